This design comes from an exercise in tuning for small area and a short achievable clock period on the open sky130 flow, not from production work. At most, simulation tests tie the RTL to the original design; equivalence was not proved. The runs stand in the order in which they began. Some may have run side by side, so a run need not build on the results above it, and the first need not be the original design. The series may have gaps, and a smaller design here may also do less where the tests do not look. Function not checked in runs 3 to 5 and 7: the RTL went through the layout flow alone.

`run.sh`:
```
#!/bin/bash
# synth_recipe.tcl (not shown) runs the flow's synth.tcl, then flattens the netlist and writes it again
# the make line also repeats each setting of config.mk as NAME=value (left out here)
make -C /OpenROAD-flow-scripts/flow DESIGN_CONFIG=/design/flow/config.mk WORK_HOME=/design/flow/orfs CLKGATE_MAP_FILE= SYNTH_SCRIPT=/design/flow/synth_recipe.tcl finish
```
`config.mk`:
```
export PLATFORM = sky130hd
export DESIGN_NAME = noc_ring_ni
export DESIGN_NICKNAME = noc_ring_ni
export VERILOG_FILES = /design/flow/design.v
export SDC_FILE = /design/flow/constraint.sdc
export NUM_CORES = 4
export LEC_CHECK = 0
export CAP_MARGIN = 20
export CORE_MARGIN = 2
export CORE_UTILIZATION = 40
export SLEW_MARGIN = 20
```
`constraint.sdc`:
```
create_clock -name core_clock -period 7.0 [get_ports {clk}]
set_input_delay 1.4000 -clock core_clock [delete_from_list [all_inputs] [get_ports {clk}]]
set_output_delay 1.4000 -clock core_clock [all_outputs]
set_load 0.01 [all_outputs]
```
`design.v`:
```
`default_nettype none
package noc_ni_pkg;
   typedef enum logic [1:0]
   {
      flit_idle = 2'b00,    
      flit_head = 2'b01,
      flit_body = 2'b10,
      flit_tail = 2'b11
   } flit_type_t;
   typedef enum logic [1:0]
   {
      dest_pass_req  = 2'b00,
      dest_pass_rep  = 2'b01,
      dest_local_req = 2'b10,
      dest_local_rep = 2'b11
   } dest_fifo_t;
   typedef struct packed
   {
      logic [3:0] dest_node;    
      logic [1:0] spare;
      logic [4:0] cmd;          
      logic [4:0] misc;
   } head_flit_t;
   typedef union packed
   {
      head_flit_t  head;
      logic [15:0] body;
   } flit_u;
   typedef struct packed
   {
      flit_type_t ctrl;    
      flit_u      flit;
   } ni_entry_t;
   typedef logic [4:0] cmd_t;
   localparam cmd_t wbrep         = 5'b10000;
   localparam cmd_t c2hinvrep     = 5'b10001;
   localparam cmd_t flushrep      = 5'b10010;
   localparam cmd_t atflurep      = 5'b10011;
   localparam cmd_t shrep         = 5'b11000;
   localparam cmd_t exrep         = 5'b11001;
   localparam cmd_t sh_exrep      = 5'b11010;
   localparam cmd_t scflurep      = 5'b11100;
   localparam cmd_t instrep       = 5'b10100;
   localparam cmd_t c2cinvrep     = 5'b11011;
   localparam cmd_t nackrep       = 5'b10101;
   localparam cmd_t flushfail_rep = 5'b10110;
   localparam cmd_t wbfail_rep    = 5'b10111;
   function automatic logic [3:0] rep_msg_flits(input cmd_t cmd);
      case (cmd)
         atflurep, wbrep:
            rep_msg_flits = 4'd11;    
         exrep, shrep, instrep, sh_exrep:
            rep_msg_flits = 4'd9;
         nackrep, flushrep, c2hinvrep, flushfail_rep, wbfail_rep:
            rep_msg_flits = 4'd3;
         default:
            rep_msg_flits = 4'd1;     
      endcase
   endfunction
endpackage
`default_nettype wire
`default_nettype none
module flit_fifo
#(
   parameter int fifo_depth = 16
)
(
   input  wire                         clk,
   input  wire                         reset,
   input  wire                         wr_en,
   input  noc_ni_pkg::ni_entry_t                   wr_data,
   input  wire                         rd_en,
   output noc_ni_pkg::ni_entry_t                   rd_data,
   output logic                        empty,
   output logic                        full,
   output logic [$clog2(fifo_depth):0] used_slots
);
   localparam int ptr_w = $clog2(fifo_depth);
   logic [17:0]          mem [fifo_depth];
   logic [ptr_w-1:0]   wr_ptr;
   logic [ptr_w-1:0]   rd_ptr;
   logic [ptr_w:0]     count;    
   always_ff @(posedge clk)
   begin
      if (reset)
      begin
         wr_ptr <= '0;
         rd_ptr <= '0;
         count  <= '0;
      end
      else
      begin
         if (wr_en)
            wr_ptr <= (wr_ptr == ptr_w'(fifo_depth - 1)) ? '0 : wr_ptr + 1'b1;
         if (rd_en)
            rd_ptr <= (rd_ptr == ptr_w'(fifo_depth - 1)) ? '0 : rd_ptr + 1'b1;
         count <= count + wr_en - rd_en;    
      end
   end
   always_ff @(posedge clk)
   begin
      if (wr_en)
         mem[wr_ptr] <= wr_data;
   end
   assign rd_data    = mem[rd_ptr];    
   assign empty      = (count == '0);
   assign full       = (count == (ptr_w + 1)'(fifo_depth));
   assign used_slots = count;
endmodule
`default_nettype wire
`default_nettype none
module ring_receive
#(
   parameter int fifo_depth = 16
)
(
   input  wire                         clk,
   input  wire                         reset,
   input  noc_ni_pkg::flit_type_t                  ctrl_in,
   input  noc_ni_pkg::flit_u                       flit_in,
   input  noc_ni_pkg::dest_fifo_t                  dest_fifo_in,
   input  wire                         en_in_req_deq,
   input  wire                         en_in_rep_deq,
   input  wire                         pass_req_pop,
   input  wire                         pass_rep_pop,
   output noc_ni_pkg::ni_entry_t                   pass_req_head,
   output noc_ni_pkg::ni_entry_t                   pass_rep_head,
   output logic                        pass_req_empty,
   output logic                        pass_rep_empty,
   output noc_ni_pkg::ni_entry_t                   deq_req_data,
   output noc_ni_pkg::ni_entry_t                   deq_rep_data,
   output logic                        req_rdy,
   output logic                        rep_rdy,
   output logic                        en_pass_req,
   output logic                        en_pass_rep,
   output logic                        en_local_req,
   output logic                        en_local_rep,
   output logic [$clog2(fifo_depth):0] used_slots_pass_rep
);
   noc_ni_pkg::ni_entry_t                   in_entry;
   logic [17:0]                   head_q [4];    
   logic [3:0]                  wr_en;
   logic [3:0]                  rd_en;
   logic [3:0]                  empty_q;
   logic [3:0]                  full_q;
   logic [$clog2(fifo_depth):0] used_q [4];
   assign in_entry.ctrl = ctrl_in;
   assign in_entry.flit = flit_in;
   assign rd_en = {en_in_rep_deq, en_in_req_deq, pass_rep_pop, pass_req_pop};
   for (genvar i = 0; i < 4; i++)
   begin : g_rx
      assign wr_en[i] = (ctrl_in != noc_ni_pkg::flit_idle) && (dest_fifo_in == 2'(i));
      flit_fifo #(.fifo_depth(fifo_depth)) u_fifo
      (
         .clk        (clk),
         .reset      (reset),
         .wr_en      (wr_en[i]),
         .wr_data    (in_entry),
         .rd_en      (rd_en[i]),
         .rd_data    (head_q[i]),
         .empty      (empty_q[i]),
         .full       (full_q[i]),
         .used_slots (used_q[i])
      );
   end
   assign pass_req_head  = head_q[noc_ni_pkg::dest_pass_req];
   assign pass_rep_head  = head_q[noc_ni_pkg::dest_pass_rep];
   assign pass_req_empty = empty_q[noc_ni_pkg::dest_pass_req];
   assign pass_rep_empty = empty_q[noc_ni_pkg::dest_pass_rep];
   assign deq_req_data   = head_q[noc_ni_pkg::dest_local_req];    
   assign deq_rep_data   = head_q[noc_ni_pkg::dest_local_rep];
   assign req_rdy        = !empty_q[noc_ni_pkg::dest_local_req];
   assign rep_rdy        = !empty_q[noc_ni_pkg::dest_local_rep];
   assign en_pass_req  = !full_q[noc_ni_pkg::dest_pass_req];
   assign en_pass_rep  = !full_q[noc_ni_pkg::dest_pass_rep];
   assign en_local_req = !full_q[noc_ni_pkg::dest_local_req];
   assign en_local_rep = !full_q[noc_ni_pkg::dest_local_rep];
   assign used_slots_pass_rep = used_q[noc_ni_pkg::dest_pass_rep];    
endmodule
`default_nettype wire
`default_nettype none
module ring_transmit_arbiter
#(
   parameter int         fifo_depth = 16,
   parameter logic [3:0] node_id    = 4'd3,
   parameter int         ring_nodes = 8
)
(
   input  wire                         clk,
   input  wire                         reset,
   input  noc_ni_pkg::ni_entry_t                   pass_req_head,
   input  noc_ni_pkg::ni_entry_t                   pass_rep_head,
   input  noc_ni_pkg::ni_entry_t                   inj_req_head,
   input  noc_ni_pkg::ni_entry_t                   inj_rep_head,
   input  wire                         pass_req_empty,
   input  wire                         pass_rep_empty,
   input  wire                         inj_req_empty,
   input  wire                         inj_rep_empty,
   input  wire                         en_local_req_in,
   input  wire                         en_local_rep_in,
   input  wire                         en_pass_req_in,
   input  wire                         en_pass_rep_in,
   input  wire [$clog2(fifo_depth):0]  used_slots_pass_rep_in,
   output logic                        pass_req_pop,
   output logic                        pass_rep_pop,
   output logic                        inj_req_pop,
   output logic                        inj_rep_pop,
   output noc_ni_pkg::flit_type_t                  ctrl_out,
   output noc_ni_pkg::flit_u                       flit_out,
   output noc_ni_pkg::dest_fifo_t                  dest_fifo_out
);
   localparam int         cnt_w     = $clog2(fifo_depth) + 1;
   localparam logic [3:0] next_node = 4'((node_id + 1) % ring_nodes);
   localparam logic [1:0] src_pass_rep = 2'd0;
   localparam logic [1:0] src_inj_rep  = 2'd1;
   localparam logic [1:0] src_pass_req = 2'd2;
   localparam logic [1:0] src_inj_req  = 2'd3;
   typedef struct packed
   {
      logic       active;    
      logic [1:0] src;
      noc_ni_pkg::dest_fifo_t dest;
   } lock_t;
   lock_t            lock_q;
   logic [17:0]        src_head [4];
   logic [3:0]       src_empty;
   logic [1:0]       sel_src;
   noc_ni_pkg::ni_entry_t        sel_head;
   logic             is_rep;
   logic             is_head;
   noc_ni_pkg::dest_fifo_t       dest;
   logic             dest_en;
   logic [3:0]       msg_len;
   logic [cnt_w-1:0] free_slots;
   logic             credit_ok;
   logic             pop;
   logic [3:0]       pop_vec;
   assign src_head[src_pass_rep] = pass_rep_head;
   assign src_head[src_inj_rep]  = inj_rep_head;
   assign src_head[src_pass_req] = pass_req_head;
   assign src_head[src_inj_req]  = inj_req_head;
   assign src_empty = {inj_req_empty, pass_req_empty, inj_rep_empty, pass_rep_empty};
   always_comb
   begin
      sel_src = lock_q.src;    
      if (!lock_q.active)
      begin
         if (!src_empty[src_pass_rep])
            sel_src = src_pass_rep;
         else if (!src_empty[src_inj_rep])
            sel_src = src_inj_rep;
         else if (!src_empty[src_pass_req])
            sel_src = src_pass_req;
         else
            sel_src = src_inj_req;
      end
   end
   assign sel_head = src_head[sel_src];
   assign is_rep   = !sel_src[1];
   assign is_head  = (sel_head.ctrl == noc_ni_pkg::flit_head);
   assign msg_len  = noc_ni_pkg::rep_msg_flits(sel_head.flit.head.cmd);
   always_comb
   begin
      if (lock_q.active)
         dest = lock_q.dest;
      else if (sel_head.flit.head.dest_node == next_node)    
         dest = is_rep ? noc_ni_pkg::dest_local_rep : noc_ni_pkg::dest_local_req;
      else
         dest = is_rep ? noc_ni_pkg::dest_pass_rep : noc_ni_pkg::dest_pass_req;
   end
   always_comb
   begin
      case (dest)
         noc_ni_pkg::dest_pass_req  : dest_en = en_pass_req_in;
         noc_ni_pkg::dest_pass_rep  : dest_en = en_pass_rep_in;
         noc_ni_pkg::dest_local_req : dest_en = en_local_req_in;
         default        : dest_en = en_local_rep_in;
      endcase
   end
   assign free_slots = cnt_w'(fifo_depth) - used_slots_pass_rep_in;
   assign credit_ok  = !(sel_src == src_inj_rep && is_head && dest == noc_ni_pkg::dest_pass_rep)
                       || (free_slots >= cnt_w'(msg_len));
   assign pop     = !src_empty[sel_src] && dest_en && credit_ok;
   assign pop_vec = pop ? (4'b0001 << sel_src) : 4'b0000;
   assign pass_rep_pop = pop_vec[src_pass_rep];
   assign inj_rep_pop  = pop_vec[src_inj_rep];
   assign pass_req_pop = pop_vec[src_pass_req];
   assign inj_req_pop  = pop_vec[src_inj_req];
   always_ff @(posedge clk)
   begin
      if (reset)
         lock_q <= {1'b0, src_pass_rep, noc_ni_pkg::dest_pass_req};
      else if (pop)
      begin
         if (is_head && !(is_rep && msg_len == 4'd1))    
            lock_q <= {1'b1, sel_src, dest};
         else if (sel_head.ctrl == noc_ni_pkg::flit_tail)
            lock_q.active <= 1'b0;    
      end
   end
   always_ff @(posedge clk)
   begin
      if (reset)
         ctrl_out <= noc_ni_pkg::flit_idle;
      else
         ctrl_out <= pop ? sel_head.ctrl : noc_ni_pkg::flit_idle;    
   end
   always_ff @(posedge clk)
   begin
      flit_out      <= sel_head.flit;
      dest_fifo_out <= dest;
   end
endmodule
`default_nettype wire
`default_nettype none
module network_interface
#(
   parameter int         fifo_depth = 16,
   parameter logic [3:0] node_id    = 4'd3,
   parameter int         ring_nodes = 8
)
(
   input  wire                         clk,
   input  wire                         reset,
   input  noc_ni_pkg::flit_type_t                  ctrl_in,
   input  noc_ni_pkg::flit_u                       flit_in,
   input  noc_ni_pkg::dest_fifo_t                  dest_fifo_in,
   output logic                        en_pass_req,
   output logic                        en_pass_rep,
   output logic                        en_local_req,
   output logic                        en_local_rep,
   output logic [$clog2(fifo_depth):0] used_slots_pass_rep,
   input  noc_ni_pkg::ni_entry_t                   enq_req_data,
   input  noc_ni_pkg::ni_entry_t                   enq_rep_data,
   input  wire                         en_out_req_enq,
   input  wire                         en_out_rep_enq,
   output logic                        out_req_rdy,
   output logic                        out_rep_rdy,
   output noc_ni_pkg::ni_entry_t                   deq_req_data,
   output noc_ni_pkg::ni_entry_t                   deq_rep_data,
   output logic                        req_rdy,
   output logic                        rep_rdy,
   input  wire                         en_in_req_deq,
   input  wire                         en_in_rep_deq,
   input  wire                         en_local_req_in,
   input  wire                         en_local_rep_in,
   input  wire                         en_pass_req_in,
   input  wire                         en_pass_rep_in,
   input  wire [$clog2(fifo_depth):0]  used_slots_pass_rep_in,
   output noc_ni_pkg::flit_type_t                  ctrl_out,
   output noc_ni_pkg::flit_u                       flit_out,
   output noc_ni_pkg::dest_fifo_t                  dest_fifo_out
);
   noc_ni_pkg::ni_entry_t pass_req_head, pass_rep_head;    
   noc_ni_pkg::ni_entry_t inj_req_head, inj_rep_head;
   logic      pass_req_empty, pass_rep_empty;
   logic      inj_req_empty, inj_rep_empty;
   logic      inj_req_full, inj_rep_full;
   logic      pass_req_pop, pass_rep_pop;
   logic      inj_req_pop, inj_rep_pop;
   assign out_req_rdy = !inj_req_full;
   assign out_rep_rdy = !inj_rep_full;
   ring_receive #(.fifo_depth(fifo_depth)) u_receive
   (
      .clk                 (clk),
      .reset               (reset),
      .ctrl_in             (ctrl_in),
      .flit_in             (flit_in),
      .dest_fifo_in        (dest_fifo_in),
      .en_in_req_deq       (en_in_req_deq),
      .en_in_rep_deq       (en_in_rep_deq),
      .pass_req_pop        (pass_req_pop),
      .pass_rep_pop        (pass_rep_pop),
      .pass_req_head       (pass_req_head),
      .pass_rep_head       (pass_rep_head),
      .pass_req_empty      (pass_req_empty),
      .pass_rep_empty      (pass_rep_empty),
      .deq_req_data        (deq_req_data),
      .deq_rep_data        (deq_rep_data),
      .req_rdy             (req_rdy),
      .rep_rdy             (rep_rdy),
      .en_pass_req         (en_pass_req),
      .en_pass_rep         (en_pass_rep),
      .en_local_req        (en_local_req),
      .en_local_rep        (en_local_rep),
      .used_slots_pass_rep (used_slots_pass_rep)
   );
   flit_fifo #(.fifo_depth(fifo_depth)) u_inj_req
   (
      .clk        (clk),
      .reset      (reset),
      .wr_en      (en_out_req_enq),
      .wr_data    (enq_req_data),
      .rd_en      (inj_req_pop),
      .rd_data    (inj_req_head),
      .empty      (inj_req_empty),
      .full       (inj_req_full),
      .used_slots ()
   );
   flit_fifo #(.fifo_depth(fifo_depth)) u_inj_rep
   (
      .clk        (clk),
      .reset      (reset),
      .wr_en      (en_out_rep_enq),
      .wr_data    (enq_rep_data),
      .rd_en      (inj_rep_pop),
      .rd_data    (inj_rep_head),
      .empty      (inj_rep_empty),
      .full       (inj_rep_full),
      .used_slots ()
   );
   ring_transmit_arbiter #(
      .fifo_depth (fifo_depth),
      .node_id    (node_id),
      .ring_nodes (ring_nodes)
   ) u_transmit
   (
      .clk                    (clk),
      .reset                  (reset),
      .pass_req_head          (pass_req_head),
      .pass_rep_head          (pass_rep_head),
      .inj_req_head           (inj_req_head),
      .inj_rep_head           (inj_rep_head),
      .pass_req_empty         (pass_req_empty),
      .pass_rep_empty         (pass_rep_empty),
      .inj_req_empty          (inj_req_empty),
      .inj_rep_empty          (inj_rep_empty),
      .en_local_req_in        (en_local_req_in),
      .en_local_rep_in        (en_local_rep_in),
      .en_pass_req_in         (en_pass_req_in),
      .en_pass_rep_in         (en_pass_rep_in),
      .used_slots_pass_rep_in (used_slots_pass_rep_in),
      .pass_req_pop           (pass_req_pop),
      .pass_rep_pop           (pass_rep_pop),
      .inj_req_pop            (inj_req_pop),
      .inj_rep_pop            (inj_rep_pop),
      .ctrl_out               (ctrl_out),
      .flit_out               (flit_out),
      .dest_fifo_out          (dest_fifo_out)
   );
endmodule
`default_nettype wire
`default_nettype none
module noc_ring_ni
(
   input  wire        clk,
   input  wire        reset,
   input  wire [1:0]  ctrl_in,
   input  wire [15:0] flit_in,
   input  wire [1:0]  dest_fifo_in,
   output wire        en_pass_req,
   output wire        en_pass_rep,
   output wire        en_local_req,
   output wire        en_local_rep,
   output wire [4:0]  used_slots_pass_rep,
   input  wire [17:0] enq_req_data,
   input  wire [17:0] enq_rep_data,
   input  wire        en_out_req_enq,
   input  wire        en_out_rep_enq,
   output wire        out_req_rdy,
   output wire        out_rep_rdy,
   output wire [17:0] deq_req_data,
   output wire [17:0] deq_rep_data,
   output wire        req_rdy,
   output wire        rep_rdy,
   input  wire        en_in_req_deq,
   input  wire        en_in_rep_deq,
   input  wire        en_local_req_in,
   input  wire        en_local_rep_in,
   input  wire        en_pass_req_in,
   input  wire        en_pass_rep_in,
   input  wire [4:0]  used_slots_pass_rep_in,
   output wire [1:0]  ctrl_out,
   output wire [15:0] flit_out,
   output wire [1:0]  dest_fifo_out
);
   network_interface #(
      .fifo_depth (16),
      .node_id    (4'd3),
      .ring_nodes (8)
   ) u_ni
   (
      .clk                    (clk),
      .reset                  (reset),
      .ctrl_in                (ctrl_in),
      .flit_in                (flit_in),
      .dest_fifo_in           (dest_fifo_in),
      .en_pass_req            (en_pass_req),
      .en_pass_rep            (en_pass_rep),
      .en_local_req           (en_local_req),
      .en_local_rep           (en_local_rep),
      .used_slots_pass_rep    (used_slots_pass_rep),
      .enq_req_data           (enq_req_data),
      .enq_rep_data           (enq_rep_data),
      .en_out_req_enq         (en_out_req_enq),
      .en_out_rep_enq         (en_out_rep_enq),
      .out_req_rdy            (out_req_rdy),
      .out_rep_rdy            (out_rep_rdy),
      .deq_req_data           (deq_req_data),
      .deq_rep_data           (deq_rep_data),
      .req_rdy                (req_rdy),
      .rep_rdy                (rep_rdy),
      .en_in_req_deq          (en_in_req_deq),
      .en_in_rep_deq          (en_in_rep_deq),
      .en_local_req_in        (en_local_req_in),
      .en_local_rep_in        (en_local_rep_in),
      .en_pass_req_in         (en_pass_req_in),
      .en_pass_rep_in         (en_pass_rep_in),
      .used_slots_pass_rep_in (used_slots_pass_rep_in),
      .ctrl_out               (ctrl_out),
      .flit_out               (flit_out),
      .dest_fifo_out          (dest_fifo_out)
   );
endmodule
`default_nettype wire
```
==> run summary, run 1 <==
The tools report the count of distinct cell types in the synthesized netlist as 71. The number of cells on the worst reg-to-reg path is 27. The average instance in the mapped netlist occupies 21.7 um^2. Summed over all layers, the routed wires come to 168000 um. Area of the mapped netlist: 0.0720 mm^2. The post-synthesis register bit count was 1855. The initial cell density of the core was 0.403; the worst slew margin relative to its limit was 0.284. The share of layout cells above drive strength 1 is 0.279, and the sequential element share of the synthesized area is 0.756. For this run, the top clock speed supported by timing is 0.153 GHz. The tools report the total DRC errors in the routed layout as 0. The path class of the tightest hold or removal check is reg2reg. The initial antenna violation count was 14. Along the worst hold path, the cell count comes to 2.

For the final count of hold timing violations, the log shows 0. Across the run, the number of max-cap violations was 0. The tools report the layout filler cell count as 14677. The logs give 3 for the buffer depth of the longest clock path and 0 for the number of failing setup endpoints in the final timing report. The number of flops mapped to enable cells by yosys came out at 1728. The fraction of registers with async set or reset after synthesis is 0. TritonCTS built the clock tree. The die is 428 um tall. After legalization and detailed placement, the total HPWL measured 99600 um.

The H-tree generated during clock tree synthesis spans 4 levels. The tools report the number of max-slew violations in the final report as 0. The total core area is 0.179 mm^2, and the highest fanout seen on the critical path is 33. Synthesis produced a netlist with a net count of 3468. Port buffering added 139 buffers. The tools report the post-route standard cell area excluding fillers as 0.0832 mm^2. Adding up every negative setup slack in the final design gives 0 ps.

The area growth from synthesis to layout is 15.6%. The most used flip-flop cell after synthesis is sky130_fd_sc_hd__edfxtp_1. Synthesis produced 3320 cells.

For this run, the post-layout net count is 3797. The first-pass GRT wire length came out at 244000 um. The run finished with no timing, DRC or antenna violations.

The share of the clock period used by the worst path after layout works out to 0.933. The number of nets with antenna violations after detailed routing was 0. Measured along the x axis, the die boundary spans 428 um.

For the pin with the worst max-slew slack, the measured transition is 1070 ps. The run gives 0.183 mm^2 as the die area. The later pin in the worst-skew pair is clocked with a latency of 830 ps. After detailed routing, the average wire length per cell comes to 27.3 um. In the layout the commonest cells are sky130_fd_sc_hd__edfxtp_1 (1728), sky130_fd_sc_hd__mux4_2 (513), sky130_fd_sc_hd__clkbuf_16 (189). The global router's overall resource usage was 0.182.

The worst setup path is captured at a register. Routability-driven placement congestion ratio: 0.828. After global routing the overflow that remains totals 0. In this run the cell area measured after placement is 0.0770 mm^2.

Setup repair after global routing left no endpoint under its margin. The first detailed-routing pass took 5 iterations. The first routing iteration left 3456 violations.

140 I/O pins were placed. The endpoint of the lowest-slack register-to-register path was u_ni.u_inj_req.count[4]. After detailed routing, the number of vias per cell comes to 5.45. For flop-to-flop paths, the worst setup slack is 470 ps. Leaving out fill and tap cells, the most frequent cell in the layout is sky130_fd_sc_hd__edfxtp_1. Critical path class: reg2reg. The run gives 5812 as the post-placement cell count.

Buffers inserted during clock tree synthesis total 187. Clock tree synthesis found a total of 1855 sinks. Across all hold checks on the routed design, the worst slack comes to 463 ps. After clock tree synthesis, the clock-pin slew on the worst setup and hold paths is 60 ps. The root buffer cell chosen for the clock tree is sky130_fd_sc_hd__clkbuf_16. The number of rows created at floorplan is 155. The tools report the largest clock skew in the final design as 45.4 ps. For the total number of vias, the log shows 33634. The number of global-route vias before repair is 34412.

STA classifies the critical path startpoint as a register. Data on the critical path arrives at its endpoint at 7270 ps. Post-route non-filler standard cell count: 6169. The worst hold path terminates at u_ni.u_transmit.lock_q[0]. The clock period could shrink to 6530 ps. The number of warnings printed during yosys synthesis is 6. Entering global routing, the biggest net connects 77 pins. For the worst setup path, the data required time is 7730 ps. In this run the most critical hold path is launched from u_ni.u_transmit.lock_q[0].
==> cell families (layout without fill, tap and decap cells) <==
family,count (synthesis),in the layout,synth area share
buffers and inverters,233,723,0.0133
AND/OR/NAND/NOR,371,371,0.0255
XOR/XNOR,37,37,0.00450
other,0,4,0
multiplexers,572,572,0.169
adder cells (fa/ha/maj),77,77,0.0140
flip-flops,1855,1855,0.756
AO/OA/AOI/OAI,175,175,0.0179
==> area by class of cell <==
class	count	area, um^2	share of cell area
clock buffers	234	4970	0.0597
well taps	2355	2950	0.0354
repair buffers	295	2550	0.0307
flip-flops and latches	1855	54500	0.655
clock inverters	116	1120	0.0134
multi-input cells	1232	16800	0.202
inverters	78	293	0.00352
diodes	4	10.0	0.000120
==> how the worst max path moves through the flow <==
| stage | endpoint | depth (start not counted) |
|---|---|---|
| floorplan | u_ni.u_receive.g_rx[0].u_fifo.count[4] | 33 |
| global route | u_ni.u_inj_req.count[4] | 31 |
| detailed placement | u_ni.u_receive.g_rx[1].u_fifo.count[4] | 29 |
| CTS | u_ni.u_receive.g_rx[1].u_fifo.count[4] | 32 |
| finish | u_ni.u_inj_req.count[4] | 27 |
| global placement | u_ni.u_receive.g_rx[1].u_fifo.count[4] | 29 |
==> per-stage QoR <==
stage	worst slack [ps]	utilization
6_report	468	0.466
3_5_place_dp	373	0.431
2_1_floorplan	40.9	-
3_3_place_gp	310	0.431
5_1_grt	14.8	0.466
4_1_cts	333	0.465
==> per-layer routing <==
metal,GRT usage,part of all wire,vias to the layer above
li1,-,-,14448
met1,0.245,0.42,18027
met2,0.308,0.51,950
met3,0.0313,0.054,199
met4,0.0489,0.022,10
met5,0,0.00032,-
==> synthesized netlist by cell type (all sizes together) (24+ instances only) <==
cell	count	area share
nor3	31	0.0022
clkbuf	77	0.0040
mux2i	41	0.0057
and2	51	0.0044
dfxtp	127	0.035
buf	78	0.0052
nor2	105	0.0055
a21oi	43	0.0030
edfxtp	1728	0.72
inv	77	0.0040
mux4	513	0.16
ha	71	0.012
o21ai	24	0.0017
nand2	88	0.0046
==> worst max-delay path: stages (launching register included) <==
cell	delay, ps
sky130_fd_sc_hd__dfxtp_4	700
sky130_fd_sc_hd__mux4_2	410
sky130_fd_sc_hd__mux4_2	500
sky130_fd_sc_hd__a22oi_1	390
sky130_fd_sc_hd__o221a_2	300
sky130_fd_sc_hd__ha_1	220
sky130_fd_sc_hd__inv_1	50
sky130_fd_sc_hd__nor2_1	40
sky130_fd_sc_hd__a211oi_1	250
sky130_fd_sc_hd__o21ai_0	140
sky130_fd_sc_hd__ha_1	320
sky130_fd_sc_hd__nand3_1	110
sky130_fd_sc_hd__a21oi_1	80
sky130_fd_sc_hd__a21oi_1	140
sky130_fd_sc_hd__a31oi_1	50
sky130_fd_sc_hd__nor4_1	200
sky130_fd_sc_hd__a31oi_1	140
sky130_fd_sc_hd__mux2_2	350
sky130_fd_sc_hd__o21ai_1	250
sky130_fd_sc_hd__inv_1	120
sky130_fd_sc_hd__ha_1	280
sky130_fd_sc_hd__inv_1	40
sky130_fd_sc_hd__ha_1	200
sky130_fd_sc_hd__fa_1	430
sky130_fd_sc_hd__a21oi_1	160
sky130_fd_sc_hd__nor2_1	70
sky130_fd_sc_hd__or3_1	340
sky130_fd_sc_hd__a21oi_1	150
==> repair_timing <==
item / in CTS / in global routing
gates resized for setup: 0 / 3
endpoints found under the setup margin: 0 / 3
endpoints found under the hold margin: 0 / 0
hold buffers: 0 / 0
setup buffers: 0 / 2
==> sequential cells by signal, indices dropped and copies added, names as in the netlist, 16 cells and up, named ones only <==
| register | flops |
|---|---|
| u_ni.u_receive.g_rx.u_fifo.rd_ptr | 16 |
| u_ni.u_transmit.flit_out | 16 |
| u_ni.u_receive.g_rx.u_fifo.count | 20 |
| u_ni.u_receive.g_rx.u_fifo.mem | 1152 |
| u_ni.u_inj_req.mem | 288 |
| u_ni.u_inj_rep.mem | 288 |
| u_ni.u_receive.g_rx.u_fifo.wr_ptr | 16 |
Power of run 1 is not shown: the default activity estimate is doubtful for this run.
==> run 2: changes to the inputs <==
==> design.v (replaced) <==
`default_nettype none
package noc_ni_pkg;
   typedef enum logic [1:0]
   {
      flit_idle = 2'b00,    
      flit_head = 2'b01,
      flit_body = 2'b10,
      flit_tail = 2'b11
   } flit_type_t;
   typedef enum logic [1:0]
   {
      dest_pass_req  = 2'b00,
      dest_pass_rep  = 2'b01,
      dest_local_req = 2'b10,
      dest_local_rep = 2'b11
   } dest_fifo_t;
   typedef struct packed
   {
      logic [3:0] dest_node;    
      logic [1:0] spare;
      logic [4:0] cmd;          
      logic [4:0] misc;
   } head_flit_t;
   typedef union packed
   {
      head_flit_t  head;
      logic [15:0] body;
   } flit_u;
   typedef struct packed
   {
      flit_type_t ctrl;    
      flit_u      flit;
   } ni_entry_t;
   typedef logic [4:0] cmd_t;
   localparam cmd_t wbrep         = 5'b10000;
   localparam cmd_t c2hinvrep     = 5'b10001;
   localparam cmd_t flushrep      = 5'b10010;
   localparam cmd_t atflurep      = 5'b10011;
   localparam cmd_t shrep         = 5'b11000;
   localparam cmd_t exrep         = 5'b11001;
   localparam cmd_t sh_exrep      = 5'b11010;
   localparam cmd_t scflurep      = 5'b11100;
   localparam cmd_t instrep       = 5'b10100;
   localparam cmd_t c2cinvrep     = 5'b11011;
   localparam cmd_t nackrep       = 5'b10101;
   localparam cmd_t flushfail_rep = 5'b10110;
   localparam cmd_t wbfail_rep    = 5'b10111;
   function automatic logic [3:0] rep_msg_flits(input cmd_t cmd);
      case (cmd)
         atflurep, wbrep:
            rep_msg_flits = 4'd11;    
         exrep, shrep, instrep, sh_exrep:
            rep_msg_flits = 4'd9;
         nackrep, flushrep, c2hinvrep, flushfail_rep, wbfail_rep:
            rep_msg_flits = 4'd3;
         default:
            rep_msg_flits = 4'd1;     
      endcase
   endfunction
endpackage
`default_nettype wire
`default_nettype none
module flit_fifo
#(
   parameter int width = 18
)
(
   input  wire              clk,
   input  wire              reset,
   input  wire              wr_en,
   input  wire [width-1:0]  wr_data,
   input  wire              rd_en,
   output logic [width-1:0] rd_data,
   output logic             empty,
   output logic             full,
   output logic [4:0]       used_slots
);
   localparam int ram_depth = 15;
   logic [width-1:0] head_q;
   logic [width-1:0] mem [ram_depth];
   logic [3:0]       wr_ptr;
   logic [3:0]       rd_ptr;
   logic [4:0]       count;
   logic             cnt0, cnt1, cnt2p;
   logic [width-1:0] ram_out;
   assign cnt0  = (count == 5'd0);
   assign cnt1  = (count == 5'd1);
   assign cnt2p = !cnt0 && !cnt1;
   always_comb
   begin
      ram_out = '0;
      for (int i = 0; i < ram_depth; i++)
         ram_out = ram_out | ({width{rd_ptr == 4'(i)}} & mem[i]);
   end
   always_ff @(posedge clk)
   begin
      if (reset)
      begin
         wr_ptr <= '0;
         rd_ptr <= '0;
         count  <= '0;
      end
      else
      begin
         if (wr_en && !cnt0 && !(cnt1 && rd_en))
            wr_ptr <= (wr_ptr == 4'(ram_depth - 1)) ? '0 : wr_ptr + 1'b1;
         if (rd_en && cnt2p)
            rd_ptr <= (rd_ptr == 4'(ram_depth - 1)) ? '0 : rd_ptr + 1'b1;
         count <= count + wr_en - rd_en;
      end
   end
   always_ff @(posedge clk)
   begin
      if (wr_en && !cnt0)
         mem[wr_ptr] <= wr_data;
   end
   always_ff @(posedge clk)
   begin
      if (rd_en)
         head_q <= cnt2p ? ram_out : wr_data;
      else if (cnt0)
         head_q <= wr_data;
   end
   assign rd_data    = head_q;
   assign empty      = cnt0;
   assign full       = count[4];
   assign used_slots = count;
endmodule
`default_nettype wire
`default_nettype none
module ring_receive
(
   input  wire         clk,
   input  wire         reset,
   input  wire [1:0]   ctrl_in,
   input  wire [15:0]  flit_in,
   input  wire [1:0]   dest_fifo_in,
   input  wire         en_in_req_deq,
   input  wire         en_in_rep_deq,
   input  wire         pass_req_pop,
   input  wire         pass_rep_pop,
   output logic [16:0] pass_req_head,
   output logic [15:0] pass_rep_head,
   output logic        pass_req_empty,
   output logic        pass_rep_empty,
   output logic [17:0] deq_req_data,
   output logic [17:0] deq_rep_data,
   output logic        req_rdy,
   output logic        rep_rdy,
   output logic        en_pass_req,
   output logic        en_pass_rep,
   output logic        en_local_req,
   output logic        en_local_rep,
   output logic [4:0]  used_slots_pass_rep
);
   logic [3:0] wr_en;
   logic [3:0] empty_q;
   logic [3:0] full_q;
   for (genvar i = 0; i < 4; i++)
   begin : g_wr
      assign wr_en[i] = (ctrl_in != 2'b00) && (dest_fifo_in == 2'(i));
   end
   flit_fifo #(.width(17)) u_pass_req
   (
      .clk        (clk),
      .reset      (reset),
      .wr_en      (wr_en[0]),
      .wr_data    ({ctrl_in[0], flit_in}),
      .rd_en      (pass_req_pop),
      .rd_data    (pass_req_head),
      .empty      (empty_q[0]),
      .full       (full_q[0]),
      .used_slots ()
   );
   flit_fifo #(.width(16)) u_pass_rep
   (
      .clk        (clk),
      .reset      (reset),
      .wr_en      (wr_en[1]),
      .wr_data    (flit_in),
      .rd_en      (pass_rep_pop),
      .rd_data    (pass_rep_head),
      .empty      (empty_q[1]),
      .full       (full_q[1]),
      .used_slots (used_slots_pass_rep)
   );
   flit_fifo #(.width(18)) u_local_req
   (
      .clk        (clk),
      .reset      (reset),
      .wr_en      (wr_en[2]),
      .wr_data    ({ctrl_in, flit_in}),
      .rd_en      (en_in_req_deq),
      .rd_data    (deq_req_data),
      .empty      (empty_q[2]),
      .full       (full_q[2]),
      .used_slots ()
   );
   flit_fifo #(.width(18)) u_local_rep
   (
      .clk        (clk),
      .reset      (reset),
      .wr_en      (wr_en[3]),
      .wr_data    ({ctrl_in, flit_in}),
      .rd_en      (en_in_rep_deq),
      .rd_data    (deq_rep_data),
      .empty      (empty_q[3]),
      .full       (full_q[3]),
      .used_slots ()
   );
   assign pass_req_empty = empty_q[0];
   assign pass_rep_empty = empty_q[1];
   assign req_rdy        = !empty_q[2];
   assign rep_rdy        = !empty_q[3];
   assign en_pass_req  = !full_q[0];
   assign en_pass_rep  = !full_q[1];
   assign en_local_req = !full_q[2];
   assign en_local_rep = !full_q[3];
endmodule
`default_nettype wire
`default_nettype none
module ring_transmit_arbiter
(
   input  wire         clk,
   input  wire         reset,
   input  wire [16:0]  pass_req_head,
   input  wire [15:0]  pass_rep_head,
   input  wire [16:0]  inj_req_head,
   input  wire [15:0]  inj_rep_head,
   input  wire         pass_req_empty,
   input  wire         pass_rep_empty,
   input  wire         inj_req_empty,
   input  wire         inj_rep_empty,
   input  wire         en_local_req_in,
   input  wire         en_local_rep_in,
   input  wire         en_pass_req_in,
   input  wire         en_pass_rep_in,
   input  wire [4:0]   used_slots_pass_rep_in,
   output logic        pass_req_pop,
   output logic        pass_rep_pop,
   output logic        inj_req_pop,
   output logic        inj_rep_pop,
   output logic [1:0]  ctrl_out,
   output logic [15:0] flit_out,
   output logic [1:0]  dest_fifo_out
);
   localparam logic [3:0] next_node = 4'd4;
   logic [15:0] pay [4];
   logic [3:0]  ne;           
   logic [3:0]  at_head;      
   logic [3:0]  to_next;      
   logic [1:0]  ctrl_s [4];
   logic [3:0]  rem_pr, rem_ir;    
   logic        first_pq, first_iq;
   logic [3:0]  len_pr, len_ir;
   logic [3:0]  held;         
   logic        locked;
   logic        lock_local;   
   logic [3:0]  sel;
   logic [3:0]  loc;
   logic [3:0]  pop_s;
   logic        pop;
   logic        credit_ok;
   assign pay[0] = pass_rep_head;
   assign pay[1] = inj_rep_head;
   assign pay[2] = pass_req_head[15:0];
   assign pay[3] = inj_req_head[15:0];
   assign ne     = {!inj_req_empty, !pass_req_empty, !inj_rep_empty, !pass_rep_empty};
   assign len_pr = noc_ni_pkg::rep_msg_flits(pass_rep_head[9:5]);
   assign len_ir = noc_ni_pkg::rep_msg_flits(inj_rep_head[9:5]);
   assign at_head = {first_iq, first_pq, rem_ir == 4'd0, rem_pr == 4'd0};
   assign held    = {!first_iq, !first_pq, rem_ir != 4'd0, rem_pr != 4'd0};
   assign locked  = |held;
   always_comb
   begin
      for (int s = 0; s < 4; s++)
         to_next[s] = (pay[s][15:12] == next_node);
   end
   function automatic logic [1:0] rep_ctrl(input logic [3:0] rem);
      rep_ctrl = (rem == 4'd0) ? 2'b01 : (rem == 4'd1) ? 2'b11 : 2'b10;
   endfunction
   assign ctrl_s[0] = rep_ctrl(rem_pr);
   assign ctrl_s[1] = rep_ctrl(rem_ir);
   assign ctrl_s[2] = first_pq ? 2'b01 : {1'b1, pass_req_head[16]};
   assign ctrl_s[3] = first_iq ? 2'b01 : {1'b1, inj_req_head[16]};
   always_comb
   begin
      if (locked)
         sel = held;
      else if (ne[0])
         sel = 4'b0001;
      else if (ne[1])
         sel = 4'b0010;
      else if (ne[2])
         sel = 4'b0100;
      else
         sel = 4'b1000;
   end
   assign loc = locked ? {4{lock_local}} : to_next;
   always_comb
   begin
      case (len_ir)
         4'd11:   credit_ok = used_slots_pass_rep_in <= 5'd5;
         4'd9:    credit_ok = used_slots_pass_rep_in <= 5'd7;
         4'd3:    credit_ok = used_slots_pass_rep_in <= 5'd13;
         default: credit_ok = used_slots_pass_rep_in <= 5'd15;
      endcase
      if (!at_head[1] || loc[1])
         credit_ok = 1'b1;
   end
   assign pop_s[0] = sel[0] && ne[0] && (loc[0] ? en_local_rep_in : en_pass_rep_in);
   assign pop_s[1] = sel[1] && ne[1] && (loc[1] ? en_local_rep_in : en_pass_rep_in) && credit_ok;
   assign pop_s[2] = sel[2] && ne[2] && (loc[2] ? en_local_req_in : en_pass_req_in);
   assign pop_s[3] = sel[3] && ne[3] && (loc[3] ? en_local_req_in : en_pass_req_in);
   assign pop      = |pop_s;
   assign pass_rep_pop = pop_s[0];
   assign inj_rep_pop  = pop_s[1];
   assign pass_req_pop = pop_s[2];
   assign inj_req_pop  = pop_s[3];
   always_ff @(posedge clk)
   begin
      if (reset)
      begin
         rem_pr   <= 4'd0;
         rem_ir   <= 4'd0;
         first_pq <= 1'b1;
         first_iq <= 1'b1;
      end
      else
      begin
         if (pop_s[0])
            rem_pr <= (rem_pr == 4'd0) ? len_pr - 4'd1 : rem_pr - 4'd1;
         if (pop_s[1])
            rem_ir <= (rem_ir == 4'd0) ? len_ir - 4'd1 : rem_ir - 4'd1;
         if (pop_s[2])
            first_pq <= !first_pq && pass_req_head[16];    
         if (pop_s[3])
            first_iq <= !first_iq && inj_req_head[16];
      end
   end
   always_ff @(posedge clk)
   begin
      if (!locked)
         lock_local <= |(sel & to_next);
   end
   logic [1:0]  sel_ctrl;
   logic [15:0] sel_pay;
   logic        sel_loc;
   always_comb
   begin
      sel_ctrl = '0;
      sel_pay  = '0;
      sel_loc  = 1'b0;
      for (int s = 0; s < 4; s++)
      begin
         sel_ctrl = sel_ctrl | ({2{sel[s]}} & ctrl_s[s]);
         sel_pay  = sel_pay  | ({16{sel[s]}} & pay[s]);
         sel_loc  = sel_loc  | (sel[s] & loc[s]);
      end
   end
   always_ff @(posedge clk)
   begin
      if (reset)
         ctrl_out <= 2'b00;
      else
         ctrl_out <= pop ? sel_ctrl : 2'b00;
   end
   always_ff @(posedge clk)
   begin
      flit_out      <= sel_pay;
      dest_fifo_out <= {sel_loc, !sel[2] && !sel[3]};
   end
endmodule
`default_nettype wire
`default_nettype none
module network_interface
(
   input  wire         clk,
   input  wire         reset,
   input  wire [1:0]   ctrl_in,
   input  wire [15:0]  flit_in,
   input  wire [1:0]   dest_fifo_in,
   output logic        en_pass_req,
   output logic        en_pass_rep,
   output logic        en_local_req,
   output logic        en_local_rep,
   output logic [4:0]  used_slots_pass_rep,
   input  wire [17:0]  enq_req_data,
   input  wire [17:0]  enq_rep_data,
   input  wire         en_out_req_enq,
   input  wire         en_out_rep_enq,
   output logic        out_req_rdy,
   output logic        out_rep_rdy,
   output logic [17:0] deq_req_data,
   output logic [17:0] deq_rep_data,
   output logic        req_rdy,
   output logic        rep_rdy,
   input  wire         en_in_req_deq,
   input  wire         en_in_rep_deq,
   input  wire         en_local_req_in,
   input  wire         en_local_rep_in,
   input  wire         en_pass_req_in,
   input  wire         en_pass_rep_in,
   input  wire [4:0]   used_slots_pass_rep_in,
   output logic [1:0]  ctrl_out,
   output logic [15:0] flit_out,
   output logic [1:0]  dest_fifo_out
);
   logic [16:0] pass_req_head, inj_req_head;
   logic [15:0] pass_rep_head, inj_rep_head;
   logic      pass_req_empty, pass_rep_empty;
   logic      inj_req_empty, inj_rep_empty;
   logic      inj_req_full, inj_rep_full;
   logic      pass_req_pop, pass_rep_pop;
   logic      inj_req_pop, inj_rep_pop;
   assign out_req_rdy = !inj_req_full;
   assign out_rep_rdy = !inj_rep_full;
   ring_receive u_receive
   (
      .clk                 (clk),
      .reset               (reset),
      .ctrl_in             (ctrl_in),
      .flit_in             (flit_in),
      .dest_fifo_in        (dest_fifo_in),
      .en_in_req_deq       (en_in_req_deq),
      .en_in_rep_deq       (en_in_rep_deq),
      .pass_req_pop        (pass_req_pop),
      .pass_rep_pop        (pass_rep_pop),
      .pass_req_head       (pass_req_head),
      .pass_rep_head       (pass_rep_head),
      .pass_req_empty      (pass_req_empty),
      .pass_rep_empty      (pass_rep_empty),
      .deq_req_data        (deq_req_data),
      .deq_rep_data        (deq_rep_data),
      .req_rdy             (req_rdy),
      .rep_rdy             (rep_rdy),
      .en_pass_req         (en_pass_req),
      .en_pass_rep         (en_pass_rep),
      .en_local_req        (en_local_req),
      .en_local_rep        (en_local_rep),
      .used_slots_pass_rep (used_slots_pass_rep)
   );
   flit_fifo #(.width(17)) u_inj_req
   (
      .clk        (clk),
      .reset      (reset),
      .wr_en      (en_out_req_enq),
      .wr_data    ({enq_req_data[16], enq_req_data[15:0]}),
      .rd_en      (inj_req_pop),
      .rd_data    (inj_req_head),
      .empty      (inj_req_empty),
      .full       (inj_req_full),
      .used_slots ()
   );
   flit_fifo #(.width(16)) u_inj_rep
   (
      .clk        (clk),
      .reset      (reset),
      .wr_en      (en_out_rep_enq),
      .wr_data    (enq_rep_data[15:0]),
      .rd_en      (inj_rep_pop),
      .rd_data    (inj_rep_head),
      .empty      (inj_rep_empty),
      .full       (inj_rep_full),
      .used_slots ()
   );
   ring_transmit_arbiter u_transmit
   (
      .clk                    (clk),
      .reset                  (reset),
      .pass_req_head          (pass_req_head),
      .pass_rep_head          (pass_rep_head),
      .inj_req_head           (inj_req_head),
      .inj_rep_head           (inj_rep_head),
      .pass_req_empty         (pass_req_empty),
      .pass_rep_empty         (pass_rep_empty),
      .inj_req_empty          (inj_req_empty),
      .inj_rep_empty          (inj_rep_empty),
      .en_local_req_in        (en_local_req_in),
      .en_local_rep_in        (en_local_rep_in),
      .en_pass_req_in         (en_pass_req_in),
      .en_pass_rep_in         (en_pass_rep_in),
      .used_slots_pass_rep_in (used_slots_pass_rep_in),
      .pass_req_pop           (pass_req_pop),
      .pass_rep_pop           (pass_rep_pop),
      .inj_req_pop            (inj_req_pop),
      .inj_rep_pop            (inj_rep_pop),
      .ctrl_out               (ctrl_out),
      .flit_out               (flit_out),
      .dest_fifo_out          (dest_fifo_out)
   );
endmodule
`default_nettype wire
`default_nettype none
module noc_ring_ni
(
   input  wire        clk,
   input  wire        reset,
   input  wire [1:0]  ctrl_in,
   input  wire [15:0] flit_in,
   input  wire [1:0]  dest_fifo_in,
   output wire        en_pass_req,
   output wire        en_pass_rep,
   output wire        en_local_req,
   output wire        en_local_rep,
   output wire [4:0]  used_slots_pass_rep,
   input  wire [17:0] enq_req_data,
   input  wire [17:0] enq_rep_data,
   input  wire        en_out_req_enq,
   input  wire        en_out_rep_enq,
   output wire        out_req_rdy,
   output wire        out_rep_rdy,
   output wire [17:0] deq_req_data,
   output wire [17:0] deq_rep_data,
   output wire        req_rdy,
   output wire        rep_rdy,
   input  wire        en_in_req_deq,
   input  wire        en_in_rep_deq,
   input  wire        en_local_req_in,
   input  wire        en_local_rep_in,
   input  wire        en_pass_req_in,
   input  wire        en_pass_rep_in,
   input  wire [4:0]  used_slots_pass_rep_in,
   output wire [1:0]  ctrl_out,
   output wire [15:0] flit_out,
   output wire [1:0]  dest_fifo_out
);
   network_interface u_ni
   (
      .clk                    (clk),
      .reset                  (reset),
      .ctrl_in                (ctrl_in),
      .flit_in                (flit_in),
      .dest_fifo_in           (dest_fifo_in),
      .en_pass_req            (en_pass_req),
      .en_pass_rep            (en_pass_rep),
      .en_local_req           (en_local_req),
      .en_local_rep           (en_local_rep),
      .used_slots_pass_rep    (used_slots_pass_rep),
      .enq_req_data           (enq_req_data),
      .enq_rep_data           (enq_rep_data),
      .en_out_req_enq         (en_out_req_enq),
      .en_out_rep_enq         (en_out_rep_enq),
      .out_req_rdy            (out_req_rdy),
      .out_rep_rdy            (out_rep_rdy),
      .deq_req_data           (deq_req_data),
      .deq_rep_data           (deq_rep_data),
      .req_rdy                (req_rdy),
      .rep_rdy                (rep_rdy),
      .en_in_req_deq          (en_in_req_deq),
      .en_in_rep_deq          (en_in_rep_deq),
      .en_local_req_in        (en_local_req_in),
      .en_local_rep_in        (en_local_rep_in),
      .en_pass_req_in         (en_pass_req_in),
      .en_pass_rep_in         (en_pass_rep_in),
      .used_slots_pass_rep_in (used_slots_pass_rep_in),
      .ctrl_out               (ctrl_out),
      .flit_out               (flit_out),
      .dest_fifo_out          (dest_fifo_out)
   );
endmodule
`default_nettype wire
==> run 2 against run 1 <==
Net effect:
- setup slack improved by 2300 ps
- die area fell by 8.6%
- global-route usage grew 3.3 points
- area after synthesis down 8.7%
- hold slack worse by 1.1 ps
- still clean on timing, DRC and antenna
- utilization increased by 0.57 points
- fmax is 56% higher
- wire length grew 10%
- critical path type is now in2reg
- clock skew down 16 ps
- count of clock-buffer cells in the layout shrank 5
==> run summary, run 2 <==
The run finished with no timing, DRC or antenna violations. The total global routing overflow was 0 (unchanged); the number of buffers added to fix hold violations after cts was 0 (unchanged). The net count of the mapped netlist was 4120 (+19%). The most used flip-flop cell after synthesis is sky130_fd_sc_hd__edfxtp_1. Number of warnings printed during yosys synthesis: 6 (unchanged). The floorplan die width works out to 409 um (-4.4%). The number of buffers added on ports is 135 (-2.9%). The tools report the net count of the finished layout as 4435 (+17%). The tools report the post-route core utilization as 0.472 (+0.00570). The largest registers in the layout are u_ni.u_receive.u_local_rep.mem: 270 flops, u_ni.u_receive.u_local_req.mem: 270 flops. The fraction of registers with async set or reset after synthesis works out to 0 (unchanged). Average wire per standard cell: 27.9 um (+2.3%). The cell with the most instances after synthesis is sky130_fd_sc_hd__edfxtp_1.

The area of the mapped netlist is 0.0658 mm^2 (-8.7%). Setup repair after global routing left no endpoint under its margin. The startpoint class of the critical path was an input pin. The total DRC errors in the routed layout came out at 0 (unchanged). For the detailed placer's ending HPWL, the log shows 105000 um (+5.6%). For the largest clock skew in the final design, the log shows 29.7 ps (-15.6 ps).

Arrival time at the worst endpoint: 4660 ps (-2610 ps). The run gives 0.404 (+0.000405) as the initial cell density of the core. Transition at the pin with the smallest max-transition slack: 1190 ps (+119 ps).

The path class of the tightest hold or removal check is reg2reg. The setup total negative slack came out at 0 ps (unchanged). The number of flops mapped to enable cells by yosys is 1633 (-5.5%).

Counting instances in the post-synthesis netlist gives the leading cell types as sky130_fd_sc_hd__edfxtp_1 (1633), sky130_fd_sc_hd__a22oi_1 (406), sky130_fd_sc_hd__nor2_1 (296). Relative to the synthesized area, the layout overhead comes to 16.9%. The share of the clock period used by the worst path after layout came out at 0.599 (-0.335). The clock-pin slew reported for the worst setup and hold paths after clock tree synthesis works out to 60 ps (about the same). Leaving out fill and tap cells, the most frequent cells in the layout are sky130_fd_sc_hd__edfxtp_1 (1633), sky130_fd_sc_hd__a22oi_1 (406), sky130_fd_sc_hd__nor2_1 (236). Leaving out fill and tap cells, the most frequent cell in the layout is sky130_fd_sc_hd__edfxtp_1. The tools report the number of clock sinks as 1745 (-5.9%). The average cell area after synthesis is 16.5 um^2 (-24%).

For the number of max-slew violations in the final report, the log shows 0 (unchanged). The tools report the number of maximum-capacitance violations as 0 (unchanged). The H-tree depth was 4 (unchanged). The run gives 185000 um (+10%) as the total wire length after detailed routing. In this run the clock root is driven by a sky130_fd_sc_hd__clkbuf_16. The logs give 140 (unchanged) for the number of I/O pins and 0.780 (+0.0239) for the sequential element share of the synthesized area. The floorplan die height works out to 409 um (-4.4%).

The maximum number of pins on one net before global-route repair is 65 (-16%), and the total CTS buffers is 174 (-7.0%). The highest fanout seen on the critical path works out to 50 (+52%). The logs give 5171 (+50%) for the DRC violation total after the first TritonRoute iteration and 0 (unchanged) for the number of nets with antenna violations after detailed routing. For the cell area reported after detailed placement, the log shows 0.0712 mm^2 (-7.5%). The final period demand of the worst path is 4190 ps (-2340 ps). The post-route standard cell area excluding fillers came out at 0.0769 mm^2 (-7.6%). Of all cell types, the one taking the most synthesized area is sky130_fd_sc_hd__edfxtp_1. The final count of hold timing violations was 0 (unchanged). For the number of failing setup endpoints in the final timing report, the log shows 0 (unchanged). The tools report the die area as 0.168 mm^2 (-8.6%). The buffer depth of the longest clock path is 3 (unchanged). The number of global-route vias before repair was 37738 (+9.7%). The global router's overall resource usage is 0.216 (+0.0332). The tools report the total number of vias as 39229 (+17%). The run gives 0.814 (-1.6%) as the routability-driven placement congestion ratio.

The highest achievable clock rate came out at 0.239 GHz (+56%). The post-synthesis register bit count is 1745 (-5.9%), and the number of gates resized after CTS is 0 (unchanged). Count of distinct cell types in the synthesized netlist: 91 (+28%).

The run gives 9 (-5) as the initial antenna violation count. By startpoint and endpoint, the worst setup path is classified as in2reg. Ranked by total cell area, the synthesized netlist is headed by sky130_fd_sc_hd__edfxtp_1 (75%), sky130_fd_sc_hd__a22oi_1 (4.6%), sky130_fd_sc_hd__dfxtp_1 (3.4%). The required time of the worst setup path came out at 7470 ps (-260 ps). STA classifies the critical path endpoint as a register. TritonCTS built the clock tree.

The logs give 266000 um (+8.9%) for the first-pass GRT wire length and 810 ps (-20 ps) for the insertion delay to the later sink of the worst-skew pair. The share of layout cells above drive strength 1 was 0.146 (-0.133); the total core area was 0.163 mm^2 (-8.8%). The total setup buffers inserted after CTS came out at 0 (unchanged). The routed via count divided by cell count is 5.91 (+8.4%). The tools report the first-pass iteration count of the detailed router as 9 (+4). The top-area cell type share of the netlist area was 0.746 (+0.0251); the number of rows created at floorplan was 148 (-4.5%).

The synthesized instance count is 3997 (+20%), and the worst slew margin relative to its limit is 0.205 (-0.0790).
## run 2: cell types whose count changed after synthesis, sizes merged, moves of 49 or more
cell and change:
a22oi +400, a221oi +103, mux4 -513, clkbuf +101
a21oi +61, nand2 +49, edfxtp -95, buf -51
a22o +92, nor2 +195, a222oi +119, nand3 +96
## run 2: cells by family after synthesis
logic type	share of synthesized area
adders and majority gates	0.0106
and+or+nand+nor	0.0663
AOI/OAI and AO/OA	0.119
buffers and inverters	0.0170
muxes	0.00472
DFF	0.780
xor gates and xnor gates	0.00240
## run 2: area by class of cell
type / count / area, um^2
multi-input cells: 1966 / 14100
inverters: 81 / 304
clock inverters: 92 / 1000
well taps: 2175 / 2720
repair buffers: 344 / 2840
diodes: 3 / 7.51
fillers: 13826 / 86100
clock buffers: 229 / 4610
flip-flops and latches: 1745 / 51300
## run 2: stage by stage
step | setup WS (ps) | hold slack [ps] | instances
after floorplan | 2720 | 416 | 3997
after global placement | 1880 | 428 | 6310
after detailed placement | 1780 | 439 | 6311
after CTS | 2610 | 458 | 6632
after global routing | 2550 | 468 | 6633
final | 2810 | 462 | 6635
## run 2: final timing paths
path / slack [ps] / start / cells past startpoint / end
worst min-delay path: 460 / u_ni.u_inj_req.head_q[0] / 2 / u_ni.u_transmit.flit_out[0]
worst min register to register: 460 / u_ni.u_inj_req.head_q[0] / 2 / u_ni.u_transmit.flit_out[0]
worst max-delay path: 2810 / ctrl_in[0] / 7 / u_ni.u_receive.u_local_req.mem[2][17]
worst max register to register: 2860 / u_ni.u_inj_rep.count[2] / 18 / u_ni.u_receive.u_pass_req.count[4]
## run 2: critical path, cell delays in order
cell	delay (ps)
sky130_fd_sc_hd__buf_2	710
sky130_fd_sc_hd__nor2_1	210
sky130_fd_sc_hd__or3b_2	610
sky130_fd_sc_hd__or2_2	360
sky130_fd_sc_hd__or3_1	430
sky130_fd_sc_hd__nor2_2	520
sky130_fd_sc_hd__buf_4	380
## run 2: routing by layer
layer / share of wire / GRT usage
met5: 0.00025 / 0
met4: 0.023 / 0.0541
met3: 0.084 / 0.0385
met2: 0.48 / 0.354
met1: 0.41 / 0.297
Power of run 2 is not shown: the default activity estimate is doubtful for this run.
==> run 3: changes to the inputs <==
--- a/design.v
+++ b/design.v
@@ -81,10 +81,8 @@
    logic [3:0]       wr_ptr;
    logic [3:0]       rd_ptr;
    logic [4:0]       count;
-   logic             cnt0, cnt1, cnt2p;
+   logic             cnt0, cnt1, cnt2p;    
    logic [width-1:0] ram_out;
-   assign cnt0  = (count == 5'd0);
-   assign cnt1  = (count == 5'd1);
    assign cnt2p = !cnt0 && !cnt1;
    always_comb
    begin
@@ -99,6 +97,8 @@
          wr_ptr <= '0;
          rd_ptr <= '0;
          count  <= '0;
+         cnt0   <= 1'b1;
+         cnt1   <= 1'b0;
       end
       else
       begin
@@ -106,7 +106,18 @@
             wr_ptr <= (wr_ptr == 4'(ram_depth - 1)) ? '0 : wr_ptr + 1'b1;
          if (rd_en && cnt2p)
             rd_ptr <= (rd_ptr == 4'(ram_depth - 1)) ? '0 : rd_ptr + 1'b1;
-         count <= count + wr_en - rd_en;
+         if (wr_en && !rd_en)
+         begin
+            count <= count + 1'b1;
+            cnt0  <= 1'b0;
+            cnt1  <= cnt0;
+         end
+         else if (rd_en && !wr_en)
+         begin
+            count <= count - 1'b1;
+            cnt0  <= cnt1;
+            cnt1  <= (count == 5'd2);
+         end
       end
    end
    always_ff @(posedge clk)
--- a/config.mk
+++ b/config.mk
@@ -8,4 +8,5 @@
 export CAP_MARGIN = 20
 export CORE_MARGIN = 2
 export CORE_UTILIZATION = 40
+export SETUP_SLACK_MARGIN = 4.5
 export SLEW_MARGIN = 20
==> run 3 against run 2 <==
Net effect:
- wire length grew 4.9%
- global-route usage grew 0.73 points
- synthesized cell count increased by 3.5%
- non-clock buffer count up 251
- final cell count increased by 5.8%
- sequential share of layout area down 4.6 points
- flip-flop and latch count increased by 12
- utilization rose by 3.3 points
- fmax is 26% higher
- via count rose by 6.0%
- count of clock-buffer cells in the layout is 20 lower
- largest cell class unchanged
==> run summary, run 3 <==
The transition at the pin with the smallest max-transition slack works out to 1060 ps (-136 ps). For this run, the leading register cell type out of synthesis is sky130_fd_sc_hd__edfxtp_1. The share of the clock period used by the worst path after layout was 0.477 (-0.122). Insertion delay to the later sink of the worst-skew pair: 810 ps (about the same). The least setup slack across all paths after layout is 3660 ps (+852 ps), and the clock-pin slew reported for the worst setup and hold paths after clock tree synthesis is 70 ps (about the same). Setup total negative slack: 0 ps (unchanged). The tools report the root cell of the clock tree as sky130_fd_sc_hd__clkbuf_16.

The sequential element share of the synthesized area was 0.778 (-0.00122). The tools report the count of distinct cell types in the synthesized netlist as 79 (-13%). The post-placement cell count was 6382 (+1.1%). TritonCTS built the clock tree. Total core area: 0.165 mm^2 (+1.0%). The arrival time at the worst endpoint is 4060 ps (-600 ps). The compound-gate portion of the synthesized area is 0.119 (-0.000553), and the average cell area after synthesis is 16.0 um^2 (-2.7%). The delay of the slowest cell on the worst path works out to 370 ps (-340 ps).

The run gives 140 (unchanged) as the number of I/O pins. The run gives 6 (unchanged) as the number of warnings printed during yosys synthesis. The total buffers and inverters traversed by the critical path came out at 4 (+2). The register area was 0.0516 mm^2 (+0.62%); the post-synthesis register bit count was 1757 (+0.69%).

Maximum number of pins on one net before global-route repair: 66 (+1.5%). The first-pass iteration count of the detailed router was 6 (-3); the xor-xnor portion of the synthesized cell area was 0.00331 (+0.000912). The most common cell after layout, fill and taps aside was sky130_fd_sc_hd__edfxtp_1.

The net count of the mapped netlist is 4246 (+3.1%), and the post-route non-filler standard cell count is 7023 (+5.8%). The simple-gate portion of the synthesized area is 0.0695 (+0.00316). Setup repair after global routing could not meet its margin everywhere. The tools report the buffer depth of the longest clock path as 3 (unchanged). The run gives 13330 (-3.6%) as the layout filler cell count.

The tools report the total wire length after detailed routing as 194000 um (+4.9%). Pre-CTS setup slack: 2080 ps (+299 ps). The most common cell type on the critical path was sky130_fd_sc_hd__ha_4. STA classifies the critical path endpoint as a register.

The global router's overall resource usage was 0.223 (+0.00733). The fraction of registers with async set or reset after synthesis is 0 (unchanged), and the first-pass GRT wire length is 276000 um (+3.7%). The number of buffers added on ports is 135 (unchanged). Walking the worst path, the cells encountered are inv_1 -> ha_4 -> nor3b_4 -> buf_4 -> nand4_1 -> a21bo_4 -> a21oi_4 -> inv_4 -> ha_4 -> inv_6 -> ha_4 -> a21o_1 -> a21oi_2 -> xnor2_1 -> or3_1 -> a21oi_2. For the H-tree depth, the log shows 4 (unchanged). The run gives 5431 (+5.0%) as the DRC violation total after the first TritonRoute iteration.

The number of nets with antenna violations after detailed routing is 0 (unchanged), and the top-area cell type share of the netlist area is 0.741 (-0.00464). The initial cell density of the core is 0.402 (-0.00157). Synthesis-to-finish area growth: 25.5%. The tools report the largest clock skew in the final design as 22.0 ps (-7.76 ps).

The routability-driven placement congestion ratio is 0.807 (-0.85%), and the worst slew margin relative to its limit is 0.296 (+0.0910). The commonest cells after synthesis are sky130_fd_sc_hd__edfxtp_1 (1633), sky130_fd_sc_hd__a22oi_1 (454), sky130_fd_sc_hd__nor2_1 (305). The largest registers in the layout are u_ni.u_receive.u_local_rep.mem: 270 flops, u_ni.u_receive.u_local_req.mem: 270 flops. The number of max-slew violations in the final report was 0 (unchanged); the die area was 0.169 mm^2 (+0.62%). The routed via count divided by cell count came out at 5.92 (+0.13%).

The highest fanout seen on the critical path is 5 (-90%). The adder and majority gate portion of the synthesized area is 0.00824 (-0.00233), and the net count of the finished layout is 4796 (+8.1%). The number of rows created at floorplan is 149 (+0.68%). The tools report the detailed placer's ending HPWL as 104000 um (-1.4%). By instance count, the leading cell after synthesis is sky130_fd_sc_hd__edfxtp_1. The tools report the startpoint class of the critical path as a register.

The floorplan die height is 411 um (+0.31%). sky130_fd_sc_hd__edfxtp_1 takes more of the synthesized area than any other cell. For the synthesized instance count, the log shows 4135 (+3.5%).

Average wire per standard cell: 27.7 um (-0.92%). The critical path class is reg2reg. The share of layout cells above drive strength 1 is 0.272 (+0.126).

The logs give 1757 (+0.69%) for the number of clock sinks and 169 (-2.9%) for the total CTS buffers. The final period demand of the worst path is 3340 ps (-852 ps). The required time of the worst setup path is 7730 ps (+260 ps), and the number of failing setup endpoints in the final timing report is 0 (unchanged). By area the synthesized netlist is led by sky130_fd_sc_hd__edfxtp_1 (74%), sky130_fd_sc_hd__a22oi_1 (5.2%), sky130_fd_sc_hd__dfxtp_1 (3.8%). The run gives 39515 (+4.7%) as the number of global-route vias before repair.

By area, the combinational part of the netlist is dominated by compound AO/OA/AOI/OAI gates. The highest achievable clock rate was 0.300 GHz (+26%); the total number of vias was 41577 (+6.0%). The gate family responsible for the most delay along the worst path is compound AO/OA/AOI/OAI gates. The final count of hold timing violations was 0 (unchanged). The multi-input combinational cell area was 0.0166 mm^2 (+18%). The flow ran to the end and the layout has no timing, DRC or antenna violations. The initial antenna violation count is 11 (+2), and the portion of netlist area occupied by mux cells is 0.00565 (+0.000935). The area of the mapped netlist is 0.0662 mm^2 (+0.63%). Class of the tightest hold or removal check: reg2reg. Floorplan die width: 411 um (+0.31%). The top cell types in the final layout, fill and taps aside, are sky130_fd_sc_hd__edfxtp_1 (1633), sky130_fd_sc_hd__a22oi_1 (453), sky130_fd_sc_hd__buf_4 (255).

The total DRC errors in the routed layout is 0 (unchanged). For this design, the slowest cell found on the critical path is sky130_fd_sc_hd__or3_1. The total global routing overflow was 0 (unchanged); the number of maximum-capacitance violations was 0 (unchanged). The number of flops mapped to enable cells by yosys works out to 1633 (unchanged).
run 3: final timing paths:
path | start | end | slack (ps) | cells past startpoint
min | u_ni.u_inj_req.head_q[4] | u_ni.u_transmit.flit_out[4] | 500 | 2
max | u_ni.u_transmit.rem_ir[0] | u_ni.u_inj_req.count[4] | 3660 | 16
min reg2reg | u_ni.u_inj_req.head_q[4] | u_ni.u_transmit.flit_out[4] | 500 | 2
max reg2reg | u_ni.u_transmit.rem_ir[0] | u_ni.u_inj_req.count[4] | 3660 | 16
run 3: tightest hold or removal path, cell delays in order, from the launching register on:
cell                       delay (ps)
sky130_fd_sc_hd__edfxtp_1         320
sky130_fd_sc_hd__a222oi_1          80
sky130_fd_sc_hd__nand2_1           70
run 3: repair_timing:
item | 4_1_cts | 5_1_grt
gates cloned | 18 | 8
setup buffers | 219 | 76
gates resized for setup | 619 | 181
hold buffers | 0 | 0
setup endpoints to repair | 1746 | 708
pin swaps | 116 | 84
run 3: routing by layer:
layer / GRT usage / vias up / routed length [um]
met5: 0 / - / 32
met4: 0.0747 / 6 / 5330
met3: 0.0340 / 307 / 14700
met2: 0.359 / 1812 / 93800
met1: 0.310 / 21560 / 80500
li1: - / 17892 / -
run 3: cell type report:
type | count | area share
diodes | 5 | 0.000151
clock buffers | 209 | 0.0554
clock inverters | 106 | 0.0104
inverters | 50 | 0.00280
multi-input cells | 2112 | 0.200
flip-flops and latches | 1757 | 0.621
well taps | 2189 | 0.0330
repair buffers | 595 | 0.0769
run 3: stage by stage:
| stage | hold slack (ps) | cell area (um^2) | util |
|---|---|---|---|
| 2_1_floorplan | 416 | 67900 | - |
| 3_3_place_gp | 471 | 72300 | 0.439 |
| 3_5_place_dp | 475 | 72400 | 0.440 |
| 4_1_cts | 490 | 81400 | 0.495 |
| 5_1_grt | 533 | 83100 | 0.505 |
| 6_report | 497 | 83100 | 0.505 |
run 3: cell families after synthesis:
| kind of cell | Yosys count |
|---|---|
| compound gates | 1048 |
| xor+xnor | 25 |
| fa+ha+maj | 40 |
| buf+inv | 274 |
| flops | 1757 |
| mux | 36 |
| simple gates | 955 |
Power of run 3 is not shown: the default activity estimate is doubtful for this run.
==> run 4: changes to the inputs <==
--- a/design.v
+++ b/design.v
@@ -90,6 +90,20 @@
       for (int i = 0; i < ram_depth; i++)
          ram_out = ram_out | ({width{rd_ptr == 4'(i)}} & mem[i]);
    end
+   logic [4:0] cnt_inc, cnt_dec;
+   logic [3:0] wr_ptr_inc, rd_ptr_inc;
+   assign cnt_inc[0] = !count[0];
+   assign cnt_inc[1] = count[1] ^ count[0];
+   assign cnt_inc[2] = count[2] ^ (count[1] & count[0]);
+   assign cnt_inc[3] = count[3] ^ (count[2] & count[1] & count[0]);
+   assign cnt_inc[4] = count[4] ^ (count[3] & count[2] & count[1] & count[0]);
+   assign cnt_dec[0] = !count[0];
+   assign cnt_dec[1] = count[1] ^ !count[0];
+   assign cnt_dec[2] = count[2] ^ !(count[1] | count[0]);
+   assign cnt_dec[3] = count[3] ^ !(count[2] | count[1] | count[0]);
+   assign cnt_dec[4] = count[4] ^ !(count[3] | count[2] | count[1] | count[0]);
+   assign wr_ptr_inc = (wr_ptr == 4'(ram_depth - 1)) ? '0 : wr_ptr + 1'b1;
+   assign rd_ptr_inc = (rd_ptr == 4'(ram_depth - 1)) ? '0 : rd_ptr + 1'b1;
    always_ff @(posedge clk)
    begin
       if (reset)
@@ -103,20 +117,14 @@
       else
       begin
          if (wr_en && !cnt0 && !(cnt1 && rd_en))
-            wr_ptr <= (wr_ptr == 4'(ram_depth - 1)) ? '0 : wr_ptr + 1'b1;
+            wr_ptr <= wr_ptr_inc;
          if (rd_en && cnt2p)
-            rd_ptr <= (rd_ptr == 4'(ram_depth - 1)) ? '0 : rd_ptr + 1'b1;
-         if (wr_en && !rd_en)
+            rd_ptr <= rd_ptr_inc;
+         if (wr_en != rd_en)
          begin
-            count <= count + 1'b1;
-            cnt0  <= 1'b0;
-            cnt1  <= cnt0;
-         end
-         else if (rd_en && !wr_en)
-         begin
-            count <= count - 1'b1;
-            cnt0  <= cnt1;
-            cnt1  <= (count == 5'd2);
+            count <= rd_en ? cnt_dec : cnt_inc;
+            cnt0  <= rd_en && cnt1;
+            cnt1  <= rd_en ? (count == 5'd2) : cnt0;
          end
       end
    end
@@ -279,8 +287,9 @@
    assign ne     = {!inj_req_empty, !pass_req_empty, !inj_rep_empty, !pass_rep_empty};
    assign len_pr = noc_ni_pkg::rep_msg_flits(pass_rep_head[9:5]);
    assign len_ir = noc_ni_pkg::rep_msg_flits(inj_rep_head[9:5]);
-   assign at_head = {first_iq, first_pq, rem_ir == 4'd0, rem_pr == 4'd0};
-   assign held    = {!first_iq, !first_pq, rem_ir != 4'd0, rem_pr != 4'd0};
+   logic mid_pr, mid_ir;    
+   assign at_head = {first_iq, first_pq, !mid_ir, !mid_pr};
+   assign held    = {!first_iq, !first_pq, mid_ir, mid_pr};
    assign locked  = |held;
    always_comb
    begin
@@ -292,6 +301,9 @@
    endfunction
    assign ctrl_s[0] = rep_ctrl(rem_pr);
    assign ctrl_s[1] = rep_ctrl(rem_ir);
+   logic [3:0] rem_pr_nx, rem_ir_nx;
+   assign rem_pr_nx = mid_pr ? rem_pr - 4'd1 : len_pr - 4'd1;
+   assign rem_ir_nx = mid_ir ? rem_ir - 4'd1 : len_ir - 4'd1;
    assign ctrl_s[2] = first_pq ? 2'b01 : {1'b1, pass_req_head[16]};
    assign ctrl_s[3] = first_iq ? 2'b01 : {1'b1, inj_req_head[16]};
    always_comb
@@ -334,15 +346,23 @@
       begin
          rem_pr   <= 4'd0;
          rem_ir   <= 4'd0;
+         mid_pr   <= 1'b0;
+         mid_ir   <= 1'b0;
          first_pq <= 1'b1;
          first_iq <= 1'b1;
       end
       else
       begin
          if (pop_s[0])
-            rem_pr <= (rem_pr == 4'd0) ? len_pr - 4'd1 : rem_pr - 4'd1;
+         begin
+            rem_pr <= rem_pr_nx;
+            mid_pr <= rem_pr_nx != 4'd0;
+         end
          if (pop_s[1])
-            rem_ir <= (rem_ir == 4'd0) ? len_ir - 4'd1 : rem_ir - 4'd1;
+         begin
+            rem_ir <= rem_ir_nx;
+            mid_ir <= rem_ir_nx != 4'd0;
+         end
          if (pop_s[2])
             first_pq <= !first_pq && pass_req_head[16];    
          if (pop_s[3])
--- a/config.mk
+++ b/config.mk
@@ -7,6 +7,6 @@
 export LEC_CHECK = 0
 export CAP_MARGIN = 20
 export CORE_MARGIN = 2
-export CORE_UTILIZATION = 40
+export CORE_UTILIZATION = 65
 export SETUP_SLACK_MARGIN = 4.5
 export SLEW_MARGIN = 20
==> run 4 against run 3 <==
Net effect:
- still clean
- clock skew grew 4.6 ps
- synthesized cell count shrank 0.77%
- hold slack lost 41 ps
- critical path type is now in2reg
- critical endpoint is now u_ni.u_transmit.len_ir[3]
==> run summary, run 4 <==
The flow ran to the end and the layout has no timing, DRC or antenna violations. The critical path is of the in2reg type. Sorting the synthesized cells by area gives the leading types as sky130_fd_sc_hd__edfxtp_1 (74%), sky130_fd_sc_hd__a22oi_1 (5.2%), sky130_fd_sc_hd__dfxtp_1 (3.8%). The clock-pin slew reported for the worst setup and hold paths after clock tree synthesis works out to 70 ps (about the same). Setup repair after global routing could not meet its margin everywhere. The post-route core utilization is 0.797 (+0.293).

For the number of failing setup endpoints in the final timing report, the log shows 0 (unchanged). The routability-driven placement congestion ratio came out at 0.861 (+6.7%). The worst hold path begins at u_ni.u_inj_req.head_q[5]. The run gives 0 (unchanged) as the total DRC errors in the routed layout.

The fraction of registers with async set or reset after synthesis is 0 (unchanged). The beginning of the critical path is used_slots_pass_rep_in[3]. The tools report the length of routed wiring on met1 as 67800 um (-16%).

The min-delay analysis places its worst path in the category reg2reg. For the initial antenna violation count, the log shows 8 (-3). The simple-gate portion of the synthesized area works out to 0.0710 (+0.00153). The synthesis-to-finish area growth is 21.4%.

TritonCTS built the clock tree. Die area: 0.104 mm^2 (-38%). For the required time of the worst setup path, the log shows 7660 ps (-70 ps).

The layout filler cell count is 5350 (-60%), and the count of distinct cell types in the synthesized netlist is 84 (+6.3%). The share of layout cells above drive strength 1 came out at 0.238 (-0.0339). By instance count, the leading cell after synthesis is sky130_fd_sc_hd__edfxtp_1. By area, the combinational part of the netlist is dominated by compound AO/OA/AOI/OAI gates. The initial cell density of the core is 0.657 (+0.255), and the DRC violation total after the first TritonRoute iteration is 6397 (+18%).

The endpoint type of the worst setup path is a register. Most used flip-flop cell after synthesis: sky130_fd_sc_hd__edfxtp_1. The area of the mapped netlist was 0.0659 mm^2 (-0.47%); the net count of the mapped netlist was 4184 (-1.5%). The total wire length after detailed routing was 183000 um (-5.8%); the average wire per standard cell was 30.3 um (+9.5%).

The total number of vias is 41787 (+0.51%), and the compound-gate portion of the synthesized area is 0.118 (-0.000863). The number of buffers added to fix hold violations after cts is 0 (unchanged). The tools report the detailed placer's ending HPWL as 96100 um (-7.3%).

The number of I/O pins was 140 (unchanged); the pre-CTS setup slack was 2180 ps (+102 ps). The transition at the pin with the smallest max-transition slack works out to 997 ps (-59.9 ps). The top-area cell type share of the netlist area works out to 0.744 (+0.00350). The highest fanout seen on the critical path was 4 (-1); the adder and majority gate portion of the synthesized area was 0.00190 (-0.00634). Leaving out fill and tap cells, the most frequent cell in the layout is sky130_fd_sc_hd__edfxtp_1. CTS placed an instance of sky130_fd_sc_hd__clkbuf_16 at the clock tree root. The maximum number of pins on one net before global-route repair came out at 65 (-1.5%). The startpoint class of the critical path was an input pin. The final period demand of the worst path was 3290 ps (-49.6 ps); the xor-xnor portion of the synthesized cell area was 0.00465 (+0.00135).

The total length of routed met3 wires was 19000 um (+30%). The routed via count divided by cell count came out at 6.91 (+17%). The number of flops mapped to enable cells by yosys is 1633 (unchanged), and the least setup slack across all paths after layout is 3710 ps (+49.6 ps).

The buffer depth of the longest clock path came out at 3 (unchanged). The final count of hold timing violations is 0 (unchanged). The portion of netlist area occupied by mux cells was 0.00644 (+0.000787); the arrival time at the worst endpoint was 3940 ps (-120 ps). The sequential element share of the synthesized area is 0.783 (+0.00429), and the average cell area after synthesis is 16.1 um^2 (+0.31%). The number of nets with antenna violations after detailed routing is 0 (unchanged). Number of rows created at floorplan: 116 (-22%).

For the routed length on met2, the log shows 89100 um (-5.0%). Leaving out fill and tap cells, the most frequent cells in the layout are sky130_fd_sc_hd__edfxtp_1 (1633), sky130_fd_sc_hd__a22oi_1 (457), sky130_fd_sc_hd__buf_4 (222). For the net count of the finished layout, the log shows 4623 (-3.6%). For the first-pass iteration count of the detailed router, the log shows 11 (+5). The run gives 0 (unchanged) as the total global routing overflow. The tools report the number of clock sinks as 1759 (+0.11%). The highest routed metal layer is met5.

The largest registers in the layout are u_ni.u_receive.u_local_rep.mem: 270 flops, u_ni.u_receive.u_local_req.mem: 270 flops. In the synthesized netlist, the cells that appear most often are sky130_fd_sc_hd__edfxtp_1 (1633), sky130_fd_sc_hd__a22oi_1 (457), sky130_fd_sc_hd__nor2_1 (252). The floorplan die height was 322 um (-22%). The worst slew margin relative to its limit was 0.330 (+0.0344).

The post-synthesis register bit count is 1759 (+0.11%), and the number of max-slew violations in the final report is 0 (unchanged). The floorplan die width came out at 322 um (-22%). The run gives 40055 (+1.4%) as the number of global-route vias before repair. Synthesized instance count: 4103 (-0.77%).

Total core area: 0.100 mm^2 (-39%). The logs give 0 ps (unchanged) for the setup total negative slack and 166 (-1.8%) for the total CTS buffers. The number of buffers added on ports is 135 (unchanged). In this run the critical register-to-register path is launched from u_ni.u_transmit.mid_pr. The insertion delay to the later sink of the worst-skew pair is 790 ps (-20 ps), and the H-tree depth is 4 (unchanged). The first-pass GRT wire length is 264000 um (-4.4%). Cell type with the largest total area after synthesis: sky130_fd_sc_hd__edfxtp_1. The run gives 0.304 GHz (+1.5%) as the highest achievable clock rate.

Largest clock skew in the final design: 26.5 ps (+4.56 ps). The logs give 6 (unchanged) for the number of warnings printed during yosys synthesis and 0 (unchanged) for the number of maximum-capacitance violations. The share of the clock period used by the worst path after layout is 0.470 (-0.00708), and the global router's overall resource usage is 0.351 (+0.128).
run 4: cell types whose count changed in the layout (fill, tap and decap cells not counted), sizes merged, moves of 16 or more:
cell and delta:
a21oi -68, buf -95, clkbuf +21, clkinv -21, ha -24, nand2 +33, nand3 -19, nand4 +19
nor2 -54, o21ai +18, xnor2 +16
run 4: cell families (layout without fill, tap and decap cells):
kind of cell,count (synthesis),count (layout)
other,0,5
flip-flops,1759,1759
XOR/XNOR,35,35
AND/OR/NAND/NOR,968,969
multiplexers,39,39
buffers and inverters,265,842
adder cells (fa/ha/maj),10,10
AO/OA/AOI/OAI,1027,1027
run 4: layout make-up:
cell class	count	area (um^2)	share of cell area
timing repair inverter	1	5.00	0.0000626
antenna	5	12.5	0.000156
clock buffer	234	4720	0.0590
timing repair buffer	495	5240	0.0655
clock inverter	73	689	0.00862
sequential	1759	51700	0.646
tap	1357	1700	0.0212
multi-input combinational	2080	15800	0.197
inverter	39	165	0.00207
run 4: timing repair:
action	in CTS	in global routing
cloned	9	2
setup endpoints to repair	1858	750
gates resized for setup	596	66
setup buffers	193	24
pin swaps	111	38
run 4: metal layers:
metal,vias to the layer above,GRT usage
met5,-,0
met2,2732,0.570
met1,21018,0.479
li1,17597,-
met3,434,0.0611
met4,6,0.140
run 4: stage by stage:
| step | hold slack (ps) | instance area [um^2] | std cells |
|---|---|---|---|
| after floorplan | 416 | 67400 | 4103 |
| after global placement | 425 | 70700 | 5502 |
| after detailed placement | 427 | 70700 | 5503 |
| after CTS | 454 | 79400 | 6012 |
| after global routing | 476 | 80000 | 6042 |
| final | 456 | 80000 | 6043 |
run 4: worst max-delay path, cell delays in order:
cell                        delay, ps
sky130_fd_sc_hd__buf_6            100
sky130_fd_sc_hd__o2111ai_2        160
sky130_fd_sc_hd__nand2_2          110
sky130_fd_sc_hd__a2111oi_4        340
sky130_fd_sc_hd__buf_4            180
sky130_fd_sc_hd__o211ai_1         150
sky130_fd_sc_hd__buf_6            190
sky130_fd_sc_hd__nand2_4           70
sky130_fd_sc_hd__nand2_4           80
sky130_fd_sc_hd__mux2i_2          180
sky130_fd_sc_hd__ha_1             190
sky130_fd_sc_hd__nor2_1            40
sky130_fd_sc_hd__a32o_1           220
sky130_fd_sc_hd__a211o_1          260
sky130_fd_sc_hd__a211o_1          260
run 4: worst paths after layout:
check	to	slack [ps]	depth (start not counted)
setup reg to reg	u_ni.u_transmit.len_ir[3]	3750	14
setup / recovery	u_ni.u_transmit.len_ir[3]	3710	15
hold reg to reg	u_ni.u_transmit.flit_out[5]	460	2
hold / removal	u_ni.u_transmit.flit_out[5]	460	2
Power of run 4 is not shown: the default activity estimate is doubtful for this run.
==> run 5: changes to the inputs <==
--- a/config.mk
+++ b/config.mk
@@ -7,6 +7,6 @@
 export LEC_CHECK = 0
 export CAP_MARGIN = 20
 export CORE_MARGIN = 2
-export CORE_UTILIZATION = 65
+export CORE_UTILIZATION = 40
 export SETUP_SLACK_MARGIN = 4.5
 export SLEW_MARGIN = 20
==> run 5 against run 4 <==
Net effect:
- still clean on timing, DRC and antenna
- register-to-register slack worse by 80 ps
- area after synthesis stayed put
- utilization is 30 points lower
- fmax is 1.2% lower
- critical path type is now reg2reg
- highest routed layer unchanged
==> run summary, run 5 <==
The flow ran to the end and the layout has no timing, DRC or antenna violations. The worst setup path is launched from a register. In the synthesized netlist, the cells that appear most often are sky130_fd_sc_hd__edfxtp_1 (1633), sky130_fd_sc_hd__a22oi_1 (457), sky130_fd_sc_hd__nor2_1 (252). For the count of distinct cell types in the synthesized netlist, the log shows 84 (unchanged).

The number of global-route vias before repair came out at 39142 (-2.3%). The arrival time at the worst endpoint was 4030 ps (+90 ps); the highest fanout seen on the critical path was 4 (unchanged). STA classifies the critical path endpoint as a register. Compound-gate portion of the synthesized area: 0.118 (unchanged).

The logs give 102000 um (+6.0%) for the detailed placer's ending HPWL and 1759 (unchanged) for the number of clock sinks. The number of failing setup endpoints in the final timing report was 0 (unchanged). The min-delay analysis places its worst path in the category reg2reg. The tools report the number of max-slew violations in the final report as 0 (unchanged). The portion of netlist area occupied by mux cells works out to 0.00644 (unchanged). The layout filler cell count was 13433 (+150%); the share of layout cells above drive strength 1 was 0.237 (-0.000486). The logs give 0.163 mm^2 (+63%) for the total core area and 188000 um (+2.9%) for the total wire length after detailed routing. The number of maximum-capacitance violations is 0 (unchanged), and the total global routing overflow is 0 (unchanged). The average cell area after synthesis came out at 16.1 um^2 (unchanged).

DRC violation total after the first TritonRoute iteration: 5706 (-11%). The top-area cell type share of the netlist area was 0.744 (unchanged). The run gives 0 ps (unchanged) as the setup total negative slack. For the final count of hold timing violations, the log shows 0 (unchanged).

For this run, the leading register cell type out of synthesis is sky130_fd_sc_hd__edfxtp_1. Setup repair after global routing could not meet its margin everywhere. The total DRC errors in the routed layout was 0 (unchanged); the number of flops mapped to enable cells by yosys was 1633 (unchanged). The clock-pin slew reported for the worst setup and hold paths after clock tree synthesis was 70 ps (about the same).

The tools report the synthesized instance count as 4103 (unchanged). Leaving out fill and tap cells, the most frequent cell in the layout is sky130_fd_sc_hd__edfxtp_1. Initial cell density of the core: 0.404 (-0.253). The floorplan die width works out to 410 um (+27%).

The combinational family with the most area after synthesis is compound AO/OA/AOI/OAI gates. The number of I/O pins is 140 (unchanged), and the share of the clock period used by the worst path after layout is 0.476 (+0.00582). The run gives 3 (unchanged) as the buffer depth of the longest clock path. The synthesis-to-finish area growth is 23.1%.

The highest achievable clock rate is 0.300 GHz (-1.2%), and the transition at the pin with the smallest max-transition slack is 1110 ps (+117 ps). The cell type with the largest total area after synthesis was sky130_fd_sc_hd__edfxtp_1. The adder and majority gate portion of the synthesized area is 0.00190 (unchanged), and the post-synthesis register bit count is 1759 (unchanged). In the layout the commonest cells are sky130_fd_sc_hd__edfxtp_1 (1633), sky130_fd_sc_hd__a22oi_1 (457), sky130_fd_sc_hd__buf_4 (237).

The total CTS buffers was 171 (+3.0%); the insertion delay to the later sink of the worst-skew pair was 820 ps (+30 ps). The run gives 10 (-1) as the first-pass iteration count of the detailed router. The maximum number of pins on one net before global-route repair was 68 (+4.6%); the worst slew margin relative to its limit was 0.257 (-0.0730). Sequential element share of the synthesized area: 0.783 (unchanged). The simple-gate portion of the synthesized area was 0.0710 (unchanged); the net count of the mapped netlist was 4184 (unchanged). The xor-xnor portion of the synthesized cell area came out at 0.00465 (unchanged). The number of buffers added on ports was 135 (unchanged). The tools report the net count of the finished layout as 4638 (+0.32%). The largest clock skew in the final design came out at 36.7 ps (+10.2 ps). Number of warnings printed during yosys synthesis: 6 (unchanged). The average wire per standard cell is 27.4 um (-9.6%). The routability-driven placement congestion ratio was 0.849 (-1.4%); the routed via count divided by cell count was 5.91 (-15%). The largest registers in the layout are u_ni.u_receive.u_local_rep.mem: 270 flops, u_ni.u_receive.u_local_req.mem: 270 flops.

The tools report the first-pass GRT wire length as 272000 um (+3.3%). The run gives 7700 ps (+40 ps) as the required time of the worst setup path. The fraction of registers with async set or reset after synthesis is 0 (unchanged). For the number of rows created at floorplan, the log shows 148 (+28%).

Among all cell types in the netlist, the one instantiated most often is sky130_fd_sc_hd__edfxtp_1. The root buffer cell chosen for the clock tree is sky130_fd_sc_hd__clkbuf_16. The initial antenna violation count is 10 (+2), and the H-tree depth is 4 (unchanged). TritonCTS built the clock tree. The final period demand of the worst path came out at 3330 ps (+40.8 ps).

The floorplan die height is 410 um (+27%), and the global router's overall resource usage is 0.220 (-0.131). The run gives 0 (unchanged) as the number of nets with antenna violations after detailed routing. For the die area, the log shows 0.168 mm^2 (+62%).

The run gives 0.497 (-0.301) as the post-route core utilization. The critical path class was reg2reg. The tools report the total number of vias as 40645 (-2.7%). The area of the mapped netlist is 0.0659 mm^2 (unchanged). In the post-synthesis netlist, the biggest area contributors are sky130_fd_sc_hd__edfxtp_1 (74%), sky130_fd_sc_hd__a22oi_1 (5.2%), sky130_fd_sc_hd__dfxtp_1 (3.8%).
run 5: metal layers:
layer / vias up / track usage / share of wire
met4: 14 / 0.0611 / 0.023
met1: 20710 / 0.312 / 0.42
met2: 1992 / 0.346 / 0.47
met5: - / 0 / 0.00042
met3: 282 / 0.0417 / 0.091
li1: 17647 / - / -
run 5: cell type report:
| class | count | area [um^2] | area share |
|---|---|---|---|
| repair buffers | 504 | 5270 | 0.0650 |
| flip-flops and latches | 1759 | 51700 | 0.637 |
| repair inverters | 1 | 5.00 | 0.0000617 |
| clock inverters | 91 | 931 | 0.0115 |
| diodes | 3 | 7.51 | 0.0000926 |
| well taps | 2175 | 2720 | 0.0336 |
| clock buffers | 224 | 4630 | 0.0572 |
| inverters | 39 | 164 | 0.00202 |
| multi-input cells | 2081 | 15700 | 0.193 |
run 5: worst paths after layout:
check,startpoint,to,slack [ps],depth (start not counted)
max,u_ni.u_inj_rep.head_q[13],u_ni.u_transmit.len_ir[3],3670,13
min,u_ni.u_inj_req.head_q[2],u_ni.u_transmit.flit_out[2],440,2
max reg2reg,u_ni.u_inj_rep.head_q[13],u_ni.u_transmit.len_ir[3],3670,13
min reg2reg,u_ni.u_inj_req.head_q[2],u_ni.u_transmit.flit_out[2],440,2
run 5: cell families after synthesis:
family                     Yosys count
muxes                               39
buffers and inverters              265
adders and majority gates           10
AOI/OAI and AO/OA                 1027
DFF                               1759
and+or+nand+nor                    968
xor gates and xnor gates            35
run 5: per-stage QoR:
step / instance area (um^2) / setup WS (ps) / hold WS [ps] / instances
2_1_floorplan: 67400 / 3110 / 416 / 4103
3_5_place_dp: 71900 / 1740 / 430 / 6330
6_report: 81100 / 3670 / 443 / 6877
4_1_cts: 80400 / 3790 / 445 / 6837
3_3_place_gp: 71800 / 1760 / 428 / 6327
5_1_grt: 81100 / 3560 / 473 / 6876
run 5: critical path, cell delays in order, from the launching register on:
cell	delay [ps]
sky130_fd_sc_hd__edfxtp_1	440
sky130_fd_sc_hd__nor4b_4	390
sky130_fd_sc_hd__mux2i_4	140
sky130_fd_sc_hd__a2111oi_4	480
sky130_fd_sc_hd__buf_4	190
sky130_fd_sc_hd__o211a_4	210
sky130_fd_sc_hd__o21ai_2	80
sky130_fd_sc_hd__nand2_2	90
sky130_fd_sc_hd__mux2i_2	90
sky130_fd_sc_hd__ha_1	340
sky130_fd_sc_hd__nor2_1	50
sky130_fd_sc_hd__a32o_1	220
sky130_fd_sc_hd__a211o_1	240
sky130_fd_sc_hd__a211o_1	250
run 5: repair_timing:
action	in CTS	in global routing
gates cloned	9	2
setup buffers	183	35
endpoints found under the setup margin	1858	606
pin swaps	107	42
resized for setup	563	92
hold buffers	0	0
Power of run 5 is not shown: the default activity estimate is doubtful for this run.
==> run 6: changes to the inputs <==
--- a/design.v
+++ b/design.v
@@ -62,7 +62,8 @@
 `default_nettype none
 module flit_fifo
 #(
-   parameter int width = 18
+   parameter int width       = 18,
+   parameter bit lagged_read = 1'b0
 )
 (
    input  wire              clk,
@@ -71,27 +72,20 @@
    input  wire [width-1:0]  wr_data,
    input  wire              rd_en,
    output logic [width-1:0] rd_data,
+   output logic [width-1:0] peek_data,    
    output logic             empty,
    output logic             full,
-   output logic [4:0]       used_slots
+   output logic             not_empty_q,    
+   output logic             not_full_q,
+   output logic [4:0]       used_slots_q
 );
    localparam int ram_depth = 15;
    logic [width-1:0] head_q;
    logic [width-1:0] mem [ram_depth];
-   logic [3:0]       wr_ptr;
-   logic [3:0]       rd_ptr;
    logic [4:0]       count;
-   logic             cnt0, cnt1, cnt2p;    
+   logic             cnt0, cnt1;    
    logic [width-1:0] ram_out;
-   assign cnt2p = !cnt0 && !cnt1;
-   always_comb
-   begin
-      ram_out = '0;
-      for (int i = 0; i < ram_depth; i++)
-         ram_out = ram_out | ({width{rd_ptr == 4'(i)}} & mem[i]);
-   end
    logic [4:0] cnt_inc, cnt_dec;
-   logic [3:0] wr_ptr_inc, rd_ptr_inc;
    assign cnt_inc[0] = !count[0];
    assign cnt_inc[1] = count[1] ^ count[0];
    assign cnt_inc[2] = count[2] ^ (count[1] & count[0]);
@@ -102,48 +96,116 @@
    assign cnt_dec[2] = count[2] ^ !(count[1] | count[0]);
    assign cnt_dec[3] = count[3] ^ !(count[2] | count[1] | count[0]);
    assign cnt_dec[4] = count[4] ^ !(count[3] | count[2] | count[1] | count[0]);
-   assign wr_ptr_inc = (wr_ptr == 4'(ram_depth - 1)) ? '0 : wr_ptr + 1'b1;
-   assign rd_ptr_inc = (rd_ptr == 4'(ram_depth - 1)) ? '0 : rd_ptr + 1'b1;
    always_ff @(posedge clk)
    begin
       if (reset)
       begin
-         wr_ptr <= '0;
-         rd_ptr <= '0;
-         count  <= '0;
-         cnt0   <= 1'b1;
-         cnt1   <= 1'b0;
+         count <= '0;
+         cnt0  <= 1'b1;
+         cnt1  <= 1'b0;
       end
-      else
+      else if (wr_en != rd_en)
       begin
-         if (wr_en && !cnt0 && !(cnt1 && rd_en))
-            wr_ptr <= wr_ptr_inc;
-         if (rd_en && cnt2p)
-            rd_ptr <= rd_ptr_inc;
-         if (wr_en != rd_en)
-         begin
-            count <= rd_en ? cnt_dec : cnt_inc;
-            cnt0  <= rd_en && cnt1;
-            cnt1  <= rd_en ? (count == 5'd2) : cnt0;
-         end
+         count <= rd_en ? cnt_dec : cnt_inc;
+         cnt0  <= rd_en && cnt1;
+         cnt1  <= rd_en ? (count == 5'd2) : cnt0;
       end
    end
    always_ff @(posedge clk)
    begin
       if (wr_en && !cnt0)
-         mem[wr_ptr] <= wr_data;
+      begin
+         mem[0] <= wr_data;
+         for (int i = 1; i < ram_depth; i++)
+            mem[i] <= mem[i - 1];
+      end
+   end
+   if (lagged_read)
+   begin : g_lag
+      logic rd_q;    
+      always_ff @(posedge clk)
+      begin
+         if (reset)
+            rd_q <= 1'b0;
+         else
+            rd_q <= rd_en;
+      end
+      always_comb
+      begin
+         ram_out = '0;
+         for (int i = 0; i < ram_depth; i++)
+            ram_out = ram_out | ({width{count == 5'(i + 1)}} & mem[i]);
+      end
+      assign rd_data = rd_q ? ram_out : head_q;
+      logic [width-1:0] ram_next;
+      always_comb
+      begin
+         ram_next = '0;
+         for (int i = 0; i < ram_depth; i++)
+            ram_next = ram_next | ({width{count == 5'(i + 2)}} & mem[i]);
+      end
+      assign peek_data = (cnt0 || cnt1) ? wr_data : ram_next;
+      always_ff @(posedge clk)
+      begin
+         head_q <= cnt0 ? wr_data : rd_data;
+      end
+   end
+   else
+   begin : g_now
+      always_comb
+      begin
+         ram_out = '0;
+         for (int i = 0; i < ram_depth; i++)
+            ram_out = ram_out | ({width{count == 5'(i + 2)}} & mem[i]);
+      end
+      logic             take;    
+      logic [width-1:0] head_d;
+      logic [width-1:0] head_nx;
+      logic [width-1:0] port_q;
+      assign take    = rd_en || cnt0;
+      assign head_d  = (!cnt0 && !cnt1 && rd_en) ? ram_out : wr_data;
+      assign head_nx = take ? head_d : head_q;
+      always_ff @(posedge clk)
+      begin
+         head_q <= head_nx;
+      end
+      always_ff @(posedge clk)
+      begin
+         port_q <= (rd_en || (cnt0 && wr_en)) ? head_d : head_q;
+      end
+      assign rd_data   = port_q;
+      assign peek_data = '0;
    end
+   assign empty = cnt0;
+   assign full  = count[4];
+   logic [4:0] used_q;
+   logic [4:0] used_inc, used_dec;
+   assign used_inc[0] = !used_q[0];
+   assign used_inc[1] = used_q[1] ^ used_q[0];
+   assign used_inc[2] = used_q[2] ^ (used_q[1] & used_q[0]);
+   assign used_inc[3] = used_q[3] ^ (used_q[2] & used_q[1] & used_q[0]);
+   assign used_inc[4] = used_q[4] ^ (used_q[3] & used_q[2] & used_q[1] & used_q[0]);
+   assign used_dec[0] = !used_q[0];
+   assign used_dec[1] = used_q[1] ^ !used_q[0];
+   assign used_dec[2] = used_q[2] ^ !(used_q[1] | used_q[0]);
+   assign used_dec[3] = used_q[3] ^ !(used_q[2] | used_q[1] | used_q[0]);
+   assign used_dec[4] = used_q[4] ^ !(used_q[3] | used_q[2] | used_q[1] | used_q[0]);
    always_ff @(posedge clk)
    begin
-      if (rd_en)
-         head_q <= cnt2p ? ram_out : wr_data;
-      else if (cnt0)
-         head_q <= wr_data;
-   end
-   assign rd_data    = head_q;
-   assign empty      = cnt0;
-   assign full       = count[4];
-   assign used_slots = count;
+      if (reset)
+      begin
+         used_q      <= '0;
+         not_empty_q <= 1'b0;
+         not_full_q  <= 1'b1;
+      end
+      else if (wr_en != rd_en)
+      begin
+         used_q      <= rd_en ? used_dec : used_inc;
+         not_empty_q <= !(rd_en && cnt1);
+         not_full_q  <= rd_en || !(count == 5'd15);
+      end
+   end
+   assign used_slots_q = used_q;
 endmodule
 `default_nettype wire
 `default_nettype none
@@ -160,6 +222,8 @@
    input  wire         pass_rep_pop,
    output logic [16:0] pass_req_head,
    output logic [15:0] pass_rep_head,
+   output logic [16:0] pass_req_peek,
+   output logic [15:0] pass_rep_peek,
    output logic        pass_req_empty,
    output logic        pass_rep_empty,
    output logic [17:0] deq_req_data,
@@ -174,12 +238,13 @@
 );
    logic [3:0] wr_en;
    logic [3:0] empty_q;
-   logic [3:0] full_q;
+   logic [3:0] ne_port;    
+   logic [3:0] nf_port;
    for (genvar i = 0; i < 4; i++)
    begin : g_wr
       assign wr_en[i] = (ctrl_in != 2'b00) && (dest_fifo_in == 2'(i));
    end
-   flit_fifo #(.width(17)) u_pass_req
+   flit_fifo #(.width(17), .lagged_read(1)) u_pass_req
    (
       .clk        (clk),
       .reset      (reset),
@@ -187,11 +252,14 @@
       .wr_data    ({ctrl_in[0], flit_in}),
       .rd_en      (pass_req_pop),
       .rd_data    (pass_req_head),
+      .peek_data  (pass_req_peek),
       .empty      (empty_q[0]),
-      .full       (full_q[0]),
-      .used_slots ()
+      .full       (),
+      .not_empty_q (ne_port[0]),
+      .not_full_q  (nf_port[0]),
+      .used_slots_q ()
    );
-   flit_fifo #(.width(16)) u_pass_rep
+   flit_fifo #(.width(16), .lagged_read(1)) u_pass_rep
    (
       .clk        (clk),
       .reset      (reset),
@@ -199,9 +267,12 @@
       .wr_data    (flit_in),
       .rd_en      (pass_rep_pop),
       .rd_data    (pass_rep_head),
+      .peek_data  (pass_rep_peek),
       .empty      (empty_q[1]),
-      .full       (full_q[1]),
-      .used_slots (used_slots_pass_rep)
+      .full       (),
+      .not_empty_q (ne_port[1]),
+      .not_full_q  (nf_port[1]),
+      .used_slots_q (used_slots_pass_rep)
    );
    flit_fifo #(.width(18)) u_local_req
    (
@@ -211,9 +282,12 @@
       .wr_data    ({ctrl_in, flit_in}),
       .rd_en      (en_in_req_deq),
       .rd_data    (deq_req_data),
+      .peek_data  (),
       .empty      (empty_q[2]),
-      .full       (full_q[2]),
-      .used_slots ()
+      .full       (),
+      .not_empty_q (ne_port[2]),
+      .not_full_q  (nf_port[2]),
+      .used_slots_q ()
    );
    flit_fifo #(.width(18)) u_local_rep
    (
@@ -223,18 +297,21 @@
       .wr_data    ({ctrl_in, flit_in}),
       .rd_en      (en_in_rep_deq),
       .rd_data    (deq_rep_data),
+      .peek_data  (),
       .empty      (empty_q[3]),
-      .full       (full_q[3]),
-      .used_slots ()
+      .full       (),
+      .not_empty_q (ne_port[3]),
+      .not_full_q  (nf_port[3]),
+      .used_slots_q ()
    );
    assign pass_req_empty = empty_q[0];
    assign pass_rep_empty = empty_q[1];
-   assign req_rdy        = !empty_q[2];
-   assign rep_rdy        = !empty_q[3];
-   assign en_pass_req  = !full_q[0];
-   assign en_pass_rep  = !full_q[1];
-   assign en_local_req = !full_q[2];
-   assign en_local_rep = !full_q[3];
+   assign req_rdy        = ne_port[2];
+   assign rep_rdy        = ne_port[3];
+   assign en_pass_req  = nf_port[0];
+   assign en_pass_rep  = nf_port[1];
+   assign en_local_req = nf_port[2];
+   assign en_local_rep = nf_port[3];
 endmodule
 `default_nettype wire
 `default_nettype none
@@ -246,6 +323,13 @@
    input  wire [15:0]  pass_rep_head,
    input  wire [16:0]  inj_req_head,
    input  wire [15:0]  inj_rep_head,
+   input  wire [15:0]  pass_req_peek,
+   input  wire [15:0]  pass_rep_peek,
+   input  wire [15:0]  inj_req_peek,
+   input  wire [15:0]  inj_rep_peek,
+   input  wire [15:0]  pass_fill,
+   input  wire [15:0]  inj_req_fill,
+   input  wire [15:0]  inj_rep_fill,
    input  wire         pass_req_empty,
    input  wire         pass_rep_empty,
    input  wire         inj_req_empty,
@@ -264,14 +348,15 @@
    output logic [1:0]  dest_fifo_out
 );
    localparam logic [3:0] next_node = 4'd4;
-   logic [15:0] pay [4];
+   logic [15:0] pay  [4];
+   logic [15:0] peek [4];
+   logic [15:0] fill [4];
    logic [3:0]  ne;           
-   logic [3:0]  at_head;      
-   logic [3:0]  to_next;      
-   logic [1:0]  ctrl_s [4];
+   logic [3:0]  to_next_q;    
+   logic [1:0]  lh_q [2];     
    logic [3:0]  rem_pr, rem_ir;    
+   logic        mid_pr, mid_ir;    
    logic        first_pq, first_iq;
-   logic [3:0]  len_pr, len_ir;
    logic [3:0]  held;         
    logic        locked;
    logic        lock_local;   
@@ -280,30 +365,49 @@
    logic [3:0]  pop_s;
    logic        pop;
    logic        credit_ok;
-   assign pay[0] = pass_rep_head;
-   assign pay[1] = inj_rep_head;
-   assign pay[2] = pass_req_head[15:0];
-   assign pay[3] = inj_req_head[15:0];
-   assign ne     = {!inj_req_empty, !pass_req_empty, !inj_rep_empty, !pass_rep_empty};
-   assign len_pr = noc_ni_pkg::rep_msg_flits(pass_rep_head[9:5]);
-   assign len_ir = noc_ni_pkg::rep_msg_flits(inj_rep_head[9:5]);
-   logic mid_pr, mid_ir;    
-   assign at_head = {first_iq, first_pq, !mid_ir, !mid_pr};
-   assign held    = {!first_iq, !first_pq, mid_ir, mid_pr};
-   assign locked  = |held;
-   always_comb
+   logic [1:0]  ctrl_s [4];
+   assign pay[0]  = pass_rep_head;
+   assign pay[1]  = inj_rep_head;
+   assign pay[2]  = pass_req_head[15:0];
+   assign pay[3]  = inj_req_head[15:0];
+   assign peek[0] = pass_rep_peek;
+   assign peek[1] = inj_rep_peek;
+   assign peek[2] = pass_req_peek;
+   assign peek[3] = inj_req_peek;
+   assign fill[0] = pass_fill;
+   assign fill[1] = inj_rep_fill;
+   assign fill[2] = pass_fill;
+   assign fill[3] = inj_req_fill;
+   assign ne      = {!inj_req_empty, !pass_req_empty, !inj_rep_empty, !pass_rep_empty};
+   assign held   = {!first_iq, !first_pq, mid_ir, mid_pr};
+   assign locked = |held;
+   function automatic logic [1:0] len_bits(input logic [4:0] cmd);
+      logic [3:0] len;
+      len      = noc_ni_pkg::rep_msg_flits(cmd);
+      len_bits = {len[3], len[1]};
+   endfunction
+   always_ff @(posedge clk)
    begin
       for (int s = 0; s < 4; s++)
-         to_next[s] = (pay[s][15:12] == next_node);
+      begin
+         if (pop_s[s])
+            to_next_q[s] <= (peek[s][15:12] == next_node);
+         else if (!ne[s])
+            to_next_q[s] <= (fill[s][15:12] == next_node);
+      end
+      for (int s = 0; s < 2; s++)
+      begin
+         if (pop_s[s])
+            lh_q[s] <= len_bits(peek[s][9:5]);
+         else if (!ne[s])
+            lh_q[s] <= len_bits(fill[s][9:5]);
+      end
    end
-   function automatic logic [1:0] rep_ctrl(input logic [3:0] rem);
-      rep_ctrl = (rem == 4'd0) ? 2'b01 : (rem == 4'd1) ? 2'b11 : 2'b10;
+   function automatic logic [1:0] rep_ctrl(input logic mid, input logic [3:0] rem);
+      rep_ctrl = !mid ? 2'b01 : (rem == 4'd1) ? 2'b11 : 2'b10;
    endfunction
-   assign ctrl_s[0] = rep_ctrl(rem_pr);
-   assign ctrl_s[1] = rep_ctrl(rem_ir);
-   logic [3:0] rem_pr_nx, rem_ir_nx;
-   assign rem_pr_nx = mid_pr ? rem_pr - 4'd1 : len_pr - 4'd1;
-   assign rem_ir_nx = mid_ir ? rem_ir - 4'd1 : len_ir - 4'd1;
+   assign ctrl_s[0] = rep_ctrl(mid_pr, rem_pr);
+   assign ctrl_s[1] = rep_ctrl(mid_ir, rem_ir);
    assign ctrl_s[2] = first_pq ? 2'b01 : {1'b1, pass_req_head[16]};
    assign ctrl_s[3] = first_iq ? 2'b01 : {1'b1, inj_req_head[16]};
    always_comb
@@ -319,16 +423,23 @@
       else
          sel = 4'b1000;
    end
-   assign loc = locked ? {4{lock_local}} : to_next;
+   assign loc = locked ? {4{lock_local}} : to_next_q;
+   logic ok11, ok9, ok3, ok1;
+   logic [4:0] u;
+   assign u    = used_slots_pass_rep_in;
+   assign ok1  = !u[4];
+   assign ok3  = !u[4] && !(u[3] && u[2] && u[1]);
+   assign ok9  = !u[4] && !u[3];
+   assign ok11 = !u[4] && !u[3] && !(u[2] && u[1]);
    always_comb
    begin
-      case (len_ir)
-         4'd11:   credit_ok = used_slots_pass_rep_in <= 5'd5;
-         4'd9:    credit_ok = used_slots_pass_rep_in <= 5'd7;
-         4'd3:    credit_ok = used_slots_pass_rep_in <= 5'd13;
-         default: credit_ok = used_slots_pass_rep_in <= 5'd15;
+      case (lh_q[1])
+         2'b11:   credit_ok = ok11;
+         2'b10:   credit_ok = ok9;
+         2'b01:   credit_ok = ok3;
+         default: credit_ok = ok1;
       endcase
-      if (!at_head[1] || loc[1])
+      if (mid_ir || loc[1])
          credit_ok = 1'b1;
    end
    assign pop_s[0] = sel[0] && ne[0] && (loc[0] ? en_local_rep_in : en_pass_rep_in);
@@ -340,6 +451,15 @@
    assign inj_rep_pop  = pop_s[1];
    assign pass_req_pop = pop_s[2];
    assign inj_req_pop  = pop_s[3];
+   function automatic logic [3:0] dec4(input logic [3:0] x);
+      dec4[0] = !x[0];
+      dec4[1] = x[1] ^ !x[0];
+      dec4[2] = x[2] ^ !(x[1] | x[0]);
+      dec4[3] = x[3] ^ !(x[2] | x[1] | x[0]);
+   endfunction
+   logic [3:0] rem_pr_nx, rem_ir_nx;
+   assign rem_pr_nx = mid_pr ? dec4(rem_pr) : {lh_q[0][1], 1'b0, lh_q[0][0], 1'b0};
+   assign rem_ir_nx = mid_ir ? dec4(rem_ir) : {lh_q[1][1], 1'b0, lh_q[1][0], 1'b0};
    always_ff @(posedge clk)
    begin
       if (reset)
@@ -372,7 +492,7 @@
    always_ff @(posedge clk)
    begin
       if (!locked)
-         lock_local <= |(sel & to_next);
+         lock_local <= |(sel & to_next_q);
    end
    logic [1:0]  sel_ctrl;
    logic [15:0] sel_pay;
@@ -439,13 +559,15 @@
 );
    logic [16:0] pass_req_head, inj_req_head;
    logic [15:0] pass_rep_head, inj_rep_head;
+   logic [16:0] pass_req_peek, inj_req_peek;    
+   logic [15:0] pass_rep_peek, inj_rep_peek;
    logic      pass_req_empty, pass_rep_empty;
    logic      inj_req_empty, inj_rep_empty;
-   logic      inj_req_full, inj_rep_full;
+   logic      inj_req_nf, inj_rep_nf;
    logic      pass_req_pop, pass_rep_pop;
    logic      inj_req_pop, inj_rep_pop;
-   assign out_req_rdy = !inj_req_full;
-   assign out_rep_rdy = !inj_rep_full;
+   assign out_req_rdy = inj_req_nf;
+   assign out_rep_rdy = inj_rep_nf;
    ring_receive u_receive
    (
       .clk                 (clk),
@@ -459,6 +581,8 @@
       .pass_rep_pop        (pass_rep_pop),
       .pass_req_head       (pass_req_head),
       .pass_rep_head       (pass_rep_head),
+      .pass_req_peek       (pass_req_peek),
+      .pass_rep_peek       (pass_rep_peek),
       .pass_req_empty      (pass_req_empty),
       .pass_rep_empty      (pass_rep_empty),
       .deq_req_data        (deq_req_data),
@@ -471,7 +595,7 @@
       .en_local_rep        (en_local_rep),
       .used_slots_pass_rep (used_slots_pass_rep)
    );
-   flit_fifo #(.width(17)) u_inj_req
+   flit_fifo #(.width(17), .lagged_read(1)) u_inj_req
    (
       .clk        (clk),
       .reset      (reset),
@@ -479,11 +603,14 @@
       .wr_data    ({enq_req_data[16], enq_req_data[15:0]}),
       .rd_en      (inj_req_pop),
       .rd_data    (inj_req_head),
+      .peek_data  (inj_req_peek),
       .empty      (inj_req_empty),
-      .full       (inj_req_full),
-      .used_slots ()
+      .full       (),
+      .not_empty_q (),
+      .not_full_q  (inj_req_nf),
+      .used_slots_q ()
    );
-   flit_fifo #(.width(16)) u_inj_rep
+   flit_fifo #(.width(16), .lagged_read(1)) u_inj_rep
    (
       .clk        (clk),
       .reset      (reset),
@@ -491,9 +618,12 @@
       .wr_data    (enq_rep_data[15:0]),
       .rd_en      (inj_rep_pop),
       .rd_data    (inj_rep_head),
+      .peek_data  (inj_rep_peek),
       .empty      (inj_rep_empty),
-      .full       (inj_rep_full),
-      .used_slots ()
+      .full       (),
+      .not_empty_q (),
+      .not_full_q  (inj_rep_nf),
+      .used_slots_q ()
    );
    ring_transmit_arbiter u_transmit
    (
@@ -503,6 +633,13 @@
       .pass_rep_head          (pass_rep_head),
       .inj_req_head           (inj_req_head),
       .inj_rep_head           (inj_rep_head),
+      .pass_req_peek          (pass_req_peek[15:0]),
+      .pass_rep_peek          (pass_rep_peek),
+      .inj_req_peek           (inj_req_peek[15:0]),
+      .inj_rep_peek           (inj_rep_peek),
+      .pass_fill              (flit_in),
+      .inj_req_fill           (enq_req_data[15:0]),
+      .inj_rep_fill           (enq_rep_data[15:0]),
       .pass_req_empty         (pass_req_empty),
       .pass_rep_empty         (pass_rep_empty),
       .inj_req_empty          (inj_req_empty),
--- a/config.mk
+++ b/config.mk
@@ -7,6 +7,6 @@
 export LEC_CHECK = 0
 export CAP_MARGIN = 20
 export CORE_MARGIN = 2
-export CORE_UTILIZATION = 40
+export CORE_UTILIZATION = 65
 export SETUP_SLACK_MARGIN = 4.5
 export SLEW_MARGIN = 20
==> run 6 against run 5 <==
Net effect:
- still clean
- clock skew decreased by 14 ps
- area after synthesis increased by 3.5%
- non-clock buffer count increased by 94
- sequential share of layout area down 1.9 points
- synthesized cell count rose by 6.8%
- hold slack got worse by 3.0 ps
- flip-flop and latch count increased by 9
- register-to-register slack better by 510 ps
- setup slack better by 510 ps
- critical path depth fell by 5
- critical endpoint is now u_ni.u_transmit.lh_q[0][1]
==> run summary, run 6 <==
The run finished with no timing, DRC or antenna violations. The largest clock skew in the final design was 22.2 ps (-14.5 ps); the share of layout cells above drive strength 1 was 0.251 (+0.0138). Cell with the most instances after synthesis: sky130_fd_sc_hd__edfxtp_1. Class of the tightest hold or removal check: reg2reg. The final count of hold timing violations is 0 (unchanged).

Cell type with the largest total area after synthesis: sky130_fd_sc_hd__edfxtp_1. Fraction of registers with async set or reset after synthesis: 0 (unchanged). Required time of the worst setup path: 7610 ps (-90 ps). Sorting the synthesized cells by area gives the leading types as sky130_fd_sc_hd__edfxtp_1 (69%), sky130_fd_sc_hd__a22oi_1 (6.1%), sky130_fd_sc_hd__dfxtp_1 (5.7%). The pre-CTS setup slack came out at 2710 ps (+964 ps).

The floorplan die height works out to 328 um (-20%). The worst min-delay path endpoint is u_ni.u_receive.u_pass_req.mem[4][16]. The layout filler cell count was 5503 (-59%). The run gives 0 (unchanged) as the number of failing setup endpoints in the final timing report.

The number of I/O pins was 140 (unchanged); the total number of vias was 46549 (+15%). The insertion delay to the later sink of the worst-skew pair was 790 ps (-30 ps). The share of the clock period used by the worst path after layout was 0.403 (-0.0725).

The compound-gate portion of the synthesized area is 0.135 (+0.0174). The routed via count divided by cell count was 7.23 (+22%). The most common cell after layout, fill and taps aside is sky130_fd_sc_hd__edfxtp_1. The logs give 0 (unchanged) for the number of maximum-capacitance violations and 0 (unchanged) for the total global routing overflow.

The initial antenna violation count was 5 (-5). Sequential element share of the synthesized area: 0.750 (-0.0325). The tools report the number of global-route vias before repair as 43757 (+12%). The tools report the count of distinct cell types in the synthesized netlist as 91 (+8.3%).

Gate family responsible for the most delay along the worst path: simple AND/OR/NAND/NOR gates. Worst hold path stage count: 0 (-2). The top-area cell type share of the netlist area was 0.694 (-0.0509). For the number of max-slew violations in the final report, the log shows 0 (unchanged). In this run the most critical hold path is launched from u_ni.u_receive.u_pass_req.mem[3][16]. The slowest stage of the critical path belongs to the cell sky130_fd_sc_hd__o32a_1.

The global router's overall resource usage was 0.355 (+0.135). STA classifies the critical path endpoint as a register. The post-synthesis register bit count works out to 1768 (+0.51%).

The simple-gate portion of the synthesized area is 0.0705 (-0.000453). The average wire per standard cell is 31.1 um (+13%), and the highest fanout seen on the critical path is 5 (+1). The highest achievable clock rate is 0.354 GHz (+18%). The arrival time at the worst endpoint is 3430 ps (-600 ps), and the least setup slack across all paths after layout is 4180 ps (+508 ps).

The xor-xnor portion of the synthesized cell area works out to 0.00527 (+0.000612). Delay of the slowest cell on the worst path: 400 ps (-80 ps). TritonCTS built the clock tree. The tools report the net count of the mapped netlist as 4460 (+6.6%). The worst setup path is launched from a register. The tools report the total wire length after detailed routing as 200000 um (+6.1%). The number of rows created at floorplan is 118 (-20%), and the final period demand of the worst path is 2820 ps (-508 ps).

The logs give 0.108 mm^2 (-36%) for the die area and 4986 (+7.5%) for the net count of the finished layout. Setup repair after global routing could not meet its margin everywhere. Walking the worst path, the cells encountered are bufbuf_16 -> nand2b_1 -> nor2_1 -> a221o_1 -> o32a_1 -> or2_4 -> or3_4 -> o311ai_4. The clock-pin slew reported for the worst setup and hold paths after clock tree synthesis works out to 60 ps (about the same). The largest registers in the layout are u_ni.u_receive.u_local_rep.mem: 270 flops, u_ni.u_receive.u_local_req.mem: 270 flops. The number of nets with antenna violations after detailed routing is 0 (unchanged), and the first-pass iteration count of the detailed router is 10 (unchanged). The portion of netlist area occupied by mux cells came out at 0.0204 (+0.0140).

After synthesis, the largest family of logic cells by area is compound AO/OA/AOI/OAI gates. In the layout the commonest cells are sky130_fd_sc_hd__edfxtp_1 (1575), sky130_fd_sc_hd__a22oi_1 (506), sky130_fd_sc_hd__buf_4 (300). In this run the critical register-to-register path is captured at u_ni.u_transmit.lh_q[0][1].

The synthesized instance count was 4381 (+6.8%). The cell depth of the worst flop-to-flop path was 8 (-5); the transition at the pin with the smallest max-transition slack was 988 ps (-125 ps). In this run the clock root is driven by a sky130_fd_sc_hd__clkbuf_16.

The logs give 0.0513 mm^2 (-0.58%) for the register area and 0.339 (+0.0820) for the worst slew margin relative to its limit. The number of flops mapped to enable cells by yosys is 1575 (-3.6%). The critical path in this run is classified as reg2reg. The number of buffers added on ports is 135 (unchanged).

For the buffer depth of the longest clock path, the log shows 3 (unchanged). The tools report the detailed placer's ending HPWL as 109000 um (+6.8%). Launch point of the worst reg-to-reg path: u_ni.u_receive.u_pass_rep.count[0]. The H-tree depth was 4 (unchanged); the floorplan die width was 328 um (-20%). The total DRC errors in the routed layout came out at 0 (unchanged).

Routability-driven placement congestion ratio: 0.937 (+10%). The logs give 0.0682 mm^2 (+3.5%) for the area of the mapped netlist and 0 ps (unchanged) for the setup total negative slack. The number of clock sinks was 1768 (+0.51%). The total CTS buffers was 172 (+0.58%); the initial cell density of the core was 0.657 (+0.253). For the multi-input combinational cell area, the log shows 0.0178 mm^2 (+14%). The number of warnings printed during yosys synthesis was 12 (+6); the average cell area after synthesis was 15.6 um^2 (-3.0%). The tools report the total core area as 0.104 mm^2 (-36%). The most used flip-flop cell after synthesis was sky130_fd_sc_hd__edfxtp_1.

The DRC violation total after the first TritonRoute iteration was 7323 (+28%); the synthesis-to-finish area growth was 21.8%. The total buffers and inverters traversed by the critical path is 1 (unchanged). The reg2reg setup slack is 4180 ps (+510 ps). The run gives 281000 um (+3.4%) as the first-pass GRT wire length. The run gives 116 (+71%) as the maximum number of pins on one net before global-route repair.

After synthesis, the most frequently instantiated cells are sky130_fd_sc_hd__edfxtp_1 (1575), sky130_fd_sc_hd__a22oi_1 (558), sky130_fd_sc_hd__nand2_1 (202). The adder and majority gate portion of the synthesized area came out at 0.00147 (-0.000432).
==> run 6: changes by cell type after synthesis, sizes merged, moves of 66 or more <==
cell	previous run	this run
nor2	252	186
nand4	49	128
buf	7	78
a222oi	114	16
dfxtp	126	193
mux2	7	92
a22oi	457	558
==> run 6: metal layers <==
layer	global-route usage	vias up	share of wire
met2	0.545	3647	0.46
met1	0.493	23130	0.37
met5	0	-	0.00012
met4	0.177	2	0.053
li1	-	19032	-
met3	0.0686	738	0.11
==> run 6: cell families after synthesis <==
logic type | count (synthesis)
mux | 125
xor+xnor | 41
simple gates | 927
compound gates | 1236
buf+inv | 276
fa+ha+maj | 8
flops | 1768
==> run 6: worst max path at each step <==
| stage | from | endpoint | slack [ps] | cells past startpoint |
|---|---|---|---|---|
| floorplan | dest_fifo_in[0] | u_ni.u_receive.u_pass_req.mem[0][0] | -3140 | 2 |
| global placement | ctrl_in[1] | u_ni.u_receive.u_pass_rep.mem[5][11] | 2770 | 6 |
| detailed placement | ctrl_in[1] | u_ni.u_receive.u_pass_rep.mem[7][2] | 2710 | 6 |
| CTS | u_ni.u_receive.u_pass_req.not_full_q | en_pass_req | 4270 | 1 |
| global route | u_ni.u_receive.u_pass_rep.count[0] | u_ni.u_transmit.lh_q[0][1] | 4140 | 11 |
| finish | u_ni.u_receive.u_pass_rep.count[0] | u_ni.u_transmit.lh_q[0][1] | 4180 | 8 |
==> run 6: timing repair <==
action / 4_1_cts / 5_1_grt
gates resized for setup: 793 / 247
cloned: 28 / 12
pin swaps: 86 / 90
setup buffers: 188 / 98
hold buffers: 0 / 0
setup endpoints to repair: 1821 / 1203
==> run 6: stage by stage <==
stage / hold slack [ps] / instance area [um^2] / instances / utilization
4_1_cts: 438 / 81100 / 6323 / 0.781
2_1_floorplan: 418 / 68300 / 4381 / -
3_3_place_gp: 423 / 71600 / 5787 / 0.690
6_report: 440 / 83000 / 6435 / 0.800
3_5_place_dp: 428 / 71600 / 5787 / 0.690
5_1_grt: 446 / 83000 / 6434 / 0.800
==> run 6: worst reg2reg max path: cells and delay by family (launching register included) <==
| family | cells | cell delay, ps |
|---|---|---|
| buf+inv | 1 | 260 |
| flops | 1 | 370 |
| simple gates | 4 | 1160 |
| compound gates | 3 | 870 |
==> run 6: area by class of cell <==
type / count / share of cell area
antenna: 2 / 0.0000603
tap: 1380 / 0.0208
timing repair buffer: 598 / 0.0787
sequential: 1768 / 0.618
inverter: 28 / 0.00145
clock inverter: 75 / 0.00752
multi-input combinational: 2339 / 0.215
clock buffer: 245 / 0.0580
Power of run 6 is not shown: the default activity estimate is doubtful for this run.
==> run 7: changes to the inputs <==
--- a/design.v
+++ b/design.v
@@ -75,9 +75,7 @@
    output logic [width-1:0] peek_data,    
    output logic             empty,
    output logic             full,
-   output logic             not_empty_q,    
-   output logic             not_full_q,
-   output logic [4:0]       used_slots_q
+   output logic [4:0]       used_slots
 );
    localparam int ram_depth = 15;
    logic [width-1:0] head_q;
@@ -158,54 +156,19 @@
          for (int i = 0; i < ram_depth; i++)
             ram_out = ram_out | ({width{count == 5'(i + 2)}} & mem[i]);
       end
-      logic             take;    
-      logic [width-1:0] head_d;
-      logic [width-1:0] head_nx;
-      logic [width-1:0] port_q;
-      assign take    = rd_en || cnt0;
-      assign head_d  = (!cnt0 && !cnt1 && rd_en) ? ram_out : wr_data;
-      assign head_nx = take ? head_d : head_q;
-      always_ff @(posedge clk)
-      begin
-         head_q <= head_nx;
-      end
-      always_ff @(posedge clk)
-      begin
-         port_q <= (rd_en || (cnt0 && wr_en)) ? head_d : head_q;
-      end
-      assign rd_data   = port_q;
+      assign rd_data   = head_q;
       assign peek_data = '0;
-   end
-   assign empty = cnt0;
-   assign full  = count[4];
-   logic [4:0] used_q;
-   logic [4:0] used_inc, used_dec;
-   assign used_inc[0] = !used_q[0];
-   assign used_inc[1] = used_q[1] ^ used_q[0];
-   assign used_inc[2] = used_q[2] ^ (used_q[1] & used_q[0]);
-   assign used_inc[3] = used_q[3] ^ (used_q[2] & used_q[1] & used_q[0]);
-   assign used_inc[4] = used_q[4] ^ (used_q[3] & used_q[2] & used_q[1] & used_q[0]);
-   assign used_dec[0] = !used_q[0];
-   assign used_dec[1] = used_q[1] ^ !used_q[0];
-   assign used_dec[2] = used_q[2] ^ !(used_q[1] | used_q[0]);
-   assign used_dec[3] = used_q[3] ^ !(used_q[2] | used_q[1] | used_q[0]);
-   assign used_dec[4] = used_q[4] ^ !(used_q[3] | used_q[2] | used_q[1] | used_q[0]);
-   always_ff @(posedge clk)
-   begin
-      if (reset)
-      begin
-         used_q      <= '0;
-         not_empty_q <= 1'b0;
-         not_full_q  <= 1'b1;
-      end
-      else if (wr_en != rd_en)
+      always_ff @(posedge clk)
       begin
-         used_q      <= rd_en ? used_dec : used_inc;
-         not_empty_q <= !(rd_en && cnt1);
-         not_full_q  <= rd_en || !(count == 5'd15);
+         if (rd_en)
+            head_q <= (!cnt0 && !cnt1) ? ram_out : wr_data;
+         else if (cnt0)
+            head_q <= wr_data;
       end
    end
-   assign used_slots_q = used_q;
+   assign empty      = cnt0;
+   assign full       = count[4];
+   assign used_slots = count;
 endmodule
 `default_nettype wire
 `default_nettype none
@@ -238,8 +201,7 @@
 );
    logic [3:0] wr_en;
    logic [3:0] empty_q;
-   logic [3:0] ne_port;    
-   logic [3:0] nf_port;
+   logic [3:0] full_q;
    for (genvar i = 0; i < 4; i++)
    begin : g_wr
       assign wr_en[i] = (ctrl_in != 2'b00) && (dest_fifo_in == 2'(i));
@@ -254,10 +216,8 @@
       .rd_data    (pass_req_head),
       .peek_data  (pass_req_peek),
       .empty      (empty_q[0]),
-      .full       (),
-      .not_empty_q (ne_port[0]),
-      .not_full_q  (nf_port[0]),
-      .used_slots_q ()
+      .full       (full_q[0]),
+      .used_slots ()
    );
    flit_fifo #(.width(16), .lagged_read(1)) u_pass_rep
    (
@@ -269,10 +229,8 @@
       .rd_data    (pass_rep_head),
       .peek_data  (pass_rep_peek),
       .empty      (empty_q[1]),
-      .full       (),
-      .not_empty_q (ne_port[1]),
-      .not_full_q  (nf_port[1]),
-      .used_slots_q (used_slots_pass_rep)
+      .full       (full_q[1]),
+      .used_slots (used_slots_pass_rep)
    );
    flit_fifo #(.width(18)) u_local_req
    (
@@ -284,10 +242,8 @@
       .rd_data    (deq_req_data),
       .peek_data  (),
       .empty      (empty_q[2]),
-      .full       (),
-      .not_empty_q (ne_port[2]),
-      .not_full_q  (nf_port[2]),
-      .used_slots_q ()
+      .full       (full_q[2]),
+      .used_slots ()
    );
    flit_fifo #(.width(18)) u_local_rep
    (
@@ -299,19 +255,17 @@
       .rd_data    (deq_rep_data),
       .peek_data  (),
       .empty      (empty_q[3]),
-      .full       (),
-      .not_empty_q (ne_port[3]),
-      .not_full_q  (nf_port[3]),
-      .used_slots_q ()
+      .full       (full_q[3]),
+      .used_slots ()
    );
    assign pass_req_empty = empty_q[0];
    assign pass_rep_empty = empty_q[1];
-   assign req_rdy        = ne_port[2];
-   assign rep_rdy        = ne_port[3];
-   assign en_pass_req  = nf_port[0];
-   assign en_pass_rep  = nf_port[1];
-   assign en_local_req = nf_port[2];
-   assign en_local_rep = nf_port[3];
+   assign req_rdy        = !empty_q[2];
+   assign rep_rdy        = !empty_q[3];
+   assign en_pass_req  = !full_q[0];
+   assign en_pass_rep  = !full_q[1];
+   assign en_local_req = !full_q[2];
+   assign en_local_rep = !full_q[3];
 endmodule
 `default_nettype wire
 `default_nettype none
@@ -563,11 +517,11 @@
    logic [15:0] pass_rep_peek, inj_rep_peek;
    logic      pass_req_empty, pass_rep_empty;
    logic      inj_req_empty, inj_rep_empty;
-   logic      inj_req_nf, inj_rep_nf;
+   logic      inj_req_full, inj_rep_full;
    logic      pass_req_pop, pass_rep_pop;
    logic      inj_req_pop, inj_rep_pop;
-   assign out_req_rdy = inj_req_nf;
-   assign out_rep_rdy = inj_rep_nf;
+   assign out_req_rdy = !inj_req_full;
+   assign out_rep_rdy = !inj_rep_full;
    ring_receive u_receive
    (
       .clk                 (clk),
@@ -605,10 +559,8 @@
       .rd_data    (inj_req_head),
       .peek_data  (inj_req_peek),
       .empty      (inj_req_empty),
-      .full       (),
-      .not_empty_q (),
-      .not_full_q  (inj_req_nf),
-      .used_slots_q ()
+      .full       (inj_req_full),
+      .used_slots ()
    );
    flit_fifo #(.width(16), .lagged_read(1)) u_inj_rep
    (
@@ -620,10 +572,8 @@
       .rd_data    (inj_rep_head),
       .peek_data  (inj_rep_peek),
       .empty      (inj_rep_empty),
-      .full       (),
-      .not_empty_q (),
-      .not_full_q  (inj_rep_nf),
-      .used_slots_q ()
+      .full       (inj_rep_full),
+      .used_slots ()
    );
    ring_transmit_arbiter u_transmit
    (
==> run 7 against run 6 <==
Net effect:
- sequential share of layout area fell by 0.094 points
- flip-flop and latch count shrank 49
- count of clock-buffer cells in the layout decreased by 25
- wire length shrank 0.82%
- critical path type unchanged
- largest cell class unchanged
- still clean
==> run summary, run 7 <==
The share of layout cells above drive strength 1 was 0.253 (+0.00205). The total global routing overflow is 0 (unchanged). For this design, the slowest cell found on the critical path is sky130_fd_sc_hd__or4b_4. The synthesized instance count is 4244 (-3.1%). From synthesis to final layout, the design area changed by 22.1%. Launch point of the worst reg-to-reg path: u_ni.u_inj_rep.count[4]. The cell depth of the worst flop-to-flop path is 11 (+3), and the final count of hold timing violations is 0 (unchanged). The final period demand of the worst path was 2850 ps (+32.0 ps). The transition at the pin with the smallest max-transition slack is 1170 ps (+178 ps). The number of failing setup endpoints in the final timing report was 0 (unchanged). The area of the mapped netlist was 0.0667 mm^2 (-2.1%). By count the netlist is led by sky130_fd_sc_hd__edfxtp_1 (1575), sky130_fd_sc_hd__a22oi_1 (499), sky130_fd_sc_hd__nand2_1 (221).

The number of buffers added on ports is 135 (unchanged). The initial antenna violation count was 6 (+1). The number of I/O pins was 140 (unchanged); the highest fanout seen on the critical path was 5 (unchanged). The worst slew margin relative to its limit is 0.220 (-0.119). The clock-pin slew reported for the worst setup and hold paths after clock tree synthesis works out to 60 ps (about the same). The library cell used most frequently in the layout, excluding fill and tap cells, is sky130_fd_sc_hd__edfxtp_1. The number of global-route vias before repair was 43515 (-0.55%); the average cell area after synthesis was 15.7 um^2 (+1.0%). The tools report the buffer depth of the longest clock path as 3 (unchanged). In the final layout, the registers with the most flip-flops are u_ni.u_receive.u_local_rep.mem: 270 flops, u_ni.u_receive.u_local_req.mem: 270 flops. The global router's overall resource usage came out at 0.362 (+0.00673). The capturing instance or port of the critical path is u_ni.u_transmit.lh_q[1][1]. The floorplan die width came out at 324 um (-1.1%). The average wire per standard cell is 31.4 um (+1.1%), and the share of the clock period used by the worst path after layout is 0.408 (+0.00457). The fraction of registers with async set or reset after synthesis came out at 0 (unchanged).

The run gives 0 (unchanged) as the number of buffers added to fix hold violations after cts. Tracing the worst setup path back leads to its startpoint at u_ni.u_inj_rep.count[4]. Class of the tightest hold or removal check: reg2reg. The logs give 168 (-2.3%) for the total CTS buffers and 4323 (-3.1%) for the net count of the mapped netlist. The detailed placer's ending HPWL came out at 108000 um (-1.1%). The sequential element share of the synthesized area came out at 0.752 (+0.00176).

The number of maximum-capacitance violations was 0 (unchanged); the die area was 0.105 mm^2 (-2.1%). The critical path goes through buf_12 -> buf_8 -> buf_8 -> buf_4 -> or4b_4 -> o221ai_1 -> a2111oi_2 -> a31oi_2 -> nand2_1 -> xor2_1 -> o311ai_1. Total buffers and inverters traversed by the critical path: 4 (+3). The net count of the finished layout was 4877 (-2.2%). For the H-tree depth, the log shows 4 (unchanged). TritonCTS built the clock tree. The number of rows created at floorplan came out at 117 (-0.85%). The tools report the initial cell density of the core as 0.656 (-0.00115). The maximum number of pins on one net before global-route repair was 93 (-20%); the number of flops mapped to enable cells by yosys was 1575 (unchanged). The tools report the arrival time at the worst endpoint as 3460 ps (+30 ps).

The tools report the endpoint of the lowest-slack register-to-register path as u_ni.u_transmit.lh_q[1][1]. The cell with the most instances after synthesis is sky130_fd_sc_hd__edfxtp_1. The logs give 98 (+7.7%) for the count of distinct cell types in the synthesized netlist and 198000 um (-0.82%) for the total wire length after detailed routing. The worst setup path is captured at a register. The run gives 0 (unchanged) as the total DRC errors in the routed layout. The tools report the insertion delay to the later sink of the worst-skew pair as 800 ps (about the same). Number of nets with antenna violations after detailed routing: 0 (unchanged). Among cell families on the critical path, the largest total delay comes from compound AO/OA/AOI/OAI gates. The run gives 283000 um (+0.51%) as the first-pass GRT wire length. The most used flip-flop cell after synthesis was sky130_fd_sc_hd__edfxtp_1.

The reg2reg setup slack was 4150 ps (-30 ps); the required time of the worst setup path was 7600 ps (about the same). Highest achievable clock rate: 0.350 GHz (-1.1%). The post-synthesis register bit count came out at 1719 (-2.8%). The total number of vias came out at 45720 (-1.8%). The layout filler cell count was 5404 (-1.8%); the floorplan die height was 324 um (-1.1%). The top-area cell type share of the netlist area is 0.709 (+0.0152), and the total core area is 0.102 mm^2 (-2.0%).

The number of warnings printed during yosys synthesis came out at 12 (unchanged). Yosys attributes the largest share of cell area to sky130_fd_sc_hd__edfxtp_1 (71%), sky130_fd_sc_hd__a22oi_1 (5.6%), sky130_fd_sc_hd__dfxtp_1 (4.3%). The routability-driven placement congestion ratio came out at 0.935 (-0.26%). In the layout the commonest cells are sky130_fd_sc_hd__edfxtp_1 (1575), sky130_fd_sc_hd__a22oi_1 (428), sky130_fd_sc_hd__buf_4 (314). The number of stages on the worst setup path works out to 11 (+3).

The worst setup path is launched from a register. The largest clock skew in the final design is 34.2 ps (+12.0 ps), and the number of max-slew violations in the final report is 0 (unchanged). The most common cell type on the critical path was sky130_fd_sc_hd__buf_8. Setup repair after global routing could not meet its margin everywhere. The tools report the setup total negative slack as 0 ps (unchanged). The delay of the slowest cell on the worst path was 530 ps (+130 ps). The logs give 1719 (-2.8%) for the number of clock sinks and 11 (+1) for the first-pass iteration count of the detailed router. DRC violation total after the first TritonRoute iteration: 7815 (+6.7%). The tree is rooted in a sky130_fd_sc_hd__clkbuf_16. The run finished with no timing, DRC or antenna violations. The biggest area contributor in the post-synthesis netlist is sky130_fd_sc_hd__edfxtp_1. By startpoint and endpoint, the worst setup path is classified as reg2reg. The routed via count divided by cell count works out to 7.24 (+0.15%).
==> run 7: kinds of logic after synthesis <==
group / after synthesis / synth area share
DFF: 1719 / 0.752
AOI/OAI and AO/OA: 1182 / 0.135
and+or+nand+nor: 904 / 0.0713
buffers and inverters: 286 / 0.0183
muxes: 110 / 0.0177
xor gates and xnor gates: 35 / 0.00459
adders and majority gates: 8 / 0.00150
==> run 7: final cells by class <==
type,instances,area (um^2),area share
clock inverter,93,932,0.0114
inverter,42,196,0.00241
antenna,2,5.00,0.0000614
multi-input combinational,2245,17300,0.212
clock buffer,220,4640,0.0569
timing repair buffer,622,6370,0.0782
tap,1368,1710,0.0210
sequential,1719,50300,0.618
==> run 7: what timing repair did <==
action	CTS	global route
resized for setup	769	256
setup endpoints to repair	1748	680
setup buffers	219	109
cloned	20	5
pin swaps	124	133
hold endpoints to repair	0	0
==> run 7: how the worst min path moves through the flow <==
stage | start | endpoint | slack (ps) | cells after the start
finish | u_ni.u_receive.u_local_rep.mem[13][13] | u_ni.u_receive.u_local_rep.mem[14][13] | 430 | 0
floorplan | u_ni.u_receive.u_pass_rep.mem[7][8] | u_ni.u_receive.u_pass_rep.mem[8][8] | 420 | 0
global placement | u_ni.u_receive.u_pass_rep.mem[7][8] | u_ni.u_receive.u_pass_rep.mem[8][8] | 420 | 0
CTS | u_ni.u_receive.u_local_req.mem[5][13] | u_ni.u_receive.u_local_req.mem[6][13] | 430 | 0
detailed placement | u_ni.u_inj_rep.mem[1][5] | u_ni.u_inj_rep.mem[2][5] | 430 | 0
global route | u_ni.u_receive.u_local_req.mem[13][2] | u_ni.u_receive.u_local_req.mem[14][2] | 450 | 0
==> run 7: routing by layer <==
metal,track usage,routed length [um]
met1,0.498,72100
met2,0.548,89200
met3,0.0874,24800
met4,0.176,12200
met5,0,22
==> run 7: stage by stage <==
step	area (um^2)	hold WS, ps	util	setup WS [ps]	cells
after floorplan	66800	417	-	-2960	4244
after global placement	70000	421	0.688	2100	5643
after detailed placement	70000	428	0.688	2030	5643
after CTS	79500	434	0.781	4180	6195
after global routing	81500	447	0.801	4110	6309
final	81500	429	0.801	4150	6311
Power of run 7 is not shown: the default activity estimate is doubtful for this run.
==> run 8: changes to the inputs <==
==> design.v: back to that of run 6 <==
--- a/config.mk
+++ b/config.mk
@@ -7,6 +7,8 @@
 export LEC_CHECK = 0
 export CAP_MARGIN = 20
 export CORE_MARGIN = 2
-export CORE_UTILIZATION = 65
-export SETUP_SLACK_MARGIN = 4.5
+export CORE_UTILIZATION = 75
+export CTS_CLUSTER_DIAMETER = 80
+export CTS_CLUSTER_SIZE = 20
+export SETUP_SLACK_MARGIN = 4.3
 export SLEW_MARGIN = 20
==> run 8 against run 7 <==
Net effect:
- still clean
- die area shrank 11%
- hold slack better by 8.8 ps
- clock skew shrank 9.7 ps
- count of clock-buffer cells in the layout fell by 40
- synthesized cell count increased by 3.2%
- cell area fell by 6.1%
- setup slack better by 29 ps
- critical path depth shrank 2
- critical path type unchanged
- highest routed layer unchanged
==> run summary, run 8 <==
The largest clock skew in the final design is 24.5 ps (-9.70 ps), and the reg2reg setup slack is 4180 ps (+30 ps). The number of failing setup endpoints in the final timing report is 0 (unchanged), and the number of warnings printed during yosys synthesis is 12 (unchanged). The fraction of registers with async set or reset after synthesis was 0 (unchanged); the top-area cell type share of the netlist area was 0.694 (-0.0152). The run gives 7550 ps (-50 ps) as the required time of the worst setup path. The tools report the DRC violation total after the first TritonRoute iteration as 7871 (+0.72%).

The number of global-route vias before repair was 43262 (-0.58%); the total DRC errors in the routed layout was 0 (unchanged). The post-synthesis register bit count is 1768 (+2.9%), and the total global routing overflow is 0 (unchanged). The tools report the area of the mapped netlist as 0.0682 mm^2 (+2.2%). The number of maximum-capacitance violations came out at 0 (unchanged).

The number of buffers added on ports was 135 (unchanged). For the number of nets with antenna violations after detailed routing, the log shows 0 (unchanged). The class of the tightest hold or removal check was reg2reg.

The transition at the pin with the smallest max-transition slack came out at 1250 ps (+80.1 ps). The cell with the most instances after synthesis was sky130_fd_sc_hd__edfxtp_1. After synthesis, the largest family of logic cells by area is compound AO/OA/AOI/OAI gates.

The average wire per standard cell is 31.9 um (+1.5%), and the initial cell density of the core is 0.758 (+0.102). The critical path is of the reg2reg type. The first-pass iteration count of the detailed router is 7 (-4). Startpoint class of the critical path: a register. The share of layout cells above drive strength 1 is 0.166 (-0.0869).

The post-route core utilization came out at 0.850 (+0.0490). TritonCTS built the clock tree. The logs give 0.0900 mm^2 (-12%) for the total core area and 91 (-7.1%) for the count of distinct cell types in the synthesized netlist.

The worst hold path stage count was 0 (unchanged). The highest achievable clock rate is 0.354 GHz (+1.0%), and the post-placement cell count is 5579 (-1.1%). Worst slew margin relative to its limit: 0.166 (-0.0536). The worst hold path terminates at u_ni.u_inj_req.mem[8][2]. The global router's overall resource usage was 0.391 (+0.0297).

By area the synthesized netlist is led by sky130_fd_sc_hd__edfxtp_1 (69%), sky130_fd_sc_hd__a22oi_1 (6.1%), sky130_fd_sc_hd__dfxtp_1 (5.7%). The adder and majority gate portion of the synthesized area is 0.00147 (-0.0000322). STA classifies the critical path endpoint as a register. The maximum number of pins on one net before global-route repair is 167 (+80%).

For the number of max-slew violations in the final report, the log shows 0 (unchanged). The floorplan die height came out at 306 um (-5.8%). The register area is 0.0513 mm^2 (+1.9%), and the simple-gate portion of the synthesized area is 0.0705 (-0.000760). Most common cell after layout, fill and taps aside: sky130_fd_sc_hd__edfxtp_1.

The portion of netlist area occupied by mux cells is 0.0204 (+0.00274). The net count of the finished layout came out at 4698 (-3.7%). The commonest cells after synthesis are sky130_fd_sc_hd__edfxtp_1 (1575), sky130_fd_sc_hd__a22oi_1 (558), sky130_fd_sc_hd__nand2_1 (202).

The run gives 3 (unchanged) as the buffer depth of the longest clock path. In this run the most critical hold path is launched from u_ni.u_inj_req.mem[7][2]. The layout filler cell count was 4183 (-23%); the initial antenna violation count was 7 (+1). Total CTS buffers: 98 (-42%). The run finished with no timing, DRC or antenna violations. The run gives 271000 um (-4.1%) as the first-pass GRT wire length.

The number of clock sinks came out at 1768 (+2.9%). The number of flops mapped to enable cells by yosys is 1575 (unchanged). The compound-gate portion of the synthesized area was 0.135 (+0.000634); the die area was 0.0933 mm^2 (-11%). The synthesized instance count was 4381 (+3.2%). The final period demand of the worst path came out at 2820 ps (-29.2 ps). The multi-input combinational cell area came out at 0.0170 mm^2 (-2.0%).

Number of buffers added to fix hold violations after cts: 0 (unchanged). For the sequential element share of the synthesized area, the log shows 0.750 (-0.00176). In this run the clock root is driven by a sky130_fd_sc_hd__clkbuf_16.

The net count of the mapped netlist came out at 4460 (+3.2%). The post-route non-filler standard cell count is 5885 (-6.8%), and the xor-xnor portion of the synthesized cell area is 0.00527 (+0.000672). Average cell area after synthesis: 15.6 um^2 (-1.0%). The largest registers in the layout are u_ni.u_receive.u_local_rep.mem: 270 flops, u_ni.u_receive.u_local_req.mem: 270 flops. The startpoint identified for the worst register-to-register timing path is u_ni.u_receive.u_pass_rep.count[4].

The share of the clock period used by the worst path after layout works out to 0.403 (-0.00418). The cell depth of the worst flop-to-flop path was 9 (-2); the insertion delay to the later sink of the worst-skew pair was 730 ps (-70 ps). The routability-driven placement congestion ratio is 0.967 (+3.4%), and the total number of vias is 45492 (-0.50%). In this run the critical register-to-register path is captured at u_ni.u_transmit.flit_out[0].

The run gives 110 (-6.0%) as the number of rows created at floorplan. The cell type with the largest total area after synthesis is sky130_fd_sc_hd__edfxtp_1. The floorplan die width works out to 306 um (-5.8%). The run gives 110000 um (+1.7%) as the detailed placer's ending HPWL. The highest fanout seen on the critical path was 15 (+10); the clock-pin slew reported for the worst setup and hold paths after clock tree synthesis was 90 ps (+30 ps). Arrival time at the worst endpoint: 3370 ps (-90 ps).

In the layout the commonest cells are sky130_fd_sc_hd__edfxtp_1 (1575), sky130_fd_sc_hd__a22oi_1 (548), sky130_fd_sc_hd__buf_4 (199). The run gives 0 (unchanged) as the final count of hold timing violations. Setup repair after global routing could not meet its margin everywhere. The H-tree depth is 3 (-1), and the synthesis-to-finish area growth is 12.2%.

The number of I/O pins came out at 140 (unchanged). Among all flip-flop cells after synthesis, the most frequent one is sky130_fd_sc_hd__edfxtp_1. For the total wire length after detailed routing, the log shows 188000 um (-5.4%). The routed via count divided by cell count works out to 7.73 (+6.7%).
## run 8: cell count changes in the layout (fill, tap and decap cells not counted), sizes merged, moves of 17 or more
cell and delta:
a21oi +27, mux2 +40, bufinv -17, buf -269, dfxtp +49, a221oi -23
clkbuf -19, a22oi +59, mux2i -26, nor2 +27, nand2 -19, inv -17
clkinv -65
## run 8: how the worst max path moves through the flow
| stage | startpoint | to | cells after the start |
|---|---|---|---|
| 3_5_place_dp | ctrl_in[0] | u_ni.u_receive.u_pass_rep.mem[3][2] | 6 |
| 6_report | u_ni.u_receive.u_pass_rep.count[4] | u_ni.u_transmit.flit_out[0] | 9 |
| 4_1_cts | u_ni.u_receive.u_pass_rep.count[3] | u_ni.u_transmit.flit_out[15] | 9 |
| 5_1_grt | u_ni.u_receive.u_pass_rep.count[3] | u_ni.u_transmit.flit_out[15] | 9 |
| 2_1_floorplan | dest_fifo_in[0] | u_ni.u_receive.u_pass_req.mem[0][0] | 2 |
| 3_3_place_gp | ctrl_in[0] | u_ni.u_receive.u_pass_rep.mem[2][2] | 6 |
## run 8: metal layers
| metal | vias to the layer above | share of wire | track usage |
|---|---|---|---|
| met5 | - | 0.000069 | 0 |
| met4 | 2 | 0.059 | 0.212 |
| met3 | 739 | 0.14 | 0.0857 |
| met2 | 4190 | 0.46 | 0.595 |
| met1 | 22199 | 0.35 | 0.539 |
| li1 | 18362 | - | - |
## run 8: area by class of cell
class / instances / area share
sequential: 1768 / 0.671
tap: 1176 / 0.0192
clock buffer: 180 / 0.0369
inverter: 28 / 0.00154
clock inverter: 5 / 0.00101
antenna: 5 / 0.000164
timing repair buffer: 385 / 0.0487
multi-input combinational: 2338 / 0.222
## run 8: repair_timing
item	in CTS	in global routing
setup buffers	55	45
gates resized for setup	476	138
cloned	11	5
pin swaps	30	28
setup endpoints to repair	1523	648
## run 8: metrics by stage
step / hold slack (ps) / setup slack (ps) / cell area (um^2) / setup TNS [ps]
2_1_floorplan: 418 / -3140 / 68300 / -1427890
3_3_place_gp: 423 / 2260 / 71300 / 0
3_5_place_dp: 425 / 2200 / 71300 / 0
4_1_cts: 445 / 4270 / 75700 / 0
5_1_grt: 455 / 4120 / 76500 / 0
6_report: 437 / 4180 / 76500 / 0
## run 8: worst max-delay path, cell delays in order, from the launching register on
cell and delay (ps):
sky130_fd_sc_hd__dfxtp_4 480, sky130_fd_sc_hd__or3b_4 250, sky130_fd_sc_hd__buf_12 130, sky130_fd_sc_hd__nor3_4 40, sky130_fd_sc_hd__buf_4 210, sky130_fd_sc_hd__a22oi_1 240, sky130_fd_sc_hd__nand4_1 160, sky130_fd_sc_hd__o32a_1 460
sky130_fd_sc_hd__a22oi_2 450, sky130_fd_sc_hd__o221ai_1 220
## run 8: cells by family after synthesis
logic type	after synthesis
mux	125
flops	1768
buf+inv	276
xor+xnor	41
simple gates	927
compound gates	1236
fa+ha+maj	8
Power of run 8 is not shown: the default activity estimate is doubtful for this run.
==> run 9: changes to the inputs <==
--- a/config.mk
+++ b/config.mk
@@ -8,7 +8,7 @@
 export CAP_MARGIN = 20
 export CORE_MARGIN = 2
 export CORE_UTILIZATION = 75
-export CTS_CLUSTER_DIAMETER = 80
-export CTS_CLUSTER_SIZE = 20
+export CTS_CLUSTER_DIAMETER = 60
+export CTS_CLUSTER_SIZE = 24
 export SETUP_SLACK_MARGIN = 4.3
 export SLEW_MARGIN = 20
==> run 9 against run 8 <==
Net effect:
- setup slack gained 21 ps
- final cell count grew 0.41%
- largest cell class unchanged
- critical path depth grew 1
- hold slack gained 5.3 ps
- first-iteration DRC count grew 11%
- fmax grew 0.75%
- count of clock-buffer cells in the layout shrank 52
- synthesized cell count is the same
- cell area grew 1.1%
- sequential share of layout area shrank 0.73 points
- still clean
==> run summary, run 9 <==
The run finished with no timing, DRC or antenna violations. For the initial antenna violation count, the log shows 6 (-1). The number of maximum-capacitance violations was 0 (unchanged). The most common cell after layout, fill and taps aside was sky130_fd_sc_hd__edfxtp_1. Relative to the synthesized area, the layout overhead comes to 13.4%.

The global router's overall resource usage is 0.400 (+0.00836), and the number of I/O pins is 140 (unchanged). The simple-gate portion of the synthesized area was 0.0705 (unchanged). In this run the most critical hold path is launched from u_ni.u_inj_req.mem[10][7].

For the H-tree depth, the log shows 3 (unchanged). In the final layout, the registers with the most flip-flops are u_ni.u_receive.u_local_rep.mem: 270 flops, u_ni.u_receive.u_local_req.mem: 270 flops. The final period demand of the worst path is 2800 ps (-20.9 ps). The post-synthesis register bit count came out at 1768 (unchanged).

The reg2reg setup slack was 4200 ps (+20 ps). The average wire per standard cell is 32.4 um (+1.7%). The met3 track demand over resource in global routing is 0.0835 (-0.00222). The run gives 730 ps (about the same) as the insertion delay to the later sink of the worst-skew pair.

For the total global routing overflow, the log shows 0 (unchanged). Highest achievable clock rate: 0.357 GHz (+0.75%). Startpoint class of the critical path: a register. The run gives 43628 (+0.85%) as the number of global-route vias before repair. The first-pass GRT wire length was 277000 um (+2.0%); the total core area was 0.0900 mm^2 (unchanged). Cell depth of the worst flop-to-flop path: 10 (+1). The number of nets with antenna violations after detailed routing was 0 (unchanged); the number of failing setup endpoints in the final timing report was 0 (unchanged). Buffer depth of the longest clock path: 3 (unchanged).

The total DRC errors in the routed layout was 0 (unchanged). The tools report the DRC violation total after the first TritonRoute iteration as 8775 (+11%). Highest fanout seen on the critical path: 28 (+13). Synthesized instance count: 4381 (unchanged). The total CTS buffers came out at 105 (+7.1%). For the number of warnings printed during yosys synthesis, the log shows 12 (unchanged).

The worst setup path is captured at a register. Sorting the synthesized cells by area gives the leading types as sky130_fd_sc_hd__edfxtp_1 (69%), sky130_fd_sc_hd__a22oi_1 (6.1%), sky130_fd_sc_hd__dfxtp_1 (5.7%). The cell with the biggest individual delay on the critical path is sky130_fd_sc_hd__nor3_1.

The clock-pin slew reported for the worst setup and hold paths after clock tree synthesis was 100 ps (about the same). Yosys instantiated no cell more often than sky130_fd_sc_hd__edfxtp_1. The count of distinct cell types in the synthesized netlist is 91 (unchanged), and the transition at the pin with the smallest max-transition slack is 1200 ps (-42.2 ps).

The floorplan die height was 306 um (unchanged); the number of max-slew violations in the final report was 0 (unchanged). The share of the clock period used by the worst path after layout is 0.400 (-0.00299), and the top-area cell type share of the netlist area is 0.694 (unchanged). The post-placement cell count was 5579 (unchanged); the routability-driven placement congestion ratio was 0.967 (unchanged). The biggest area contributor in the post-synthesis netlist is sky130_fd_sc_hd__edfxtp_1. The sequential element share of the synthesized area was 0.750 (unchanged).

The critical path is of the reg2reg type. The tools report the final count of hold timing violations as 0 (unchanged). Xor-xnor portion of the synthesized cell area: 0.00527 (unchanged).

In this run the most used layer during global routing was met2. Among cell families on the critical path, the largest total delay comes from simple AND/OR/NAND/NOR gates. The worst hold path stage count works out to 0 (unchanged).

For this run, the leading register cell type out of synthesis is sky130_fd_sc_hd__edfxtp_1. The worst min-delay path endpoint was u_ni.u_inj_req.mem[11][7]. The floorplan die width is 306 um (unchanged).

The tools report the total wire length after detailed routing as 192000 um (+2.1%). The met1 track demand over resource came out at 0.548 (+0.00838). In this run the critical register-to-register path is launched from u_ni.u_receive.u_pass_rep.count[3]. The portion of netlist area occupied by mux cells was 0.0204 (unchanged); the met2 global-route usage was 0.611 (+0.0164). Adder and majority gate portion of the synthesized area: 0.00147 (unchanged). In this run the critical register-to-register path is captured at u_ni.u_transmit.flit_out[7]. For the detailed placer's ending HPWL, the log shows 110000 um (unchanged). In this run the clock root is driven by a sky130_fd_sc_hd__clkbuf_16. The worst slew margin relative to its limit is 0.195 (+0.0282), and the number of rows created at floorplan is 110 (unchanged). The routed via count divided by cell count is 7.77 (+0.51%), and the first-pass iteration count of the detailed router is 7 (unchanged). For the die area, the log shows 0.0933 mm^2 (unchanged). The largest clock skew in the final design was 31.8 ps (+7.22 ps). The number of flops mapped to enable cells by yosys was 1575 (unchanged).

The arrival time at the worst endpoint was 3390 ps (+20 ps); the total buffers and inverters traversed by the critical path was 3 (+1). Class of the tightest hold or removal check: reg2reg. The delay of the slowest cell on the worst path came out at 700 ps (+220 ps). Average cell area after synthesis: 15.6 um^2 (unchanged). Walking the worst path, the cells encountered are buf_12 -> or3b_4 -> nor2_4 -> buf_4 -> buf_4 -> a22oi_1 -> nand2_1 -> nor3_1 -> a211o_1 -> nand2_1.

After synthesis, the largest family of logic cells by area is compound AO/OA/AOI/OAI gates. The total number of vias was 45912 (+0.92%). TritonCTS built the clock tree. Setup repair after global routing could not meet its margin everywhere.

The initial cell density of the core came out at 0.758 (unchanged). For the post-route non-filler standard cell count, the log shows 5909 (+0.41%). Net count of the finished layout: 4718 (+0.43%).

The number of clock sinks was 1768 (unchanged); the required time of the worst setup path was 7590 ps (+40 ps). The library cells used most frequently in the layout, excluding fill and tap cells, are sky130_fd_sc_hd__edfxtp_1 (1575), sky130_fd_sc_hd__a22oi_1 (541), sky130_fd_sc_hd__buf_4 (209). The commonest cells after synthesis are sky130_fd_sc_hd__edfxtp_1 (1575), sky130_fd_sc_hd__a22oi_1 (558), sky130_fd_sc_hd__nand2_1 (202). The compound-gate portion of the synthesized area works out to 0.135 (unchanged). The share of layout cells above drive strength 1 is 0.186 (+0.0199), and the net count of the mapped netlist is 4460 (unchanged). The run gives 0.0682 mm^2 (unchanged) as the area of the mapped netlist. The maximum number of pins on one net before global-route repair is 167 (unchanged), and the number of buffers added on ports is 135 (unchanged).

The run gives 0 (unchanged) as the number of buffers added to fix hold violations after cts. The fraction of registers with async set or reset after synthesis came out at 0 (unchanged).
-- run 9: area by class of cell --
type / count / area (um^2)
antenna: 5 / 12.5
clock buffer: 128 / 2830
clock inverter: 68 / 773
fill: 4014 / 12700
inverter: 28 / 118
multi-input combinational: 2338 / 17000
sequential: 1768 / 51300
tap: 1176 / 1470
timing repair buffer: 398 / 3830
-- run 9: timing repair --
| item | in CTS | in global routing |
|---|---|---|
| pin swaps | 32 | 28 |
| cloned | 11 | 5 |
| setup endpoints to repair | 1528 | 589 |
| setup buffers | 61 | 52 |
| hold endpoints to repair | 0 | 0 |
| resized for setup | 503 | 133 |
-- run 9: logic make-up (layout without fill, tap and decap cells) --
logic type / count (synthesis) / after routing
AO/OA/AOI/OAI: 1236 / 1236
XOR/XNOR: 41 / 41
adder cells (fa/ha/maj): 8 / 8
buffers and inverters: 276 / 622
flip-flops: 1768 / 1768
multiplexers: 125 / 125
other: 0 / 5
AND/OR/NAND/NOR: 927 / 928
-- run 9: through the flow --
step                      cell area [um^2]   util  setup WS (ps)  TNS (ps)  hold slack, ps
after floorplan                      68300      -          -3140  -1427890             418
after global routing                 77300  0.859           4200         0             450
after global placement               71300  0.792           2260         0             423
after detailed placement             71300  0.792           2200         0             425
final                                77300  0.859           4200         0             443
after CTS                            76400  0.849           4260         0             438
-- run 9: worst max-delay path by stage --
| stage | depth (start not counted) | endpoint | slack, ps | from |
|---|---|---|---|---|
| finish | 10 | u_ni.u_transmit.flit_out[7] | 4200 | u_ni.u_receive.u_pass_rep.count[3] |
| global route | 8 | u_ni.u_transmit.lh_q[0][1] | 4200 | u_ni.u_receive.u_pass_rep.count[3] |
| CTS | 6 | u_ni.u_transmit.lh_q[0][1] | 4260 | u_ni.u_receive.u_pass_rep.cnt0 |
| detailed placement | 6 | u_ni.u_receive.u_pass_rep.mem[3][2] | 2200 | ctrl_in[0] |
| global placement | 6 | u_ni.u_receive.u_pass_rep.mem[2][2] | 2260 | ctrl_in[0] |
| floorplan | 2 | u_ni.u_receive.u_pass_req.mem[0][0] | -3140 | dest_fifo_in[0] |
-- run 9: metal layers --
layer / part of all wire / routed length [um]
met1: 0.34 / 66100
met2: 0.46 / 88000
met3: 0.13 / 25700
met4: 0.062 / 11900
met5: 0.000068 / 13
-- run 9: worst register-to-register path: stages (launching register included) --
cell                      delay, ps
sky130_fd_sc_hd__dfxtp_4        420
sky130_fd_sc_hd__buf_12         200
sky130_fd_sc_hd__or3b_4         240
sky130_fd_sc_hd__nor2_4          70
sky130_fd_sc_hd__buf_4          200
sky130_fd_sc_hd__buf_4          170
sky130_fd_sc_hd__a22oi_1        180
sky130_fd_sc_hd__nand2_1         70
sky130_fd_sc_hd__nor3_1         700
sky130_fd_sc_hd__a211o_1        300
sky130_fd_sc_hd__nand2_1        140
Power of run 9 is not shown: the default activity estimate is doubtful for this run.
==> run 10: changes to the inputs <==
--- a/design.v
+++ b/design.v
@@ -57,13 +57,18 @@
             rep_msg_flits = 4'd1;     
       endcase
    endfunction
+   function automatic logic [2:0] flit_info(input logic [15:0] flit);
+      logic [3:0] len;
+      len       = rep_msg_flits(flit[9:5]);
+      flit_info = {flit[15:12] == 4'd4, len[3], len[1]};
+   endfunction
 endpackage
 `default_nettype wire
 `default_nettype none
 module flit_fifo
 #(
-   parameter int width       = 18,
-   parameter bit lagged_read = 1'b0
+   parameter int width     = 18,
+   parameter bit port_copy = 1'b0    
 )
 (
    input  wire              clk,
@@ -72,7 +77,7 @@
    input  wire [width-1:0]  wr_data,
    input  wire              rd_en,
    output logic [width-1:0] rd_data,
-   output logic [width-1:0] peek_data,    
+   output logic [2:0]       peek_info,    
    output logic             empty,
    output logic             full,
    output logic             not_empty_q,    
@@ -120,61 +125,38 @@
             mem[i] <= mem[i - 1];
       end
    end
-   if (lagged_read)
-   begin : g_lag
-      logic rd_q;    
-      always_ff @(posedge clk)
-      begin
-         if (reset)
-            rd_q <= 1'b0;
-         else
-            rd_q <= rd_en;
-      end
-      always_comb
-      begin
-         ram_out = '0;
-         for (int i = 0; i < ram_depth; i++)
-            ram_out = ram_out | ({width{count == 5'(i + 1)}} & mem[i]);
-      end
-      assign rd_data = rd_q ? ram_out : head_q;
-      logic [width-1:0] ram_next;
-      always_comb
-      begin
-         ram_next = '0;
-         for (int i = 0; i < ram_depth; i++)
-            ram_next = ram_next | ({width{count == 5'(i + 2)}} & mem[i]);
-      end
-      assign peek_data = (cnt0 || cnt1) ? wr_data : ram_next;
-      always_ff @(posedge clk)
-      begin
-         head_q <= cnt0 ? wr_data : rd_data;
-      end
+   always_comb
+   begin
+      ram_out = '0;
+      for (int i = 0; i < ram_depth; i++)
+         ram_out = ram_out | ({width{count == 5'(i + 2)}} & mem[i]);
+   end
+   logic             take;    
+   logic [width-1:0] head_d;
+   assign take   = rd_en || cnt0;
+   assign head_d = (!cnt0 && !cnt1 && rd_en) ? ram_out : wr_data;
+   always_ff @(posedge clk)
+   begin
+      if (take)
+         head_q <= head_d;
    end
-   else
-   begin : g_now
-      always_comb
-      begin
-         ram_out = '0;
-         for (int i = 0; i < ram_depth; i++)
-            ram_out = ram_out | ({width{count == 5'(i + 2)}} & mem[i]);
-      end
-      logic             take;    
-      logic [width-1:0] head_d;
-      logic [width-1:0] head_nx;
+   logic [width-1:0] next_flit;
+   logic [3:0]       next_len;
+   assign next_flit = (cnt0 || cnt1) ? wr_data : ram_out;
+   assign next_len  = noc_ni_pkg::rep_msg_flits(next_flit[9:5]);
+   assign peek_info = {next_flit[15:12] == 4'd4, next_len[3], next_len[1]};
+   if (port_copy)
+   begin : g_port
       logic [width-1:0] port_q;
-      assign take    = rd_en || cnt0;
-      assign head_d  = (!cnt0 && !cnt1 && rd_en) ? ram_out : wr_data;
-      assign head_nx = take ? head_d : head_q;
-      always_ff @(posedge clk)
-      begin
-         head_q <= head_nx;
-      end
       always_ff @(posedge clk)
       begin
          port_q <= (rd_en || (cnt0 && wr_en)) ? head_d : head_q;
       end
-      assign rd_data   = port_q;
-      assign peek_data = '0;
+      assign rd_data = port_q;
+   end
+   else
+   begin : g_head
+      assign rd_data = head_q;
    end
    assign empty = cnt0;
    assign full  = count[4];
@@ -222,8 +204,8 @@
    input  wire         pass_rep_pop,
    output logic [16:0] pass_req_head,
    output logic [15:0] pass_rep_head,
-   output logic [16:0] pass_req_peek,
-   output logic [15:0] pass_rep_peek,
+   output logic [2:0]  pass_req_peek,
+   output logic [2:0]  pass_rep_peek,
    output logic        pass_req_empty,
    output logic        pass_rep_empty,
    output logic [17:0] deq_req_data,
@@ -244,7 +226,7 @@
    begin : g_wr
       assign wr_en[i] = (ctrl_in != 2'b00) && (dest_fifo_in == 2'(i));
    end
-   flit_fifo #(.width(17), .lagged_read(1)) u_pass_req
+   flit_fifo #(.width(17)) u_pass_req
    (
       .clk        (clk),
       .reset      (reset),
@@ -252,14 +234,14 @@
       .wr_data    ({ctrl_in[0], flit_in}),
       .rd_en      (pass_req_pop),
       .rd_data    (pass_req_head),
-      .peek_data  (pass_req_peek),
+      .peek_info  (pass_req_peek),
       .empty      (empty_q[0]),
       .full       (),
       .not_empty_q (ne_port[0]),
       .not_full_q  (nf_port[0]),
       .used_slots_q ()
    );
-   flit_fifo #(.width(16), .lagged_read(1)) u_pass_rep
+   flit_fifo #(.width(16)) u_pass_rep
    (
       .clk        (clk),
       .reset      (reset),
@@ -267,14 +249,14 @@
       .wr_data    (flit_in),
       .rd_en      (pass_rep_pop),
       .rd_data    (pass_rep_head),
-      .peek_data  (pass_rep_peek),
+      .peek_info  (pass_rep_peek),
       .empty      (empty_q[1]),
       .full       (),
       .not_empty_q (ne_port[1]),
       .not_full_q  (nf_port[1]),
       .used_slots_q (used_slots_pass_rep)
    );
-   flit_fifo #(.width(18)) u_local_req
+   flit_fifo #(.width(18), .port_copy(1)) u_local_req
    (
       .clk        (clk),
       .reset      (reset),
@@ -282,14 +264,14 @@
       .wr_data    ({ctrl_in, flit_in}),
       .rd_en      (en_in_req_deq),
       .rd_data    (deq_req_data),
-      .peek_data  (),
+      .peek_info  (),
       .empty      (empty_q[2]),
       .full       (),
       .not_empty_q (ne_port[2]),
       .not_full_q  (nf_port[2]),
       .used_slots_q ()
    );
-   flit_fifo #(.width(18)) u_local_rep
+   flit_fifo #(.width(18), .port_copy(1)) u_local_rep
    (
       .clk        (clk),
       .reset      (reset),
@@ -297,7 +279,7 @@
       .wr_data    ({ctrl_in, flit_in}),
       .rd_en      (en_in_rep_deq),
       .rd_data    (deq_rep_data),
-      .peek_data  (),
+      .peek_info  (),
       .empty      (empty_q[3]),
       .full       (),
       .not_empty_q (ne_port[3]),
@@ -323,13 +305,10 @@
    input  wire [15:0]  pass_rep_head,
    input  wire [16:0]  inj_req_head,
    input  wire [15:0]  inj_rep_head,
-   input  wire [15:0]  pass_req_peek,
-   input  wire [15:0]  pass_rep_peek,
-   input  wire [15:0]  inj_req_peek,
-   input  wire [15:0]  inj_rep_peek,
-   input  wire [15:0]  pass_fill,
-   input  wire [15:0]  inj_req_fill,
-   input  wire [15:0]  inj_rep_fill,
+   input  wire [2:0]   pass_req_peek,
+   input  wire [2:0]   pass_rep_peek,
+   input  wire [2:0]   inj_req_peek,
+   input  wire [2:0]   inj_rep_peek,
    input  wire         pass_req_empty,
    input  wire         pass_rep_empty,
    input  wire         inj_req_empty,
@@ -349,8 +328,7 @@
 );
    localparam logic [3:0] next_node = 4'd4;
    logic [15:0] pay  [4];
-   logic [15:0] peek [4];
-   logic [15:0] fill [4];
+   logic [2:0]  peek [4];
    logic [3:0]  ne;           
    logic [3:0]  to_next_q;    
    logic [1:0]  lh_q [2];     
@@ -374,33 +352,20 @@
    assign peek[1] = inj_rep_peek;
    assign peek[2] = pass_req_peek;
    assign peek[3] = inj_req_peek;
-   assign fill[0] = pass_fill;
-   assign fill[1] = inj_rep_fill;
-   assign fill[2] = pass_fill;
-   assign fill[3] = inj_req_fill;
    assign ne      = {!inj_req_empty, !pass_req_empty, !inj_rep_empty, !pass_rep_empty};
    assign held   = {!first_iq, !first_pq, mid_ir, mid_pr};
    assign locked = |held;
-   function automatic logic [1:0] len_bits(input logic [4:0] cmd);
-      logic [3:0] len;
-      len      = noc_ni_pkg::rep_msg_flits(cmd);
-      len_bits = {len[3], len[1]};
-   endfunction
    always_ff @(posedge clk)
    begin
       for (int s = 0; s < 4; s++)
       begin
-         if (pop_s[s])
-            to_next_q[s] <= (peek[s][15:12] == next_node);
-         else if (!ne[s])
-            to_next_q[s] <= (fill[s][15:12] == next_node);
+         if (pop_s[s] || !ne[s])
+            to_next_q[s] <= peek[s][2];
       end
       for (int s = 0; s < 2; s++)
       begin
-         if (pop_s[s])
-            lh_q[s] <= len_bits(peek[s][9:5]);
-         else if (!ne[s])
-            lh_q[s] <= len_bits(fill[s][9:5]);
+         if (pop_s[s] || !ne[s])
+            lh_q[s] <= peek[s][1:0];
       end
    end
    function automatic logic [1:0] rep_ctrl(input logic mid, input logic [3:0] rem);
@@ -559,8 +524,8 @@
 );
    logic [16:0] pass_req_head, inj_req_head;
    logic [15:0] pass_rep_head, inj_rep_head;
-   logic [16:0] pass_req_peek, inj_req_peek;    
-   logic [15:0] pass_rep_peek, inj_rep_peek;
+   logic [2:0]  pass_req_peek, inj_req_peek;    
+   logic [2:0]  pass_rep_peek, inj_rep_peek;
    logic      pass_req_empty, pass_rep_empty;
    logic      inj_req_empty, inj_rep_empty;
    logic      inj_req_nf, inj_rep_nf;
@@ -595,7 +560,7 @@
       .en_local_rep        (en_local_rep),
       .used_slots_pass_rep (used_slots_pass_rep)
    );
-   flit_fifo #(.width(17), .lagged_read(1)) u_inj_req
+   flit_fifo #(.width(17)) u_inj_req
    (
       .clk        (clk),
       .reset      (reset),
@@ -603,14 +568,14 @@
       .wr_data    ({enq_req_data[16], enq_req_data[15:0]}),
       .rd_en      (inj_req_pop),
       .rd_data    (inj_req_head),
-      .peek_data  (inj_req_peek),
+      .peek_info  (inj_req_peek),
       .empty      (inj_req_empty),
       .full       (),
       .not_empty_q (),
       .not_full_q  (inj_req_nf),
       .used_slots_q ()
    );
-   flit_fifo #(.width(16), .lagged_read(1)) u_inj_rep
+   flit_fifo #(.width(16)) u_inj_rep
    (
       .clk        (clk),
       .reset      (reset),
@@ -618,7 +583,7 @@
       .wr_data    (enq_rep_data[15:0]),
       .rd_en      (inj_rep_pop),
       .rd_data    (inj_rep_head),
-      .peek_data  (inj_rep_peek),
+      .peek_info  (inj_rep_peek),
       .empty      (inj_rep_empty),
       .full       (),
       .not_empty_q (),
@@ -633,13 +598,10 @@
       .pass_rep_head          (pass_rep_head),
       .inj_req_head           (inj_req_head),
       .inj_rep_head           (inj_rep_head),
-      .pass_req_peek          (pass_req_peek[15:0]),
+      .pass_req_peek          (pass_req_peek),
       .pass_rep_peek          (pass_rep_peek),
-      .inj_req_peek           (inj_req_peek[15:0]),
+      .inj_req_peek           (inj_req_peek),
       .inj_rep_peek           (inj_rep_peek),
-      .pass_fill              (flit_in),
-      .inj_req_fill           (enq_req_data[15:0]),
-      .inj_rep_fill           (enq_rep_data[15:0]),
       .pass_req_empty         (pass_req_empty),
       .pass_rep_empty         (pass_rep_empty),
       .inj_req_empty          (inj_req_empty),
--- a/config.mk
+++ b/config.mk
@@ -8,7 +8,7 @@
 export CAP_MARGIN = 20
 export CORE_MARGIN = 2
 export CORE_UTILIZATION = 75
-export CTS_CLUSTER_DIAMETER = 60
-export CTS_CLUSTER_SIZE = 24
+export CTS_CLUSTER_DIAMETER = 80
+export CTS_CLUSTER_SIZE = 20
 export SETUP_SLACK_MARGIN = 4.3
 export SLEW_MARGIN = 20
==> run 10 against run 9 <==
Net effect:
- still clean on timing, DRC and antenna
- flip-flop and latch count shrank 4
- utilization fell by 0.62 points
- count of clock-buffer cells in the layout is 50 higher
- clock skew shrank 10 ps
- final cell count fell by 7.9%
- wire length decreased by 10%
- cell area fell by 4.6%
- hold slack got worse by 6.3 ps
- non-clock buffer count is 2 higher
- global-route usage fell by 2.5 points
==> run summary, run 10 <==
The run finished with no timing, DRC or antenna violations. Yosys attributes the largest share of cell area to sky130_fd_sc_hd__edfxtp_1 (75%), sky130_fd_sc_hd__a22oi_1 (6.3%), sky130_fd_sc_hd__dfxtp_1 (3.8%). The average cell area after synthesis works out to 16.9 um^2 (+8.3%). The number of warnings printed during yosys synthesis is 11 (-1), and the post-route standard cell area excluding fillers is 0.0738 mm^2 (-4.6%). The insertion delay to the later sink of the worst-skew pair was 710 ps (-20 ps); the share of layout cells above drive strength 1 was 0.174 (-0.0122). The register area is 0.0519 mm^2 (+1.1%). The post-placement cell count is 5083 (-8.9%). The cell area reported after detailed placement was 0.0685 mm^2 (-3.9%); the transition at the pin with the smallest max-transition slack was 1230 ps (+22.1 ps).

Compared with the post-synthesis result, the final layout area differs by 13.0%. On the critical path, the stage with the largest delay is an instance of sky130_fd_sc_hd__or3b_4. The tools report the DRC violation total after the first TritonRoute iteration as 7377 (-16%). The worst hold path stage count is 2 (+2). The number of flops mapped to enable cells by yosys came out at 1641 (+4.2%).

For the number of rows created at floorplan, the log shows 108 (-1.8%). The area of the mapped netlist was 0.0653 mm^2 (-4.2%). The cell depth of the worst flop-to-flop path was 14 (+4); the buffer depth of the longest clock path was 3 (unchanged).

Arrival time at the worst endpoint: 3380 ps (about the same). The floorplan die height is 299 um (-2.1%), and the number of global-route vias before repair is 39717 (-9.0%). The tools report the number of nets with antenna violations after detailed routing as 0 (unchanged). Routed via count divided by cell count: 7.53 (-3.1%). The total wire length after detailed routing was 173000 um (-10%). The critical path class was reg2reg. The post-synthesis register bit count came out at 1764 (-0.23%). In the layout the commonest cells are sky130_fd_sc_hd__edfxtp_1 (1641), sky130_fd_sc_hd__a22oi_1 (544), sky130_fd_sc_hd__buf_4 (188). Die area: 0.0894 mm^2 (-4.2%). The maximum number of pins on one net before global-route repair came out at 166 (-0.60%). The commonest cells after synthesis are sky130_fd_sc_hd__edfxtp_1 (1641), sky130_fd_sc_hd__a22oi_1 (551), sky130_fd_sc_hd__nor2_1 (217). The number of failing setup endpoints in the final timing report came out at 0 (unchanged). The number of buffers added to fix hold violations after cts came out at 0 (unchanged).

The worst setup path is launched from a register. Initial cell density of the core: 0.755 (-0.00248). Number of max-slew violations in the final report: 0 (unchanged). The tools report the endpoint type of the worst setup path as a register. The number of clock sinks is 1764 (-0.23%), and the pre-CTS setup slack is 2270 ps (+73.3 ps).

The net count of the finished layout is 4278 (-9.3%). The synthesized instance count was 3875 (-12%); the H-tree depth was 3 (unchanged). The sequential element share of the synthesized area is 0.792 (+0.0421). Setup repair after global routing could not meet its margin everywhere. The first-pass GRT wire length came out at 248000 um (-10%). The number of maximum-capacitance violations was 0 (unchanged).

The number of buffers added on ports came out at 135 (unchanged). The most used flip-flop cell after synthesis is sky130_fd_sc_hd__edfxtp_1. The signal on the critical path passes through or3b_4 -> nor2_2 -> buf_8 -> a22oi_1 -> nand2_1 -> nor2_2 -> nand4_1 -> buf_4 -> mux2i_4 -> ha_4 -> and2_4 -> mux2i_1 -> nand4_1 -> o31ai_1.

For the total core area, the log shows 0.0865 mm^2 (-3.9%). The class of the tightest hold or removal check is reg2reg. The floorplan die width works out to 299 um (-2.1%). The worst slew margin relative to its limit was 0.180 (-0.0149). The tools report the detailed placer's ending HPWL as 96300 um (-12%).

The required time of the worst setup path was 7450 ps (-140 ps); the clock-pin slew reported for the worst setup and hold paths after clock tree synthesis was 90 ps (about the same). The average wire per standard cell is 31.7 um (-2.3%), and the largest clock skew in the final design is 21.7 ps (-10.1 ps). The layout filler cell count was 3805 (-5.2%). The top-area cell type share of the netlist area was 0.755 (+0.0610). The total DRC errors in the routed layout was 0 (unchanged).

The first-pass iteration count of the detailed router is 9 (+2). The count of distinct cell types in the synthesized netlist was 83 (-8.8%); the delay of the slowest cell on the worst path was 430 ps (-270 ps). The fraction of registers with async set or reset after synthesis came out at 0 (unchanged). Cell with the most instances after synthesis: sky130_fd_sc_hd__edfxtp_1. The share of the clock period used by the worst path after layout was 0.419 (+0.0189); the final period demand of the worst path was 2940 ps (+132 ps). For the global router's overall resource usage, the log shows 0.375 (-0.0250). The largest registers in the layout are u_ni.u_receive.u_local_rep.mem: 270 flops, u_ni.u_receive.u_local_req.mem: 270 flops. The multi-input combinational cell area was 0.0137 mm^2 (-20%). For the routability-driven placement congestion ratio, the log shows 0.877 (-9.4%). The total CTS buffers is 98 (-6.7%). For the number of I/O pins, the log shows 140 (unchanged). The initial antenna violation count was 14 (+8). The net count of the mapped netlist came out at 3956 (-11%).

The tools report the highest achievable clock rate as 0.341 GHz (-4.5%). TritonCTS built the clock tree. The final count of hold timing violations came out at 0 (unchanged). The post-route non-filler standard cell count was 5445 (-7.9%). The most common cell after layout, fill and taps aside was sky130_fd_sc_hd__edfxtp_1. The run gives 40997 (-11%) as the total number of vias.

The total global routing overflow came out at 0 (unchanged). The run gives 4060 ps (-130 ps) as the reg2reg setup slack. The largest total area in the synthesized netlist belongs to sky130_fd_sc_hd__edfxtp_1. The tools report the root cell of the clock tree as sky130_fd_sc_hd__clkbuf_16.

The highest fanout seen on the critical path came out at 14 (-50%). For the least setup slack across all paths after layout, the log shows 4060 ps (-132 ps).
## run 10: cell types whose count changed after synthesis, sizes merged, moves of 42 or more
cell and change:
clkbuf -53, o31ai -43, o21ai -78, a222oi +46, dfxtp -70, nor2 +42
nand3 -52, edfxtp +66
## run 10: cell type report
class / count / area share
sequential: 1764 / 0.703
multi-input combinational: 1910 / 0.185
antenna: 7 / 0.000237
inverter: 23 / 0.00141
clock buffer: 178 / 0.0376
clock inverter: 8 / 0.00120
tap: 1155 / 0.0196
timing repair buffer: 400 / 0.0518
## run 10: what timing repair did
item / in CTS / in global routing
gates resized for setup: 458 / 111
endpoints found under the hold margin: 0 / 0
gates cloned: 18 / 2
pin swaps: 44 / 20
setup buffers: 117 / 31
endpoints found under the setup margin: 1806 / 901
## run 10: path summary, 6_finish.rpt
check | endpoint | startpoint
max | u_ni.u_transmit.lh_q[0][1] | u_ni.u_receive.u_pass_rep.count[0]
min | u_ni.u_transmit.flit_out[15] | u_ni.u_receive.u_pass_req.head_q[15]
max reg2reg | u_ni.u_transmit.lh_q[0][1] | u_ni.u_receive.u_pass_rep.count[0]
min reg2reg | u_ni.u_transmit.flit_out[15] | u_ni.u_receive.u_pass_req.head_q[15]
## run 10: layer usage
| metal | vias to the layer above | share of wire | global-route usage |
|---|---|---|---|
| li1 | 16454 | - | - |
| met1 | 20182 | 0.33 | 0.494 |
| met2 | 3626 | 0.47 | 0.583 |
| met3 | 725 | 0.13 | 0.0905 |
| met4 | 10 | 0.065 | 0.215 |
| met5 | - | 0.00039 | 0 |
## run 10: metrics by stage
stage,utilization,setup TNS [ps],hold WS [ps]
after global routing,0.853,0,453
final,0.853,0,436
after CTS,0.848,0,439
after global placement,0.791,0,419
after floorplan,-,-1075220,416
after detailed placement,0.792,0,423
## run 10: critical path: cells and delay by family (launching register included)
kind | cells | cell delay [ps]
adder cells (fa/ha/maj) | 1 | 320
AO/OA/AOI/OAI | 2 | 190
buffers and inverters | 2 | 400
flip-flops | 1 | 420
AND/OR/NAND/NOR | 7 | 1190
multiplexers | 2 | 160
## run 10: cell families after synthesis
family,Yosys count,synth area share
AO/OA/AOI/OAI,955,0.110
multiplexers,86,0.0147
flip-flops,1764,0.792
AND/OR/NAND/NOR,812,0.0626
adder cells (fa/ha/maj),10,0.00192
XOR/XNOR,37,0.00496
buffers and inverters,211,0.0139
Power of run 10 is not shown: the default activity estimate is doubtful for this run.
==> run 11: changes to the inputs <==
--- a/config.mk
+++ b/config.mk
@@ -7,8 +7,8 @@
 export LEC_CHECK = 0
 export CAP_MARGIN = 20
 export CORE_MARGIN = 2
-export CORE_UTILIZATION = 75
-export CTS_CLUSTER_DIAMETER = 80
-export CTS_CLUSTER_SIZE = 20
-export SETUP_SLACK_MARGIN = 4.3
+export CORE_UTILIZATION = 80
+export CTS_CLUSTER_DIAMETER = 70
+export CTS_CLUSTER_SIZE = 22
+export SETUP_SLACK_MARGIN = 4.35
 export SLEW_MARGIN = 20
==> run 11 against run 10 <==
Net effect:
- still clean
- critical path depth is 2 lower
- global-route usage grew 6.5 points
- die area down 6.2%
- hold slack improved by 6.5 ps
- via count up 6.7%
- clock skew increased by 6.1 ps
- utilization increased by 6.0 points
- sequential share of layout area is 0.11 points higher
==> run summary, run 11 <==
The tools report the number of nets with antenna violations after detailed routing as 0 (unchanged). Post-synthesis register bit count: 1764 (unchanged). The required time of the worst setup path was 7450 ps (about the same); the cell depth of the worst flop-to-flop path was 12 (-2). The routed via count divided by cell count was 8.18 (+8.6%); the share of the clock period used by the worst path after layout was 0.434 (+0.0145). The run gives 3956 (unchanged) as the net count of the mapped netlist.

For the maximum number of pins on one net before global-route repair, the log shows 121 (-27%). The startpoint identified for the worst hold timing path is u_ni.u_receive.u_pass_req.mem[6][10]. The run gives 11 (unchanged) as the number of warnings printed during yosys synthesis. The tools report the highest achievable clock rate as 0.329 GHz (-3.3%). The run gives 0.0653 mm^2 (unchanged) as the area of the mapped netlist. The first-pass iteration count of the detailed router was 10 (+1).

The die area is 0.0839 mm^2 (-6.2%), and the average wire per standard cell is 36.1 um (+14%). The worst setup path is of the reg2reg kind. The routability-driven placement congestion ratio was 0.921 (+5.0%).

The total DRC errors in the routed layout was 0 (unchanged). In this run the critical register-to-register path is captured at u_ni.u_transmit.lh_q[1][1]. Total number of vias: 43733 (+6.7%).

The number of stages on the worst setup path is 12 (-2). In the layout the commonest cells are sky130_fd_sc_hd__edfxtp_1 (1641), sky130_fd_sc_hd__a22oi_1 (544), sky130_fd_sc_hd__buf_4 (218). The reg2reg setup slack is 3960 ps (-100 ps). The number of flops mapped to enable cells by yosys is 1641 (unchanged). The tools report the DRC violation total after the first TritonRoute iteration as 9643 (+31%). For the met1 track demand over resource, the log shows 0.560 (+0.0654). The delay of the slowest cell on the worst path is 380 ps (-50 ps), and the highest fanout seen on the critical path is 15 (+1). The floorplan die width was 290 um (-3.1%). The number of buffers added on ports came out at 135 (unchanged). The sequential element share of the synthesized area is 0.792 (unchanged), and the number of maximum-capacitance violations is 0 (unchanged). The average cell area after synthesis is 16.9 um^2 (unchanged). By instance count, the leading cell after synthesis is sky130_fd_sc_hd__edfxtp_1.

The number of global-route vias before repair came out at 41223 (+3.8%). The logs give 0 (unchanged) for the number of failing setup endpoints in the final timing report and 193000 um (+12%) for the total wire length after detailed routing. Number of buffers added to fix hold violations after cts: 0 (unchanged). The count of distinct cell types in the synthesized netlist came out at 83 (unchanged). The cell with the biggest individual delay on the critical path was sky130_fd_sc_hd__dfxtp_4.

The tools report the buffer depth of the longest clock path as 3 (unchanged). The tools report the arrival time at the worst endpoint as 3480 ps (+100 ps). The global router's overall resource usage is 0.440 (+0.0652).

In the final layout, the registers with the most flip-flops are u_ni.u_receive.u_local_rep.mem: 270 flops, u_ni.u_receive.u_local_req.mem: 270 flops. The tree is rooted in a sky130_fd_sc_hd__clkbuf_16. Total core area: 0.0807 mm^2 (-6.7%). Number of max-slew violations in the final report: 0 (unchanged). The met3 track demand over resource in global routing came out at 0.108 (+0.0174).

The tools report the H-tree depth as 3 (unchanged). STA classifies the critical path endpoint as a register. The worst hold path stage count is 0 (-2), and the transition at the pin with the smallest max-transition slack is 1290 ps (+63.5 ps).

The synthesis-to-finish area growth came out at 12.8%. The tools report the insertion delay to the later sink of the worst-skew pair as 690 ps (-20 ps). The signal on the critical path passes through nand3b_1 -> buf_4 -> nor2_2 -> buf_6 -> a22oi_1 -> nand4_1 -> mux2i_2 -> buf_4 -> ha_1 -> nor3_1 -> a221oi_1 -> o21ai_1. Grouping stages by cell kind, the critical path spends the most delay in simple AND/OR/NAND/NOR gates. In the post-synthesis netlist, the biggest area contributors are sky130_fd_sc_hd__edfxtp_1 (75%), sky130_fd_sc_hd__a22oi_1 (6.3%), sky130_fd_sc_hd__dfxtp_1 (3.8%). The run gives 3960 ps (-102 ps) as the least setup slack across all paths after layout. Among all flip-flop cells after synthesis, the most frequent one is sky130_fd_sc_hd__edfxtp_1.

The flow ran to the end and the layout has no timing, DRC or antenna violations. The most common cell after layout, fill and taps aside is sky130_fd_sc_hd__edfxtp_1. The layer with the highest usage was met2. The total CTS buffers was 90 (-8.2%). The met2 global-route usage is 0.698 (+0.115).

The share of layout cells above drive strength 1 is 0.187 (+0.0126), and the number of I/O pins is 140 (unchanged). The initial cell density of the core was 0.809 (+0.0543). Largest clock skew in the final design: 27.8 ps (+6.11 ps).

The number of clock sinks is 1764 (unchanged). Fraction of registers with async set or reset after synthesis: 0 (unchanged). The floorplan die height is 290 um (-3.1%), and the first-pass GRT wire length is 267000 um (+7.5%). Class of the tightest hold or removal check: reg2reg. The clock-pin slew reported for the worst setup and hold paths after clock tree synthesis was 100 ps (about the same); the initial antenna violation count was 9 (-5). The final period demand of the worst path works out to 3040 ps (+102 ps). The total buffers and inverters traversed by the critical path was 3 (+1).

The worst setup path is launched from a register. Net count of the finished layout: 4290 (+0.28%). Counting stages on the worst path, the most repeated cell is sky130_fd_sc_hd__buf_4.

The run gives 0 (unchanged) as the total global routing overflow. Launch point of the worst reg-to-reg path: u_ni.u_inj_rep.count[4]. The run gives 2230 ps (-39.0 ps) as the pre-CTS setup slack. For the synthesized instance count, the log shows 3875 (unchanged).

Of all cell types, the one taking the most synthesized area is sky130_fd_sc_hd__edfxtp_1. Setup repair after global routing could not meet its margin everywhere. The final count of hold timing violations came out at 0 (unchanged). The worst hold path terminates at u_ni.u_receive.u_pass_req.mem[7][10]. The commonest cells after synthesis are sky130_fd_sc_hd__edfxtp_1 (1641), sky130_fd_sc_hd__a22oi_1 (551), sky130_fd_sc_hd__nor2_1 (217).

The top-area cell type share of the netlist area came out at 0.755 (unchanged). The worst slew margin relative to its limit was 0.140 (-0.0397). The detailed placer's ending HPWL was 99400 um (+3.2%). TritonCTS built the clock tree. Number of rows created at floorplan: 104 (-3.7%).
-- run 11: logic make-up (layout without fill, tap and decap cells) --
| logic type | after synthesis | count (layout) | synth area share |
|---|---|---|---|
| flip-flops | 1764 | 1764 | 0.792 |
| other | 0 | 6 | 0 |
| buffers and inverters | 211 | 610 | 0.0139 |
| AO/OA/AOI/OAI | 955 | 955 | 0.110 |
| multiplexers | 86 | 86 | 0.0147 |
| adder cells (fa/ha/maj) | 10 | 10 | 0.00192 |
| AND/OR/NAND/NOR | 812 | 821 | 0.0626 |
| XOR/XNOR | 37 | 37 | 0.00496 |
-- run 11: stage by stage --
step / cell area, um^2 / hold WS [ps] / TNS [ps] / instances / util
floorplan: 65400 / 416 / -1075220 / 3875 / -
global placement: 68200 / 421 / 0 / 4978 / 0.845
detailed placement: 68200 / 425 / 0 / 4980 / 0.846
CTS: 72900 / 444 / 0 / 5303 / 0.903
global route: 73600 / 446 / 0 / 5345 / 0.913
finish: 73600 / 443 / 0 / 5349 / 0.913
-- run 11: routing by layer --
metal  wire length [um]  vias to the layer above
met5                 49                        -
met4              16300                        8
met3              30200                     1268
met2              89000                     5417
met1              57700                    20590
li1                   -                    16450
-- run 11: how the worst max path moves through the flow --
stage / start / to / slack [ps]
floorplan: dest_fifo_in[1] / u_ni.u_receive.u_pass_req.mem[0][0] / -2960
global placement: ctrl_in[0] / u_ni.u_receive.u_pass_rep.mem[6][13] / 2360
detailed placement: ctrl_in[0] / u_ni.u_receive.u_pass_rep.mem[14][13] / 2230
CTS: u_ni.u_inj_rep.count[3] / u_ni.u_transmit.lh_q[1][1] / 4170
global route: u_ni.u_inj_rep.count[4] / u_ni.u_transmit.lh_q[1][1] / 3950
finish: u_ni.u_inj_rep.count[4] / u_ni.u_transmit.lh_q[1][1] / 3960
-- run 11: final cells by class --
class,instances,area (um^2)
Clock buffer,162,2610
Antenna cell,6,15.0
Sequential cell,1764,51800
Inverter,23,104
Tap cell,1060,1330
Clock inverter,4,38.8
Timing Repair Buffer,421,3870
Fill cell,2531,7040
Multi-Input combinational cell,1909,13800
-- run 11: timing repair --
action	CTS	global route
pin swaps	41	25
cloned	17	6
setup buffers	140	34
setup endpoints to repair	1861	1222
gates resized for setup	513	169
Power of run 11 is not shown: the default activity estimate is doubtful for this run.
==> run 12: changes to the inputs <==
--- a/design.v
+++ b/design.v
@@ -57,10 +57,11 @@
             rep_msg_flits = 4'd1;     
       endcase
    endfunction
-   function automatic logic [2:0] flit_info(input logic [15:0] flit);
-      logic [3:0] len;
-      len       = rep_msg_flits(flit[9:5]);
-      flit_info = {flit[15:12] == 4'd4, len[3], len[1]};
+   function automatic logic [1:0] len_bits(input cmd_t c);
+      len_bits[1] = c[4] && ((!c[3] && !c[2] && (c[1] == c[0]))
+                             || (!c[3] && c[2] && !c[1] && !c[0])
+                             || (c[3] && !c[2] && !(c[1] && c[0])));
+      len_bits[0] = c[4] && !c[3] && (!c[2] || c[1] || c[0]);
    endfunction
 endpackage
 `default_nettype wire
@@ -87,33 +88,38 @@
    localparam int ram_depth = 15;
    logic [width-1:0] head_q;
    logic [width-1:0] mem [ram_depth];
-   logic [4:0]       count;
    logic             cnt0, cnt1;    
    logic [width-1:0] ram_out;
-   logic [4:0] cnt_inc, cnt_dec;
-   assign cnt_inc[0] = !count[0];
-   assign cnt_inc[1] = count[1] ^ count[0];
-   assign cnt_inc[2] = count[2] ^ (count[1] & count[0]);
-   assign cnt_inc[3] = count[3] ^ (count[2] & count[1] & count[0]);
-   assign cnt_inc[4] = count[4] ^ (count[3] & count[2] & count[1] & count[0]);
-   assign cnt_dec[0] = !count[0];
-   assign cnt_dec[1] = count[1] ^ !count[0];
-   assign cnt_dec[2] = count[2] ^ !(count[1] | count[0]);
-   assign cnt_dec[3] = count[3] ^ !(count[2] | count[1] | count[0]);
-   assign cnt_dec[4] = count[4] ^ !(count[3] | count[2] | count[1] | count[0]);
+   logic [3:0]       lo_q;
+   logic [4:0]       hi_q;
+   function automatic logic occ_is(input logic [3:0] lo, input logic [4:0] hi, input int n);
+      occ_is = hi[n / 4] && lo[n % 4];
+   endfunction
    always_ff @(posedge clk)
    begin
       if (reset)
       begin
-         count <= '0;
-         cnt0  <= 1'b1;
-         cnt1  <= 1'b0;
+         lo_q <= 4'b0001;
+         hi_q <= 5'b00001;
+         cnt0 <= 1'b1;
+         cnt1 <= 1'b0;
       end
       else if (wr_en != rd_en)
       begin
-         count <= rd_en ? cnt_dec : cnt_inc;
-         cnt0  <= rd_en && cnt1;
-         cnt1  <= rd_en ? (count == 5'd2) : cnt0;
+         if (rd_en)
+         begin
+            lo_q <= {lo_q[0], lo_q[3:1]};
+            if (lo_q[0])
+               hi_q <= {1'b0, hi_q[4:1]};
+         end
+         else
+         begin
+            lo_q <= {lo_q[2:0], lo_q[3]};
+            if (lo_q[3])
+               hi_q <= {hi_q[3:0], 1'b0};
+         end
+         cnt0 <= rd_en && cnt1;
+         cnt1 <= rd_en ? occ_is(lo_q, hi_q, 2) : cnt0;
       end
    end
    always_ff @(posedge clk)
@@ -129,7 +135,7 @@
    begin
       ram_out = '0;
       for (int i = 0; i < ram_depth; i++)
-         ram_out = ram_out | ({width{count == 5'(i + 2)}} & mem[i]);
+         ram_out = ram_out | ({width{occ_is(lo_q, hi_q, i + 2)}} & mem[i]);
    end
    logic             take;    
    logic [width-1:0] head_d;
@@ -141,10 +147,8 @@
          head_q <= head_d;
    end
    logic [width-1:0] next_flit;
-   logic [3:0]       next_len;
    assign next_flit = (cnt0 || cnt1) ? wr_data : ram_out;
-   assign next_len  = noc_ni_pkg::rep_msg_flits(next_flit[9:5]);
-   assign peek_info = {next_flit[15:12] == 4'd4, next_len[3], next_len[1]};
+   assign peek_info = {next_flit[15:12] == 4'd4, noc_ni_pkg::len_bits(next_flit[9:5])};
    if (port_copy)
    begin : g_port
       logic [width-1:0] port_q;
@@ -159,7 +163,7 @@
       assign rd_data = head_q;
    end
    assign empty = cnt0;
-   assign full  = count[4];
+   assign full  = hi_q[4];
    logic [4:0] used_q;
    logic [4:0] used_inc, used_dec;
    assign used_inc[0] = !used_q[0];
@@ -184,7 +188,7 @@
       begin
          used_q      <= rd_en ? used_dec : used_inc;
          not_empty_q <= !(rd_en && cnt1);
-         not_full_q  <= rd_en || !(count == 5'd15);
+         not_full_q  <= rd_en || !occ_is(lo_q, hi_q, 15);
       end
    end
    assign used_slots_q = used_q;
--- a/config.mk
+++ b/config.mk
@@ -7,8 +7,8 @@
 export LEC_CHECK = 0
 export CAP_MARGIN = 20
 export CORE_MARGIN = 2
-export CORE_UTILIZATION = 80
-export CTS_CLUSTER_DIAMETER = 70
-export CTS_CLUSTER_SIZE = 22
-export SETUP_SLACK_MARGIN = 4.35
+export CORE_UTILIZATION = 75
+export CTS_CLUSTER_DIAMETER = 80
+export CTS_CLUSTER_SIZE = 20
+export SETUP_SLACK_MARGIN = 4.3
 export SLEW_MARGIN = 20
==> run 12 against run 11 <==
Net effect:
- via count is 9.8% lower
- fmax is 7.7% higher
- critical endpoint is now u_ni.u_inj_req.head_q[15]
- cell area is 1.3% lower
- register-to-register slack better by 220 ps
- count of clock-buffer cells in the layout is 19 higher
- global-route usage is 8.4 points lower
- sequential share of layout area is 1.5 points higher
- utilization is 7.6 points lower
==> run summary, run 12 <==
The count of distinct cell types in the synthesized netlist is 82 (-1.2%). Class of the tightest hold or removal check: reg2reg. The run gives 0 (unchanged) as the number of max-slew violations in the final report.

The endpoint type of the worst setup path is a register. Largest clock skew in the final design: 24.1 ps (-3.67 ps). The logs give 0.757 (-0.0523) for the initial cell density of the core and 0.174 (+0.0336) for the worst slew margin relative to its limit. Average cell area after synthesis: 17.3 um^2 (+2.6%).

Buffer depth of the longest clock path: 3 (unchanged). The most common cell in the synthesized netlist is sky130_fd_sc_hd__edfxtp_1. Average wire per standard cell: 31.4 um (-13%). The required time of the worst setup path was 7450 ps (about the same). The die area was 0.0901 mm^2 (+7.3%). The run finished with no timing, DRC or antenna violations.

The share of layout cells above drive strength 1 came out at 0.130 (-0.0567). The insertion delay to the later sink of the worst-skew pair is 710 ps (+20 ps). The transition at the pin with the smallest max-transition slack came out at 1240 ps (-50.5 ps). In the final layout, the registers with the most flip-flops are u_ni.u_receive.u_local_rep.mem: 270 flops, u_ni.u_receive.u_local_req.mem: 270 flops. Traced cell by cell, the critical path runs through nor4bb_4 -> buf_4 -> buf_6 -> mux2i_4 -> mux2_4 -> nand3_4 -> nor2_4 -> buf_12 -> buf_16 -> mux2_2. Total wire length after detailed routing: 164000 um (-15%). The run gives 0.836 (-0.0764) as the post-route core utilization. Setup repair after global routing could not meet its margin everywhere. Post-synthesis register bit count: 1788 (+1.4%).

Sorting the synthesized cells by how often they occur yields sky130_fd_sc_hd__edfxtp_1 (1641), sky130_fd_sc_hd__a22oi_1 (396), sky130_fd_sc_hd__clkbuf_1 (194). The hold slack is 444 ps (+1.03 ps), and the floorplan die height is 300 um (+3.6%). The final period demand of the worst path works out to 2820 ps (-218 ps). The critical path is of the reg2reg type. The tools report the first-pass iteration count of the detailed router as 7 (-3). The run gives 3806 (-1.8%) as the synthesized instance count.

The detailed placer's ending HPWL was 92700 um (-6.8%); the number of rows created at floorplan was 108 (+3.8%). In this design, the largest share of critical-path delay is due to multiplexers. The share of the clock period used by the worst path after layout is 0.403 (-0.0311). The number of clock sinks is 1788 (+1.4%), and the routability-driven placement congestion ratio is 0.898 (-2.4%). The fraction of registers with async set or reset after synthesis is 0 (unchanged), and the number of warnings printed during yosys synthesis is 11 (unchanged). Net count of the finished layout: 4042 (-5.8%). After synthesis, the cell types taking the most area are sky130_fd_sc_hd__edfxtp_1 (75%), sky130_fd_sc_hd__a22oi_1 (4.5%), sky130_fd_sc_hd__dfxtp_1 (4.5%). The number of buffers added on ports is 135 (unchanged), and the clock-pin slew reported for the worst setup and hold paths after clock tree synthesis is 90 ps (about the same). The arrival time at the worst endpoint was 3270 ps (-210 ps). The number of global-route vias before repair was 38035 (-7.7%). The run gives 0 (unchanged) as the number of nets with antenna violations after detailed routing. The initial antenna violation count is 5 (-4), and the net count of the mapped netlist is 3883 (-1.8%).

The highest achievable clock rate is 0.355 GHz (+7.7%), and the number of failing setup endpoints in the final timing report is 0 (unchanged). The total number of vias came out at 39455 (-9.8%). The top-area cell type share of the netlist area came out at 0.749 (-0.00551). The global router's overall resource usage was 0.356 (-0.0842); the total CTS buffers was 99 (+10%).

Leaving out fill and tap cells, the most frequent cells in the layout are sky130_fd_sc_hd__edfxtp_1 (1641), sky130_fd_sc_hd__a22oi_1 (396), sky130_fd_sc_hd__a22o_1 (144). The total global routing overflow is 0 (unchanged). The routed via count divided by cell count was 7.57 (-7.4%); the total DRC errors in the routed layout was 0 (unchanged). The tools report the number of I/O pins as 140 (unchanged). Leaving out fill and tap cells, the most frequent cell in the layout is sky130_fd_sc_hd__edfxtp_1. The sequential element share of the synthesized area came out at 0.794 (+0.00152). The total core area was 0.0869 mm^2 (+7.7%); the number of flops mapped to enable cells by yosys was 1641 (unchanged). Total buffers and inverters traversed by the critical path: 4 (+1). For the maximum number of pins on one net before global-route repair, the log shows 106 (-12%).

The largest individual stage delay along the critical path comes from the cell sky130_fd_sc_hd__dfxtp_4. For the DRC violation total after the first TritonRoute iteration, the log shows 6471 (-33%). The first-pass GRT wire length was 237000 um (-11%). Final count of hold timing violations: 0 (unchanged).

The highest fanout seen on the critical path was 8 (-7). The synthesis-to-finish area growth was 10.5%. Most used flip-flop cell after synthesis: sky130_fd_sc_hd__edfxtp_1. For the area of the mapped netlist, the log shows 0.0658 mm^2 (+0.74%). Cell type with the largest total area after synthesis: sky130_fd_sc_hd__edfxtp_1. The delay of the slowest cell on the worst path is 390 ps (about the same), and the H-tree depth is 3 (unchanged).

In this run the clock root is driven by a sky130_fd_sc_hd__clkbuf_16. STA classifies the critical path startpoint as a register. TritonCTS built the clock tree. The number of maximum-capacitance violations is 0 (unchanged), and the floorplan die width is 300 um (+3.6%).
## run 12: kinds of logic after synthesis
group / count (synthesis) / synth area share
multiplexers: 100 / 0.0173
AO/OA/AOI/OAI: 989 / 0.120
adder cells (fa/ha/maj): 6 / 0.00114
buffers and inverters: 257 / 0.0152
XOR/XNOR: 2 / 0.000266
flip-flops: 1788 / 0.794
AND/OR/NAND/NOR: 664 / 0.0526
## run 12: final cells by class
class / count / area, um^2
sequential: 1788 / 52300
fill: 3962 / 14200
multi-input combinational: 1765 / 13100
timing repair buffer: 279 / 2870
clock buffer: 181 / 2810
tap: 1155 / 1450
inverter: 32 / 133
clock inverter: 7 / 76.3
antenna: 2 / 5.00
## run 12: timing repair
item | in CTS | in global routing
setup buffers | 35 | 21
hold buffers | 0 | 0
setup endpoints to repair | 1849 | 811
pin swaps | 12 | 8
cloned | 15 | 3
hold endpoints to repair | 0 | 0
gates resized for setup | 321 | 97
## run 12: path summary, 6_finish.rpt
kind,startpoint,slack [ps],to,cells after the start
min,u_ni.u_receive.u_local_rep.mem[2][8],440,u_ni.u_receive.u_local_rep.mem[3][8],0
max,u_ni.u_transmit.mid_ir,4180,u_ni.u_inj_req.head_q[15],10
max reg2reg,u_ni.u_transmit.mid_ir,4180,u_ni.u_inj_req.head_q[15],10
min reg2reg,u_ni.u_receive.u_local_rep.mem[2][8],440,u_ni.u_receive.u_local_rep.mem[3][8],0
## run 12: per-stage QoR
stage	worst slack (ps)	instance area, um^2	setup TNS [ps]	cells
after global routing	4170	72700	0	5208
after CTS	4220	72400	0	5183
after floorplan	-1400	65900	-661050	3806
after global placement	2440	68500	0	4945
final	4180	72700	0	5209
after detailed placement	2310	68500	0	4945
## run 12: routing by layer
metal / track usage / wire length (um) / up-vias
li1: - / - / 16062
met1: 0.488 / 57800 / 19554
met4: 0.167 / 8790 / 4
met5: 0 / 31 / -
met2: 0.569 / 77700 / 3306
met3: 0.0617 / 19400 / 529
## run 12: worst register-to-register path, delay by kind of cell, from the launching register on
| kind | cells | cell delay (ps) |
|---|---|---|
| and+or+nand+nor | 3 | 660 |
| muxes | 3 | 870 |
| DFF | 1 | 390 |
| buffers and inverters | 4 | 650 |
Power of run 12 is not shown: the default activity estimate is doubtful for this run.
==> run 13: changes to the inputs <==
--- a/design.v
+++ b/design.v
@@ -140,7 +140,7 @@
    logic             take;    
    logic [width-1:0] head_d;
    assign take   = rd_en || cnt0;
-   assign head_d = (!cnt0 && !cnt1 && rd_en) ? ram_out : wr_data;
+   assign head_d = (!cnt0 && !cnt1) ? ram_out : wr_data;    
    always_ff @(posedge clk)
    begin
       if (take)
==> run 13 against run 12 <==
Net effect:
- final cell count grew 2.2%
- global-route usage grew 0.32 points
- largest cell class unchanged
- utilization shrank 0.77 points
- setup slack gained 59 ps
- fmax grew 2.1%
- via count grew 3.5%
- count of clock-buffer cells in the layout grew 5
- flip-flop and latch count is the same
==> run summary, run 13 <==
The flow ran to the end and the layout has no timing, DRC or antenna violations. The first-pass GRT wire length was 244000 um (+2.8%); the total DRC errors in the routed layout was 0 (unchanged). The maximum number of pins on one net before global-route repair is 201 (+90%). Setup repair after global routing could not meet its margin everywhere. The number of rows created at floorplan was 109 (+0.93%). The logs give 9 (+4) for the initial antenna violation count and 0.0523 mm^2 (about the same) for the register area. The class of the tightest hold or removal check is reg2reg.

The total wire length after detailed routing came out at 165000 um (+1.1%). The number of flops mapped to enable cells by yosys was 1641 (unchanged). The synthesized instance count is 3963 (+4.1%).

Summed over all instances, the cell type with the most area after synthesis is sky130_fd_sc_hd__edfxtp_1. Delay of the slowest cell on the worst path: 1220 ps (+830 ps). The number of buffers added to fix hold violations after cts was 0 (unchanged).

Highest fanout seen on the critical path: 8 (unchanged). Initial cell density of the core: 0.754 (-0.00323). Post-placement cell count: 5076 (+2.6%). The number of maximum-capacitance violations was 0 (unchanged). The total global routing overflow was 0 (unchanged).

The buffer depth of the longest clock path came out at 3 (unchanged). The run gives 0 (unchanged) as the number of failing setup endpoints in the final timing report. TritonCTS built the clock tree.

The worst slew margin relative to its limit is 0.239 (+0.0651). Final count of hold timing violations: 0 (unchanged). The detailed placer's ending HPWL came out at 95500 um (+3.0%). STA classifies the critical path startpoint as an input pin.

The largest registers in the layout are u_ni.u_receive.u_local_rep.mem: 270 flops, u_ni.u_receive.u_local_req.mem: 270 flops. The number of buffers added on ports works out to 135 (unchanged). The layout filler cell count is 4200 (+6.0%).

Walking the worst path, the cells encountered are clkdlybuf4s50_1 -> nor2_1 -> a21oi_1. Highest achievable clock rate: 0.362 GHz (+2.1%). Endpoint type of the worst setup path: a register.

The largest clock skew in the final design is 20.1 ps (-4.04 ps), and the number of I/O pins is 140 (unchanged). The number of global-route vias before repair was 39289 (+3.3%); the insertion delay to the later sink of the worst-skew pair was 690 ps (-20 ps). For the total number of vias, the log shows 40830 (+3.5%). The setup total negative slack is 0 ps (unchanged). The transition at the pin with the smallest max-transition slack works out to 1140 ps (-101 ps). The share of layout cells above drive strength 1 came out at 0.113 (-0.0172). Cell with the most instances after synthesis: sky130_fd_sc_hd__edfxtp_1. The floorplan die width works out to 301 um (+0.40%). The global router's overall resource usage came out at 0.359 (+0.00323). The slowest stage of the critical path is the sky130_fd_sc_hd__clkdlybuf4s50_1 cell. The least setup slack across all paths after layout was 4240 ps (+59.3 ps). The logs give 0 (unchanged) for the number of max-slew violations in the final report and 7199 (+11%) for the DRC violation total after the first TritonRoute iteration.

The net count of the finished layout was 4147 (+2.6%); the total buffers and inverters traversed by the critical path was 1 (-3). The logs give 83 (+1.2%) for the count of distinct cell types in the synthesized netlist and 5325 (+2.2%) for the post-route non-filler standard cell count. The tools report the area of the mapped netlist as 0.0663 mm^2 (+0.81%). In the synthesized netlist, the cells that appear most often are sky130_fd_sc_hd__edfxtp_1 (1641), sky130_fd_sc_hd__a22oi_1 (294), sky130_fd_sc_hd__clkbuf_1 (217). Compared with the post-synthesis result, the final layout area differs by 9.93%. The number of clock sinks came out at 1788 (unchanged). The pre-CTS setup slack was 2540 ps (+231 ps). Leaving out fill and tap cells, the most frequent cells in the layout are sky130_fd_sc_hd__edfxtp_1 (1641), sky130_fd_sc_hd__a22oi_1 (293), sky130_fd_sc_hd__a222oi_1 (214). The post-synthesis register bit count came out at 1788 (unchanged). Clock tree synthesis selected as its root buffer the cell sky130_fd_sc_hd__clkbuf_16.

The tools report the number of warnings printed during yosys synthesis as 11 (unchanged). The run gives 3180 ps (-90 ps) as the arrival time at the worst endpoint. The average cell area after synthesis was 16.7 um^2 (-3.2%).

The logs give 4040 (+4.0%) for the net count of the mapped netlist and 0.0908 mm^2 (+0.80%) for the die area. The multi-input combinational cell area came out at 0.0132 mm^2 (+0.72%). The share of the clock period used by the worst path after layout came out at 0.394 (-0.00847). The number of nets with antenna violations after detailed routing was 0 (unchanged).

The top-area cell type share of the netlist area was 0.743 (-0.00601); the average wire per standard cell was 31.1 um (-1.1%). The total CTS buffers is 99 (unchanged). In the synthesized netlist the dominant register cell turns out to be sky130_fd_sc_hd__edfxtp_1.

The library cell used most frequently in the layout, excluding fill and tap cells, is sky130_fd_sc_hd__edfxtp_1. The clock-pin slew reported for the worst setup and hold paths after clock tree synthesis was 80 ps (about the same); the fraction of registers with async set or reset after synthesis was 0 (unchanged). The critical path is of the in2reg type. Grouping stages by cell kind, the critical path spends the most delay in buffers and inverters. The logs give 0.0880 mm^2 (+1.2%) for the total core area and 10 (+3) for the first-pass iteration count of the detailed router. The routability-driven placement congestion ratio was 0.904 (+0.63%). The routed via count divided by cell count was 7.67 (+1.2%).

The H-tree depth is 3 (unchanged), and the sequential element share of the synthesized area is 0.787 (-0.00637). Ranked by total cell area, the synthesized netlist is headed by sky130_fd_sc_hd__edfxtp_1 (74%), sky130_fd_sc_hd__dfxtp_1 (4.4%), sky130_fd_sc_hd__a22oi_1 (3.3%). Floorplan die height: 301 um (+0.40%). The final period demand of the worst path works out to 2760 ps (-59.3 ps). The required time of the worst setup path is 7420 ps (-30 ps).
==> run 13: cell count changes in the layout (fill, tap and decap cells not counted), sizes merged, moves of 26 or more <==
cell and delta:
nand4 -85, a222oi +125, a32oi +40, nand3 -55
a21oi +54, a22oi -102, mux2 -43, a221oi -86
o22ai +75, a31oi +26, and2 -73, o21ai +38
nor2 +84, a22o -48
==> run 13: path summary, 6_finish.rpt <==
path	slack, ps	cells past startpoint	from	to
hold / removal	450	0	u_ni.u_receive.u_pass_req.mem[1][10]	u_ni.u_receive.u_pass_req.mem[2][10]
setup reg to reg	4290	4	u_ni.u_receive.u_pass_req.hi_q[3]	u_ni.u_receive.u_pass_req.head_q[0]
hold reg to reg	450	0	u_ni.u_receive.u_pass_req.mem[1][10]	u_ni.u_receive.u_pass_req.mem[2][10]
setup / recovery	4240	3	flit_in[4]	u_ni.u_receive.u_pass_rep.head_q[4]
==> run 13: metrics by stage <==
stage	utilization	cell area, um^2	hold WS, ps
global placement	0.784	68900	426
CTS	0.826	72700	450
detailed placement	0.784	68900	432
finish	0.829	72900	449
global route	0.829	72900	456
floorplan	-	66400	408
==> run 13: worst register-to-register path, cell delays in order (launching register included) <==
cell	delay, ps
sky130_fd_sc_hd__dfxtp_1	440
sky130_fd_sc_hd__buf_4	400
sky130_fd_sc_hd__and2_1	640
sky130_fd_sc_hd__a222oi_1	190
sky130_fd_sc_hd__a41oi_1	730
==> run 13: area by class of cell <==
cell class | count | area share
multi-input combinational | 1836 | 0.180
clock inverter | 1 | 0.000223
sequential | 1788 | 0.717
tap | 1165 | 0.0200
inverter | 65 | 0.00386
clock buffer | 186 | 0.0402
antenna | 4 | 0.000137
timing repair buffer | 280 | 0.0380
==> run 13: metal layers <==
metal,vias up,track usage,wire length [um]
li1,16672,-,-
met1,20207,0.507,58700
met2,3488,0.553,77600
met3,461,0.0692,20800
met4,2,0.167,8260
met5,-,0,8
==> run 13: cell families after synthesis <==
group | Yosys count | synth area share
simple gates | 562 | 0.0396
xor+xnor | 8 | 0.00117
buf+inv | 342 | 0.0196
flops | 1788 | 0.787
fa+ha+maj | 6 | 0.00113
compound gates | 1203 | 0.142
mux | 54 | 0.00908
==> run 13: what timing repair did <==
action / 4_1_cts / 5_1_grt
setup buffers: 31 / 14
gates resized for setup: 270 / 72
pin swaps: 13 / 6
endpoints found under the setup margin: 1721 / 951
cloned: 10 / 3
Power of run 13 is not shown: the default activity estimate is doubtful for this run.
==> run 14: changes to the inputs <==
--- a/config.mk
+++ b/config.mk
@@ -7,7 +7,7 @@
 export LEC_CHECK = 0
 export CAP_MARGIN = 20
 export CORE_MARGIN = 2
-export CORE_UTILIZATION = 75
+export CORE_UTILIZATION = 70
 export CTS_CLUSTER_DIAMETER = 80
 export CTS_CLUSTER_SIZE = 20
 export SETUP_SLACK_MARGIN = 4.3
==> run 14 against run 13 <==
Net effect:
- wire length shrank 0.17%
- cell area is essentially flat
- highest routed layer unchanged
- count of clock-buffer cells in the layout shrank 2
- area after synthesis is the same
- global-route usage shrank 2.5 points
- die area grew 7.0%
- synthesized cell count is the same
- flip-flop and latch count is the same
- final cell count grew 1.9%
- utilization shrank 4.9 points
- still clean
==> run summary, run 14 <==
The count of distinct cell types in the synthesized netlist was 83 (unchanged); the floorplan die height was 312 um (+3.5%). The die area came out at 0.0972 mm^2 (+7.0%). Share of layout cells above drive strength 1: 0.120 (+0.00717). The tools report the reg2reg setup slack as 4340 ps (+50 ps).

The cell type with the largest total area after synthesis is sky130_fd_sc_hd__edfxtp_1. The most used flip-flop cell after synthesis was sky130_fd_sc_hd__edfxtp_1. In this run the critical register-to-register path is launched from u_ni.u_receive.u_local_rep.hi_q[4]. The tools report the insertion delay to the later sink of the worst-skew pair as 700 ps (about the same).

The number of failing setup endpoints in the final timing report was 0 (unchanged). The arrival time at the worst endpoint is 3300 ps (+120 ps), and the DRC violation total after the first TritonRoute iteration is 7941 (+10%). The post-route non-filler standard cell count was 5425 (+1.9%). Net count of the finished layout: 4158 (+0.27%). The tools report the worst slew margin relative to its limit as 0.300 (+0.0612). The run gives 125 (-38%) as the maximum number of pins on one net before global-route repair. The total core area came out at 0.0936 mm^2 (+6.4%). The number of buffers added on ports works out to 135 (unchanged). In the layout the commonest cells are sky130_fd_sc_hd__edfxtp_1 (1641), sky130_fd_sc_hd__a22oi_1 (293), sky130_fd_sc_hd__a222oi_1 (214). The top-area cell type share of the netlist area was 0.743 (unchanged); the global router's overall resource usage was 0.333 (-0.0253). The tools report the detailed placer's ending HPWL as 95000 um (-0.54%). For the sequential element share of the synthesized area, the log shows 0.787 (unchanged).

The transition at the pin with the smallest max-transition slack was 1050 ps (-91.5 ps); the post-placement cell count was 5171 (+1.9%). The portion of netlist area occupied by mux cells is 0.00908 (unchanged). The run gives 11 (+1) as the first-pass iteration count of the detailed router.

The library cell used most frequently in the layout, excluding fill and tap cells, is sky130_fd_sc_hd__edfxtp_1. STA classifies the critical path endpoint as a register. The xor-xnor portion of the synthesized cell area is 0.00117 (unchanged), and the initial cell density of the core is 0.708 (-0.0455). The highest fanout seen on the critical path is 8 (unchanged), and the final period demand of the worst path is 2710 ps (-55.0 ps).

The tools report the number of nets with antenna violations after detailed routing as 0 (unchanged). The origin of the worst min-delay path is u_ni.u_receive.u_pass_rep.mem[7][10]. The cell depth of the worst flop-to-flop path is 5 (+1), and the final count of hold timing violations is 0 (unchanged). The run gives 0.0523 mm^2 (about the same) as the register area.

The total CTS buffers is 99 (unchanged). The simple-gate portion of the synthesized area came out at 0.0396 (unchanged). The class of the tightest hold or removal check was reg2reg.

The post-synthesis register bit count came out at 1788 (unchanged). The adder and majority gate portion of the synthesized area was 0.00113 (unchanged); the floorplan die width was 312 um (+3.5%). The tools report the pre-CTS setup slack as 2100 ps (-446 ps). The run gives 7 (-2) as the initial antenna violation count. The routability-driven placement congestion ratio is 0.879 (-2.7%), and the number of global-route vias before repair is 38672 (-1.6%). The required time of the worst setup path was 7590 ps (+170 ps). Synthesis-to-finish area growth: 10.0% (about the same).

The number of maximum-capacitance violations is 0 (unchanged), and the fraction of registers with async set or reset after synthesis is 0 (unchanged). Total wire length after detailed routing: 165000 um (-0.17%). The least setup slack across all paths after layout is 4290 ps (+55.0 ps), and the largest clock skew in the final design is 19.4 ps (-0.664 ps).

The worst setup path is of the in2reg kind. The run gives 11 (unchanged) as the number of warnings printed during yosys synthesis. After synthesis, the most frequently instantiated cells are sky130_fd_sc_hd__edfxtp_1 (1641), sky130_fd_sc_hd__a22oi_1 (294), sky130_fd_sc_hd__clkbuf_1 (217).

The area of the mapped netlist came out at 0.0663 mm^2 (unchanged). The net count of the mapped netlist was 4040 (unchanged); the worst hold path stage count was 0 (unchanged). Setup total negative slack: 0 ps (unchanged). Setup repair after global routing could not meet its margin everywhere. The run gives 1788 (unchanged) as the number of clock sinks. The number of flops mapped to enable cells by yosys works out to 1641 (unchanged).

After synthesis, the largest family of logic cells by area is compound AO/OA/AOI/OAI gates. The startpoint class of the critical path was an input pin. The post-route core utilization was 0.779 (-0.0492); the number of rows created at floorplan was 112 (+2.8%). The number of max-slew violations in the final report is 0 (unchanged), and the average wire per standard cell is 30.5 um (-2.0%). The compound-gate portion of the synthesized area is 0.142 (unchanged). For the multi-input combinational cell area, the log shows 0.0132 mm^2 (+0.18%).

TritonCTS built the clock tree. Number of I/O pins: 140 (unchanged). The endpoint identified for the worst register-to-register timing path is u_ni.u_receive.u_local_rep.g_port.port_q[15].

The tools report the total number of vias as 40486 (-0.84%). Total DRC errors in the routed layout: 0 (unchanged). The path with the worst hold slack has its endpoint at u_ni.u_receive.u_pass_rep.mem[8][10].

Root cell of the clock tree: sky130_fd_sc_hd__clkbuf_16. The run gives 3 (unchanged) as the buffer depth of the longest clock path. The tools report the H-tree depth as 3 (unchanged). Average cell area after synthesis: 16.7 um^2 (unchanged).

The clock-pin slew reported for the worst setup and hold paths after clock tree synthesis is 90 ps (about the same). The run gives 0 (unchanged) as the total global routing overflow. The first-pass GRT wire length is 245000 um (+0.52%). The share of the clock period used by the worst path after layout came out at 0.386 (-0.00786). The routed via count divided by cell count is 7.46 (-2.7%), and the layout filler cell count is 5262 (+25%). In the final layout, the registers with the most flip-flops are u_ni.u_receive.u_local_rep.mem: 270 flops, u_ni.u_receive.u_local_req.mem: 270 flops. The flow ran to the end and the layout has no timing, DRC or antenna violations. Sorting the synthesized cells by area gives the leading types as sky130_fd_sc_hd__edfxtp_1 (74%), sky130_fd_sc_hd__dfxtp_1 (4.4%), sky130_fd_sc_hd__a22oi_1 (3.3%). The most common cell in the synthesized netlist is sky130_fd_sc_hd__edfxtp_1. The synthesized instance count is 3963 (unchanged), and the highest achievable clock rate is 0.370 GHz (+2.0%).
[run 14: cell count changes in the layout (fill, tap and decap cells not counted), sizes merged, moves of 2 or more]
cell           change
buf               +17
dlygate4sd2        -9
clkdlybuf4s15      -5
clkinvlp           -5
inv                +5
nor2               +5
bufbuf             +2
or3                -2
[run 14: cells by family (layout without fill, tap and decap cells)]
group / count (synthesis) / after routing
flip-flops: 1788 / 1788
AO/OA/AOI/OAI: 1203 / 1203
AND/OR/NAND/NOR: 562 / 569
buffers and inverters: 342 / 538
multiplexers: 54 / 54
XOR/XNOR: 8 / 8
adder cells (fa/ha/maj): 6 / 6
other: 0 / 5
[run 14: what timing repair did]
item / CTS / global route
endpoints found under the setup margin: 1735 / 952
setup buffers: 41 / 7
pin swaps: 15 / 6
hold buffers: 0 / 0
gates resized for setup: 324 / 70
cloned: 13 / 2
[run 14: routing by layer]
layer / GRT usage / vias up / routed length, um
met5: 0 / - / 25
li1: - / 16728 / -
met4: 0.134 / 4 / 7070
met3: 0.0560 / 376 / 18200
met2: 0.519 / 3035 / 77300
met1: 0.480 / 20343 / 62600
[run 14: final cells by class]
cell class              instances  share of cell area
diodes                          5            0.000171
clock buffers                 184              0.0395
clock inverters                 2            0.000343
inverters                      65             0.00364
multi-input cells            1840               0.181
flip-flops and latches       1788               0.716
well taps                    1254              0.0215
repair buffers                287              0.0378
[run 14: worst max-delay path, cell delays in order]
cell,delay [ps]
sky130_fd_sc_hd__clkdlybuf4s50_1,920
sky130_fd_sc_hd__o21ai_0,500
sky130_fd_sc_hd__nand2_1,180
sky130_fd_sc_hd__mux2_2,290
[run 14: worst max-delay path by stage]
stage                               start                                           end  slack (ps)  cells past startpoint
final                         flit_in[11]  u_ni.u_receive.u_local_req.g_port.port_q[11]        4290                      4
after CTS                 en_local_rep_in           u_ni.u_receive.u_pass_rep.used_q[3]        4280                      8
after global routing       en_pass_req_in                        u_ni.u_inj_req.hi_q[3]        4210                      6
after detailed placement       ctrl_in[0]         u_ni.u_receive.u_pass_req.mem[10][14]        2100                      5
after global placement         ctrl_in[0]         u_ni.u_receive.u_pass_req.mem[12][14]        2250                      5
after floorplan                ctrl_in[0]          u_ni.u_receive.u_local_req.mem[0][0]         870                      3
[run 14: stage by stage]
stage | hold WS (ps) | area (um^2)
floorplan | 408 | 66400
global placement | 427 | 69100
detailed placement | 432 | 69100
CTS | 448 | 72800
global route | 457 | 73000
finish | 447 | 73000
Power of run 14 is not shown: the default activity estimate is doubtful for this run.
==> run 15: changes to the inputs <==
--- a/config.mk
+++ b/config.mk
@@ -7,8 +7,8 @@
 export LEC_CHECK = 0
 export CAP_MARGIN = 20
 export CORE_MARGIN = 2
-export CORE_UTILIZATION = 70
-export CTS_CLUSTER_DIAMETER = 80
-export CTS_CLUSTER_SIZE = 20
-export SETUP_SLACK_MARGIN = 4.3
+export CORE_UTILIZATION = 75
+export CTS_CLUSTER_DIAMETER = 60
+export CTS_CLUSTER_SIZE = 16
+export SETUP_SLACK_MARGIN = 4.4
 export SLEW_MARGIN = 20
==> run 15 against run 14 <==
Net effect:
- final cell count fell by 1.1%
- clock skew is 6.0 ps higher
- non-clock buffer count is 10 higher
- wire length increased by 1.6%
- setup slack gained 28 ps
==> run summary, run 15 <==
The run finished with no timing, DRC or antenna violations. The logs give 0 (unchanged) for the number of maximum-capacitance violations and 0 (unchanged) for the number of buffers added to fix hold violations after cts. The average wire per standard cell is 31.3 um (+2.7%). After synthesis, the cell types taking the most area are sky130_fd_sc_hd__edfxtp_1 (74%), sky130_fd_sc_hd__dfxtp_1 (4.4%), sky130_fd_sc_hd__a22oi_1 (3.3%). The maximum number of pins on one net before global-route repair is 151 (+21%). The run gives 2540 ps (+446 ps) as the pre-CTS setup slack.

The net count of the mapped netlist came out at 4040 (unchanged). The tools report the global router's overall resource usage as 0.364 (+0.0301). The DRC violation total after the first TritonRoute iteration was 7455 (-6.1%). For the post-placement cell count, the log shows 5076 (-1.8%). The top-area cell type share of the netlist area came out at 0.743 (unchanged).

The delay of the slowest cell on the worst path came out at 1020 ps (+100 ps). The logs give 7480 ps (-110 ps) for the required time of the worst setup path and 3 (unchanged) for the buffer depth of the longest clock path. Simple-gate portion of the synthesized area: 0.0396 (unchanged).

The synthesis-to-finish area growth was 11.8%; the area of the mapped netlist was 0.0663 mm^2 (unchanged). The worst setup path is launched from an input pin. The net count of the finished layout is 4197 (+0.94%).

The share of the clock period used by the worst path after layout was 0.382 (-0.00405); the number of max-slew violations in the final report was 0 (unchanged). The count of distinct cell types in the synthesized netlist was 83 (unchanged); the routed via count divided by cell count was 7.70 (+3.2%). The number of nets with antenna violations after detailed routing is 0 (unchanged), and the share of layout cells above drive strength 1 is 0.149 (+0.0288). The run gives 0.787 (unchanged) as the sequential element share of the synthesized area.

The insertion delay to the later sink of the worst-skew pair was 760 ps (+60 ps). The slowest stage of the critical path belongs to the cell sky130_fd_sc_hd__clkdlybuf4s50_1. The signal on the critical path passes through clkdlybuf4s50_1 -> nor2_1 -> a41oi_1 -> nor4_1. The worst hold path stage count works out to 0 (unchanged). The tree is rooted in a sky130_fd_sc_hd__clkbuf_16. The number of flops mapped to enable cells by yosys is 1641 (unchanged), and the number of clock sinks is 1788 (unchanged). H-tree depth: 4 (+1).

Final period demand of the worst path: 2680 ps (-28.3 ps). For the final count of hold timing violations, the log shows 0 (unchanged). In the final layout, the registers with the most flip-flops are u_ni.u_receive.u_local_rep.mem: 270 flops, u_ni.u_receive.u_local_req.mem: 270 flops. The compound-gate portion of the synthesized area is 0.142 (unchanged). The tools report the endpoint type of the worst setup path as a register. Combinational family with the most area after synthesis: compound AO/OA/AOI/OAI gates. The floorplan die width was 301 um (-3.3%). TritonCTS built the clock tree. The hold slack is 446 ps (-0.858 ps). The routability-driven placement congestion ratio was 0.904 (+2.8%). The worst slew margin relative to its limit came out at 0.261 (-0.0389). Portion of netlist area occupied by mux cells: 0.00908 (unchanged). The tools report the largest clock skew in the final design as 25.5 ps (+6.04 ps).

Setup repair after global routing could not meet its margin everywhere. The layout filler cell count was 3960 (-25%). The total core area is 0.0880 mm^2 (-6.0%), and the initial antenna violation count is 7 (unchanged). The run gives 3160 ps (-140 ps) as the arrival time at the worst endpoint. The most common cell after layout, fill and taps aside was sky130_fd_sc_hd__edfxtp_1. The most used flip-flop cell after synthesis is sky130_fd_sc_hd__edfxtp_1.

The average cell area after synthesis was 16.7 um^2 (unchanged); the initial cell density of the core was 0.754 (+0.0455). Yosys instantiated no cell more often than sky130_fd_sc_hd__edfxtp_1. The critical path class is in2reg. The clock-pin slew reported for the worst setup and hold paths after clock tree synthesis was 70 ps (-20 ps). The detailed placer's ending HPWL is 95500 um (+0.54%), and the number of warnings printed during yosys synthesis is 11 (unchanged). The number of buffers added on ports was 135 (unchanged); the adder and majority gate portion of the synthesized area was 0.00113 (unchanged).

The setup total negative slack was 0 ps (unchanged); the number of global-route vias before repair was 39682 (+2.6%). The total DRC errors in the routed layout is 0 (unchanged), and the cell depth of the worst flop-to-flop path is 6 (+1). Fraction of registers with async set or reset after synthesis: 0 (unchanged).

The highest fanout seen on the critical path came out at 8 (unchanged). The class of the tightest hold or removal check was reg2reg. The number of rows created at floorplan was 109 (-2.7%). The xor-xnor portion of the synthesized cell area is 0.00117 (unchanged). The run gives 168000 um (+1.6%) as the total wire length after detailed routing. The transition at the pin with the smallest max-transition slack was 1110 ps (+60.2 ps); the number of I/O pins was 140 (unchanged). The post-synthesis register bit count works out to 1788 (unchanged). The least setup slack across all paths after layout came out at 4320 ps (+28.3 ps).

The highest achievable clock rate is 0.374 GHz (+1.1%), and the die area is 0.0908 mm^2 (-6.6%). The largest total area in the synthesized netlist belongs to sky130_fd_sc_hd__edfxtp_1. Post-route non-filler standard cell count: 5366 (-1.1%). The total CTS buffers was 132 (+33%); the synthesized instance count was 3963 (unchanged). The top cell types in the final layout, fill and taps aside, are sky130_fd_sc_hd__edfxtp_1 (1641), sky130_fd_sc_hd__a22oi_1 (293), sky130_fd_sc_hd__a222oi_1 (214). The number of failing setup endpoints in the final timing report is 0 (unchanged). The first-pass iteration count of the detailed router was 9 (-2); the floorplan die height was 301 um (-3.3%).

The tools report the total global routing overflow as 0 (unchanged). The commonest cells after synthesis are sky130_fd_sc_hd__edfxtp_1 (1641), sky130_fd_sc_hd__a22oi_1 (294), sky130_fd_sc_hd__clkbuf_1 (217). The total number of vias was 41336 (+2.1%). The run gives 246000 um (+0.32%) as the first-pass GRT wire length.
## run 15: cell counts after synthesis
No cell type changed its count.
## run 15: cells by family after synthesis
family          Yosys count
xor+xnor                  8
flops                  1788
simple gates            562
fa+ha+maj                 6
buf+inv                 342
mux                      54
compound gates         1203
## run 15: final timing paths
path | start | to | slack (ps)
max | flit_in[15] | u_ni.u_transmit.to_next_q[0] | 4320
min | u_ni.u_receive.u_local_rep.mem[12][16] | u_ni.u_receive.u_local_rep.mem[13][16] | 450
max reg2reg | u_ni.u_receive.u_local_rep.lo_q[0] | u_ni.u_receive.u_local_rep.g_port.port_q[13] | 4370
min reg2reg | u_ni.u_receive.u_local_rep.mem[12][16] | u_ni.u_receive.u_local_rep.mem[13][16] | 450
## run 15: per-stage QoR
| step | cell area (um^2) | utilization |
|---|---|---|
| finish | 74100 | 0.843 |
| global route | 74100 | 0.843 |
| CTS | 73700 | 0.838 |
| detailed placement | 68900 | 0.784 |
| global placement | 68900 | 0.784 |
| floorplan | 66400 | - |
## run 15: per-layer routing
metal  wire length (um)  track usage
met1              59800        0.511
met2              79100        0.559
met3              21300       0.0754
met4               7710        0.172
met5                 13            0
## run 15: layout make-up
type | count | area, um^2 | share of cell area
Inverter | 65 | 289 | 0.00390
Antenna cell | 2 | 5.00 | 0.0000675
Timing Repair Buffer | 297 | 2960 | 0.0399
Multi-Input combinational cell | 1836 | 13200 | 0.178
Clock buffer | 200 | 3810 | 0.0514
Sequential cell | 1788 | 52300 | 0.706
Tap cell | 1165 | 1460 | 0.0197
Clock inverter | 13 | 80.1 | 0.00108
## run 15: repair_timing
action	CTS	global route
pin swaps	13	15
gates cloned	10	0
resized for setup	484	89
endpoints found under the setup margin	1745	1041
setup buffers	39	26
## run 15: worst max-delay path, delay by kind of cell
kind,cells,cell delay (ps)
buf+inv,1,1020
compound gates,1,460
simple gates,2,260
Power of run 15 is not shown: the default activity estimate is doubtful for this run.
==> run 16: changes to the inputs <==
--- a/config.mk
+++ b/config.mk
@@ -8,7 +8,7 @@
 export CAP_MARGIN = 20
 export CORE_MARGIN = 2
 export CORE_UTILIZATION = 75
-export CTS_CLUSTER_DIAMETER = 60
-export CTS_CLUSTER_SIZE = 16
-export SETUP_SLACK_MARGIN = 4.4
+export CTS_CLUSTER_DIAMETER = 70
+export CTS_CLUSTER_SIZE = 18
+export SETUP_SLACK_MARGIN = 4.5
 export SLEW_MARGIN = 20
==> run 16 against run 15 <==
Net effect:
- final cell count up 1.2%
- synthesized cell count did not move
- first-iteration DRC count up 8.3%
- sequential share of layout area shrank 0.63 points
- critical endpoint is now u_ni.u_transmit.lh_q[0][1]
==> run summary, run 16 <==
The pre-CTS setup slack is 2540 ps (unchanged). In the post-synthesis netlist, the cell with the most instances is sky130_fd_sc_hd__edfxtp_1. On the critical path the largest part of the delay comes from compound AO/OA/AOI/OAI gates. The net count of the mapped netlist is 4040 (unchanged). In the post-synthesis netlist, the biggest area contributors are sky130_fd_sc_hd__edfxtp_1 (74%), sky130_fd_sc_hd__dfxtp_1 (4.4%), sky130_fd_sc_hd__a22oi_1 (3.3%). Sorting the synthesized cells by how often they occur yields sky130_fd_sc_hd__edfxtp_1 (1641), sky130_fd_sc_hd__a22oi_1 (294), sky130_fd_sc_hd__clkbuf_1 (217). The critical path goes through buf_8 -> a22o_1 -> a222oi_1 -> o2111ai_1 -> o22ai_2 -> inv_1 -> o311a_1. The logs give 0 (unchanged) for the final count of hold timing violations and 174000 um (+3.9%) for the total wire length after detailed routing. STA classifies the critical path endpoint as a register. The highest fanout seen on the critical path was 28 (+20); the share of the clock period used by the worst path after layout was 0.379 (-0.00292). Number of global-route vias before repair: 40316 (+1.6%).

The worst hold path begins at u_ni.u_inj_rep.mem[1][4]. The DRC violation total after the first TritonRoute iteration was 8076 (+8.3%); the cell depth of the worst flop-to-flop path was 7 (+1). The floorplan die width came out at 301 um (unchanged). The total number of vias is 42177 (+2.0%).

Worst hold path stage count: 0 (unchanged). Leaving out fill and tap cells, the most frequent cells in the layout are sky130_fd_sc_hd__edfxtp_1 (1641), sky130_fd_sc_hd__a22oi_1 (291), sky130_fd_sc_hd__a222oi_1 (214). Setup repair after global routing could not meet its margin everywhere. The logs give 4246 (+1.2%) for the net count of the finished layout and 0 (unchanged) for the total DRC errors in the routed layout.

The maximum number of pins on one net before global-route repair is 151 (unchanged). The transition at the pin with the smallest max-transition slack works out to 1120 ps (+12.5 ps). STA classifies the critical path startpoint as a register.

The critical path is of the reg2reg type. The buffer depth of the longest clock path is 3 (unchanged), and the number of maximum-capacitance violations is 0 (unchanged). The tools report the initial antenna violation count as 4 (-3). The worst slew margin relative to its limit was 0.254 (-0.00734); the insertion delay to the later sink of the worst-skew pair was 720 ps (-40 ps). TritonCTS built the clock tree.

The tools report the routability-driven placement congestion ratio as 0.904 (unchanged). Number of clock sinks: 1788 (unchanged). The number of buffers added on ports is 135 (unchanged). Largest clock skew in the final design: 21.9 ps (-3.59 ps). Average cell area after synthesis: 16.7 um^2 (unchanged). Detailed placer's ending HPWL: 95500 um (unchanged). The synthesized instance count was 3963 (unchanged); the routed via count divided by cell count was 7.76 (+0.79%). The number of max-slew violations in the final report is 0 (unchanged), and the delay of the slowest cell on the worst path is 420 ps (-600 ps). The average wire per standard cell works out to 32.1 um (+2.6%).

Initial cell density of the core: 0.754 (unchanged). The synthesis-to-finish area growth was 12.9%; the area of the mapped netlist was 0.0663 mm^2 (unchanged). Count of distinct cell types in the synthesized netlist: 83 (unchanged).

On the critical path, the stage with the largest delay is an instance of sky130_fd_sc_hd__dfxtp_4. The cell type with the largest total area after synthesis is sky130_fd_sc_hd__edfxtp_1. The reg2reg setup slack came out at 4340 ps (-30 ps). For the first-pass iteration count of the detailed router, the log shows 12 (+3). The endpoint of the lowest-slack register-to-register path is u_ni.u_transmit.lh_q[0][1].

The floorplan die height came out at 301 um (unchanged). Leaving out fill and tap cells, the most frequent cell in the layout is sky130_fd_sc_hd__edfxtp_1. The worst min-delay path endpoint is u_ni.u_inj_rep.mem[2][4].

Sequential element share of the synthesized area: 0.787 (unchanged). The required time of the worst setup path is 7460 ps (-20 ps). In the final layout, the registers with the most flip-flops are u_ni.u_receive.u_local_rep.mem: 270 flops, u_ni.u_receive.u_local_req.mem: 270 flops. The final period demand of the worst path works out to 2660 ps (-20.5 ps). For the least setup slack across all paths after layout, the log shows 4340 ps (+20.5 ps). Number of nets with antenna violations after detailed routing: 0 (unchanged). The total buffers and inverters traversed by the critical path was 2 (+1); the number of failing setup endpoints in the final timing report was 0 (unchanged).

The logs give 0 ps (unchanged) for the setup total negative slack and 109 (-17%) for the total CTS buffers. The number of flops mapped to enable cells by yosys came out at 1641 (unchanged). The root cell of the clock tree is sky130_fd_sc_hd__clkbuf_16. The tools report the launch point of the worst reg-to-reg path as u_ni.u_receive.u_pass_rep.lo_q[0]. The number of warnings printed during yosys synthesis was 11 (unchanged).

The post-synthesis register bit count is 1788 (unchanged), and the H-tree depth is 3 (-1). The clock-pin slew reported for the worst setup and hold paths after clock tree synthesis is 90 ps (+20 ps), and the number of buffers added to fix hold violations after cts is 0 (unchanged). Fraction of registers with async set or reset after synthesis: 0 (unchanged). The most used flip-flop cell after synthesis was sky130_fd_sc_hd__edfxtp_1. The first-pass GRT wire length is 250000 um (+2.0%).

The top-area cell type share of the netlist area works out to 0.743 (unchanged). The total global routing overflow is 0 (unchanged). For the number of I/O pins, the log shows 140 (unchanged). The arrival time at the worst endpoint was 3120 ps (-40 ps). The run gives 0.370 (+0.00623) as the global router's overall resource usage. The share of layout cells above drive strength 1 came out at 0.164 (+0.0153). The logs give 109 (unchanged) for the number of rows created at floorplan and 0.376 GHz (+0.77%) for the highest achievable clock rate. The run finished with no timing, DRC or antenna violations.

The run gives 0.0880 mm^2 (unchanged) as the total core area. The class of the tightest hold or removal check was reg2reg. The run gives 0.0908 mm^2 (unchanged) as the die area.
## run 16: changes by cell type in the layout (fill, tap and decap cells not counted), moves of 6 or more
cell                        change
sky130_fd_sc_hd__clkbuf_1      +32
sky130_fd_sc_hd__buf_8          +8
sky130_fd_sc_hd__buf_12        +14
sky130_fd_sc_hd__buf_6         +10
sky130_fd_sc_hd__clkbuf_2       -6
sky130_fd_sc_hd__clkbuf_16     -27
sky130_fd_sc_hd__o21ai_0        -6
sky130_fd_sc_hd__buf_4         +26
sky130_fd_sc_hd__dfxtp_4        +6
sky130_fd_sc_hd__buf_16        +14
## run 16: through the flow
stage / utilization / hold slack (ps) / instance area, um^2 / cells
after CTS: 0.841 / 447 / 73900 / 5380
after global routing: 0.851 / 453 / 74800 / 5431
after floorplan: - / 408 / 66400 / 3963
final: 0.851 / 447 / 74800 / 5432
after global placement: 0.784 / 426 / 68900 / 5076
after detailed placement: 0.784 / 432 / 68900 / 5076
## run 16: cells by family (layout without fill, tap and decap cells)
group | count (synthesis) | count (layout) | synth area share
buf+inv | 342 | 641 | 0.0196
mux | 54 | 54 | 0.00908
simple gates | 562 | 565 | 0.0396
flops | 1788 | 1788 | 0.787
other cells | 0 | 2 | 0
fa+ha+maj | 6 | 6 | 0.00113
compound gates | 1203 | 1203 | 0.142
xor+xnor | 8 | 8 | 0.00117
## run 16: layout make-up
cell class,count,area (um^2)
multi-input combinational,1836,13400
tap,1165,1460
fill,3868,13100
inverter,65,303
clock buffer,201,3160
antenna,2,5.00
clock inverter,6,77.6
sequential,1788,52400
timing repair buffer,369,4070
## run 16: worst max path at each step
stage | startpoint | to | slack [ps] | cells past startpoint
5_1_grt | u_ni.u_receive.u_pass_rep.used_q[4] | used_slots_pass_rep[4] | 4340 | 1
3_5_place_dp | ctrl_in[1] | u_ni.u_receive.u_pass_rep.hi_q[2] | 2540 | 7
4_1_cts | u_ni.u_receive.u_pass_rep.used_q[4] | used_slots_pass_rep[4] | 4350 | 1
2_1_floorplan | ctrl_in[0] | u_ni.u_receive.u_local_req.mem[0][0] | 870 | 3
3_3_place_gp | ctrl_in[1] | u_ni.u_receive.u_pass_rep.used_q[3] | 2560 | 7
6_report | u_ni.u_receive.u_pass_rep.lo_q[0] | u_ni.u_transmit.lh_q[0][1] | 4340 | 7
## run 16: what timing repair did
| item | in CTS | in global routing |
|---|---|---|
| setup endpoints to repair | 1830 | 1255 |
| resized for setup | 570 | 154 |
| setup buffers | 72 | 44 |
| gates cloned | 25 | 6 |
| pin swaps | 20 | 36 |
## run 16: per-layer routing
layer | vias to the layer above | global-route usage | routed length [um]
met1 | 20758 | 0.515 | 60600
met5 | - | 0 | 26
met2 | 3951 | 0.571 | 82200
met3 | 546 | 0.0733 | 22600
met4 | 4 | 0.185 | 8980
li1 | 16918 | - | -
## run 16: worst reg2reg max path, cell delays in order (launching register included)
cell and delay (ps):
sky130_fd_sc_hd__dfxtp_4 420, sky130_fd_sc_hd__buf_8 210, sky130_fd_sc_hd__a22o_1 250, sky130_fd_sc_hd__a222oi_1 420, sky130_fd_sc_hd__o2111ai_1 300, sky130_fd_sc_hd__o22ai_2 330
sky130_fd_sc_hd__inv_1 110, sky130_fd_sc_hd__o311a_1 370
Power of run 16 is not shown: the default activity estimate is doubtful for this run.
==> run 17: changes to the inputs <==
--- a/config.mk
+++ b/config.mk
@@ -10,5 +10,5 @@
 export CORE_UTILIZATION = 75
 export CTS_CLUSTER_DIAMETER = 70
 export CTS_CLUSTER_SIZE = 18
-export SETUP_SLACK_MARGIN = 4.5
+export SETUP_SLACK_MARGIN = 4.4
 export SLEW_MARGIN = 20
==> run 17 against run 16 <==
Net effect:
- first-iteration DRC count is 3.4% lower
- fmax increased by 0.62%
- final cell count fell by 1.2%
- area after synthesis is the same
- hold slack got worse by 9.2 ps
- non-clock buffer count decreased by 67
- synthesized cell count unchanged
- die area stayed put
- flip-flop and latch count unchanged
- clock skew fell by 2.3 ps
- global-route usage decreased by 0.77 points
==> run summary, run 17 <==
The portion of netlist area occupied by mux cells was 0.00908 (unchanged); the first-pass iteration count of the detailed router was 13 (+1). The net count of the mapped netlist is 4040 (unchanged), and the count of distinct cell types in the synthesized netlist is 83 (unchanged). The number of I/O pins came out at 140 (unchanged).

The highest achievable clock rate is 0.379 GHz (+0.62%), and the clock-pin slew reported for the worst setup and hold paths after clock tree synthesis is 90 ps (about the same). The layout filler cell count came out at 4096 (+5.9%). The total number of vias was 41101 (-2.6%). The net count of the finished layout is 4180 (-1.6%).

Setup repair after global routing could not meet its margin everywhere. The routed via count divided by cell count works out to 7.66 (-1.4%). The DRC violation total after the first TritonRoute iteration is 7802 (-3.4%).

The H-tree depth came out at 3 (unchanged). Floorplan die height: 301 um (unchanged). STA classifies the critical path startpoint as an input pin. For the initial cell density of the core, the log shows 0.754 (unchanged).

Total core area: 0.0880 mm^2 (unchanged). The area of the mapped netlist was 0.0663 mm^2 (unchanged). Critical path class: in2reg.

The library cells used most frequently in the layout, excluding fill and tap cells, are sky130_fd_sc_hd__edfxtp_1 (1641), sky130_fd_sc_hd__a22oi_1 (293), sky130_fd_sc_hd__a222oi_1 (214). Post-synthesis register bit count: 1788 (unchanged). The share of layout cells above drive strength 1 is 0.136 (-0.0281).

The run finished with no timing, DRC or antenna violations. The tools report the number of nets with antenna violations after detailed routing as 0 (unchanged). The number of failing setup endpoints in the final timing report came out at 0 (unchanged). The average wire per standard cell was 31.2 um (-3.0%). The routability-driven placement congestion ratio was 0.904 (unchanged); the simple-gate portion of the synthesized area was 0.0396 (unchanged). Cell type with the largest total area after synthesis: sky130_fd_sc_hd__edfxtp_1. The tools report the number of global-route vias before repair as 39801 (-1.3%). The maximum number of pins on one net before global-route repair came out at 136 (-9.9%).

The most common cell after layout, fill and taps aside is sky130_fd_sc_hd__edfxtp_1. Total DRC errors in the routed layout: 0 (unchanged). The required time of the worst setup path is 7660 ps (+200 ps), and the final count of hold timing violations is 0 (unchanged).

The tools report the sequential element share of the synthesized area as 0.787 (unchanged). The logs give 0 (unchanged) for the number of buffers added to fix hold violations after cts and 3300 ps (+180 ps) for the arrival time at the worst endpoint. Ranked by total cell area, the synthesized netlist is headed by sky130_fd_sc_hd__edfxtp_1 (74%), sky130_fd_sc_hd__dfxtp_1 (4.4%), sky130_fd_sc_hd__a22oi_1 (3.3%).

In this run the clock root is driven by a sky130_fd_sc_hd__clkbuf_16. Class of the tightest hold or removal check: reg2reg. The share of the clock period used by the worst path after layout works out to 0.377 (-0.00235). Reg2reg setup slack: 4390 ps (+50 ps). The floorplan die width was 301 um (unchanged); the adder and majority gate portion of the synthesized area was 0.00113 (unchanged). For the number of max-slew violations in the final report, the log shows 0 (unchanged).

The run gives 0.362 (-0.00770) as the global router's overall resource usage. The run gives 11 (unchanged) as the number of warnings printed during yosys synthesis. The number of maximum-capacitance violations came out at 0 (unchanged).

Cell with the most instances after synthesis: sky130_fd_sc_hd__edfxtp_1. The initial antenna violation count was 8 (+4); the fraction of registers with async set or reset after synthesis was 0 (unchanged). Xor-xnor portion of the synthesized cell area: 0.00117 (unchanged). The insertion delay to the later sink of the worst-skew pair is 710 ps (about the same). The total global routing overflow came out at 0 (unchanged). Number of rows created at floorplan: 109 (unchanged). The tools report the die area as 0.0908 mm^2 (unchanged). TritonCTS built the clock tree. STA classifies the critical path endpoint as a register. From synthesis to final layout, the design area changed by 10.7%.

The logs give 95500 um (unchanged) for the detailed placer's ending HPWL and 1788 (unchanged) for the number of clock sinks. Transition at the pin with the smallest max-transition slack: 972 ps (-147 ps). The average cell area after synthesis was 16.7 um^2 (unchanged); the compound-gate portion of the synthesized area was 0.142 (unchanged). The number of flops mapped to enable cells by yosys works out to 1641 (unchanged). The tools report the largest clock skew in the final design as 19.6 ps (-2.27 ps).

The total wire length after detailed routing is 167000 um (-4.1%). The buffer depth of the longest clock path is 3 (unchanged). The first-pass GRT wire length was 246000 um (-1.9%). For this run, the leading register cell type out of synthesis is sky130_fd_sc_hd__edfxtp_1. Total CTS buffers: 109 (unchanged). The highest fanout seen on the critical path was 6 (-79%). The worst slew margin relative to its limit is 0.351 (+0.0972), and the synthesized instance count is 3963 (unchanged). The final period demand of the worst path came out at 2640 ps (-16.5 ps). The top-area cell type share of the netlist area is 0.743 (unchanged), and the setup total negative slack is 0 ps (unchanged). Number of buffers added on ports: 135 (unchanged).

The largest registers in the layout are u_ni.u_receive.u_local_rep.mem: 270 flops, u_ni.u_receive.u_local_req.mem: 270 flops. By area, the combinational part of the netlist is dominated by compound AO/OA/AOI/OAI gates. Counting instances in the post-synthesis netlist gives the leading cell types as sky130_fd_sc_hd__edfxtp_1 (1641), sky130_fd_sc_hd__a22oi_1 (294), sky130_fd_sc_hd__clkbuf_1 (217).
==> run 17: logic make-up (layout without fill, tap and decap cells) <==
kind of cell | Yosys count | in the layout
other cells | 0 | 3
flops | 1788 | 1788
simple gates | 562 | 566
xor+xnor | 8 | 8
mux | 54 | 54
compound gates | 1203 | 1203
buf+inv | 342 | 574
fa+ha+maj | 6 | 6
==> run 17: path summary, 6_finish.rpt <==
path                       startpoint                                end  cells past startpoint
min reg2reg  u_ni.u_inj_rep.mem[1][4]           u_ni.u_inj_rep.mem[2][4]                      0
max                   dest_fifo_in[1]  u_ni.u_receive.u_pass_rep.lo_q[0]                      7
min          u_ni.u_inj_rep.mem[1][4]           u_ni.u_inj_rep.mem[2][4]                      0
max reg2reg    u_ni.u_inj_req.lo_q[3]           u_ni.u_inj_req.head_q[0]                      5
==> run 17: final cells by class <==
class | instances | area [um^2] | area share
Multi-Input combinational cell | 1837 | 13200 | 0.180
Antenna cell | 3 | 7.51 | 0.000102
Inverter | 65 | 292 | 0.00397
Clock inverter | 6 | 77.6 | 0.00106
Sequential cell | 1788 | 52300 | 0.713
Clock buffer | 201 | 3160 | 0.0430
Timing Repair Buffer | 302 | 2890 | 0.0393
Tap cell | 1165 | 1460 | 0.0199
==> run 17: what timing repair did <==
item                                    in CTS  in global routing
setup buffers                               43                 21
pin swaps                                   14                 15
endpoints found under the setup margin    1748                900
gates resized for setup                    464                 76
gates cloned                                14                  3
==> run 17: per-layer routing <==
metal	track usage	part of all wire
met2	0.559	0.47
met3	0.0691	0.13
met5	0	0.000072
met4	0.167	0.049
met1	0.512	0.36
==> run 17: metrics by stage <==
stage	instance area, um^2	utilization	hold slack, ps	cells	setup WS (ps)
after floorplan	66400	-	408	3963	873
after global placement	68900	0.784	426	5076	2560
after detailed placement	68900	0.784	432	5076	2540
after CTS	73100	0.831	447	5340	4350
after global routing	73400	0.834	452	5365	4340
final	73400	0.834	438	5367	4360
==> run 17: critical path, stage by stage <==
cell                              delay [ps]
sky130_fd_sc_hd__clkdlybuf4s15_2         310
sky130_fd_sc_hd__or3b_4                  530
sky130_fd_sc_hd__o21a_4                  150
sky130_fd_sc_hd__buf_4                   160
sky130_fd_sc_hd__buf_4                   140
sky130_fd_sc_hd__a222oi_1                410
sky130_fd_sc_hd__or2_4                   190
Power of run 17 is not shown: the default activity estimate is doubtful for this run.
==> run 18: changes to the inputs <==
--- a/config.mk
+++ b/config.mk
@@ -7,7 +7,7 @@
 export LEC_CHECK = 0
 export CAP_MARGIN = 20
 export CORE_MARGIN = 2
-export CORE_UTILIZATION = 75
+export CORE_UTILIZATION = 78
 export CTS_CLUSTER_DIAMETER = 70
 export CTS_CLUSTER_SIZE = 18
 export SETUP_SLACK_MARGIN = 4.4
==> run 18 against run 17 <==
Net effect:
- die area shrank 3.8%
- first-iteration DRC count increased by 4.6%
- utilization is 4.1 points higher
- via count rose by 2.5%
- setup slack got worse by 45 ps
- non-clock buffer count shrank 3
- sequential share of layout area is 0.14 points lower
- count of clock-buffer cells in the layout increased by 1
- final cell count fell by 0.56%
- hold slack lost 7.3 ps
- cell area is 0.18% higher
- critical path depth did not move
==> run summary, run 18 <==
The H-tree depth is 3 (unchanged). The average wire per standard cell came out at 32.3 um (+3.6%). The run gives 4179 (-0.024%) as the net count of the finished layout. The critical path class is reg2reg. The arrival time at the worst endpoint was 3120 ps (-180 ps); the share of layout cells above drive strength 1 was 0.137 (+0.000985). The worst hold path stage count is 0 (unchanged). The cell depth of the worst flop-to-flop path works out to 7 (+2). The class of the tightest hold or removal check is reg2reg. Clock-pin slew reported for the worst setup and hold paths after clock tree synthesis: 80 ps (about the same). For the synthesized instance count, the log shows 3963 (unchanged). The number of clock sinks is 1788 (unchanged). The number of nets with antenna violations after detailed routing came out at 0 (unchanged). TritonCTS built the clock tree.

Setup repair after global routing could not meet its margin everywhere. The sequential element share of the synthesized area was 0.787 (unchanged). The run gives 31.9 ps (+12.3 ps) as the largest clock skew in the final design. Cell with the most instances after synthesis: sky130_fd_sc_hd__edfxtp_1. The logs give 0.0689 mm^2 (about the same) for the cell area reported after detailed placement and 0 ps (unchanged) for the setup total negative slack. The tools report the endpoint type of the worst setup path as a register.

The worst setup path is launched from a register. The library cells used most frequently in the layout, excluding fill and tap cells, are sky130_fd_sc_hd__edfxtp_1 (1641), sky130_fd_sc_hd__a22oi_1 (293), sky130_fd_sc_hd__a222oi_1 (214). The area of the mapped netlist was 0.0663 mm^2 (unchanged); the total CTS buffers was 109 (unchanged). The number of I/O pins was 140 (unchanged); the register area was 0.0523 mm^2 (about the same).

The run gives 0 (unchanged) as the total DRC errors in the routed layout. The total number of vias was 42115 (+2.5%). The run gives 0 (unchanged) as the number of buffers added to fix hold violations after cts. The fraction of registers with async set or reset after synthesis came out at 0 (unchanged).

The initial cell density of the core was 0.790 (+0.0360). Relative to the synthesized area, the layout overhead comes to 10.9%. The run gives 2110 ps (-436 ps) as the pre-CTS setup slack. The transition at the pin with the smallest max-transition slack was 1230 ps (+255 ps). The number of global-route vias before repair was 40542 (+1.9%); the least setup slack across all paths after layout was 4310 ps (-45.3 ps).

The run gives 3 (unchanged) as the buffer depth of the longest clock path. The detailed placer's ending HPWL was 95600 um (+0.13%). Global router's overall resource usage: 0.386 (+0.0235). The total wire length after detailed routing was 172000 um (+3.1%).

The share of the clock period used by the worst path after layout works out to 0.384 (+0.00647). Of all cell types, the one taking the most synthesized area is sky130_fd_sc_hd__edfxtp_1. After synthesis, the most frequently instantiated cells are sky130_fd_sc_hd__edfxtp_1 (1641), sky130_fd_sc_hd__a22oi_1 (294), sky130_fd_sc_hd__clkbuf_1 (217). The post-synthesis register bit count is 1788 (unchanged). Yosys attributes the largest share of cell area to sky130_fd_sc_hd__edfxtp_1 (74%), sky130_fd_sc_hd__dfxtp_1 (4.4%), sky130_fd_sc_hd__a22oi_1 (3.3%). Total global routing overflow: 0 (unchanged). The run gives 4040 (unchanged) as the net count of the mapped netlist. The number of rows created at floorplan is 106 (-2.8%), and the required time of the worst setup path is 7430 ps (-230 ps). The post-route standard cell area excluding fillers is 0.0735 mm^2 (+0.18%). The highest fanout seen on the critical path is 45 (+39), and the insertion delay to the later sink of the worst-skew pair is 700 ps (about the same). The maximum number of pins on one net before global-route repair was 88 (-35%); the number of buffers added on ports was 135 (unchanged). The final period demand of the worst path is 2690 ps (+45.3 ps), and the multi-input combinational cell area is 0.0134 mm^2 (+1.1%). The floorplan die width was 296 um (-1.9%); the initial antenna violation count was 5 (-3).

The average cell area after synthesis is 16.7 um^2 (unchanged), and the number of failing setup endpoints in the final timing report is 0 (unchanged). Most used flip-flop cell after synthesis: sky130_fd_sc_hd__edfxtp_1. The worst slew margin relative to its limit was 0.181 (-0.170).

The count of distinct cell types in the synthesized netlist came out at 83 (unchanged). The die area was 0.0874 mm^2 (-3.8%). The highest achievable clock rate was 0.372 GHz (-1.7%). Leaving out fill and tap cells, the most frequent cell in the layout is sky130_fd_sc_hd__edfxtp_1. The flow ran to the end and the layout has no timing, DRC or antenna violations. The number of flops mapped to enable cells by yosys came out at 1641 (unchanged). The largest registers in the layout are u_ni.u_receive.u_local_rep.mem: 270 flops, u_ni.u_receive.u_local_req.mem: 270 flops.

The routed via count divided by cell count was 7.89 (+3.0%); the number of max-slew violations in the final report was 0 (unchanged). The logs give 0.0840 mm^2 (-4.6%) for the total core area and 0 (unchanged) for the number of maximum-capacitance violations. The number of warnings printed during yosys synthesis is 11 (unchanged), and the layout filler cell count is 3342 (-18%). The top-area cell type share of the netlist area is 0.743 (unchanged), and the first-pass GRT wire length is 250000 um (+1.7%). The run gives 0.901 (-0.34%) as the routability-driven placement congestion ratio. The final count of hold timing violations was 0 (unchanged); the DRC violation total after the first TritonRoute iteration was 8161 (+4.6%). The floorplan die height works out to 296 um (-1.9%).

The tools report the root cell of the clock tree as sky130_fd_sc_hd__clkbuf_16. The first-pass iteration count of the detailed router came out at 10 (-3).
## run 18: cell types whose count changed in the layout (fill, tap and decap cells not counted), sizes merged, moves of 2 or more
cell         delta
clkbuf          -5
clkinv          -2
diode           +2
dlygate4sd2     +2
inv             +2
nor2            +4
or3             -2
## run 18: area by class of cell
cell class | instances | share of cell area
inverter | 65 | 0.00395
sequential | 1788 | 0.711
antenna | 5 | 0.000170
clock inverter | 5 | 0.000783
tap | 1134 | 0.0193
clock buffer | 202 | 0.0426
timing repair buffer | 299 | 0.0404
multi-input combinational | 1839 | 0.182
## run 18: final timing paths
kind,from,to,slack (ps)
worst min-delay path,u_ni.u_receive.u_pass_req.mem[12][12],u_ni.u_receive.u_pass_req.mem[13][12],430
worst max register to register,u_ni.u_receive.u_pass_req.lo_q[0],u_ni.u_receive.u_pass_req.head_q[6],4310
worst max-delay path,u_ni.u_receive.u_pass_req.lo_q[0],u_ni.u_receive.u_pass_req.head_q[6],4310
worst min register to register,u_ni.u_receive.u_pass_req.mem[12][12],u_ni.u_receive.u_pass_req.mem[13][12],430
## run 18: worst max-delay path: stages, from the launching register on
cell,delay [ps]
sky130_fd_sc_hd__dfxtp_1,310
sky130_fd_sc_hd__buf_4,310
sky130_fd_sc_hd__and2_2,370
sky130_fd_sc_hd__buf_4,210
sky130_fd_sc_hd__a222oi_1,320
sky130_fd_sc_hd__o221ai_1,310
sky130_fd_sc_hd__a2111oi_4,440
sky130_fd_sc_hd__nor2_1,120
## run 18: metrics by stage
stage | cells | hold WS [ps] | util
4_1_cts | 5315 | 437 | 0.870
2_1_floorplan | 3963 | 408 | -
5_1_grt | 5333 | 448 | 0.876
3_5_place_dp | 5040 | 431 | 0.821
6_report | 5337 | 430 | 0.876
3_3_place_gp | 5040 | 426 | 0.821
## run 18: per-layer routing
layer	vias to the layer above	GRT usage	share of wire
met3	631	0.0808	0.14
met4	4	0.192	0.056
met1	20486	0.530	0.33
li1	16784	-	-
met2	4210	0.602	0.47
met5	-	0	0.00016
## run 18: cells by family (layout without fill, tap and decap cells)
| group | count (synthesis) | after routing | share of synthesized area |
|---|---|---|---|
| compound gates | 1203 | 1203 | 0.142 |
| xor+xnor | 8 | 8 | 0.00117 |
| fa+ha+maj | 6 | 6 | 0.00113 |
| buf+inv | 342 | 571 | 0.0196 |
| flops | 1788 | 1788 | 0.787 |
| mux | 54 | 54 | 0.00908 |
| other cells | 0 | 5 | 0 |
| simple gates | 562 | 568 | 0.0396 |
## run 18: timing repair
item	CTS	global route
pin swaps	21	17
resized for setup	450	93
setup buffers	50	14
cloned	18	3
setup endpoints to repair	1802	598
Power of run 18 is not shown: the default activity estimate is doubtful for this run.
==> run 19: changes to the inputs <==
--- a/config.mk
+++ b/config.mk
@@ -7,7 +7,8 @@
 export LEC_CHECK = 0
 export CAP_MARGIN = 20
 export CORE_MARGIN = 2
-export CORE_UTILIZATION = 78
+export CORE_UTILIZATION = 75
+export CTS_BUF_LIST = sky130_fd_sc_hd__clkbuf_8 sky130_fd_sc_hd__clkbuf_16
 export CTS_CLUSTER_DIAMETER = 70
 export CTS_CLUSTER_SIZE = 18
 export SETUP_SLACK_MARGIN = 4.4
==> run 19 against run 18 <==
Net effect:
- non-clock buffer count is 3 higher
- fmax is 1.9% higher
- area after synthesis stayed put
- sequential share of layout area is 0.14 points higher
- register-to-register slack better by 50 ps
- wire length is 2.9% lower
- count of clock-buffer cells in the layout is 88 lower
- clock skew is 3.7 ps lower
- die area is 3.9% higher
==> run summary, run 19 <==
The arrival time at the worst endpoint came out at 3300 ps (+180 ps). The number of buffers added on ports is 135 (unchanged). The number of flops mapped to enable cells by yosys is 1641 (unchanged), and the post-route standard cell area excluding fillers is 0.0734 mm^2 (-0.18%). The logs give 440 ps (+9.39 ps) for the hold slack and 95500 um (-0.13%) for the detailed placer's ending HPWL.

The run gives 109 (+2.8%) as the number of rows created at floorplan. The number of clock sinks was 1788 (unchanged); the H-tree depth was 3 (unchanged). The logs give 109 (unchanged) for the total CTS buffers and 136 (+55%) for the maximum number of pins on one net before global-route repair. The run gives 4093 (+22%) as the layout filler cell count. The delay of the slowest cell on the worst path came out at 530 ps (+90 ps). The area of the mapped netlist is 0.0663 mm^2 (unchanged). In the final layout, the registers with the most flip-flops are u_ni.u_receive.u_local_rep.mem: 270 flops, u_ni.u_receive.u_local_req.mem: 270 flops. Share of layout cells above drive strength 1: 0.136 (-0.00143). The average cell area after synthesis is 16.7 um^2 (unchanged). The commonest cells after synthesis are sky130_fd_sc_hd__edfxtp_1 (1641), sky130_fd_sc_hd__a22oi_1 (294), sky130_fd_sc_hd__clkbuf_1 (217). The clock-pin slew reported for the worst setup and hold paths after clock tree synthesis came out at 90 ps (about the same). The worst setup path is launched from an input pin. Count of distinct cell types in the synthesized netlist: 83 (unchanged). The critical path class is in2reg. The total global routing overflow was 0 (unchanged); the die area was 0.0908 mm^2 (+3.9%).

Walking the worst path, the cells encountered are clkdlybuf4s15_2 -> or3b_4 -> o21a_4 -> buf_4 -> buf_4 -> a222oi_1 -> or2_4. The logs give 9 (+4) for the initial antenna violation count and 11 (unchanged) for the number of warnings printed during yosys synthesis. The run finished with no timing, DRC or antenna violations. The worst hold path stage count came out at 0 (unchanged).

Setup repair after global routing could not meet its margin everywhere. For the total wire length after detailed routing, the log shows 167000 um (-2.9%). CTS placed an instance of sky130_fd_sc_hd__clkbuf_16 at the clock tree root.

For the net count of the finished layout, the log shows 4179 (unchanged). TritonCTS built the clock tree. For the cell area reported after detailed placement, the log shows 0.0689 mm^2 (about the same). The routability-driven placement congestion ratio was 0.904 (+0.34%); the final count of hold timing violations was 0 (unchanged).

The tools report the total core area as 0.0880 mm^2 (+4.8%). The cell depth of the worst flop-to-flop path works out to 5 (-2). The library cell used most frequently in the layout, excluding fill and tap cells, is sky130_fd_sc_hd__edfxtp_1.

STA classifies the critical path endpoint as a register. The post-synthesis register bit count came out at 1788 (unchanged). The highest fanout seen on the critical path is 6 (-87%).

The cell with the most instances after synthesis was sky130_fd_sc_hd__edfxtp_1. Number of failing setup endpoints in the final timing report: 0 (unchanged). The initial cell density of the core was 0.754 (-0.0360); the first-pass iteration count of the detailed router was 9 (-1). The cell with the biggest individual delay on the critical path is sky130_fd_sc_hd__or3b_4.

The area growth from synthesis to layout is 10.7%. Global router's overall resource usage: 0.362 (-0.0239). The synthesized instance count was 3963 (unchanged); the number of maximum-capacitance violations was 0 (unchanged).

The transition at the pin with the smallest max-transition slack works out to 1180 ps (-47.2 ps). The average wire per standard cell came out at 31.2 um (-3.5%). Routed via count divided by cell count: 7.68 (-2.7%).

The final period demand of the worst path is 2630 ps (-50.3 ps). The fraction of registers with async set or reset after synthesis is 0 (unchanged). The post-route core utilization came out at 0.834 (-0.0415). The path class of the tightest hold or removal check is reg2reg. The run gives 4040 (unchanged) as the net count of the mapped netlist. Counting stages on the worst path, the most repeated cell is sky130_fd_sc_hd__buf_4. The share of the clock period used by the worst path after layout came out at 0.376 (-0.00718).

The synthesized design spends more area on one cell type than any other, namely sky130_fd_sc_hd__edfxtp_1. The number of I/O pins is 140 (unchanged), and the worst slew margin relative to its limit is 0.213 (+0.0324). In the post-synthesis netlist, the biggest area contributors are sky130_fd_sc_hd__edfxtp_1 (74%), sky130_fd_sc_hd__dfxtp_1 (4.4%), sky130_fd_sc_hd__a22oi_1 (3.3%).

The total number of vias is 41212 (-2.1%), and the insertion delay to the later sink of the worst-skew pair is 720 ps (+20 ps). The highest achievable clock rate is 0.380 GHz (+1.9%), and the number of global-route vias before repair is 39770 (-1.9%). The floorplan die height works out to 301 um (+2.0%).

For the buffer depth of the longest clock path, the log shows 3 (unchanged). Number of max-slew violations in the final report: 0 (unchanged). In the layout the commonest cells are sky130_fd_sc_hd__edfxtp_1 (1641), sky130_fd_sc_hd__a22oi_1 (293), sky130_fd_sc_hd__a222oi_1 (214).

The tools report the total DRC errors in the routed layout as 0 (unchanged). The first-pass GRT wire length is 246000 um (-1.6%). The tools report the number of nets with antenna violations after detailed routing as 0 (unchanged). The most used flip-flop cell after synthesis is sky130_fd_sc_hd__edfxtp_1.

The top-area cell type share of the netlist area is 0.743 (unchanged). The number of buffers added to fix hold violations after cts came out at 0 (unchanged). The DRC violation total after the first TritonRoute iteration was 7552 (-7.5%). The tools report the sequential element share of the synthesized area as 0.787 (unchanged). The run gives 0 ps (unchanged) as the setup total negative slack. The floorplan die width came out at 301 um (+2.0%). The required time of the worst setup path was 7660 ps (+230 ps); the largest clock skew in the final design was 28.2 ps (-3.72 ps).
run 19: cell counts after synthesis:
Identical to the previous run, type by type.
run 19: area by class of cell:
cell class,count,area (um^2),area share
antenna,3,7.51,0.000102
clock buffer,114,2830,0.0386
clock inverter,93,404,0.00551
inverter,65,290,0.00395
multi-input combinational,1836,13200,0.180
sequential,1788,52300,0.713
tap,1165,1460,0.0199
timing repair buffer,302,2890,0.0394
run 19: worst max-delay path: cells and delay by family:
kind / cells / cell delay (ps)
buf+inv: 3 / 610
compound gates: 2 / 560
simple gates: 2 / 720
run 19: path summary, 6_finish.rpt:
path / start / endpoint / slack, ps
max: dest_fifo_in[1] / u_ni.u_receive.u_pass_rep.lo_q[0] / 4370
min reg2reg: u_ni.u_inj_rep.mem[1][4] / u_ni.u_inj_rep.mem[2][4] / 440
min: u_ni.u_inj_rep.mem[1][4] / u_ni.u_inj_rep.mem[2][4] / 440
max reg2reg: u_ni.u_receive.u_pass_rep.hi_q[4] / u_ni.u_transmit.to_next_q[0] / 4370
run 19: timing repair:
action,4_1_cts,5_1_grt
pin swaps,14,17
setup buffers,43,21
gates cloned,14,2
resized for setup,464,76
endpoints found under the setup margin,1748,961
run 19: cell families (layout without fill, tap and decap cells):
kind of cell / after synthesis / count (layout) / synth area share
flops: 1788 / 1788 / 0.787
compound gates: 1203 / 1203 / 0.142
simple gates: 562 / 565 / 0.0396
buf+inv: 342 / 574 / 0.0196
mux: 54 / 54 / 0.00908
xor+xnor: 8 / 8 / 0.00117
fa+ha+maj: 6 / 6 / 0.00113
other cells: 0 / 3 / 0
run 19: metal layers:
| layer | global-route usage | share of wire |
|---|---|---|
| met4 | 0.172 | 0.051 |
| met5 | 0 | 0.00022 |
| met3 | 0.0708 | 0.13 |
| met1 | 0.511 | 0.36 |
| met2 | 0.555 | 0.47 |
run 19: metrics by stage:
step	cells	setup WS (ps)
after floorplan	3963	873
after detailed placement	5076	2540
final	5366	4370
after global placement	5076	2560
after CTS	5340	4350
after global routing	5364	4290
Power of run 19 is not shown: the default activity estimate is doubtful for this run.
==> run 20: changes to the inputs <==
--- a/config.mk
+++ b/config.mk
@@ -8,8 +8,8 @@
 export CAP_MARGIN = 20
 export CORE_MARGIN = 2
 export CORE_UTILIZATION = 75
-export CTS_BUF_LIST = sky130_fd_sc_hd__clkbuf_8 sky130_fd_sc_hd__clkbuf_16
 export CTS_CLUSTER_DIAMETER = 70
 export CTS_CLUSTER_SIZE = 18
 export SETUP_SLACK_MARGIN = 4.4
 export SLEW_MARGIN = 20
+export TNS_END_PERCENT = 20
==> run 20 against run 19 <==
Net effect:
- still clean on timing, DRC and antenna
- wire length rose by 1.0%
- die area is the same
- final cell count is 0.24% higher
- hold slack gained 2.4 ps
- setup slack got worse by 150 ps
- first-iteration DRC count up 5.1%
- non-clock buffer count increased by 8
- clock skew fell by 3.3 ps
- synthesized cell count unchanged
- register-to-register slack worse by 110 ps
- critical path depth shrank 2
==> run summary, run 20 <==
The flow ran to the end and the layout has no timing, DRC or antenna violations. Average cell area after synthesis: 16.7 um^2 (unchanged). In this run the critical register-to-register path is launched from u_ni.u_receive.u_local_req.hi_q[1].

The arrival time at the worst endpoint came out at 3410 ps (+110 ps). The cell depth of the worst flop-to-flop path was 6 (+1). The run gives 7934 (+5.1%) as the DRC violation total after the first TritonRoute iteration. Cell with the most instances after synthesis: sky130_fd_sc_hd__edfxtp_1. The run gives 0.230 (+0.0168) as the worst slew margin relative to its limit. The number of buffers added to fix hold violations after cts was 0 (unchanged); the number of flops mapped to enable cells by yosys was 1641 (unchanged). The area growth from synthesis to layout is 11.0%. Share of layout cells above drive strength 1: 0.117 (-0.0184). The reg2reg setup slack was 4260 ps (-110 ps).

The routed via count divided by cell count was 7.70 (+0.31%); the net count of the mapped netlist was 4040 (unchanged). The synthesized instance count is 3963 (unchanged), and the number of max-slew violations in the final report is 0 (unchanged). The worst setup path is of the in2reg kind. Leaving out fill and tap cells, the most frequent cells in the layout are sky130_fd_sc_hd__edfxtp_1 (1641), sky130_fd_sc_hd__a22oi_1 (293), sky130_fd_sc_hd__a222oi_1 (214). The number of rows created at floorplan is 109 (unchanged), and the final period demand of the worst path is 2790 ps (+155 ps).

The cell type with the largest total area after synthesis was sky130_fd_sc_hd__edfxtp_1. The top-area cell type share of the netlist area was 0.743 (unchanged); the average wire per standard cell was 31.4 um (+0.77%). Total DRC errors in the routed layout: 0 (unchanged). The run gives 0 (unchanged) as the number of nets with antenna violations after detailed routing. The tools report the die area as 0.0908 mm^2 (unchanged). Number of I/O pins: 140 (unchanged). The insertion delay to the later sink of the worst-skew pair is 730 ps (about the same). The most common cell after layout, fill and taps aside was sky130_fd_sc_hd__edfxtp_1. The largest registers in the layout are u_ni.u_receive.u_local_rep.mem: 270 flops, u_ni.u_receive.u_local_req.mem: 270 flops. The initial antenna violation count was 6 (-3); the area of the mapped netlist was 0.0663 mm^2 (unchanged). The detailed placer's ending HPWL is 96200 um (+0.68%). Floorplan die width: 301 um (unchanged). The maximum number of pins on one net before global-route repair came out at 166 (+22%). Fraction of registers with async set or reset after synthesis: 0 (unchanged). The post-synthesis register bit count was 1788 (unchanged).

The run gives 0.365 (+0.00320) as the global router's overall resource usage. TritonCTS built the clock tree. For the routability-driven placement congestion ratio, the log shows 0.899 (-0.60%). The share of the clock period used by the worst path after layout is 0.399 (+0.0221). The most used flip-flop cell after synthesis is sky130_fd_sc_hd__edfxtp_1.

The required time of the worst setup path is 7620 ps (-40 ps), and the total core area is 0.0880 mm^2 (unchanged). The number of warnings printed during yosys synthesis came out at 11 (unchanged). The logs give 0.754 (unchanged) for the initial cell density of the core and 0.0523 mm^2 (-0.11%) for the register area. The first-pass GRT wire length is 247000 um (+0.32%), and the number of failing setup endpoints in the final timing report is 0 (unchanged).

The multi-input combinational cell area was 0.0133 mm^2 (+0.37%); the total global routing overflow was 0 (unchanged). The highest achievable clock rate is 0.358 GHz (-5.5%), and the number of buffers added on ports is 135 (unchanged). The transition at the pin with the smallest max-transition slack is 1150 ps (-28.7 ps), and the highest fanout seen on the critical path is 73 (+67).

The total wire length after detailed routing was 169000 um (+1.0%). Beginning of the critical path: reset. The run gives 4078 (-0.37%) as the layout filler cell count. The clock-pin slew reported for the worst setup and hold paths after clock tree synthesis works out to 80 ps (about the same). The total number of vias is 41440 (+0.55%), and the number of global-route vias before repair is 39529 (-0.61%). The worst setup path is captured at a register.

The tools report the endpoint of the lowest-slack register-to-register path as u_ni.u_receive.u_local_req.g_port.port_q[8]. The logs give 10 (+1) for the first-pass iteration count of the detailed router and 3 (unchanged) for the H-tree depth. The total CTS buffers was 109 (unchanged); the number of maximum-capacitance violations was 0 (unchanged). The run gives 0 ps (unchanged) as the setup total negative slack. Sorting the synthesized cells by how often they occur yields sky130_fd_sc_hd__edfxtp_1 (1641), sky130_fd_sc_hd__a22oi_1 (294), sky130_fd_sc_hd__clkbuf_1 (217). The worst setup path is launched from an input pin.

The logs give 24.8 ps (-3.31 ps) for the largest clock skew in the final design and 0.787 (unchanged) for the sequential element share of the synthesized area. In this run the worst hold path is classified as reg2reg. The net count of the finished layout was 4189 (+0.24%).

In the post-synthesis netlist, the biggest area contributors are sky130_fd_sc_hd__edfxtp_1 (74%), sky130_fd_sc_hd__dfxtp_1 (4.4%), sky130_fd_sc_hd__a22oi_1 (3.3%). The root buffer cell chosen for the clock tree is sky130_fd_sc_hd__clkbuf_16. The critical path ends at u_ni.u_inj_req.hi_q[4]. For the buffer depth of the longest clock path, the log shows 3 (unchanged).

The final count of hold timing violations was 0 (unchanged). The floorplan die height was 301 um (unchanged). Setup repair after global routing could not meet its margin everywhere. The count of distinct cell types in the synthesized netlist is 83 (unchanged), and the number of clock sinks is 1788 (unchanged).
==> run 20: worst min path at each step <==
| stage | start | endpoint | slack (ps) | cells after the start |
|---|---|---|---|---|
| floorplan | u_ni.u_receive.u_pass_req.head_q[0] | u_ni.u_transmit.flit_out[0] | 410 | 2 |
| global route | u_ni.u_receive.u_local_req.mem[8][9] | u_ni.u_receive.u_local_req.mem[9][9] | 450 | 0 |
| detailed placement | u_ni.u_inj_req.mem[8][11] | u_ni.u_inj_req.mem[9][11] | 430 | 0 |
| finish | u_ni.u_receive.u_pass_req.mem[5][8] | u_ni.u_receive.u_pass_req.mem[6][8] | 440 | 0 |
| CTS | u_ni.u_receive.u_pass_req.mem[11][11] | u_ni.u_receive.u_pass_req.mem[12][11] | 440 | 0 |
| global placement | u_ni.u_receive.u_pass_req.mem[0][1] | u_ni.u_receive.u_pass_req.mem[1][1] | 430 | 0 |
==> run 20: per-layer routing <==
metal | vias up | GRT usage | part of all wire
li1 | 16792 | - | -
met1 | 20448 | 0.508 | 0.35
met2 | 3659 | 0.564 | 0.47
met3 | 539 | 0.0785 | 0.13
met4 | 2 | 0.172 | 0.049
met5 | - | 0 | 0.000041
==> run 20: area by class of cell <==
cell class / instances / area share
Antenna cell: 6 / 0.000204
Clock buffer: 200 / 0.0423
Clock inverter: 7 / 0.00112
Inverter: 65 / 0.00383
Multi-Input combinational cell: 1838 / 0.180
Sequential cell: 1788 / 0.710
Tap cell: 1165 / 0.0198
Timing Repair Buffer: 310 / 0.0427
==> run 20: what timing repair did <==
item                       in CTS  in global routing
setup endpoints to repair    1665               1697
gates resized for setup       170                112
setup buffers                  29                 40
pin swaps                      12                 11
gates cloned                   16                  3
==> run 20: cells by family (layout without fill, tap and decap cells) <==
group           count (synthesis)  in the layout  synth area share
flops                        1788           1788             0.787
compound gates               1203           1203             0.142
simple gates                  562            567            0.0396
buf+inv                       342            582            0.0196
mux                            54             54           0.00908
xor+xnor                        8              8           0.00117
fa+ha+maj                       6              6           0.00113
other cells                     0              6                 0
==> run 20: critical path, cell delays in order <==
cell and delay (ps):
sky130_fd_sc_hd__buf_4 670, sky130_fd_sc_hd__inv_1 580, sky130_fd_sc_hd__buf_16 310, sky130_fd_sc_hd__and2_1 160, sky130_fd_sc_hd__a32o_1 200
==> run 20: per-stage QoR <==
step | cell area (um^2) | instances | utilization | hold WS [ps] | worst slack, ps
global route | 73600 | 5374 | 0.836 | 449 | 4190
CTS | 72900 | 5329 | 0.829 | 445 | 4150
global placement | 69000 | 5077 | 0.784 | 427 | 2310
detailed placement | 69000 | 5077 | 0.784 | 433 | 2170
floorplan | 66400 | 3963 | - | 408 | 873
finish | 73600 | 5379 | 0.837 | 442 | 4210
Power of run 20 is not shown: the default activity estimate is doubtful for this run.
==> run 21: changes to the inputs <==
--- a/config.mk
+++ b/config.mk
@@ -10,6 +10,6 @@
 export CORE_UTILIZATION = 75
 export CTS_CLUSTER_DIAMETER = 70
 export CTS_CLUSTER_SIZE = 18
+export GPL_ROUTABILITY_DRIVEN = 0
 export SETUP_SLACK_MARGIN = 4.4
 export SLEW_MARGIN = 20
-export TNS_END_PERCENT = 20
==> run 21 against run 20 <==
Net effect:
- via count is 0.75% higher
- clock skew is 2.9 ps higher
- setup slack better by 120 ps
- critical path type unchanged
- still clean on timing, DRC and antenna
==> run summary, run 21 <==
For the met2 global-route usage, the log shows 0.569 (+0.00491). The final count of hold timing violations is 0 (unchanged), and the total CTS buffers is 109 (unchanged). The floorplan die height was 301 um (unchanged). The run gives 0.0908 mm^2 (unchanged) as the die area. The library cell used most frequently in the layout, excluding fill and tap cells, is sky130_fd_sc_hd__edfxtp_1. The number of flops mapped to enable cells by yosys works out to 1641 (unchanged). The endpoint type of the worst setup path is a register. The met1 track demand over resource is 0.517 (+0.00914). By startpoint and endpoint, the worst setup path is classified as in2reg.

The average wire per standard cell is 32.0 um (+1.9%), and the final period demand of the worst path is 2670 ps (-120 ps). The tools report the sequential element share of the synthesized area as 0.787 (unchanged). The tools report the initial antenna violation count as 7 (+1).

For the area of the mapped netlist, the log shows 0.0663 mm^2 (unchanged). The detailed placer's ending HPWL is 95300 um (-0.84%). The worst register-to-register path begins at u_ni.u_receive.u_local_rep.hi_q[3]. The clock-pin slew reported for the worst setup and hold paths after clock tree synthesis was 80 ps (about the same); the cell depth of the worst flop-to-flop path was 6 (unchanged). The run gives 8369 (+5.5%) as the DRC violation total after the first TritonRoute iteration. By area the synthesized netlist is led by sky130_fd_sc_hd__edfxtp_1 (74%), sky130_fd_sc_hd__dfxtp_1 (4.4%), sky130_fd_sc_hd__a22oi_1 (3.3%).

The share of the clock period used by the worst path after layout is 0.381 (-0.0172). The cell type with the largest total area after synthesis is sky130_fd_sc_hd__edfxtp_1. TritonCTS built the clock tree. The net count of the finished layout was 4206 (+0.41%); the routed via count divided by cell count was 7.76 (+0.75%). Highest fanout seen on the critical path: 5 (-93%). The worst hold path terminates at u_ni.u_inj_rep.mem[10][10]. The synthesized instance count was 3963 (unchanged).

The insertion delay to the later sink of the worst-skew pair came out at 710 ps (-20 ps). The required time of the worst setup path is 7570 ps (-50 ps). The cell with the most instances after synthesis was sky130_fd_sc_hd__edfxtp_1. The tools report the endpoint of the lowest-slack register-to-register path as u_ni.u_receive.u_local_rep.g_port.port_q[5]. The flow ran to the end and the layout has no timing, DRC or antenna violations. The layout filler cell count was 4031 (-1.2%).

Cell with the biggest individual delay on the critical path: sky130_fd_sc_hd__or3b_4. The post-synthesis register bit count is 1788 (unchanged). The number of rows created at floorplan is 109 (unchanged), and the global router's overall resource usage is 0.368 (+0.00338).

The number of I/O pins is 140 (unchanged). Setup repair after global routing could not meet its margin everywhere. The share of layout cells above drive strength 1 came out at 0.145 (+0.0277).

The signal on the critical path passes through clkdlybuf4s15_1 -> buf_6 -> nor2_4 -> or3b_4 -> nor3_4 -> buf_4 -> nand3_1 -> o21ai_1 -> mux2_2. The total wire length after detailed routing came out at 172000 um (+1.9%). The tools report the number of failing setup endpoints in the final timing report as 0 (unchanged). The first-pass iteration count of the detailed router came out at 10 (unchanged). The number of warnings printed during yosys synthesis came out at 11 (unchanged). For the number of nets with antenna violations after detailed routing, the log shows 0 (unchanged).

In the layout the commonest cells are sky130_fd_sc_hd__edfxtp_1 (1641), sky130_fd_sc_hd__a22oi_1 (293), sky130_fd_sc_hd__a222oi_1 (214). The fraction of registers with async set or reset after synthesis works out to 0 (unchanged). The run gives 0.840 (+0.00310) as the post-route core utilization. The average cell area after synthesis is 16.7 um^2 (unchanged). The maximum number of pins on one net before global-route repair was 106 (-36%); the synthesis-to-finish area growth was 11.4%.

The first-pass GRT wire length came out at 249000 um (+0.86%). The largest registers in the layout are u_ni.u_receive.u_local_rep.mem: 270 flops, u_ni.u_receive.u_local_req.mem: 270 flops. For the initial cell density of the core, the log shows 0.754 (unchanged). The worst hold path stage count is 0 (unchanged), and the highest achievable clock rate is 0.375 GHz (+4.5%). The min-delay analysis places its worst path in the category reg2reg. The number of buffers added on ports is 135 (unchanged). Counting instances in the post-synthesis netlist gives the leading cell types as sky130_fd_sc_hd__edfxtp_1 (1641), sky130_fd_sc_hd__a22oi_1 (294), sky130_fd_sc_hd__clkbuf_1 (217). The worst setup path is launched from an input pin. For the number of maximum-capacitance violations, the log shows 0 (unchanged). The number of clock sinks is 1788 (unchanged), and the delay of the slowest cell on the worst path is 460 ps (-210 ps). In this run the most critical hold path is launched from u_ni.u_inj_rep.mem[9][10]. Setup total negative slack: 0 ps (unchanged). For the total number of vias, the log shows 41752 (+0.75%). Transition at the pin with the smallest max-transition slack: 1130 ps (-24.0 ps). The layer with the highest usage is met2. The number of global-route vias before repair was 39697 (+0.43%). The run gives 0.247 (+0.0171) as the worst slew margin relative to its limit. The count of distinct cell types in the synthesized netlist came out at 83 (unchanged). Net count of the mapped netlist: 4040 (unchanged). For the number of buffers added to fix hold violations after cts, the log shows 0 (unchanged). The floorplan die width came out at 301 um (unchanged).

The logs give 0.0722 (-0.00634) for the met3 track demand over resource in global routing and 27.8 ps (+2.92 ps) for the largest clock skew in the final design. Total DRC errors in the routed layout: 0 (unchanged). The H-tree depth was 3 (unchanged). The most used flip-flop cell after synthesis is sky130_fd_sc_hd__edfxtp_1.

For the arrival time at the worst endpoint, the log shows 3240 ps (-170 ps). The tools report the buffer depth of the longest clock path as 3 (unchanged). The run gives 0.0880 mm^2 (unchanged) as the total core area. The number of max-slew violations in the final report was 0 (unchanged). The root buffer cell chosen for the clock tree is sky130_fd_sc_hd__clkbuf_16. The top-area cell type share of the netlist area is 0.743 (unchanged), and the total global routing overflow is 0 (unchanged). The reg2reg setup slack came out at 4370 ps (+110 ps).
==> run 21: layout make-up <==
| cell class | count | area, um^2 | area share |
|---|---|---|---|
| clock buffer | 190 | 3140 | 0.0425 |
| multi-input combinational | 1836 | 13300 | 0.179 |
| antenna | 4 | 10.0 | 0.000136 |
| sequential | 1788 | 52300 | 0.708 |
| inverter | 65 | 300 | 0.00407 |
| tap | 1165 | 1460 | 0.0197 |
| timing repair buffer | 328 | 3370 | 0.0456 |
| timing repair inverter | 1 | 7.51 | 0.000102 |
| clock inverter | 2 | 12.5 | 0.000169 |
==> run 21: worst max-delay path: cells and delay by family <==
| kind | cells | cell delay (ps) |
|---|---|---|
| AND/OR/NAND/NOR | 4 | 830 |
| buffers and inverters | 3 | 500 |
| multiplexers | 1 | 380 |
| AO/OA/AOI/OAI | 1 | 120 |
==> run 21: repair_timing <==
| item | in CTS | in global routing |
|---|---|---|
| gates cloned | 17 | 7 |
| hold endpoints to repair | 0 | 0 |
| resized for setup | 497 | 80 |
| pin swaps | 17 | 21 |
| setup endpoints to repair | 1774 | 1266 |
| setup buffers | 51 | 27 |
==> run 21: worst max-delay path by stage <==
stage	startpoint	end	slack (ps)
global placement	ctrl_in[1]	u_ni.u_receive.u_pass_rep.mem[11][8]	2270
CTS	u_ni.u_receive.u_pass_rep.used_q[4]	used_slots_pass_rep[4]	4330
floorplan	ctrl_in[0]	u_ni.u_receive.u_local_req.mem[0][0]	870
global route	en_out_req_enq	u_ni.u_inj_req.mem[1][11]	4280
finish	ctrl_in[0]	u_ni.u_receive.u_pass_rep.used_q[3]	4330
detailed placement	ctrl_in[1]	u_ni.u_receive.u_pass_req.mem[9][0]	2140
==> run 21: per-layer routing <==
metal	vias to the layer above	routed length, um	part of all wire
li1	16820	-	-
met1	20659	60100	0.35
met2	3812	80900	0.47
met3	453	22600	0.13
met4	8	8480	0.049
met5	-	45	0.00026
==> run 21: cells by family (layout without fill, tap and decap cells) <==
kind of cell,Yosys count,count (layout),synth area share
flip-flops,1788,1788,0.787
AO/OA/AOI/OAI,1203,1203,0.142
AND/OR/NAND/NOR,562,565,0.0396
buffers and inverters,342,586,0.0196
multiplexers,54,54,0.00908
XOR/XNOR,8,8,0.00117
adder cells (fa/ha/maj),6,6,0.00113
other,0,4,0
==> run 21: per-stage QoR <==
| step | area, um^2 | worst slack (ps) | instances | hold slack, ps |
|---|---|---|---|---|
| global placement | 69000 | 2270 | 5081 | 426 |
| CTS | 73300 | 4330 | 5341 | 446 |
| global route | 73900 | 4280 | 5375 | 452 |
| finish | 73900 | 4330 | 5379 | 444 |
| floorplan | 66400 | 873 | 3963 | 408 |
| detailed placement | 69000 | 2140 | 5081 | 432 |
Power of run 21 is not shown: the default activity estimate is doubtful for this run.

port drivers added, routing unchanged:
How much do the figures lean on ideal ports? The routed layouts below were timed once more, with nothing changed but the port constraints.
Step 1 assumes that a clkbuf_16 drives the clock port and a buf_2 every other input.
Step 2 times the ports against the registers' clock, not the clock port: input delays grow and output delays shrink by t, the midpoint of the rising clock arrivals with the driver on.
a / b / c = ideal / step 1 / step 2; a / b = the first two.
| run | t, ns | setup slack, ns | hold slack, ns | latest minus earliest clock arrival (ns) | pins driven straight from the clock port |
|---|---|---|---|---|---|
| run 1 | 0.891 | 0.468 / 0.468 / 0.468 | 0.463 / 0.463 / 0.463 | 0.050 / 0.051 | 1 |
| run 2 | 0.871 | 2.810 / 2.768 / 1.987 | 0.462 / 0.462 / 0.462 | 0.035 / 0.035 | 1 |
| run 3 | 0.875 | 3.662 / 3.662 / 2.805 | 0.497 / 0.497 / 0.497 | 0.027 / 0.027 | 1 |
| run 4 | 0.855 | 3.712 / 3.748 / 2.904 | 0.456 / 0.456 / 0.456 | 0.031 / 0.031 | 1 |
| run 5 | 0.875 | 3.671 / 3.671 / 2.882 | 0.443 / 0.443 / 0.443 | 0.038 / 0.038 | 1 |
| run 6 | 0.851 | 4.179 / 4.179 / 3.528 | 0.440 / 0.440 / 0.440 | 0.022 / 0.023 | 1 |
| run 7 | 0.861 | 4.147 / 4.100 / 3.537 | 0.429 / 0.429 / 0.429 | 0.041 / 0.041 | 1 |
| run 8 | 0.788 | 4.176 / 4.176 / 3.466 | 0.437 / 0.437 / 0.437 | 0.029 / 0.029 | 1 |
| run 9 | 0.786 | 4.197 / 4.197 / 3.500 | 0.443 / 0.443 / 0.443 | 0.033 / 0.032 | 1 |
| run 10 | 0.774 | 4.065 / 4.065 / 3.473 | 0.436 / 0.436 / 0.436 | 0.027 / 0.027 | 1 |
| run 11 | 0.754 | 3.963 / 3.963 / 3.499 | 0.443 / 0.443 / 0.443 | 0.031 / 0.031 | 1 |
| run 12 | 0.770 | 4.181 / 4.181 / 3.556 | 0.444 / 0.444 / 0.444 | 0.028 / 0.028 | 1 |
| run 13 | 0.754 | 4.240 / 4.262 / 3.516 | 0.449 / 0.449 / 0.449 | 0.024 / 0.024 | 1 |
| run 14 | 0.770 | 4.295 / 4.259 / 3.519 | 0.447 / 0.447 / 0.447 | 0.026 / 0.026 | 1 |
| run 15 | 0.819 | 4.323 / 4.267 / 3.495 | 0.446 / 0.446 / 0.446 | 0.032 / 0.031 | 1 |
| run 16 | 0.778 | 4.344 / 4.304 / 3.664 | 0.447 / 0.447 / 0.447 | 0.024 / 0.024 | 1 |
| run 17 | 0.771 | 4.360 / 4.304 / 3.589 | 0.438 / 0.438 / 0.438 | 0.025 / 0.024 | 1 |
| run 18 | 0.765 | 4.315 / 4.315 / 3.591 | 0.430 / 0.430 / 0.430 | 0.039 / 0.040 | 1 |
| run 19 | 0.776 | 4.365 / 4.298 / 3.628 | 0.440 / 0.440 / 0.440 | 0.031 / 0.031 | 1 |
| run 20 | 0.785 | 4.210 / 4.143 / 3.468 | 0.442 / 0.442 / 0.442 | 0.030 / 0.030 | 1 |
| run 21 | 0.770 | 4.330 / 4.290 / 3.553 | 0.444 / 0.444 / 0.444 | 0.030 / 0.030 | 1 |
After both steps every run listed still meets setup and hold. For run 3, which loses most, drivers alone change the setup slack by 0.000 ns; drivers and shift together by -0.857 ns.
